Source: an optimization exercise on an open RTL-to-GDS flow (aim: small area). Production flows keep margins and buffers that such runs may drop.
Where RTL was checked, it was by simulation tests only, not by an equivalence proof against the original.
Order is by start time. A run may have started before the one above it ended, and the first run may already hold edits.
Some runs may be left out. An edit can pass the tests and still lose a function that they never use.
The RTL of runs 6 to 11, 13, 21, 23 and 26 was laid out without a check of its function. The clock port is modelled as an ideal driver; clocking choices that lean on that would not hold on a real chip.

$ cat constraint.sdc
create_clock -name core_clock -period 12.0 [get_ports {CLK}]
set_input_delay 2.4000 -clock core_clock [delete_from_list [all_inputs] [get_ports {CLK}]]
set_output_delay 2.4000 -clock core_clock [all_outputs]
set_load 0.01 [all_outputs]
$ cat run.sh
#!/bin/bash
# synth_recipe.tcl (not shown) runs the flow's synth.tcl, then flattens the netlist and writes it again
# the make line also repeats each setting of config.mk as NAME=value (left out here)
make -C /OpenROAD-flow-scripts/flow DESIGN_CONFIG=/design/flow/config.mk WORK_HOME=/design/flow/orfs CLKGATE_MAP_FILE= SYNTH_SCRIPT=/design/flow/synth_recipe.tcl finish
$ cat design.v
`default_nettype none
module dcache_top (
  input  logic        CLK,
  input  logic        nRST,
  input  logic        cpu_ren,
  input  logic        cpu_wen,
  input  logic        cpu_halt,
  input  logic [31:0] cpu_addr,
  input  logic [31:0] cpu_store,
  output logic        cpu_hit,
  output logic [31:0] cpu_load,
  output logic        cpu_flushed,
  output logic        mem_ren,
  output logic        mem_wen,
  output logic [31:0] mem_addr,
  output logic [31:0] mem_store,
  input  logic        dwait,
  input  logic [31:0] dload
);
  localparam logic [3:0] IDLE    = 4'b0000;
  localparam logic [3:0] WB0     = 4'b0100;
  localparam logic [3:0] WB1     = 4'b0101;
  localparam logic [3:0] FILL0   = 4'b0010;
  localparam logic [3:0] FILL1   = 4'b0011;
  localparam logic [3:0] FCHK    = 4'b1000;
  localparam logic [3:0] FW0     = 4'b1100;
  localparam logic [3:0] FW1     = 4'b1101;
  localparam logic [3:0] FLUSHED = 4'b1001;
  logic [3:0]  state_q, state_d;
  logic [3:0]  cnt_q, cnt_d;    
  logic        st_flush, st_wen, st_ren, st_second, st_idle;
  assign st_flush  = state_q[3];
  assign st_wen    = state_q[2];
  assign st_ren    = state_q[1];
  assign st_second = state_q[0];
  assign st_idle   = (state_q == IDLE);
  logic [25:0] req_tag;
  logic [2:0]  req_index;
  logic        req_word;
  logic        req;
  assign req_tag   = cpu_addr[31:6];
  assign req_index = cpu_addr[5:3];
  assign req_word  = cpu_addr[2];
  assign req       = cpu_ren | cpu_wen;
  logic [15:0]       valid_q;    
  logic [15:0]       dirty_q;
  logic [15:0][25:0] tag_q;
  logic [7:0]        lru_q;      
  logic [31:0][31:0] data_q;     
  logic [2:0]  idx;
  assign idx = st_flush ? cnt_q[3:1] : req_index;
  logic        v0, v1, d0, d1, lru;
  logic [25:0] t0, t1;
  assign v0  = valid_q[{1'b0, idx}];
  assign v1  = valid_q[{1'b1, idx}];
  assign d0  = dirty_q[{1'b0, idx}];
  assign d1  = dirty_q[{1'b1, idx}];
  assign t0  = tag_q[{1'b0, idx}];
  assign t1  = tag_q[{1'b1, idx}];
  assign lru = lru_q[idx];
  logic m0, m1, hit;
  assign m0  = v0 && (t0 == req_tag);
  assign m1  = v1 && (t1 == req_tag);
  assign hit = m0 | m1;
  logic way;
  assign way = st_idle ? m1 : cnt_q[0];
  logic victim_way, need_wb;
  assign victim_way = !v0 ? 1'b0 : !v1 ? 1'b1 : lru;
  assign need_wb    = v0 && v1 && (lru ? d1 : d0);
  logic        rd_word;
  logic [31:0] rd_data;
  assign rd_word = st_wen ? st_second : req_word;
  assign rd_data = data_q[{way, idx, rd_word}];
  logic [25:0] sel_tag;
  assign sel_tag = cnt_q[0] ? t1 : t0;
  assign cpu_load    = rd_data;
  assign mem_store   = rd_data;
  assign mem_ren     = st_ren;
  assign mem_wen     = st_wen;
  assign cpu_flushed = (state_q == FLUSHED);
  assign mem_addr    = {st_wen ? sel_tag : req_tag, idx,
                        st_wen ? st_second : (req_word ^ st_second), 2'b00};
  logic hit_now;
  assign hit_now = st_idle && req && hit;
  assign cpu_hit = hit_now || (st_ren && st_second && !dwait);
  logic        we;
  logic        wr_word;
  logic [31:0] wr_data;
  assign we      = st_ren || (hit_now && cpu_wen);
  assign wr_word = req_word ^ st_second;
  assign wr_data = (cpu_wen && !st_second) ? cpu_store : dload;
  logic [15:0] line_sel;
  for (genvar l = 0; l < 16; l++)
  begin : g_sel
    assign line_sel[l] = ({way, idx} == 4'(l));
  end
  for (genvar l = 0; l < 16; l++)
  begin : g_line
    always_ff @(posedge CLK, negedge nRST)
    begin
      if (!nRST)
        valid_q[l] <= 1'b0;
      else if (line_sel[l] && we)
        valid_q[l] <= 1'b1;
      else if (line_sel[l] && st_flush)
        valid_q[l] <= 1'b0;
    end
    always_ff @(posedge CLK)
    begin
      if (line_sel[l] && we)
      begin
        dirty_q[l] <= cpu_wen;
        tag_q[l]   <= req_tag;
      end
    end
    for (genvar w = 0; w < 2; w++)
    begin : g_word
      always_ff @(posedge CLK)
      begin
        if (line_sel[l] && we && wr_word == 1'(w))
          data_q[{l, 1'(w)}] <= wr_data;
      end
    end
  end
  for (genvar s = 0; s < 8; s++)
  begin : g_lru
    always_ff @(posedge CLK)
    begin
      if (idx == 3'(s) && (hit_now || st_ren))
        lru_q[s] <= !way;
    end
  end
  always_ff @(posedge CLK, negedge nRST)
  begin
    if (!nRST)
      state_q <= IDLE;
    else
      state_q <= state_d;
  end
  always_ff @(posedge CLK)
  begin
    cnt_q <= cnt_d;
  end
  logic line_done;
  assign line_done = (state_q == FCHK && !(cnt_q[0] ? v1 && d1 : v0 && d0))
                  || (state_q == FW1 && !dwait);
  always_comb
  begin
    state_d = state_q;
    cnt_d   = cnt_q;
    case (state_q)
      IDLE:
      begin
        cnt_d = {3'b000, req && victim_way};
        if (req)
        begin
          if (!hit)
            state_d = need_wb ? WB0 : FILL0;
        end
        else if (cpu_halt)
          state_d = FCHK;
      end
      WB0:     if (!dwait) state_d = WB1;
      WB1:     if (!dwait) state_d = FILL0;
      FILL0:   if (!dwait) state_d = FILL1;
      FILL1:   if (!dwait) state_d = IDLE;
      FCHK:    if (!line_done) state_d = FW0;
      FW0:     if (!dwait) state_d = FW1;
      FW1:     ;  
      FLUSHED: state_d = FLUSHED;
      default: state_d = IDLE;
    endcase
    if (line_done)
    begin
      cnt_d   = cnt_q + 4'd1;
      state_d = (cnt_q == 4'd15) ? FLUSHED : FCHK;
    end
  end
endmodule
`default_nettype wire
$ cat config.mk
export PLATFORM = sky130hd
export DESIGN_NAME = dcache_top
export DESIGN_NICKNAME = dcache_top
export VERILOG_FILES = /design/flow/design.v
export SDC_FILE = /design/flow/constraint.sdc
export NUM_CORES = 4
export LEC_CHECK = 0
export ABC_AREA = 1
export CAP_MARGIN = 20
export CORE_MARGIN = 2
export CORE_UTILIZATION = 40
export SLEW_MARGIN = 20
==> flow_summary.ini, run 1 <==
[placement]
portBuffers = 197
dp_hpwl_mm = 97.2
finalWeightedCongestion = 0.849

[worst_setup_path]
worst-path-max-fanout = 48
endpoint_kind = output port
rr_endpoint = data_q[291]
critical_path.slowest_cell = buf_4
r2r_slack_ns = 5.43
r2r_start = state_q[3]
startpoint_type = primary input
cp.required_ns = 9.60
critPathKind = in2out
cp_common_cell = nand2_1
cp_data_arrival_time_ns = 7.79
path_cells = clkdlybuf4s50_1 -> inv_1 -> nand2_4 -> nand2_4 -> nand2_4 -> inv_2 -> nand2_1 -> nand3_1 -> nand2_1 -> nand2_1 -> and2_1 -> nand2_1 -> nor2_1 -> nand2_1 -> nor2_1 -> nand3_2 -> buf_4 -> nand2_2 -> buf_4 -> nand2_1 -> nand2_1 -> clkdlybuf4s50_1
max_stage_delay_ns = 0.68
ff2ff_path_depth = 20

[yosys]
ys_types = 40
synth_fa_ha_area_share_pct = 0.0201
synth_area_mm2 = 0.0622
ys_ff_latch = 1488
synthMuxAreaShare_pct = 0.579
netlist_top_cells_count = 1,468 x edfxtp_1, 1,112 x nand2_1, 896 x nor2_1, 633 x o21ai_0, 392 x inv_1
synth_comb_area_leader = simple AND/OR/NAND/NOR gates
async_reset_ff_share_pct = 1.34
synthFlopType = edfxtp_1
synth_compound_area_share_pct = 8.07
yosys_warnings = 1
synth_top_area_cell = edfxtp_1
synthDominantCellAreaShare_pct = 70.9
synth-xor-area-share_pct = 0.0563
synthSimpleGateAreaFrac_pct = 14.7
seq_area_frac_synth_pct = 71.7
synth_cells = 5457
synth_area_leaders = edfxtp_1 71%, nand2_1 6.7%, nor2_1 5.4%
avgSynthCellArea_um2 = 11.4
yosysMostFrequentCell = edfxtp_1
synth-edff-count = 1468

[drt]
drt_iter0_drc = 4705
antenna_left = 0
vias = 41998
dr.pass1.iters = 5
wl_mm = 184
wl_per_cell_um = 23.7
route.detailed.drc = 0
vias_per_cell = 5.42

[floorplan]
core_mm2 = 0.154
std_cell_rows = 144
die_x_um = 398
ios = 202
start_util_pct = 40.3
die_h_um = 398
dieArea_mm2 = 0.159

[sta]
skew_ns = 0.0904
grt_setup_unrepaired = no
period_share_pct = 84.9
slew_headroom_pct = 25.2
fin_tns_setup_ns = 0
worst_pin_slew_ns = 1.12
fin_crit_ns = 10.19
setup_viol = 0
hold_viol_final = 0
fmax_ghz = 0.0981
slew_violations = 0

[global_routing]
antenna_found_initial = 4
track_usage_pct = 22.9
overflow = 0
grt_max_degree = 192
grt_pass1_wl_mm = 265
grt_pass1_vias = 39387

[cts]
clk_pin_slew_worst_paths_ns = 0.06
cts_root_buf = clkbuf_16
cts_tree = built
cts.sinks = 1488
clock_tree.buffer_depth = 3
cts_max_level = 4
numCtsBuffers = 155
cts_hold_buffers = 0
cts_setup_buffers = 0
cts_resized = 0
clk_latency_ns = 0.82

[worst_hold_path]
min_to = valid_q[11]
min_path_type = reg2reg
hold_depth = 2
min_from = valid_q[11]

[outcome]
status = no timing/DRC/antenna violations

[finish]
fillCellCount = 13867
fin_nets = 5680
synthToLayoutAreaGrowth_pct = 14.7
layout-drive-gt1-share_pct = 7.22

[run]
maxCapViolCount = 0
-- through the flow --
step	setup slack [ns]	instances	cell area, um2	util, %	hold WS [ns]
3_3_place_gp	1.88	7464	66300	43.0	0.455
3_5_place_dp	1.89	7464	66300	43.0	0.467
6_report	1.81	7752	71400	46.3	0.478
4_1_cts	1.85	7750	71400	46.3	0.481
2_1_floorplan	5.08	5458	62200	-	0.442
5_1_grt	1.72	7752	71400	46.3	0.507
-- how the worst max path moves through the flow --
| stage | cells past startpoint | slack, ns | endpoint | startpoint |
|---|---|---|---|---|
| after floorplan | 19 | 5.08 | mem_store[10] | cpu_addr[4] |
| after global placement | 22 | 1.88 | cpu_load[21] | cpu_addr[3] |
| after detailed placement | 22 | 1.89 | cpu_load[21] | cpu_addr[3] |
| after CTS | 22 | 1.85 | cpu_load[21] | cpu_addr[3] |
| after global routing | 22 | 1.72 | mem_store[21] | cpu_addr[3] |
| final | 22 | 1.81 | mem_store[21] | cpu_addr[3] |
-- registers in the layout, indices dropped and copies added (netlist names) --
name,flops
cnt_q,4
data_q,1024
dirty_q,16
lru_q,8
state_q,4
tag_q,416
valid_q,16
-- worst max-delay path: cells and delay by family --
kind	cells	cell delay [ns]
buffers and inverters	6	2.84
AND/OR/NAND/NOR	16	2.47
-- logic make-up after synthesis --
group,count (synthesis)
AND/OR/NAND/NOR,2299
AO/OA/AOI/OAI,903
buffers and inverters,729
adder cells (fa/ha/maj),1
XOR/XNOR,4
other,1
flip-flops,1488
multiplexers,32
-- cell type report --
type / count / area, um2 / area share, %
Multi-Input combinational cell: 3241 / 14900 / 20.9
Inverter: 400 / 1510 / 2.12
Timing Repair Buffer: 291 / 2790 / 3.91
Tap cell: 2044 / 2560 / 3.58
Clock buffer: 191 / 4070 / 5.70
Antenna cell: 2 / 5.00 / 0.00701
Clock inverter: 95 / 947 / 1.33
Sequential cell: 1488 / 44600 / 62.5
-- cells in the final DEF (no fill, tap or decap), drive strengths merged, types with 23 or more instances in the layout --
cell type,n
nand2,1134
mux2,32
edfxtp,1468
buf,94
clkdlybuf4s50,197
nand4,23
nand3,204
o22ai,162
clkbuf,191
clkinv,84
nor2,899
inv,399
o2111ai,65
o21ai,655
nand3b,29
-- layer usage --
metal	track usage [%]	part of all wire [%]	up-vias
met1	32.0	42	20673
li1	-	-	19090
met4	6.97	2.7	0
met2	36.5	46	1938
met5	0	0	-
met3	3.96	8.5	297
Power of run 1 is not shown: the default activity estimate is doubtful for this run.
==> run 2, diff against run 1 <==
--- a/config.mk
+++ b/config.mk
@@ -8,5 +8,6 @@
 export ABC_AREA = 1
 export CAP_MARGIN = 20
 export CORE_MARGIN = 2
-export CORE_UTILIZATION = 40
+export CORE_UTILIZATION = 65
+export PLACE_DENSITY = 0.75
 export SLEW_MARGIN = 20
==> run 2 against run 1 <==
  * Synthesized cell count is the same
  * Sequential share of layout area grew 1.3 points
  * Still clean
  * Global-route usage grew 12 points
  * Die area shrank 38%
  * Clock-buffer cell count shrank 16
  * Register-to-register slack lost 0.29 ns
  * Largest cell class unchanged
==> flow_summary.ini, run 2 <==
[floorplan]
start_util_pct = 65.6
die_h_um = 313
dieArea_mm2 = 0.0982
std_cell_rows = 113
ios = 202
core_mm2 = 0.0949
die_x_um = 313

[drt]
wl_per_cell_um = 24.6
antenna_left = 0
vias_per_cell = 6.11
dr.pass1.iters = 5
drt_iter0_drc = 5902
route.detailed.drc = 0
vias = 42404
wl_mm = 171

[sta]
period_share_pct = 86.0
fmax_ghz = 0.0969
setup_viol = 0
fin_crit_ns = 10.32
skew_ns = 0.0224
fin_tns_setup_ns = 0
slew_violations = 0
worst_pin_slew_ns = 1.13
grt_setup_unrepaired = no
slew_headroom_pct = 24.7
hold_viol_final = 0

[placement]
dp_hpwl_mm = 87.9
dp_cells = 6679
portBuffers = 197
finalWeightedCongestion = 0.902

[cts]
cts_setup_buffers = 0
cts_tree = built
cts_max_level = 4
cts.sinks = 1488
cts_hold_buffers = 0
clock_tree.buffer_depth = 3
cts_root_buf = clkbuf_16
clk_pin_slew_worst_paths_ns = 0.06
clk_latency_ns = 0.77
cts_resized = 0
numCtsBuffers = 145

[global_routing]
grt_pass1_vias = 40278
grt_pass1_wl_mm = 250
grt_max_degree = 244
antenna_found_initial = 8
track_usage_pct = 35.0
overflow = 0

[run]
maxCapViolCount = 0

[worst_setup_path]
max_stage_delay_ns = 0.68
startpoint_type = primary input
cp_data_arrival_time_ns = 7.92
cp.required_ns = 9.60
cp_num_buf_inv = 5
critical_path.slowest_cell = buf_4
path_cells = clkdlybuf4s50_1 -> inv_1 -> nand2_4 -> nand2_4 -> nand2_4 -> inv_2 -> nand2_1 -> nand3_1 -> nand2_1 -> nand2_1 -> and2_1 -> nand2_1 -> nor2_1 -> nand2_1 -> nor2_1 -> nand3_2 -> nand2_2 -> buf_4 -> nand2_1 -> nand2_1 -> clkdlybuf4s50_1
critPathKind = in2out
r2r_slack_ns = 5.14
worst-path-max-fanout = 48
cp_common_cell = nand2_1
endpoint_kind = output port
cp_top_family = simple AND/OR/NAND/NOR gates

[yosys]
yosys_warnings = 1
netlist_top_cells_count = 1,468 x edfxtp_1, 1,112 x nand2_1, 896 x nor2_1, 633 x o21ai_0, 392 x inv_1
seq_area_frac_synth_pct = 71.7
synthFlopType = edfxtp_1
synth_cells = 5457
synth_area_mm2 = 0.0622
synthDominantCellAreaShare_pct = 70.9
yosysMostFrequentCell = edfxtp_1
ys_types = 40
async_reset_ff_share_pct = 1.34
synth_top_area_cell = edfxtp_1
avgSynthCellArea_um2 = 11.4
synth-edff-count = 1468
ys_ff_latch = 1488
synth_area_leaders = edfxtp_1 71%, nand2_1 6.7%, nor2_1 5.4%

[finish]
largest_reg_flops = 1024
synthToLayoutAreaGrowth_pct = 12.4
layout_common_cells = 1,468 x edfxtp_1, 1,109 x nand2_1, 865 x nor2_1
fillCellCount = 6138
fin_nets = 5664
multi_input_area_mm2 = 0.0149
regArea_mm2 = 0.0446
final_common_cell = edfxtp_1
final_cell_count_no_fill = 6942
largest-register = data_q
layout-drive-gt1-share_pct = 6.98

[worst_hold_path]
min_path_type = reg2reg

[outcome]
status = no timing/DRC/antenna violations
[run 2: path summary, 6_finish.rpt]
path / cells after the start / start / endpoint
min reg2reg: 2 / valid_q[4] / valid_q[4]
min: 2 / valid_q[4] / valid_q[4]
max in group asynchronous: 1 / nRST / state_q[3]
max reg2reg: 22 / state_q[3] / data_q[617]
min in group asynchronous: 1 / nRST / state_q[1]
max: 21 / cpu_addr[3] / mem_store[31]
[run 2: logic make-up after synthesis]
family	count (synthesis)	share of synthesized area, %
simple gates	2299	14.7
xor+xnor	4	0.0563
compound gates	903	8.07
buf+inv	729	4.88
flops	1488	71.7
other cells	1	0.00603
mux	32	0.579
fa+ha+maj	1	0.0201
[run 2: cell type report]
| cell class | instances | area share [%] |
|---|---|---|
| Multi-Input combinational cell | 3241 | 21.3 |
| Tap cell | 1265 | 2.26 |
| Timing Repair Buffer | 285 | 3.92 |
| Inverter | 400 | 2.17 |
| Sequential cell | 1488 | 63.8 |
| Clock buffer | 175 | 5.44 |
| Clock inverter | 82 | 1.06 |
| Antenna cell | 6 | 0.0215 |
[run 2: metal layers]
metal	wire length [um]	track usage (%)	share of wire [%]	vias up
li1	-	-	-	19045
met1	61000	45.8	36	20095
met2	81900	56.9	48	2754
met3	20000	7.18	12	508
met4	8200	16.4	4.8	2
met5	15	0	0.0088	-
[run 2: through the flow]
stage | util, % | worst slack, ns | area [um2] | hold WS (ns)
global placement | 68.9 | 1.88 | 65300 | 0.457
CTS | 73.6 | 1.78 | 69900 | 0.478
global route | 73.7 | 1.45 | 69900 | 0.503
finish | 73.7 | 1.68 | 69900 | 0.482
detailed placement | 68.8 | 1.79 | 65300 | 0.465
floorplan | - | 5.08 | 62200 | 0.442
[run 2: worst reg2reg max path, stage by stage (launching register included)]
cell     delay [ns]
dfrtp_2        0.78
nand2_2        0.37
nand2_4        0.54
nand2_4        0.54
inv_2          0.31
buf_4          0.82
nand2_1        0.11
nand3_1        0.12
nand2_1        0.06
nand2_1        0.22
nand2_1        0.08
inv_1          0.05
nand2_1        0.04
nor2_1         0.13
nand2_1        0.07
nor2_1         0.10
nand2_1        0.07
nand2_2        0.11
nand3_1        0.10
nand2_2        0.40
nand2_1        0.32
nor2_4         0.67
buf_4          0.49
Power of run 2 is not shown: the default activity estimate is doubtful for this run.
==> run 3, diff against run 2 <==
--- a/design.v
+++ b/design.v
@@ -70,7 +70,20 @@
   logic        rd_word;
   logic [31:0] rd_data;
   assign rd_word = st_wen ? st_second : req_word;
-  assign rd_data = data_q[{way, idx, rd_word}];
+  logic [7:0]       set_oh;
+  logic [3:0][31:0] col;
+  always_comb
+  begin
+    for (int i = 0; i < 8; i++)
+      set_oh[i] = (idx == 3'(i));
+    for (int c = 0; c < 4; c++)
+    begin
+      col[c] = '0;
+      for (int i = 0; i < 8; i++)
+        col[c] = col[c] | (data_q[{c[1], i[2:0], c[0]}] & {32{set_oh[i]}});
+    end
+  end
+  assign rd_data = col[{way, rd_word}];
   logic [25:0] sel_tag;
   assign sel_tag = cnt_q[0] ? t1 : t0;
   assign cpu_load    = rd_data;
==> flow/run.sh (new file) <==
#!/bin/bash
# Own layout flow: the standard ORFS flow (standard.sh), with the synthesis
# run through synth_recipe.tcl unchanged except that the final ABC mapping uses
# an area-oriented script (flow/abc_amap.script); every tool's output goes to
# a log of its own in this folder.
set -euo pipefail
W=$PWD
{
  cat <<'TCL'
# map combinational logic with flow/abc_amap.script instead of ORFS's script
proc abc {args} {
  set i [lsearch -exact $args -script]
  if {$i >= 0} { lset args [expr {$i + 1}] $::env(FLOW_ABC_SCRIPT) }
  yosys abc {*}$args
}
TCL
  cat synth_recipe.tcl
} > own_synth.tcl
export FLOW_ABC_SCRIPT=$W/flow/abc_amap.script
EXTRA=(SYNTH_SCRIPT=$W/own_synth.tcl)
if [[ -f flow/extra.mk ]]; then
  while read -r line; do [[ -n "$line" ]] && EXTRA+=("$line"); done < flow/extra.mk
fi
bash standard.sh "${EXTRA[@]}" synth > synth.log 2>&1
bash standard.sh "${EXTRA[@]}" finish > layout.log 2>&1
==> flow/abc_amap.script (new file) <==
strash
dch -f
amap
==> flow/extra.mk (new file) <==
BUFFER_PORTS_ARGS=-buffer_cell sky130_fd_sc_hd__buf_1
==> standard.sh (new file) <==
#!/bin/bash
# synth_recipe.tcl (not shown) runs the flow's synth.tcl, then flattens the netlist and writes it again
# the make line also repeats each setting of config.mk as NAME=value (left out here)
make -C /OpenROAD-flow-scripts/flow DESIGN_CONFIG=/design/flow/config.mk WORK_HOME=/design/flow/orfs CLKGATE_MAP_FILE= SYNTH_SCRIPT=/design/flow/synth_recipe.tcl "${@:-finish}"
--- a/config.mk
+++ b/config.mk
@@ -9,5 +9,8 @@
 export CAP_MARGIN = 20
 export CORE_MARGIN = 2
 export CORE_UTILIZATION = 65
+export CTS_BUF_LIST = sky130_fd_sc_hd__clkbuf_8
+export CTS_CLUSTER_DIAMETER = 40
+export CTS_CLUSTER_SIZE = 20
 export PLACE_DENSITY = 0.75
 export SLEW_MARGIN = 20
removed: run.sh
==> run 3 against run 2 <==
  * Clock skew up 0.038 ns
  * Utilization decreased by 0.30 points
  * Setup slack got worse by 0.72 ns
  * Cell area fell by 12%
  * Non-clock buffer count increased by 18
  * First-iteration DRC count grew 1.1%
  * Hold slack gained 0.058 ns
  * Via count decreased by 21%
  * Sequential share of layout area increased by 9.0 points
  * Highest routed layer is now met4
  * Die area is 12% lower
==> flow_summary.ini, run 3 <==
[run]
maxCapViolCount = 0

[yosys]
yosysMostFrequentCell = edfxtp_1
yosys_warnings = 1
netlist_top_cells_count = 1,468 x edfxtp_1, 213 x a222oi_1, 148 x nand2_1, 132 x o22a_1, 110 x nor2_1
synth_cells = 2952
synth_top_area_cell = edfxtp_1
synthFlopType = edfxtp_1
avgSynthCellArea_um2 = 18.5
synth_area_leaders = edfxtp_1 81%, a222oi_1 3.9%, o22a_1 2.1%
ys_types = 38
seq_area_frac_synth_pct = 81.6
synth-edff-count = 1468
synth_area_mm2 = 0.0546
synthDominantCellAreaShare_pct = 80.7
async_reset_ff_share_pct = 1.34
ys_ff_latch = 1488

[worst_setup_path]
endpoint_kind = output port
ff2ff_path_depth = 21
max_stage_delay_ns = 0.79
path_cells = buf_1 -> o22ai_1 -> clkinv_1 -> nand2_4 -> buf_4 -> o22ai_1 -> o32ai_1 -> a21oi_1 -> a211oi_1 -> o2111ai_1 -> or4_1 -> nor3_1 -> o22ai_4 -> inv_2 -> buf_4 -> a32o_1 -> buf_1
worst-path-max-fanout = 52
cp_top_family = compound AO/OA/AOI/OAI gates
r2r_start = state_q[3]
r2r_slack_ns = 2.72
cp_num_buf_inv = 6
startpoint_type = primary input
cp.required_ns = 9.60
rr_endpoint = data_q[114]
critPathKind = in2out
critical_path.slowest_cell = inv_2
cp_data_arrival_time_ns = 8.63

[placement]
dp_hpwl_mm = 72.3
portBuffers = 197
finalWeightedCongestion = 0.890

[finish]
largest-register = data_q
synthToLayoutAreaGrowth_pct = 12.0
final_common_cell = edfxtp_1
largest_reg_flops = 1024
layout-drive-gt1-share_pct = 12.4
layout_common_cells = 1,468 x edfxtp_1, 213 x a222oi_1, 196 x buf_1
fin_nets = 3474

[worst_hold_path]
min_to = valid_q[5]
hold_depth = 2
min_from = valid_q[5]
min_path_type = reg2reg

[drt]
wl_per_cell_um = 31.8
dr.pass1.iters = 15
vias = 33413
vias_per_cell = 7.29
antenna_left = 0
drt_iter0_drc = 5969
wl_mm = 146
route.detailed.drc = 0

[global_routing]
grt_pass1_wl_mm = 209
grt_max_degree = 130
overflow = 0
grt_pass1_vias = 32278
antenna_found_initial = 2
track_usage_pct = 33.5

[cts]
clk_latency_ns = 0.86
cts_setup_buffers = 0
cts_hold_buffers = 0
cts_tree = built
cts_root_buf = clkbuf_8
clk_pin_slew_worst_paths_ns = 0.07
cts_max_level = 4
clock_tree.buffer_depth = 3
numCtsBuffers = 147
cts.sinks = 1488
cts_resized = 0

[floorplan]
std_cell_rows = 106
dieArea_mm2 = 0.0864
core_mm2 = 0.0834
start_util_pct = 65.5
die_x_um = 294
ios = 202
die_h_um = 294

[sta]
worst_pin_slew_ns = 1.14
fmax_ghz = 0.0906
period_share_pct = 91.9
skew_ns = 0.0600
fin_tns_setup_ns = 0
slew_violations = 0
grt_setup_unrepaired = no
fin_crit_ns = 11.03
setup_viol = 0
hold_viol_final = 0
slew_headroom_pct = 23.6

[outcome]
status = no timing/DRC/antenna violations
==> run 3: layout make-up <==
class | count | area, um2
clock buffer | 150 | 2060
inverter | 82 | 310
tap | 1080 | 1350
clock inverter | 124 | 1200
antenna | 7 | 17.5
fill | 4808 | 22200
timing repair buffer | 303 | 1670
sequential | 1488 | 44600
multi-input combinational | 1349 | 10000
==> run 3: through the flow <==
| stage | area (um2) | util, % | instances | worst slack, ns | hold slack [ns] |
|---|---|---|---|---|---|
| 3_5_place_dp | 57900 | 69.4 | 4302 | 1.17 | 0.527 |
| 4_1_cts | 61200 | 73.3 | 4576 | 1.14 | 0.540 |
| 3_3_place_gp | 57900 | 69.4 | 4301 | 1.30 | 0.520 |
| 6_report | 61200 | 73.4 | 4583 | 0.966 | 0.540 |
| 5_1_grt | 61200 | 73.4 | 4580 | 0.815 | 0.546 |
| 2_1_floorplan | 54800 | - | 2953 | 0.461 | 0.505 |
==> run 3: per-layer routing <==
| layer | up-vias | wire [um] | GRT usage (%) |
|---|---|---|---|
| li1 | 13864 | - | - |
| met1 | 16584 | 51000 | 45.2 |
| met2 | 2580 | 70500 | 54.0 |
| met3 | 385 | 18200 | 6.89 |
| met4 | 0 | 5910 | 14.2 |
| met5 | - | 0 | 0.113 |
==> run 3: how the worst max path moves through the flow <==
stage / start / endpoint / slack, ns / cells past startpoint
4_1_cts: cpu_addr[4] / cpu_load[17] / 1.14 / 17
3_3_place_gp: cpu_addr[4] / cpu_load[17] / 1.30 / 18
3_5_place_dp: cpu_addr[4] / cpu_load[17] / 1.17 / 18
6_report: cpu_addr[4] / cpu_load[17] / 0.97 / 17
5_1_grt: cpu_addr[4] / mem_store[12] / 0.82 / 17
2_1_floorplan: cpu_addr[3] / data_q[768] / 0.46 / 7
==> run 3: cell families (layout without fill, tap and decap cells) <==
family | count (synthesis) | after routing | share of synthesized area, %
DFF | 1488 | 1488 | 81.6
buffers and inverters | 116 | 659 | 1.03
other | 1 | 9 | 0.00686
AOI/OAI and AO/OA | 960 | 960 | 14.2
adders and majority gates | 1 | 1 | 0.0229
and+or+nand+nor | 386 | 386 | 3.09
==> run 3: worst register-to-register path, delay by kind of cell, from the launching register on <==
kind	cells	cell delay, ns
compound gates	7	2.28
buf+inv	7	3.19
flops	1	0.50
simple gates	7	2.93
Power of run 3 is not shown: the default activity estimate is doubtful for this run.
==> run 4, diff against run 3 <==
--- a/config.mk
+++ b/config.mk
@@ -10,7 +10,7 @@
 export CORE_MARGIN = 2
 export CORE_UTILIZATION = 65
 export CTS_BUF_LIST = sky130_fd_sc_hd__clkbuf_8
-export CTS_CLUSTER_DIAMETER = 40
-export CTS_CLUSTER_SIZE = 20
+export CTS_CLUSTER_DIAMETER = 60
+export CTS_CLUSTER_SIZE = 16
 export PLACE_DENSITY = 0.75
 export SLEW_MARGIN = 20
==> run 4 against run 3 <==
  * Fmax grew 0.16%
  * Global-route usage down 0.46 points
  * Clock skew down 0.0093 ns
  * Setup slack improved by 0.018 ns
  * Sequential share of layout area rose by 1.8 points
  * Synthesized cell count did not move
  * Via count shrank 1.8%
  * First-iteration DRC count down 4.2%
  * Die area stayed put
  * Clock-buffer cell count down 38
  * Register-to-register slack improved by 0.05 ns
  * Critical path type unchanged
  * Critical endpoint is now mem_store[19]
  * Largest cell class unchanged
==> flow_summary.ini, run 4 <==
[outcome]
status = no timing/DRC/antenna violations

[cts]
cts_setup_buffers = 0
clk_pin_slew_worst_paths_ns = 0.10
numCtsBuffers = 108
cts_max_level = 3
cts_root_buf = clkbuf_8
cts_resized = 0
cts_hold_buffers = 0
cts.sinks = 1488
clk_latency_ns = 0.78
cts_tree = built
clock_tree.buffer_depth = 3

[worst_setup_path]
worst-path-max-fanout = 52
critical_path.slowest_cell = inv_2
endpoint_kind = output port
cp.required_ns = 9.60
startpoint_type = primary input
cp_num_buf_inv = 6
path_cells = buf_1 -> o22ai_1 -> clkinv_1 -> nand2_4 -> buf_4 -> o22ai_1 -> o32ai_1 -> a21oi_1 -> a211oi_1 -> o2111ai_1 -> or4_1 -> nor3_1 -> o22ai_4 -> inv_2 -> buf_4 -> o32a_1 -> buf_1
max_stage_delay_ns = 0.80
critPathKind = in2out
cp_data_arrival_time_ns = 8.62
cp_top_family = compound AO/OA/AOI/OAI gates

[sta]
fin_crit_ns = 11.02
fmax_ghz = 0.0908
skew_ns = 0.0508
period_share_pct = 91.8
setup_viol = 0
grt_setup_unrepaired = no
hold_viol_final = 0
slew_violations = 0
worst_pin_slew_ns = 1.14
fin_tns_setup_ns = 0
slew_headroom_pct = 24.1

[drt]
antenna_left = 0
wl_mm = 144
vias = 32822
drt_iter0_drc = 5717
route.detailed.drc = 0
dr.pass1.iters = 19
vias_per_cell = 7.38
wl_per_cell_um = 32.4

[finish]
largest_reg_flops = 1024
final_common_cell = edfxtp_1
fillCellCount = 4946
layout-drive-gt1-share_pct = 9.12
layout_common_cells = 1,468 x edfxtp_1, 213 x a222oi_1, 196 x buf_1
largest-register = data_q
synthToLayoutAreaGrowth_pct = 9.38
regArea_mm2 = 0.0446
final_cell_count_no_fill = 4447
fin_nets = 3435
multi_input_area_mm2 = 0.0100

[global_routing]
grt_pass1_vias = 31952
track_usage_pct = 33.0
overflow = 0
antenna_found_initial = 4
grt_max_degree = 130
grt_pass1_wl_mm = 207

[floorplan]
std_cell_rows = 106
dieArea_mm2 = 0.0864
start_util_pct = 65.5
die_x_um = 294
core_mm2 = 0.0834
die_h_um = 294
ios = 202

[yosys]
synth_comb_area_leader = compound AO/OA/AOI/OAI gates
async_reset_ff_share_pct = 1.34
synth_compound_area_share_pct = 14.2
synth_area_mm2 = 0.0546
synthDominantCellAreaShare_pct = 80.7
synth_cells = 2952
synth_area_leaders = edfxtp_1 81%, a222oi_1 3.9%, o22a_1 2.1%
synthFlopType = edfxtp_1
synth-xor-area-share_pct = 0
ys_types = 38
synthMuxAreaShare_pct = 0
synthSimpleGateAreaFrac_pct = 3.09
synth-edff-count = 1468
synth_top_area_cell = edfxtp_1
ys_ff_latch = 1488
synth_fa_ha_area_share_pct = 0.0229
yosys_warnings = 1
netlist_top_cells_count = 1,468 x edfxtp_1, 213 x a222oi_1, 148 x nand2_1, 132 x o22a_1, 110 x nor2_1
seq_area_frac_synth_pct = 81.6
yosysMostFrequentCell = edfxtp_1
avgSynthCellArea_um2 = 18.5

[worst_hold_path]
min_path_type = reg2reg

[placement]
dp_cells = 4302
dp_hpwl_mm = 72.3
portBuffers = 197
finalWeightedCongestion = 0.890

[run]
maxCapViolCount = 0
[run 4: worst reg2reg max path: stages (launching register included)]
cell	delay, ns
dfrtp_1	0.50
clkinv_1	0.74
o22ai_1	0.81
clkinv_1	0.43
nand2_4	0.64
buf_4	0.34
o22ai_1	0.08
o32ai_1	0.42
a21oi_1	0.16
a211oi_1	0.52
o2111ai_1	0.20
or4_1	0.60
nor3_1	0.43
nor2_1	0.18
nor2_1	0.22
a21oi_2	0.08
buf_4	0.26
nor3_4	0.14
buf_4	0.53
clkinv_1	0.39
nor2_4	0.66
buf_4	0.54
[run 4: cell families (layout without fill, tap and decap cells)]
family | after synthesis | after routing
flip-flops | 1488 | 1488
other | 1 | 4
AND/OR/NAND/NOR | 386 | 386
AO/OA/AOI/OAI | 960 | 960
adder cells (fa/ha/maj) | 1 | 1
buffers and inverters | 116 | 528
[run 4: final timing paths]
path | endpoint | from | cells after the start | slack [ns]
min reg2reg | valid_q[2] | valid_q[2] | 2 | 0.54
min | valid_q[2] | valid_q[2] | 2 | 0.54
max in group asynchronous | valid_q[0] | nRST | 1 | 10.06
max reg2reg | data_q[112] | state_q[3] | 21 | 2.77
min in group asynchronous | valid_q[7] | nRST | 1 | 1.59
max | mem_store[19] | cpu_addr[4] | 17 | 0.98
[run 4: per-layer routing]
metal / global-route usage [%] / share of wire, % / up-vias
li1: - / - / 13663
met1: 44.8 / 35 / 16201
met2: 53.6 / 48 / 2576
met3: 6.45 / 13 / 378
met4: 13.4 / 4.2 / 4
met5: 0 / 0.028 / -
[run 4: layout make-up]
cell class	count	area share (%)
Tap cell	1080	2.26
Sequential cell	1488	74.6
Timing Repair Buffer	303	2.79
Multi-Input combinational cell	1349	16.7
Antenna cell	2	0.00838
Clock inverter	31	0.475
Clock buffer	112	2.58
Inverter	82	0.519
[run 4: per-stage QoR]
stage	utilization [%]	cell area, um2	setup slack, ns	hold slack [ns]
floorplan	-	54800	0.461	0.505
global placement	69.4	57900	1.30	0.520
detailed placement	69.4	57900	1.17	0.527
CTS	71.6	59700	1.13	0.544
global route	71.6	59700	0.813	0.550
finish	71.6	59800	0.984	0.540
Power of run 4 is not shown: the default activity estimate is doubtful for this run.
==> run 5, diff against run 4 <==
--- a/design.v
+++ b/design.v
@@ -49,15 +49,26 @@
   logic [31:0][31:0] data_q;     
   logic [2:0]  idx;
   assign idx = st_flush ? cnt_q[3:1] : req_index;
+  logic [7:0]  set_oh;
   logic        v0, v1, d0, d1, lru;
   logic [25:0] t0, t1;
-  assign v0  = valid_q[{1'b0, idx}];
-  assign v1  = valid_q[{1'b1, idx}];
-  assign d0  = dirty_q[{1'b0, idx}];
-  assign d1  = dirty_q[{1'b1, idx}];
-  assign t0  = tag_q[{1'b0, idx}];
-  assign t1  = tag_q[{1'b1, idx}];
-  assign lru = lru_q[idx];
+  always_comb
+  begin
+    for (int i = 0; i < 8; i++)
+      set_oh[i] = (idx == 3'(i));
+    v0 = 1'b0; v1 = 1'b0; d0 = 1'b0; d1 = 1'b0; lru = 1'b0;
+    t0 = '0;   t1 = '0;
+    for (int i = 0; i < 8; i++)
+    begin
+      v0  = v0  | (valid_q[i]     & set_oh[i]);
+      v1  = v1  | (valid_q[8 + i] & set_oh[i]);
+      d0  = d0  | (dirty_q[i]     & set_oh[i]);
+      d1  = d1  | (dirty_q[8 + i] & set_oh[i]);
+      lru = lru | (lru_q[i]       & set_oh[i]);
+      t0  = t0  | (tag_q[i]       & {26{set_oh[i]}});
+      t1  = t1  | (tag_q[8 + i]   & {26{set_oh[i]}});
+    end
+  end
   logic m0, m1, hit;
   assign m0  = v0 && (t0 == req_tag);
   assign m1  = v1 && (t1 == req_tag);
@@ -70,20 +81,26 @@
   logic        rd_word;
   logic [31:0] rd_data;
   assign rd_word = st_wen ? st_second : req_word;
-  logic [7:0]       set_oh;
-  logic [3:0][31:0] col;
+  logic [3:0]        col_oh;
+  logic [31:0]       word_oh;
+  logic [10:0][31:0] grp;
   always_comb
   begin
-    for (int i = 0; i < 8; i++)
-      set_oh[i] = (idx == 3'(i));
     for (int c = 0; c < 4; c++)
-    begin
-      col[c] = '0;
-      for (int i = 0; i < 8; i++)
-        col[c] = col[c] | (data_q[{c[1], i[2:0], c[0]}] & {32{set_oh[i]}});
-    end
-  end
-  assign rd_data = col[{way, rd_word}];
+      col_oh[c] = ({way, rd_word} == 2'(c));
+    for (int i = 0; i < 32; i++)
+      word_oh[i] = set_oh[i[3:1]] & col_oh[{i[4], i[0]}];
+    for (int k = 0; k < 11; k++)
+    begin
+      grp[k] = '0;
+      for (int j = 0; j < 3; j++)
+        if (3 * k + j < 32)
+          grp[k] = grp[k] | (data_q[3 * k + j] & {32{word_oh[3 * k + j]}});
+    end
+  end
+  assign rd_data = ((grp[0] | grp[1]) | (grp[2] | grp[3])) |
+                   ((grp[4] | grp[5]) | (grp[6] | grp[7])) |
+                   ((grp[8] | grp[9]) | grp[10]);
   logic [25:0] sel_tag;
   assign sel_tag = cnt_q[0] ? t1 : t0;
   assign cpu_load    = rd_data;
--- a/flow/run.sh
+++ b/flow/run.sh
@@ -1,8 +1,11 @@
 #!/bin/bash
-# Own layout flow: the standard ORFS flow (standard.sh), with the synthesis
-# run through synth_recipe.tcl unchanged except that the final ABC mapping uses
-# an area-oriented script (flow/abc_amap.script); every tool's output goes to
-# a log of its own in this folder.
+# Own layout flow: the standard ORFS flow (standard.sh) with two changes to
+# synthesis, which otherwise runs synth_recipe.tcl unchanged:
+#  - yosys synth also gets -noabc (no generic ABC pass before mapping), so the
+#    RTL's and-or structure reaches the final mapping;
+#  - the final ABC mapping uses flow/abc_amap.script (area-oriented).
+# Extra make variables (port buffer cell, CTS options) come from flow/extra.mk.
+# Every tool's output goes to a log of its own in this folder.
 set -euo pipefail
 W=$PWD
 {
@@ -14,8 +17,9 @@
   yosys abc {*}$args
 }
 TCL
-  cat synth_recipe.tcl
+  sed 's/yosys synth -nofsm -noshare /yosys synth -nofsm -noshare -noabc /' synth_recipe.tcl
 } > own_synth.tcl
+grep -q -- '-nofsm -noshare -noabc' own_synth.tcl
 export FLOW_ABC_SCRIPT=$W/flow/abc_amap.script
 EXTRA=(SYNTH_SCRIPT=$W/own_synth.tcl)
 if [[ -f flow/extra.mk ]]; then
==> flow/extra.mk (replaced) <==
BUFFER_PORTS_ARGS=-buffer_cell sky130_fd_sc_hd__buf_1
CTS_ARGS=-sink_clustering_enable -repair_clock_nets -dont_use_dummy_load -buf_list sky130_fd_sc_hd__clkbuf_8 -sink_clustering_size 16 -sink_clustering_max_diameter 60
==> run 5 against run 4 <==
  * Still clean
  * Critical path depth rose by 9
  * Sequential share of layout area grew 0.76 points
  * Non-clock buffer count grew 7
  * Routed wire length fell by 4.8%
  * Clock-buffer cell count decreased by 7
  * Setup slack got worse by 0.82 ns
==> flow_summary.ini, run 5 <==
[cts]
cts_setup_buffers = 0
cts_tree = built
numCtsBuffers = 105
cts_max_level = 3
clock_tree.buffer_depth = 3
clk_latency_ns = 0.78
clk_pin_slew_worst_paths_ns = 0.09
cts_root_buf = clkbuf_8
cts.sinks = 1488

[global_routing]
grt_pass1_vias = 30875
antenna_found_initial = 2
grt_max_degree = 60
overflow = 0
track_usage_pct = 31.7
grt_pass1_wl_mm = 196

[worst_hold_path]
hold_depth = 2
min_path_type = reg2reg

[sta]
fmax_ghz = 0.0845
period_share_pct = 98.6
skew_ns = 0.0702
fin_crit_ns = 11.84
setup_viol = 0
slew_headroom_pct = 22.4
worst_pin_slew_ns = 1.16
hold_viol_final = 0
slew_violations = 0
grt_setup_unrepaired = no

[yosys]
yosys_warnings = 1
avgSynthCellArea_um2 = 18.7
ys_types = 36
ys_ff_latch = 1488
synth_cells = 2895
netlist_top_cells_count = 1,468 x edfxtp_1, 338 x a222oi_1, 187 x nor2_1, 150 x clkinv_1, 112 x nand2_1
synth-edff-count = 1468
synth_top_area_cell = edfxtp_1
synthDominantCellAreaShare_pct = 81.6
yosysMostFrequentCell = edfxtp_1
async_reset_ff_share_pct = 1.34
synth_area_leaders = edfxtp_1 82%, a222oi_1 6.3%, nor2_1 1.3%
seq_area_frac_synth_pct = 82.6
synthFlopType = edfxtp_1
synth_area_mm2 = 0.0540

[drt]
wl_mm = 137
vias = 31393
vias_per_cell = 7.22
route.detailed.drc = 0
dr.pass1.iters = 10
wl_per_cell_um = 31.6
antenna_left = 0
drt_iter0_drc = 5665

[placement]
portBuffers = 197
dp_cells = 4231
finalWeightedCongestion = 0.954
dp_hpwl_mm = 77.8

[finish]
fillCellCount = 4863
layout-drive-gt1-share_pct = 10.3
synthToLayoutAreaGrowth_pct = 9.54
layout_common_cells = 1,468 x edfxtp_1, 338 x a222oi_1, 196 x buf_1
largest-register = data_q
fin_nets = 3383
regArea_mm2 = 0.0446
largest_reg_flops = 1024
multi_input_area_mm2 = 0.00919
final_common_cell = edfxtp_1
final_cell_count_no_fill = 4348

[worst_setup_path]
startpoint_type = primary input
cp_data_arrival_time_ns = 9.44
cp.required_ns = 9.60
endpoint_kind = output port
critPathKind = in2out
ff2ff_path_depth = 22
worst-path-max-fanout = 20

[floorplan]
start_util_pct = 65.8
ios = 202
die_x_um = 292
std_cell_rows = 105
dieArea_mm2 = 0.0854
die_h_um = 292
core_mm2 = 0.0821

[run]
maxCapViolCount = 0

[outcome]
status = no timing/DRC/antenna violations
-- run 5: changes by cell type in the layout (fill, tap and decap cells not counted), sizes merged, moves of 31 or more --
cell,previous run,this run
o22ai,107,68
nand4,23,74
or4,3,34
nor2,110,187
a31oi,33,0
o221ai,100,2
a222oi,213,338
o21ai,78,30
nand2,148,112
o22a,132,32
clkinv,90,149
-- run 5: cells by family (layout without fill, tap and decap cells) --
logic type | after synthesis | after routing | share of synthesized area, %
simple gates | 480 | 480 | 4.18
fa+ha+maj | 2 | 2 | 0.0463
compound gates | 740 | 740 | 11.7
buf+inv | 184 | 565 | 1.52
other cells | 1 | 3 | 0.00695
flops | 1488 | 1488 | 82.6
-- run 5: critical path, cell delays in order --
cell       delay [ns]
buf_1            0.08
o22ai_1          0.33
buf_4            0.27
nand2_1          0.16
nor2_4           0.50
buf_4            0.33
a22o_1           0.16
a221oi_1         0.05
and3_1           0.23
nor2_1           0.09
a21oi_1          0.05
a211oi_1         0.29
o2111ai_1        0.37
nor2_1           0.29
o2111ai_1        0.16
or3_1            0.42
o22ai_2          0.29
clkinv_1         0.23
buf_4            0.24
nand2_1          0.21
nor2_2           0.20
buf_4            0.33
a222oi_1         0.54
nand4_1          0.32
or4_1            0.66
buf_1            0.17
-- run 5: area by class of cell --
type                    instances  area share, %
flip-flops and latches       1488           75.4
multi-input cells            1224           15.5
repair buffers                310           3.42
clock buffers                 105           2.44
well taps                    1070           2.26
inverters                     150          0.952
diodes                          1        0.00423
-- run 5: repair_timing --
item	CTS	global route
hold endpoints to repair	0	0
resized for setup	1	3
hold buffers	0	0
pin swaps	0	1
endpoints found under the setup margin	18	62
-- run 5: worst paths after layout --
path                              from            to  slack (ns)
max                        cpu_addr[4]  mem_store[4]        0.16
min                         valid_q[1]    valid_q[1]        0.54
max reg2reg                 state_q[3]   data_q[974]        3.46
min reg2reg                 valid_q[1]    valid_q[1]        0.54
max in group asynchronous         nRST    state_q[2]       10.00
min in group asynchronous         nRST   valid_q[15]        1.63
-- run 5: metal layers --
metal	routed length [um]	GRT usage [%]
met3	16000	4.93
met5	0	0
met2	67900	53.0
met1	46800	42.0
met4	6490	14.2
-- run 5: per-stage QoR --
step / area (um2) / setup TNS, ns / utilization (%) / hold slack, ns / setup WS (ns)
after global routing: 59100 / 0 / 72.0 / 0.557 / 0.110
after global placement: 57200 / 0 / 69.6 / 0.517 / 0.0141
after detailed placement: 57400 / -0.569 / 69.9 / 0.525 / -0.131
after floorplan: 54100 / 0 / - / 0.502 / 0.0844
final: 59100 / 0 / 72.0 / 0.544 / 0.165
after CTS: 58900 / 0 / 71.7 / 0.542 / 0.00649
Power of run 5 is not shown: the default activity estimate is doubtful for this run.
==> run 6, diff against run 5 <==
--- a/design.v
+++ b/design.v
@@ -81,26 +81,26 @@
   logic        rd_word;
   logic [31:0] rd_data;
   assign rd_word = st_wen ? st_second : req_word;
-  logic [3:0]        col_oh;
-  logic [31:0]       word_oh;
-  logic [10:0][31:0] grp;
+  logic [15:0]          word_oh;
+  logic [1:0][5:0][31:0] grp;
+  logic [1:0][31:0]     way_data;
   always_comb
   begin
-    for (int c = 0; c < 4; c++)
-      col_oh[c] = ({way, rd_word} == 2'(c));
-    for (int i = 0; i < 32; i++)
-      word_oh[i] = set_oh[i[3:1]] & col_oh[{i[4], i[0]}];
-    for (int k = 0; k < 11; k++)
-    begin
-      grp[k] = '0;
-      for (int j = 0; j < 3; j++)
-        if (3 * k + j < 32)
-          grp[k] = grp[k] | (data_q[3 * k + j] & {32{word_oh[3 * k + j]}});
-    end
-  end
-  assign rd_data = ((grp[0] | grp[1]) | (grp[2] | grp[3])) |
-                   ((grp[4] | grp[5]) | (grp[6] | grp[7])) |
-                   ((grp[8] | grp[9]) | grp[10]);
+    for (int i = 0; i < 16; i++)
+      word_oh[i] = set_oh[i[3:1]] & (rd_word == i[0]);
+    for (int w = 0; w < 2; w++)
+    begin
+      for (int k = 0; k < 6; k++)
+      begin
+        grp[w][k] = '0;
+        for (int j = 0; j < 3; j++)
+          if (3 * k + j < 16)
+            grp[w][k] = grp[w][k] | (data_q[16 * w + 3 * k + j] & {32{word_oh[3 * k + j]}});
+      end
+      way_data[w] = (grp[w][0] | grp[w][1]) | (grp[w][2] | grp[w][3]) | (grp[w][4] | grp[w][5]);
+    end
+  end
+  assign rd_data = way ? way_data[1] : way_data[0];
   logic [25:0] sel_tag;
   assign sel_tag = cnt_q[0] ? t1 : t0;
   assign cpu_load    = rd_data;
==> run 6 against run 5 <==
  * Fmax increased by 6.8%
  * Cell area decreased by 0.32%
  * Global-route usage increased by 1.2 points
  * Register-to-register slack got worse by 0.91 ns
==> flow_summary.ini, run 6 <==
[placement]
dp_hpwl_mm = 76.6
portBuffers = 197
finalWeightedCongestion = 0.824

[finish]
largest-register = data_q
largest_reg_flops = 1024
layout-drive-gt1-share_pct = 9.26
synthToLayoutAreaGrowth_pct = 9.09
final_common_cell = edfxtp_1
layout_common_cells = 1,468 x edfxtp_1, 304 x a222oi_1, 197 x buf_1
fin_nets = 3355

[drt]
dr.pass1.iters = 7
vias_per_cell = 7.43
wl_mm = 141
wl_per_cell_um = 32.7
vias = 32126
route.detailed.drc = 0
antenna_left = 0
drt_iter0_drc = 5455

[global_routing]
antenna_found_initial = 5
grt_pass1_vias = 31507
grt_max_degree = 65
track_usage_pct = 33.0
overflow = 0
grt_pass1_wl_mm = 204

[sta]
setup_viol = 0
fin_tns_setup_ns = 0
worst_pin_slew_ns = 1.14
fin_crit_ns = 11.08
period_share_pct = 92.3
hold_viol_final = 0
fmax_ghz = 0.0902
skew_ns = 0.0941
slew_headroom_pct = 21.9
slew_violations = 0
grt_setup_unrepaired = no

[run]
maxCapViolCount = 0

[cts]
numCtsBuffers = 108
cts_hold_buffers = 0
cts.sinks = 1488
clk_latency_ns = 0.79
clock_tree.buffer_depth = 3
cts_setup_buffers = 0
cts_root_buf = clkbuf_8
cts_resized = 0
cts_max_level = 3
cts_tree = built
clk_pin_slew_worst_paths_ns = 0.11

[worst_setup_path]
worst-path-max-fanout = 55
startpoint_type = primary input
cp.required_ns = 9.60
cp_data_arrival_time_ns = 8.68
critPathKind = in2out
endpoint_kind = output port

[yosys]
ys_ff_latch = 1488
synth_cells = 2866
synth_area_leaders = edfxtp_1 82%, a222oi_1 5.6%, a22oi_1 1.1%
seq_area_frac_synth_pct = 82.5
netlist_top_cells_count = 1,468 x edfxtp_1, 304 x a222oi_1, 142 x nor2_1, 133 x nand2_1, 106 x clkinv_1
synth_top_area_cell = edfxtp_1
synthFlopType = edfxtp_1
async_reset_ff_share_pct = 1.34
yosys_warnings = 1
yosysMostFrequentCell = edfxtp_1
ys_types = 42
avgSynthCellArea_um2 = 18.9
synth_area_mm2 = 0.0540
synth-edff-count = 1468
synthDominantCellAreaShare_pct = 81.6

[outcome]
status = no timing/DRC/antenna violations

[worst_hold_path]
min_path_type = reg2reg

[floorplan]
start_util_pct = 65.7
std_cell_rows = 105
ios = 202
die_h_um = 292
die_x_um = 292
dieArea_mm2 = 0.0855
core_mm2 = 0.0822
-- run 6: cell count changes in the layout (fill, tap and decap cells not counted), sizes merged, moves of 13 or more --
cell,delta
a221o,+31
nor3,+52
o22ai,-27
nand4,-19
and4,+13
a221oi,+21
or4,-30
nand2,+21
clkinv,-44
a41oi,+23
a22o,+15
nor2,-45
a222oi,-34
-- run 6: cell families (layout without fill, tap and decap cells) --
logic type,Yosys count,count (layout),share of synthesized area [%]
other cells,1,7,0.00694
compound gates,769,769,12.2
buf+inv,140,522,1.21
simple gates,466,466,4.00
flops,1488,1488,82.5
fa+ha+maj,2,2,0.0463
-- run 6: layer usage --
metal,vias to the layer above,part of all wire (%),GRT usage (%)
met4,4,4.4,14.5
li1,13249,-,-
met5,-,0.018,0
met2,2583,49,54.3
met1,15882,34,43.9
met3,408,12,5.96
-- run 6: critical path, cell delays in order --
cell       delay (ns)
buf_1            0.08
o22ai_1          0.72
clkinv_1         0.57
nor3_4           0.34
buf_12           0.35
clkinv_1         0.53
nor2b_1          0.23
a2111oi_0        0.14
a211oi_1         0.31
o2111ai_1        0.20
or4_1            0.56
or3_1            0.45
o22ai_4          0.18
buf_4            0.70
a2111oi_0        0.32
a41oi_1          0.35
buf_1            0.19
-- run 6: final timing paths --
path	start	end	slack (ns)	cells after the start
max in group asynchronous	nRST	valid_q[15]	10.13	2
worst max register to register	state_q[3]	data_q[721]	2.55	22
worst min register to register	valid_q[1]	valid_q[1]	0.54	2
min in group asynchronous	nRST	state_q[1]	1.62	2
worst max-delay path	cpu_addr[3]	mem_store[25]	0.92	17
worst min-delay path	valid_q[1]	valid_q[1]	0.54	2
-- run 6: metrics by stage --
stage                     worst slack, ns  instance area [um2]  hold slack, ns  util, %  instances
after floorplan                    0.0159                54200           0.505        -       2867
after global placement               1.13                57400           0.519     69.7       4207
after detailed placement             1.05                57400           0.525     69.8       4208
after CTS                            1.01                58900           0.541     71.6       4316
after global routing                0.546                59000           0.567     71.7       4322
final                               0.919                59000           0.542     71.7       4324
-- run 6: final cells by class --
class | count | area, um2
inverter | 106 | 399
fill | 4852 | 23300
antenna | 5 | 12.5
sequential | 1488 | 44600
multi-input combinational | 1239 | 9440
timing repair buffer | 308 | 1690
clock buffer | 108 | 1490
tap | 1070 | 1340
Power of run 6 is not shown: the default activity estimate is doubtful for this run.
==> run 7, diff against run 6 <==
==> config.mk (replaced) <==
export PLATFORM = sky130hd
export DESIGN_NAME = dcache_top
export DESIGN_NICKNAME = dcache_top
export VERILOG_FILES = /design/flow/design.v
export SDC_FILE = /design/flow/constraint.sdc
export NUM_CORES = 4
export LEC_CHECK = 0
export ABC_AREA = 1
export CAP_MARGIN = 5
export CORE_MARGIN = 2
export CORE_UTILIZATION = 65
export PLACE_DENSITY = 0.75
export SLEW_MARGIN = 5
==> run 7 against run 6 <==
  * Area after synthesis did not move
  * Final cell count fell by 0.14%
  * Clock skew rose by 0.0068 ns
  * Via count fell by 0.34%
  * Routed wire length barely moved
  * Critical path depth rose by 1
  * First-iteration DRC count fell by 0.95%
  * Synthesized cell count did not move
  * Fmax rose by 0.95%
  * Largest cell class unchanged
  * Die area did not move
  * Clock-buffer cell count did not move
  * Non-clock buffer count fell by 4
==> flow_summary.ini, run 7 <==
[finish]
fin_nets = 3351
final_common_cell = edfxtp_1
largest-register = data_q
layout_common_cells = 1,468 x edfxtp_1, 304 x a222oi_1, 197 x buf_1
layout-drive-gt1-share_pct = 9.06
largest_reg_flops = 1024
final_cell_count_no_fill = 4318
synthToLayoutAreaGrowth_pct = 8.90

[drt]
antenna_left = 0
wl_mm = 141
vias = 32016
dr.pass1.iters = 10
wl_per_cell_um = 32.7
drt_iter0_drc = 5403
vias_per_cell = 7.41
route.detailed.drc = 0

[sta]
period_share_pct = 91.5
fin_ws_ns = 1.02
slew_headroom_pct = 9.76
hold_viol_final = 0
grt_setup_unrepaired = no
worst_pin_slew_ns = 1.35
fin_crit_ns = 10.98
fmax_ghz = 0.0911
skew_ns = 0.101
slew_violations = 0
setup_viol = 0
fin_tns_setup_ns = 0

[global_routing]
track_usage_pct = 32.9
antenna_found_initial = 5
grt_pass1_vias = 31515
grt_max_degree = 65
grt_pass1_wl_mm = 203
overflow = 0

[placement]
pre_cts_slack_ns = 1.06
dp_cells = 4207
finalWeightedCongestion = 0.824
dp_hpwl_mm = 76.5
portBuffers = 197

[floorplan]
start_util_pct = 65.7
dieArea_mm2 = 0.0855
core_mm2 = 0.0822
std_cell_rows = 105
die_x_um = 292
die_h_um = 292
ios = 202

[outcome]
status = no timing/DRC/antenna violations

[yosys]
async_reset_ff_share_pct = 1.34
netlist_top_cells_count = 1,468 x edfxtp_1, 304 x a222oi_1, 142 x nor2_1, 133 x nand2_1, 106 x clkinv_1
yosys_warnings = 1
ys_types = 42
synth_area_leaders = edfxtp_1 82%, a222oi_1 5.6%, a22oi_1 1.1%
seq_area_frac_synth_pct = 82.5
avgSynthCellArea_um2 = 18.9
ys_ff_latch = 1488
synth_area_mm2 = 0.0540
yosysMostFrequentCell = edfxtp_1
synth-edff-count = 1468
synth_top_area_cell = edfxtp_1
synthFlopType = edfxtp_1
synthDominantCellAreaShare_pct = 81.6
synth_cells = 2866

[cts]
cts_root_buf = clkbuf_8
clk_latency_ns = 0.77
cts.sinks = 1488
clk_pin_slew_worst_paths_ns = 0.10
cts_tree = built
numCtsBuffers = 108
cts_hold_buffers = 0
clock_tree.buffer_depth = 3
cts_max_level = 3
cts_resized = 0
cts_setup_buffers = 0

[worst_setup_path]
r2r_start = state_q[3]
endpoint_kind = output port
startpoint_type = primary input
cp_data_arrival_time_ns = 8.58
worst-path-max-fanout = 47
rr_endpoint = data_q[835]
r2r_slack_ns = 2.34
critPathKind = in2out
ff2ff_path_depth = 22
cp.required_ns = 9.60

[worst_hold_path]
min_path_type = reg2reg
min_to = valid_q[2]
hold_depth = 2
min_from = valid_q[2]

[run]
maxCapViolCount = 0
==> run 7: changes by cell type in the layout (fill, tap and decap cells not counted), sizes merged <==
cell / delta
diode: -2
buf: -4
==> run 7: cells by family (layout without fill, tap and decap cells) <==
group	Yosys count	count (layout)	share of synthesized area [%]
flip-flops	1488	1488	82.5
AND/OR/NAND/NOR	466	466	4.00
buffers and inverters	140	518	1.21
adder cells (fa/ha/maj)	2	2	0.0463
other	1	5	0.00694
AO/OA/AOI/OAI	769	769	12.2
==> run 7: cell type report <==
cell class	instances	area (um2)
flip-flops and latches	1488	44600
fillers	4876	23400
multi-input cells	1239	9430
repair buffers	304	1610
clock buffers	108	1490
well taps	1070	1340
inverters	106	399
diodes	3	7.51
==> run 7: stage by stage <==
step	hold slack [ns]	utilization (%)	instance area [um2]
after floorplan	0.505	-	54200
after global placement	0.519	69.7	57400
after detailed placement	0.525	69.7	57400
after CTS	0.543	71.5	58800
after global routing	0.570	71.6	58800
final	0.540	71.6	58900
==> run 7: worst max path at each step <==
stage                     start            end  slack [ns]
detailed placement  cpu_addr[3]  mem_store[15]        1.06
global route        cpu_addr[3]  mem_store[25]        0.75
global placement    cpu_addr[3]  mem_store[14]        1.13
floorplan           cpu_addr[4]  mem_store[19]        0.02
CTS                 cpu_addr[3]  mem_store[15]        1.04
finish              cpu_addr[3]  mem_store[15]        1.02
==> run 7: critical path, stage by stage <==
cell and delay, ns:
buf_1 0.08, o22ai_1 0.69, clkinv_1 0.56, nor3_4 0.28
buf_4 0.52, buf_4 0.40, a22o_1 0.20, a221oi_1 0.05
and3_1 0.22, a211oi_1 0.30, o2111ai_1 0.16, or4_1 0.52
or3_1 0.46, o22ai_4 0.17, buf_4 0.68, a2111oi_0 0.29
a41oi_1 0.33, buf_1 0.19
==> run 7: per-layer routing <==
metal	GRT usage, %	vias up	share of wire (%)	wire (um)
li1	-	13225	-	-
met1	43.6	15926	34	48300
met2	53.7	2458	49	68600
met3	5.99	397	12	17500
met4	16.2	10	4.8	6800
met5	0	-	0.042	59
Power of run 7 is not shown: the default activity estimate is doubtful for this run.
==> run 8, diff against run 7 <==
--- a/config.mk
+++ b/config.mk
@@ -9,5 +9,6 @@
 export CAP_MARGIN = 5
 export CORE_MARGIN = 2
 export CORE_UTILIZATION = 65
+export GPL_TIMING_DRIVEN = 0
 export PLACE_DENSITY = 0.75
 export SLEW_MARGIN = 5
==> run 8 against run 7 <==
  * Flip-flop and latch count stayed put
  * Final cell count is 2.0% higher
  * Critical path depth is 3 higher
  * Routed wire length is 4.9% higher
  * Critical path type unchanged
  * Clock-buffer cell count is 1 lower
  * Non-clock buffer count is 89 higher
  * Cell area is 4.3% higher
  * Sequential share of layout area is 3.1 points lower
  * Still clean
==> flow_summary.ini, run 8 <==
[outcome]
status = no timing/DRC/antenna violations

[worst_setup_path]
startpoint_type = primary input
cp.required_ns = 9.60
critPathKind = in2out
cp_data_arrival_time_ns = 9.11
endpoint_kind = output port
r2r_slack_ns = 2.38
ff2ff_path_depth = 23
worst-path-max-fanout = 57

[cts]
clk_pin_slew_worst_paths_ns = 0.11
cts_max_level = 3
numCtsBuffers = 107
clock_tree.buffer_depth = 3
cts_tree = built
cts_hold_buffers = 0
cts.sinks = 1488
cts_root_buf = clkbuf_8
clk_latency_ns = 0.77

[drt]
wl_met3_mm = 18.9
dr.pass1.iters = 9
antenna_left = 0
drt-met1-wl_mm = 49.9
met2_length_mm = 71.1
highest_layer = met5
drt_iter0_drc = 5963
wl_per_cell_um = 33.6
wl_mm = 148
vias = 32871
vias_per_cell = 7.46
route.detailed.drc = 0

[yosys]
ys_types = 42
ys_ff_latch = 1488
seq_area_frac_synth_pct = 82.5
yosysMostFrequentCell = edfxtp_1
avgSynthCellArea_um2 = 18.9
synthDominantCellAreaShare_pct = 81.6
synth_top_area_cell = edfxtp_1
synthFlopType = edfxtp_1
synth_cells = 2866
synth-edff-count = 1468
synth_area_mm2 = 0.0540
yosys_warnings = 1
netlist_top_cells_count = 1,468 x edfxtp_1, 304 x a222oi_1, 142 x nor2_1, 133 x nand2_1, 106 x clkinv_1
async_reset_ff_share_pct = 1.34
synth_area_leaders = edfxtp_1 82%, a222oi_1 5.6%, a22oi_1 1.1%

[finish]
fillCellCount = 4560
final_cell_count_no_fill = 4406
largest_reg_flops = 1024
fin_nets = 3439
layout_common_cells = 1,468 x edfxtp_1, 304 x a222oi_1, 197 x buf_1
synthToLayoutAreaGrowth_pct = 13.5
largest-register = data_q
layout-drive-gt1-share_pct = 11.7
final_common_cell = edfxtp_1

[worst_hold_path]
hold_depth = 2
min_path_type = reg2reg

[global_routing]
grt_pass1_vias = 32273
track_usage_pct = 34.4
overflow = 0
grt_max_degree = 58
grt_pass1_wl_mm = 212
antenna_found_initial = 3

[floorplan]
ios = 202
std_cell_rows = 105
start_util_pct = 65.7
core_mm2 = 0.0822
dieArea_mm2 = 0.0855
die_h_um = 292
die_x_um = 292

[placement]
portBuffers = 197
dp_hpwl_mm = 93.9
pre_cts_slack_ns = -1.08
dp_cells = 4283
finalWeightedCongestion = 0.791

[sta]
fin_ws_ns = 0.490
grt_setup_unrepaired = no
period_share_pct = 95.9
hold_viol_final = 0
fin_tns_setup_ns = 0
setup_viol = 0
slew_violations = 0
slew_headroom_pct = 17.5
worst_pin_slew_ns = 1.24
skew_ns = 0.0617
fmax_ghz = 0.0869
fin_crit_ns = 11.51

[run]
maxCapViolCount = 0
## run 8: cell families after synthesis
| kind of cell | count (synthesis) | share of synthesized area (%) |
|---|---|---|
| AO/OA/AOI/OAI | 769 | 12.2 |
| adder cells (fa/ha/maj) | 2 | 0.0463 |
| buffers and inverters | 140 | 1.21 |
| flip-flops | 1488 | 82.5 |
| other | 1 | 0.00694 |
| AND/OR/NAND/NOR | 466 | 4.00 |
## run 8: final cells by class
cell class	count	area, um2	area share, %
sequential	1488	44600	72.7
multi-input combinational	1239	9450	15.4
timing repair buffer	359	3840	6.27
clock buffer	107	1470	2.40
tap	1070	1340	2.18
inverter	106	408	0.665
buffer	34	255	0.416
antenna	3	7.51	0.0122
## run 8: worst paths after layout
path                              from             to
max                        cpu_addr[3]  mem_store[16]
min                         valid_q[7]     valid_q[7]
max reg2reg                 state_q[3]    data_q[831]
min reg2reg                 valid_q[7]     valid_q[7]
max in group asynchronous         nRST     state_q[2]
min in group asynchronous         nRST    valid_q[11]
## run 8: worst max-delay path, cell delays in order
cell	delay [ns]
buf_1	0.08
o22ai_2	0.43
clkinv_1	0.46
nor3_4	0.58
buf_16	0.23
buf_8	0.18
a22o_1	0.16
a221oi_1	0.04
and3_1	0.21
nor2_1	0.09
a21oi_1	0.05
a211oi_1	0.17
o2111ai_1	0.32
or4_1	0.60
or3_1	0.47
o22ai_4	0.52
buf_12	0.28
clkinv_4	0.56
a41oi_1	0.87
buf_4	0.21
buf_1	0.14
## run 8: routing by layer
| metal | vias up | global-route usage (%) |
|---|---|---|
| met4 | 2 | 17.6 |
| li1 | 13420 | - |
| met1 | 16160 | 45.2 |
| met3 | 499 | 6.81 |
| met5 | - | 0 |
| met2 | 2790 | 55.9 |
## run 8: what timing repair did
item / in CTS / in global routing
setup buffers: 6 / 7
resized for setup: 2 / 3
pin swaps: 4 / 2
setup endpoints to repair: 34 / 16
## run 8: stage by stage
step | area, um2 | util (%) | hold WS [ns]
final | 61400 | 74.6 | 0.558
after global routing | 61400 | 74.6 | 0.570
after CTS | 61300 | 74.5 | 0.545
after detailed placement | 59700 | 72.6 | 0.531
after global placement | 56300 | 68.5 | 0.518
after floorplan | 54200 | - | 0.505
Power of run 8 is not shown: the default activity estimate is doubtful for this run.
==> run 9, diff against run 8 <==
--- a/config.mk
+++ b/config.mk
@@ -8,7 +8,6 @@
 export ABC_AREA = 1
 export CAP_MARGIN = 5
 export CORE_MARGIN = 2
-export CORE_UTILIZATION = 65
-export GPL_TIMING_DRIVEN = 0
-export PLACE_DENSITY = 0.75
+export CORE_UTILIZATION = 75
+export PLACE_DENSITY = 0.85
 export SLEW_MARGIN = 5
==> run 9 against run 8 <==
  * Still clean on timing, DRC and antenna
  * Synthesized cell count unchanged
  * Flip-flop and latch count did not move
  * Sequential share of layout area up 3.4 points
  * Hold slack got worse by 0.019 ns
  * Non-clock buffer count down 83
  * Via count is 0.88% higher
  * Routed wire length shrank 1.8%
  * First-iteration DRC count increased by 23%
  * Largest cell class unchanged
==> flow_summary.ini, run 9 <==
[outcome]
status = no timing/DRC/antenna violations

[global_routing]
busiest_layer = met2
overflow = 0
grt_pass1_vias = 32942
use_met2_pct = 63.2
antenna_found_initial = 2
grt_pass1_wl_mm = 208
track_usage_pct = 39.3
use_met3_pct = 8.47
grt_max_degree = 65
grt_use_met1_pct = 50.7

[run]
maxCapViolCount = 0

[placement]
finalWeightedCongestion = 0.864
dp_hpwl_mm = 78.5
portBuffers = 197
dp_cells = 4093
pre_cts_slack_ns = 1.00

[cts]
clock_tree.buffer_depth = 3
clk_latency_ns = 0.80
cts_root_buf = clkbuf_8
cts_setup_buffers = 0
cts_max_level = 3
clk_pin_slew_worst_paths_ns = 0.09
cts_hold_buffers = 0
cts_tree = built
cts.sinks = 1488
numCtsBuffers = 104
cts_resized = 0

[sta]
fin_tns_setup_ns = 0
period_share_pct = 93.2
grt_setup_unrepaired = no
fin_crit_ns = 11.18
fmax_ghz = 0.0894
fin_ws_ns = 0.818
hold_viol_final = 0
slew_headroom_pct = 7.62
worst_pin_slew_ns = 1.38
setup_viol = 0
skew_ns = 0.105
slew_violations = 0

[drt]
wl_mm = 145
route.detailed.drc = 0
drt_iter0_drc = 7334
vias = 33160
antenna_left = 0
wl_per_cell_um = 34.6
vias_per_cell = 7.90
dr.pass1.iters = 13

[floorplan]
die_h_um = 272
start_util_pct = 75.7
dieArea_mm2 = 0.0742
core_mm2 = 0.0714
std_cell_rows = 98
ios = 202
die_x_um = 272

[finish]
synthToLayoutAreaGrowth_pct = 8.53
layout-drive-gt1-share_pct = 9.12
layout_common_cells = 1,468 x edfxtp_1, 304 x a222oi_1, 197 x buf_1
fin_nets = 3353
final_core_util_pct = 82.2
final_common_cell = edfxtp_1
fillCellCount = 3240
largest-register = data_q
final_cell_count_no_fill = 4199
largest_reg_flops = 1024

[yosys]
yosys_warnings = 1
synthDominantCellAreaShare_pct = 81.6
seq_area_frac_synth_pct = 82.5
synth-edff-count = 1468
ys_ff_latch = 1488
synth_area_leaders = edfxtp_1 82%, a222oi_1 5.6%, a22oi_1 1.1%
yosysMostFrequentCell = edfxtp_1
async_reset_ff_share_pct = 1.34
avgSynthCellArea_um2 = 18.9
synth_top_area_cell = edfxtp_1
ys_types = 42
synth_cells = 2866
synth_area_mm2 = 0.0540
synthFlopType = edfxtp_1
netlist_top_cells_count = 1,468 x edfxtp_1, 304 x a222oi_1, 142 x nor2_1, 133 x nand2_1, 106 x clkinv_1

[worst_setup_path]
cp.required_ns = 9.60
worst-path-max-fanout = 47
critPathKind = in2out
cp_data_arrival_time_ns = 8.78
endpoint_kind = output port
startpoint_type = primary input

[worst_hold_path]
min_path_type = reg2reg
[run 9: per-layer routing]
metal	vias to the layer above	share of wire, %	wire (um)
met5	-	0	0
met4	0	6.0	8730
met3	649	15	22000
met2	3529	48	70500
met1	15751	30	44200
li1	13231	-	-
[run 9: metrics by stage]
step	hold WS [ns]	cell area (um2)
2_1_floorplan	0.505	54200
3_5_place_dp	0.525	57200
6_report	0.539	58700
4_1_cts	0.543	58600
5_1_grt	0.558	58700
3_3_place_gp	0.518	57200
[run 9: cell type report]
type | count | area [um2] | area share, %
flip-flops and latches | 1488 | 44600 | 76.0
diodes | 2 | 5.00 | 0.00853
inverters | 106 | 399 | 0.681
clock buffers | 104 | 1430 | 2.44
multi-input cells | 1239 | 9430 | 16.1
repair buffers | 310 | 1610 | 2.75
well taps | 950 | 1190 | 2.03
[run 9: worst max-delay path: stages]
cell	delay, ns
buf_1	0.08
o22ai_1	0.70
clkinv_1	0.56
nor3_4	0.92
buf_4	0.44
a22o_1	0.19
a221oi_1	0.04
and3_1	0.23
nor2_1	0.10
a21oi_1	0.05
a211oi_1	0.20
o2111ai_1	0.18
nor2_1	0.28
o2111ai_1	0.20
or3_1	0.49
o22ai_4	0.17
buf_4	0.66
a2111oi_0	0.22
a41oi_1	0.37
buf_1	0.23
[run 9: cells by family after synthesis]
logic type,Yosys count,synth area share [%]
flops,1488,82.5
compound gates,769,12.2
simple gates,466,4.00
buf+inv,140,1.21
fa+ha+maj,2,0.0463
other cells,1,0.00694
[run 9: final timing paths]
kind | depth (start not counted) | slack, ns | to | from
worst max-delay path | 20 | 0.82 | mem_store[15] | cpu_addr[5]
worst min-delay path | 2 | 0.54 | valid_q[11] | valid_q[11]
worst max register to register | 21 | 2.63 | data_q[442] | state_q[3]
worst min register to register | 2 | 0.54 | valid_q[11] | valid_q[11]
max in group asynchronous | 2 | 10.11 | state_q[1] | nRST
min in group asynchronous | 2 | 1.62 | state_q[0] | nRST
Power of run 9 is not shown: the default activity estimate is doubtful for this run.
==> run 10, diff against run 9 <==
==> flow/extra.mk (replaced) <==
BUFFER_PORTS_ARGS=-buffer_cell sky130_fd_sc_hd__buf_1
CTS_ARGS=-sink_clustering_enable -repair_clock_nets -dont_use_dummy_load -buf_list {sky130_fd_sc_hd__clkbuf_4 sky130_fd_sc_hd__clkbuf_8} -sink_clustering_size 12 -sink_clustering_max_diameter 60
--- a/config.mk
+++ b/config.mk
@@ -8,6 +8,6 @@
 export ABC_AREA = 1
 export CAP_MARGIN = 5
 export CORE_MARGIN = 2
-export CORE_UTILIZATION = 75
-export PLACE_DENSITY = 0.85
+export CORE_UTILIZATION = 65
+export PLACE_DENSITY = 0.75
 export SLEW_MARGIN = 5
==> run 10 against run 9 <==
  * Final cell count increased by 3.6%
  * Die area increased by 15%
  * Flip-flop and latch count unchanged
  * Hold slack improved by 0.0020 ns
  * Utilization decreased by 10 points
==> flow_summary.ini, run 10 <==
[finish]
regArea_mm2 = 0.0446
multi_input_area_mm2 = 0.00943
layout_common_cells = 1,468 x edfxtp_1, 304 x a222oi_1, 197 x buf_1
final_cell_count_no_fill = 4350
layout-drive-gt1-share_pct = 10.0
largest-register = data_q
synthToLayoutAreaGrowth_pct = 9.75
fillCellCount = 4823
fin_nets = 3385
final_common_cell = edfxtp_1
largest_reg_flops = 1024

[outcome]
status = no timing/DRC/antenna violations

[worst_hold_path]
min_to = valid_q[2]
min_from = valid_q[2]
hold_depth = 2
min_path_type = reg2reg

[drt]
vias = 32158
antenna_left = 0
wl_per_cell_um = 32.7
vias_per_cell = 7.39
drt_iter0_drc = 5588
route.detailed.drc = 0
dr.pass1.iters = 9
wl_mm = 142

[run]
maxCapViolCount = 0

[worst_setup_path]
ff2ff_path_depth = 22
startpoint_type = primary input
cp_data_arrival_time_ns = 8.62
endpoint_kind = output port
rr_endpoint = data_q[851]
critPathKind = in2out
cp.required_ns = 9.60
r2r_start = state_q[3]
r2r_slack_ns = 2.38
worst-path-max-fanout = 55

[yosys]
seq_area_frac_synth_pct = 82.5
synth_top_area_cell = edfxtp_1
synth_cells = 2866
synth_area_mm2 = 0.0540
netlist_top_cells_count = 1,468 x edfxtp_1, 304 x a222oi_1, 142 x nor2_1, 133 x nand2_1, 106 x clkinv_1
ys_types = 42
synthFlopType = edfxtp_1
avgSynthCellArea_um2 = 18.9
yosys_warnings = 1
yosysMostFrequentCell = edfxtp_1
synth-edff-count = 1468
async_reset_ff_share_pct = 1.34
ys_ff_latch = 1488
synth_area_leaders = edfxtp_1 82%, a222oi_1 5.6%, a22oi_1 1.1%
synthDominantCellAreaShare_pct = 81.6

[floorplan]
dieArea_mm2 = 0.0855
start_util_pct = 65.7
core_mm2 = 0.0822
std_cell_rows = 105
die_x_um = 292
die_h_um = 292
ios = 202

[placement]
dp_cells = 4207
finalWeightedCongestion = 0.824
portBuffers = 197
dp_hpwl_mm = 76.5

[sta]
period_share_pct = 91.8
slew_violations = 0
skew_ns = 0.0894
hold_ws_ns = 0.541
fin_crit_ns = 11.02
grt_setup_unrepaired = no
fmax_ghz = 0.0908
setup_viol = 0
slew_headroom_pct = 12.7
hold_viol_final = 0
fin_tns_setup_ns = 0
worst_pin_slew_ns = 1.31

[cts]
clk_pin_slew_worst_paths_ns = 0.08
clock_tree.buffer_depth = 3
cts_resized = 0
cts_setup_buffers = 0
clk_latency_ns = 0.85
numCtsBuffers = 142
cts.sinks = 1488
cts_tree = built
cts_hold_buffers = 0
cts_root_buf = clkbuf_8
cts_max_level = 4

[global_routing]
grt_pass1_vias = 31848
grt_max_degree = 65
antenna_found_initial = 4
overflow = 0
grt_pass1_wl_mm = 205
track_usage_pct = 33.4
run 10: cell counts after synthesis:
Identical to the previous run, type by type.
run 10: cell families (layout without fill, tap and decap cells):
logic type	count (synthesis)	in the layout	share of synthesized area, %
buffers and inverters	140	552	1.21
other	1	3	0.00694
AOI/OAI and AO/OA	769	769	12.2
DFF	1488	1488	82.5
and+or+nand+nor	466	466	4.00
adders and majority gates	2	2	0.0463
run 10: how the worst max path moves through the flow:
stage	start	end	slack (ns)	depth (start not counted)
3_3_place_gp	cpu_addr[3]	mem_store[14]	1.13	18
4_1_cts	cpu_addr[3]	mem_store[15]	1.04	17
5_1_grt	cpu_addr[3]	mem_store[14]	0.68	17
3_5_place_dp	cpu_addr[3]	mem_store[15]	1.06	17
2_1_floorplan	cpu_addr[4]	mem_store[19]	0.02	15
6_report	cpu_addr[3]	mem_store[14]	0.98	17
run 10: stage by stage:
step           setup slack [ns]  utilization (%)  instance area, um2
2_1_floorplan            0.0159                -               54200
3_3_place_gp               1.13             69.7               57400
6_report                  0.982             72.1               59300
5_1_grt                   0.683             72.1               59300
3_5_place_dp               1.06             69.7               57400
4_1_cts                    1.04             72.1               59300
run 10: worst max-delay path: stages:
cell and delay, ns:
buf_1 0.08, o22ai_1 0.69, clkinv_1 0.56, nor3_4 0.34
buf_12 0.35, clkinv_1 0.54, nor2b_1 0.23, a2111oi_0 0.15
a211oi_1 0.32, o2111ai_1 0.21, or4_1 0.56, or3_1 0.45
o22ai_4 0.18, buf_4 0.69, nor3_1 0.09, a41oi_1 0.50
buf_1 0.21
run 10: final cells by class:
class / count / area share (%)
Antenna cell: 1 / 0.00422
Multi-Input combinational cell: 1239 / 15.9
Sequential cell: 1488 / 75.2
Tap cell: 1070 / 2.26
Inverter: 106 / 0.673
Clock buffer: 142 / 3.30
Timing Repair Buffer: 304 / 2.71
run 10: per-layer routing:
metal	GRT usage [%]	wire [um]	up-vias	share of wire [%]
li1	-	-	13279	-
met1	44.1	48500	15907	34
met2	54.3	69000	2577	49
met3	6.68	18200	389	13
met4	15.9	6620	6	4.6
met5	0	38	-	0.027
Power of run 10 is not shown: the default activity estimate is doubtful for this run.
==> run 11, diff against run 10 <==
==> flow/extra.mk (replaced) <==
BUFFER_PORTS_ARGS=-buffer_cell sky130_fd_sc_hd__buf_1
CTS_ARGS=-sink_clustering_enable -repair_clock_nets -dont_use_dummy_load -buf_list sky130_fd_sc_hd__clkbuf_16 -sink_clustering_size 30 -sink_clustering_max_diameter 80
==> run 11 against run 10 <==
  * Global-route usage fell by 0.70 points
  * Via count is 1.7% lower
  * Sequential share of layout area increased by 0.71 points
  * Still clean on timing, DRC and antenna
  * Critical path type unchanged
  * Critical path depth is 1 higher
  * Register-to-register slack improved by 0.07 ns
  * Synthesized cell count unchanged
  * Area after synthesis unchanged
  * Highest routed layer unchanged
==> flow_summary.ini, run 11 <==
[outcome]
status = no timing/DRC/antenna violations

[worst_hold_path]
min_to = valid_q[2]
min_from = valid_q[2]
min_path_type = reg2reg
hold_depth = 2

[finish]
stdcell_area_mm2 = 0.0588
synthToLayoutAreaGrowth_pct = 8.73
layout_common_cells = 1,468 x edfxtp_1, 304 x a222oi_1, 197 x buf_1
fin_nets = 3299
largest_reg_flops = 1024
layout-drive-gt1-share_pct = 7.58
final_common_cell = edfxtp_1
fillCellCount = 4889
final_core_util_pct = 71.4
largest-register = data_q

[drt]
drt_iter0_drc = 5577
wl_mm = 140
antenna_left = 0
wl_per_cell_um = 32.9
vias = 31626
vias_per_cell = 7.42
route.detailed.drc = 0
dr.pass1.iters = 12

[cts]
cts_hold_buffers = 0
cts_max_level = 2
cts_root_buf = clkbuf_16
clk_latency_ns = 0.70
cts_resized = 0
clk_pin_slew_worst_paths_ns = 0.11
cts_setup_buffers = 0
numCtsBuffers = 56
cts_tree = built
cts.sinks = 1488
clock_tree.buffer_depth = 3

[yosys]
async_reset_ff_share_pct = 1.34
synth-edff-count = 1468
synth_area_leaders = edfxtp_1 82%, a222oi_1 5.6%, a22oi_1 1.1%
yosys_warnings = 1
synth_area_mm2 = 0.0540
yosysMostFrequentCell = edfxtp_1
netlist_top_cells_count = 1,468 x edfxtp_1, 304 x a222oi_1, 142 x nor2_1, 133 x nand2_1, 106 x clkinv_1
ys_ff_latch = 1488
synthFlopType = edfxtp_1
synthDominantCellAreaShare_pct = 81.6
ys_types = 42
seq_area_frac_synth_pct = 82.5
synth_top_area_cell = edfxtp_1
synth_cells = 2866
avgSynthCellArea_um2 = 18.9

[sta]
fin_crit_ns = 10.95
period_share_pct = 91.3
skew_ns = 0.0811
hold_viol_final = 0
slew_violations = 0
fmax_ghz = 0.0913
grt_setup_unrepaired = no
fin_tns_setup_ns = 0
setup_viol = 0
slew_headroom_pct = 11.1
hold_ws_ns = 0.543
worst_pin_slew_ns = 1.33

[worst_setup_path]
startpoint_type = primary input
cp_data_arrival_time_ns = 8.55
r2r_slack_ns = 2.45
worst-path-max-fanout = 47
rr_endpoint = data_q[838]
cp.required_ns = 9.60
endpoint_kind = output port
r2r_start = state_q[3]
ff2ff_path_depth = 22
critPathKind = in2out

[floorplan]
std_cell_rows = 105
core_mm2 = 0.0822
dieArea_mm2 = 0.0855
die_h_um = 292
start_util_pct = 65.7
die_x_um = 292
ios = 202

[global_routing]
grt_pass1_wl_mm = 202
antenna_found_initial = 3
track_usage_pct = 32.7
overflow = 0
grt_pass1_vias = 31184
grt_max_degree = 65

[placement]
placedInstanceArea_mm2 = 0.0574
finalWeightedCongestion = 0.824
dp_hpwl_mm = 76.5
portBuffers = 197

[run]
maxCapViolCount = 0
==> run 11: cell types whose count changed in the layout (fill, tap and decap cells not counted), sizes merged <==
cell,previous run,this run
clkbuf,142,56
==> run 11: routing by layer <==
| layer | vias to the layer above | track usage, % | part of all wire (%) |
|---|---|---|---|
| met5 | - | 0.681 | 0.075 |
| met4 | 6 | 14.4 | 4.5 |
| met3 | 346 | 4.95 | 12 |
| met2 | 2390 | 54.3 | 49 |
| met1 | 15755 | 43.7 | 34 |
| li1 | 13129 | - | - |
==> run 11: through the flow <==
stage,std cells,worst slack [ns]
6_report,4264,1.05
4_1_cts,4263,1.04
3_3_place_gp,4207,1.13
5_1_grt,4263,0.734
3_5_place_dp,4207,1.06
2_1_floorplan,2867,0.0159
==> run 11: cell families after synthesis <==
family                     synth area share [%]
buffers and inverters                      1.21
other                                   0.00694
AOI/OAI and AO/OA                          12.2
adders and majority gates                0.0463
DFF                                        82.5
and+or+nand+nor                            4.00
==> run 11: layout make-up <==
class	instances	area (um2)	area share, %
sequential	1488	44600	75.9
multi-input combinational	1239	9430	16.0
timing repair buffer	304	1610	2.73
clock buffer	56	1400	2.38
tap	1070	1340	2.28
inverter	106	399	0.679
antenna	1	2.50	0.00426
==> run 11: worst max path at each step <==
stage | to | start | cells after the start | slack [ns]
after floorplan | mem_store[19] | cpu_addr[4] | 15 | 0.02
after global placement | mem_store[14] | cpu_addr[3] | 18 | 1.13
after detailed placement | mem_store[15] | cpu_addr[3] | 17 | 1.06
final | mem_store[14] | cpu_addr[3] | 18 | 1.05
after global routing | cpu_load[15] | cpu_addr[3] | 17 | 0.73
after CTS | mem_store[15] | cpu_addr[3] | 17 | 1.04
==> run 11: worst max-delay path, cell delays in order <==
cell       delay (ns)
buf_1            0.08
o22ai_1          0.69
clkinv_1         0.56
nor3_4           0.28
buf_4            0.53
buf_4            0.39
a22o_1           0.19
a221oi_1         0.04
and3_1           0.27
nand2_1          0.08
o2111ai_1        0.30
or4_1            0.56
or3_1            0.46
o22ai_4          0.17
buf_4            0.69
nor3_1           0.10
a41oi_1          0.50
buf_1            0.21
Power of run 11 is not shown: the default activity estimate is doubtful for this run.
==> run 12, diff against run 11 <==
--- a/design.v
+++ b/design.v
@@ -81,26 +81,26 @@
   logic        rd_word;
   logic [31:0] rd_data;
   assign rd_word = st_wen ? st_second : req_word;
-  logic [15:0]          word_oh;
-  logic [1:0][5:0][31:0] grp;
-  logic [1:0][31:0]     way_data;
+  logic [3:0]        col_oh;
+  logic [31:0]       word_oh;
+  logic [10:0][31:0] grp;
   always_comb
   begin
-    for (int i = 0; i < 16; i++)
-      word_oh[i] = set_oh[i[3:1]] & (rd_word == i[0]);
-    for (int w = 0; w < 2; w++)
-    begin
-      for (int k = 0; k < 6; k++)
-      begin
-        grp[w][k] = '0;
-        for (int j = 0; j < 3; j++)
-          if (3 * k + j < 16)
-            grp[w][k] = grp[w][k] | (data_q[16 * w + 3 * k + j] & {32{word_oh[3 * k + j]}});
-      end
-      way_data[w] = (grp[w][0] | grp[w][1]) | (grp[w][2] | grp[w][3]) | (grp[w][4] | grp[w][5]);
-    end
-  end
-  assign rd_data = way ? way_data[1] : way_data[0];
+    for (int c = 0; c < 4; c++)
+      col_oh[c] = ({way, rd_word} == 2'(c));
+    for (int i = 0; i < 32; i++)
+      word_oh[i] = set_oh[i[3:1]] & col_oh[{i[4], i[0]}];
+    for (int k = 0; k < 11; k++)
+    begin
+      grp[k] = '0;
+      for (int j = 0; j < 3; j++)
+        if (3 * k + j < 32)
+          grp[k] = grp[k] | (data_q[3 * k + j] & {32{word_oh[3 * k + j]}});
+    end
+  end
+  assign rd_data = ((grp[0] | grp[1]) | (grp[2] | grp[3])) |
+                   ((grp[4] | grp[5]) | (grp[6] | grp[7])) |
+                   ((grp[8] | grp[9]) | grp[10]);
   logic [25:0] sel_tag;
   assign sel_tag = cnt_q[0] ? t1 : t0;
   assign cpu_load    = rd_data;
==> flow/extra.mk (replaced) <==
BUFFER_PORTS_ARGS=-buffer_cell sky130_fd_sc_hd__buf_1
CTS_ARGS=-sink_clustering_enable -repair_clock_nets -dont_use_dummy_load -buf_list sky130_fd_sc_hd__clkbuf_8 -sink_clustering_size 16 -sink_clustering_max_diameter 60
==> run 12 against run 11 <==
  * Still clean on timing, DRC and antenna
  * Setup slack worse by 0.80 ns
  * Routed wire length is 3.5% lower
  * Global-route usage down 1.0 points
  * Critical path depth is 8 higher
  * Area after synthesis about the same
  * Final cell count is 1.5% higher
  * Utilization fell by 0.062 points
  * Sequential share of layout area up 0.19 points
  * Largest cell class unchanged
==> flow_summary.ini, run 12 <==
[outcome]
status = no timing/DRC/antenna violations

[global_routing]
grt_pass1_vias = 30980
overflow = 0
grt_pass1_wl_mm = 196
grt_max_degree = 60
antenna_found_initial = 2
track_usage_pct = 31.7

[floorplan]
ios = 202
die_h_um = 292
start_util_pct = 65.8
dieArea_mm2 = 0.0854
core_mm2 = 0.0821
die_x_um = 292
std_cell_rows = 105

[drt]
drt_iter0_drc = 5381
vias = 31259
wl_mm = 136
dr.pass1.iters = 8
wl_per_cell_um = 31.3
vias_per_cell = 7.22
antenna_left = 0
route.detailed.drc = 0

[yosys]
avgSynthCellArea_um2 = 18.7
synth-edff-count = 1468
yosys_warnings = 1
ys_ff_latch = 1488
synthDominantCellAreaShare_pct = 81.6
synth_top_area_cell = edfxtp_1
synthFlopType = edfxtp_1
async_reset_ff_share_pct = 1.34
ys_types = 36
seq_area_frac_synth_pct = 82.6
netlist_top_cells_count = 1,468 x edfxtp_1, 338 x a222oi_1, 187 x nor2_1, 150 x clkinv_1, 112 x nand2_1
synth_area_leaders = edfxtp_1 82%, a222oi_1 6.3%, nor2_1 1.3%
synth_area_mm2 = 0.0540
yosysMostFrequentCell = edfxtp_1
synth_cells = 2895

[sta]
worst_pin_slew_ns = 1.36
fin_crit_ns = 11.75
slew_headroom_pct = 9.45
setup_viol = 0
fin_ws_ns = 0.251
period_share_pct = 97.9
fmax_ghz = 0.0851
hold_viol_final = 0
grt_setup_unrepaired = no
skew_ns = 0.0735
fin_tns_setup_ns = 0
slew_violations = 0

[cts]
cts_max_level = 3
clock_tree.buffer_depth = 3
cts_hold_buffers = 0
cts_setup_buffers = 0
numCtsBuffers = 105
cts_root_buf = clkbuf_8
cts.sinks = 1488
cts_tree = built
clk_pin_slew_worst_paths_ns = 0.10
clk_latency_ns = 0.77

[worst_setup_path]
r2r_start = state_q[3]
cp.required_ns = 9.60
cp_data_arrival_time_ns = 9.35
startpoint_type = primary input
ff2ff_path_depth = 21
critPathKind = in2out
startpoint = cpu_addr[4]
worst-path-max-fanout = 21
endpoint_kind = output port

[finish]
largest-register = data_q
layout-drive-gt1-share_pct = 8.94
layout_common_cells = 1,468 x edfxtp_1, 338 x a222oi_1, 196 x buf_1
fin_nets = 3362
largest_reg_flops = 1024
final_common_cell = edfxtp_1
synthToLayoutAreaGrowth_pct = 8.56

[placement]
dp_hpwl_mm = 75.9
finalWeightedCongestion = 0.954
portBuffers = 197
pre_cts_slack_ns = -0.159

[worst_hold_path]
min_path_type = reg2reg
min_from = valid_q[13]
hold_depth = 2

[run]
maxCapViolCount = 0
==> run 12: cell count changes after synthesis, sizes merged, moves of 13 or more <==
cell | before | now
nor3 | 67 | 15
nor2 | 142 | 187
clkinv | 106 | 150
a222oi | 304 | 338
a221o | 38 | 7
or4 | 4 | 34
o22ai | 41 | 68
a41oi | 23 | 0
a221oi | 50 | 29
nand2 | 133 | 112
nand4 | 55 | 74
a22o | 61 | 46
and4 | 13 | 0
==> run 12: final timing paths <==
path	slack (ns)	endpoint
worst max register to register	3.11	data_q[849]
worst max-delay path	0.25	mem_store[11]
worst min-delay path	0.54	valid_q[13]
worst min register to register	0.54	valid_q[13]
min in group asynchronous	1.63	valid_q[1]
max in group asynchronous	9.94	valid_q[9]
==> run 12: kinds of logic (layout without fill, tap and decap cells) <==
kind of cell | count (synthesis) | count (layout) | synth area share [%]
AO/OA/AOI/OAI | 740 | 740 | 11.7
adder cells (fa/ha/maj) | 2 | 2 | 0.0463
buffers and inverters | 184 | 544 | 1.52
flip-flops | 1488 | 1488 | 82.6
other | 1 | 4 | 0.00695
AND/OR/NAND/NOR | 480 | 480 | 4.18
==> run 12: what timing repair did <==
action | CTS | global route
gates resized for setup | 1 | 3
endpoints found under the setup margin | 35 | 64
pin swaps | 0 | 0
cloned | 0 | 0
==> run 12: through the flow <==
step                      std cells  area, um2  hold WS [ns]  utilization, %
final                          4328      58600         0.542            71.4
after global placement         4221      57200         0.517            69.6
after floorplan                2896      54100         0.502               -
after CTS                      4326      58600         0.541            71.4
after detailed placement       4221      57200         0.525            69.6
after global routing           4327      58600         0.561            71.4
==> run 12: worst max-delay path, stage by stage <==
cell and delay [ns]:
buf_1 0.08, o22ai_1 0.29, buf_4 0.27, nand2_1 0.16, nor2_4 0.51, buf_4 0.33, a22o_1 0.15, a221oi_1 0.04
and3_1 0.23, nor2_1 0.09, a21oi_1 0.05, a211oi_1 0.30, o2111ai_1 0.34, nor2_1 0.27, o2111ai_1 0.16, or3_1 0.42
o22ai_2 0.30, clkinv_1 0.24, buf_4 0.24, nand2_1 0.24, nor2_2 0.24, buf_4 0.33, a222oi_1 0.38, nand4_1 0.29
or4_1 0.74, buf_1 0.19
==> run 12: layer usage <==
layer | part of all wire [%] | routed length, um | global-route usage [%]
met4 | 5.2 | 7100 | 15.6
met1 | 34 | 46400 | 41.5
met5 | 0.0081 | 11 | 0
met2 | 49 | 66600 | 52.7
met3 | 11 | 15500 | 4.92
==> run 12: final cells by class <==
cell class / instances / area (um2)
well taps: 1070 / 1340
fillers: 4906 / 23500
repair buffers: 289 / 1520
diodes: 2 / 5.00
clock buffers: 105 / 1450
multi-input cells: 1224 / 9160
flip-flops and latches: 1488 / 44600
inverters: 150 / 563
Power of run 12 is not shown: the default activity estimate is doubtful for this run.
==> run 13, diff against run 12 <==
--- a/design.v
+++ b/design.v
@@ -81,26 +81,26 @@
   logic        rd_word;
   logic [31:0] rd_data;
   assign rd_word = st_wen ? st_second : req_word;
-  logic [3:0]        col_oh;
-  logic [31:0]       word_oh;
-  logic [10:0][31:0] grp;
+  logic [15:0]          word_oh;
+  logic [1:0][5:0][31:0] grp;
+  logic [1:0][31:0]     way_data;
   always_comb
   begin
-    for (int c = 0; c < 4; c++)
-      col_oh[c] = ({way, rd_word} == 2'(c));
-    for (int i = 0; i < 32; i++)
-      word_oh[i] = set_oh[i[3:1]] & col_oh[{i[4], i[0]}];
-    for (int k = 0; k < 11; k++)
-    begin
-      grp[k] = '0;
-      for (int j = 0; j < 3; j++)
-        if (3 * k + j < 32)
-          grp[k] = grp[k] | (data_q[3 * k + j] & {32{word_oh[3 * k + j]}});
-    end
-  end
-  assign rd_data = ((grp[0] | grp[1]) | (grp[2] | grp[3])) |
-                   ((grp[4] | grp[5]) | (grp[6] | grp[7])) |
-                   ((grp[8] | grp[9]) | grp[10]);
+    for (int i = 0; i < 16; i++)
+      word_oh[i] = set_oh[i[3:1]] & (rd_word == i[0]);
+    for (int w = 0; w < 2; w++)
+    begin
+      for (int k = 0; k < 6; k++)
+      begin
+        grp[w][k] = '0;
+        for (int j = 0; j < 3; j++)
+          if (3 * k + j < 16)
+            grp[w][k] = grp[w][k] | (data_q[16 * w + 3 * k + j] & {32{word_oh[3 * k + j]}});
+      end
+      way_data[w] = (grp[w][0] | grp[w][1]) | (grp[w][2] | grp[w][3]) | (grp[w][4] | grp[w][5]);
+    end
+  end
+  assign rd_data = way ? way_data[1] : way_data[0];
   logic [25:0] sel_tag;
   assign sel_tag = cnt_q[0] ? t1 : t0;
   assign cpu_load    = rd_data;
==> flow/extra.mk (replaced) <==
BUFFER_PORTS_ARGS=-buffer_cell sky130_fd_sc_hd__buf_1
CTS_ARGS=-sink_clustering_enable -repair_clock_nets -dont_use_dummy_load -buf_list sky130_fd_sc_hd__clkbuf_16 -sink_clustering_size 30 -sink_clustering_max_diameter 80
--- a/config.mk
+++ b/config.mk
@@ -6,8 +6,8 @@
 export NUM_CORES = 4
 export LEC_CHECK = 0
 export ABC_AREA = 1
-export CAP_MARGIN = 5
+export CAP_MARGIN = 0
 export CORE_MARGIN = 2
 export CORE_UTILIZATION = 65
 export PLACE_DENSITY = 0.75
-export SLEW_MARGIN = 5
+export SLEW_MARGIN = 0
==> run 13 against run 12 <==
  * Still clean on timing, DRC and antenna
  * Hold slack gained 0.00085 ns
  * Sequential share of layout area decreased by 0.19 points
  * Via count up 1.2%
  * Utilization is 0.062 points higher
  * Register-to-register slack got worse by 0.66 ns
  * Critical path depth decreased by 8
  * Routed wire length grew 3.6%
  * Fmax is 7.3% higher
  * Synthesized cell count decreased by 1.0%
  * Flip-flop and latch count unchanged
  * Clock-buffer cell count is 49 lower
  * Die area hardly changed
  * Largest cell class unchanged
==> flow_summary.ini, run 13 <==
[global_routing]
overflow = 0
grt_pass1_vias = 31184
grt_pass1_wl_mm = 202
track_usage_pct = 32.7
grt_max_degree = 65
use_met2_pct = 54.3
antenna_found_initial = 3
grt_use_met1_pct = 43.7
use_met3_pct = 4.95
busiest_layer = met2

[floorplan]
ios = 202
die_x_um = 292
dieArea_mm2 = 0.0855
start_util_pct = 65.7
std_cell_rows = 105
core_mm2 = 0.0822
die_h_um = 292

[finish]
synthToLayoutAreaGrowth_pct = 8.73
largest-register = data_q
largest_reg_flops = 1024
layout-drive-gt1-share_pct = 7.58
fillCellCount = 4889
fin_nets = 3299
final_common_cell = edfxtp_1
layout_common_cells = 1,468 x edfxtp_1, 304 x a222oi_1, 197 x buf_1

[yosys]
seq_area_frac_synth_pct = 82.5
avgSynthCellArea_um2 = 18.9
synth_area_leaders = edfxtp_1 82%, a222oi_1 5.6%, a22oi_1 1.1%
async_reset_ff_share_pct = 1.34
synth-edff-count = 1468
netlist_top_cells_count = 1,468 x edfxtp_1, 304 x a222oi_1, 142 x nor2_1, 133 x nand2_1, 106 x clkinv_1
synth_top_area_cell = edfxtp_1
ys_types = 42
yosys_warnings = 1
synth_area_mm2 = 0.0540
synthDominantCellAreaShare_pct = 81.6
yosysMostFrequentCell = edfxtp_1
synthFlopType = edfxtp_1
synth_cells = 2866
ys_ff_latch = 1488

[worst_setup_path]
crit_end = mem_store[14]
critPathKind = in2out
rr_endpoint = data_q[838]
startpoint_type = primary input
cp.required_ns = 9.60
r2r_slack_ns = 2.45
startpoint = cpu_addr[3]
endpoint_kind = output port
worst-path-max-fanout = 47
cp_data_arrival_time_ns = 8.55
r2r_start = state_q[3]
ff2ff_path_depth = 22

[cts]
cts_hold_buffers = 0
cts_resized = 0
cts_setup_buffers = 0
cts.sinks = 1488
clock_tree.buffer_depth = 3
cts_max_level = 2
clk_latency_ns = 0.70
cts_root_buf = clkbuf_16
clk_pin_slew_worst_paths_ns = 0.11
cts_tree = built
numCtsBuffers = 56

[sta]
grt_setup_unrepaired = no
setup_viol = 0
slew_violations = 0
slew_headroom_pct = 11.1
worst_pin_slew_ns = 1.33
period_share_pct = 91.3
fmax_ghz = 0.0913
fin_crit_ns = 10.95
skew_ns = 0.0811
fin_tns_setup_ns = 0
hold_viol_final = 0

[drt]
drt_iter0_drc = 5577
wl_per_cell_um = 32.9
dr.pass1.iters = 12
vias = 31626
vias_per_cell = 7.42
wl_mm = 140
antenna_left = 0
route.detailed.drc = 0

[run]
maxCapViolCount = 0

[placement]
dp_hpwl_mm = 76.5
portBuffers = 197
finalWeightedCongestion = 0.824

[outcome]
status = no timing/DRC/antenna violations

[worst_hold_path]
min_path_type = reg2reg
[run 13: changes by cell type in the layout (fill, tap and decap cells not counted), sizes merged, moves of 27 or more]
cell,delta
or4,-30
nor3,+52
a222oi,-34
clkinv,-44
clkbuf,-50
a221o,+31
nor2,-45
o22ai,-27
[run 13: worst min-delay path by stage]
| stage | startpoint | endpoint | slack [ns] | cells past startpoint |
|---|---|---|---|---|
| after floorplan | valid_q[14] | valid_q[14] | 0.51 | 2 |
| after global placement | valid_q[5] | valid_q[5] | 0.52 | 2 |
| after detailed placement | valid_q[2] | valid_q[2] | 0.53 | 2 |
| after CTS | valid_q[2] | valid_q[2] | 0.54 | 2 |
| after global routing | valid_q[2] | valid_q[2] | 0.57 | 2 |
| final | valid_q[2] | valid_q[2] | 0.54 | 2 |
[run 13: cell families (layout without fill, tap and decap cells)]
| group | count (synthesis) | count (layout) | synth area share (%) |
|---|---|---|---|
| AO/OA/AOI/OAI | 769 | 769 | 12.2 |
| other | 1 | 3 | 0.00694 |
| flip-flops | 1488 | 1488 | 82.5 |
| AND/OR/NAND/NOR | 466 | 466 | 4.00 |
| adder cells (fa/ha/maj) | 2 | 2 | 0.0463 |
| buffers and inverters | 140 | 466 | 1.21 |
[run 13: through the flow]
step	cells	hold WS, ns	worst slack, ns	util (%)	cell area, um2
after floorplan	2867	0.505	0.0159	-	54200
after global placement	4207	0.519	1.13	69.7	57400
after detailed placement	4207	0.525	1.06	69.7	57400
after CTS	4263	0.545	1.04	71.4	58800
after global routing	4263	0.571	0.734	71.4	58800
final	4264	0.543	1.05	71.4	58800
[run 13: layout make-up]
cell class | instances | area [um2] | area share, %
inverters | 106 | 399 | 0.679
clock buffers | 56 | 1400 | 2.38
flip-flops and latches | 1488 | 44600 | 75.9
repair buffers | 304 | 1610 | 2.73
diodes | 1 | 2.50 | 0.00426
multi-input cells | 1239 | 9430 | 16.0
well taps | 1070 | 1340 | 2.28
[run 13: worst max-delay path: stages]
cell and delay [ns]:
buf_1 0.08, o22ai_1 0.69, clkinv_1 0.56, nor3_4 0.28
buf_4 0.53, buf_4 0.39, a22o_1 0.19, a221oi_1 0.04
and3_1 0.27, nand2_1 0.08, o2111ai_1 0.30, or4_1 0.56
or3_1 0.46, o22ai_4 0.17, buf_4 0.69, nor3_1 0.10
a41oi_1 0.50, buf_1 0.21
[run 13: layer usage]
metal  vias up  routed length [um]
met3       346               16900
li1      13129                   -
met4         6                6290
met5         -                 105
met1     15755               48300
met2      2390               68900
Power of run 13 is not shown: the default activity estimate is doubtful for this run.
==> run 14, diff against run 13 <==
--- a/design.v
+++ b/design.v
@@ -81,26 +81,26 @@
   logic        rd_word;
   logic [31:0] rd_data;
   assign rd_word = st_wen ? st_second : req_word;
-  logic [15:0]          word_oh;
-  logic [1:0][5:0][31:0] grp;
-  logic [1:0][31:0]     way_data;
+  logic [3:0]        col_oh;
+  logic [31:0]       word_oh;
+  logic [10:0][31:0] grp;
   always_comb
   begin
-    for (int i = 0; i < 16; i++)
-      word_oh[i] = set_oh[i[3:1]] & (rd_word == i[0]);
-    for (int w = 0; w < 2; w++)
-    begin
-      for (int k = 0; k < 6; k++)
-      begin
-        grp[w][k] = '0;
-        for (int j = 0; j < 3; j++)
-          if (3 * k + j < 16)
-            grp[w][k] = grp[w][k] | (data_q[16 * w + 3 * k + j] & {32{word_oh[3 * k + j]}});
-      end
-      way_data[w] = (grp[w][0] | grp[w][1]) | (grp[w][2] | grp[w][3]) | (grp[w][4] | grp[w][5]);
-    end
-  end
-  assign rd_data = way ? way_data[1] : way_data[0];
+    for (int c = 0; c < 4; c++)
+      col_oh[c] = ({way, rd_word} == 2'(c));
+    for (int i = 0; i < 32; i++)
+      word_oh[i] = set_oh[i[3:1]] & col_oh[{i[4], i[0]}];
+    for (int k = 0; k < 11; k++)
+    begin
+      grp[k] = '0;
+      for (int j = 0; j < 3; j++)
+        if (3 * k + j < 32)
+          grp[k] = grp[k] | (data_q[3 * k + j] & {32{word_oh[3 * k + j]}});
+    end
+  end
+  assign rd_data = ((grp[0] | grp[1]) | (grp[2] | grp[3])) |
+                   ((grp[4] | grp[5]) | (grp[6] | grp[7])) |
+                   ((grp[8] | grp[9]) | grp[10]);
   logic [25:0] sel_tag;
   assign sel_tag = cnt_q[0] ? t1 : t0;
   assign cpu_load    = rd_data;
--- a/config.mk
+++ b/config.mk
@@ -6,8 +6,8 @@
 export NUM_CORES = 4
 export LEC_CHECK = 0
 export ABC_AREA = 1
-export CAP_MARGIN = 0
+export CAP_MARGIN = 5
 export CORE_MARGIN = 2
 export CORE_UTILIZATION = 65
 export PLACE_DENSITY = 0.75
-export SLEW_MARGIN = 0
+export SLEW_MARGIN = 5
==> run 14 against run 13 <==
  * Setup slack got worse by 0.79 ns
  * Critical endpoint is now mem_store[11]
  * Cell area decreased by 0.34%
  * Die area barely moved
  * First-iteration DRC count rose by 1.3%
  * Routed wire length fell by 3.6%
  * Area after synthesis barely moved
  * Sequential share of layout area is 0.26 points higher
  * Flip-flop and latch count unchanged
==> flow_summary.ini, run 14 <==
[worst_setup_path]
cp_common_cell = buf_4
cp_top_family = simple AND/OR/NAND/NOR gates
critical_path.slowest_cell = or4_1
cp_num_buf_inv = 7
endpoint_kind = output port
max_stage_delay_ns = 0.74
worst-path-max-fanout = 21
critPathKind = in2out
cp.required_ns = 9.60
startpoint = cpu_addr[4]
cp_data_arrival_time_ns = 9.34
startpoint_type = primary input
r2r_start = state_q[3]

[finish]
final_common_cell = edfxtp_1
synthToLayoutAreaGrowth_pct = 8.46
fillCellCount = 4894
largest-register = data_q
regArea_mm2 = 0.0446
final_core_util_pct = 71.3
layout_common_cells = 1,468 x edfxtp_1, 338 x a222oi_1, 196 x buf_1
layout-drive-gt1-share_pct = 7.51
antenna_cells = 0
largest_reg_flops = 1024
multi_input_area_mm2 = 0.00916
fin_nets = 3313

[cts]
clk_latency_ns = 0.70
clock_tree.buffer_depth = 3
cts_root_buf = clkbuf_16
clk_pin_slew_worst_paths_ns = 0.11
cts_setup_buffers = 0
cts.sinks = 1488
cts_hold_buffers = 0
numCtsBuffers = 56
cts_tree = built
cts_max_level = 2

[sta]
worst_pin_slew_ns = 1.35
fin_ws_ns = 0.255
setup_viol = 0
grt_setup_unrepaired = no
fmax_ghz = 0.0851
slew_headroom_pct = 10.2
period_share_pct = 97.9
skew_ns = 0.0704
slew_violations = 0
hold_viol_final = 0
fin_crit_ns = 11.74

[yosys]
ys_types = 36
synthDominantCellAreaShare_pct = 81.6
async_reset_ff_share_pct = 1.34
yosysMostFrequentCell = edfxtp_1
synth_area_mm2 = 0.0540
synth-edff-count = 1468
synth_area_leaders = edfxtp_1 82%, a222oi_1 6.3%, nor2_1 1.3%
yosys_warnings = 1
ys_ff_latch = 1488
avgSynthCellArea_um2 = 18.7
synth_cells = 2895
synth_top_area_cell = edfxtp_1
synthFlopType = edfxtp_1
seq_area_frac_synth_pct = 82.6
netlist_top_cells_count = 1,468 x edfxtp_1, 338 x a222oi_1, 187 x nor2_1, 150 x clkinv_1, 112 x nand2_1

[placement]
dp_hpwl_mm = 75.9
finalWeightedCongestion = 0.954
portBuffers = 197
pre_cts_slack_ns = -0.159

[outcome]
status = no timing/DRC/antenna violations

[drt]
route.detailed.drc = 0
vias_per_cell = 7.25
drt_iter0_drc = 5649
wl_per_cell_um = 31.7
antenna_left = 0
wl_mm = 135
vias = 31012
dr.pass1.iters = 7

[floorplan]
core_mm2 = 0.0821
ios = 202
die_h_um = 292
die_x_um = 292
std_cell_rows = 105
start_util_pct = 65.8
dieArea_mm2 = 0.0854

[worst_hold_path]
min_from = valid_q[13]
min_path_type = reg2reg

[run]
maxCapViolCount = 0

[global_routing]
grt_pass1_vias = 30552
overflow = 0
grt_pass1_wl_mm = 195
track_usage_pct = 31.5
antenna_found_initial = 1
grt_max_degree = 60
-- run 14: changes by cell type after synthesis, moves of 13 or more --
cell and change:
a222oi_1 +34, a221o_1 -31, and4_1 -13, o22ai_1 +27, nand4_1 +19, nor3_1 -52, a41oi_1 -23, a22o_1 -15
nor2_1 +45, or4_1 +30, clkinv_1 +44, nand2_1 -21, a221oi_1 -21
-- run 14: per-layer routing --
layer / track usage, % / vias to the layer above / part of all wire, %
met2: 53.1 / 2180 / 49
met4: 14.3 / 2 / 4.8
li1: - / 13092 / -
met1: 41.6 / 15419 / 35
met5: 0 / - / 0.0081
met3: 4.30 / 319 / 11
-- run 14: path summary, 6_finish.rpt --
path                                  to  slack (ns)  cells past startpoint
min reg2reg                  valid_q[13]        0.54                      2
min                          valid_q[13]        0.54                      2
max reg2reg                  data_q[863]        3.08                     21
max in group asynchronous     state_q[1]        9.87                      1
max                        mem_store[11]        0.26                     26
min in group asynchronous     valid_q[1]        1.72                      1
-- run 14: repair_timing --
| item | 4_1_cts | 5_1_grt |
|---|---|---|
| gates resized for setup | 1 | 2 |
| endpoints found under the setup margin | 34 | 64 |
| pin swaps | 0 | 0 |
-- run 14: area by class of cell --
type                       count  share of cell area (%)
timing repair buffer         289                    2.59
sequential                  1488                    76.1
clock buffer                  56                    2.39
tap                         1070                    2.29
inverter                     150                   0.961
multi-input combinational   1224                    15.6
-- run 14: tightest hold or removal path: cells and delay by family (launching register included) --
family	cells	cell delay (ns)
AO/OA/AOI/OAI	1	0.07
buffers and inverters	1	0.05
flip-flops	1	0.38
-- run 14: cells by family (layout without fill, tap and decap cells) --
group / Yosys count / in the layout / synth area share [%]
buffers and inverters: 184 / 495 / 1.52
AND/OR/NAND/NOR: 480 / 480 / 4.18
AO/OA/AOI/OAI: 740 / 740 / 11.7
flip-flops: 1488 / 1488 / 82.6
other: 1 / 2 / 0.00695
adder cells (fa/ha/maj): 2 / 2 / 0.0463
-- run 14: metrics by stage --
stage / area, um2 / instances / hold WS [ns] / TNS [ns]
6_report: 58600 / 4277 / 0.542 / 0
3_3_place_gp: 57200 / 4221 / 0.517 / 0
3_5_place_dp: 57200 / 4221 / 0.525 / -1.06
2_1_floorplan: 54100 / 2896 / 0.502 / 0
5_1_grt: 58600 / 4277 / 0.562 / 0
4_1_cts: 58600 / 4277 / 0.543 / 0
Power of run 14 is not shown: the default activity estimate is doubtful for this run.
==> run 15, diff against run 14 <==
==> flow/abc_amap.script (replaced) <==
strash
dch -f
amap -F 8 -A 8 -C 1000
==> flow/extra.mk (replaced) <==
BUFFER_PORTS_ARGS=-buffer_cell sky130_fd_sc_hd__buf_1
CTS_ARGS=-sink_clustering_enable -repair_clock_nets -dont_use_dummy_load -buf_list sky130_fd_sc_hd__clkbuf_8 -sink_clustering_size 16 -sink_clustering_max_diameter 60
==> run 15 against run 14 <==
  * Clock skew grew 0.0023 ns
  * Clock-buffer cell count rose by 49
  * Fmax is 0.36% higher
  * Highest routed layer is now met4
  * Die area is 0.32% lower
  * Area after synthesis shrank 0.32%
  * Global-route usage grew 1.4 points
  * Critical endpoint is now mem_store[6]
  * Hold slack got worse by 0.016 ns
==> flow_summary.ini, run 15 <==
[drt]
dr.pass1.iters = 13
wl_per_cell_um = 32.4
route.detailed.drc = 0
wl_mm = 140
antenna_left = 0
vias = 31817
vias_per_cell = 7.36
drt_iter0_drc = 5963

[worst_setup_path]
cp.required_ns = 9.60
path_cells = buf_1 -> o22ai_1 -> clkinv_1 -> nor2_4 -> buf_12 -> buf_4 -> a22o_1 -> a221oi_1 -> and3_1 -> nand2_1 -> o21ai_0 -> or4_1 -> or4_1 -> or4_1 -> o22ai_1 -> clkinv_1 -> nand2_2 -> nor2_2 -> buf_4 -> a222oi_1 -> nand4_1 -> or4_1 -> buf_1
cp_top_family = simple AND/OR/NAND/NOR gates
r2r_start = state_q[3]
cp_data_arrival_time_ns = 9.30
critPathKind = in2out
cp_common_cell = or4_1
worst-path-max-fanout = 18
endpoint_kind = output port
cp_num_buf_inv = 7
max_stage_delay_ns = 0.75
startpoint = cpu_addr[5]
critical_path.slowest_cell = or4_1
startpoint_type = primary input

[finish]
layout-drive-gt1-share_pct = 9.72
regArea_mm2 = 0.0446
synthToLayoutAreaGrowth_pct = 8.94
multi_input_area_mm2 = 0.00902
layout_common_cells = 1,468 x edfxtp_1, 366 x a222oi_1, 196 x buf_1
fillCellCount = 4819
final_cell_count_no_fill = 4325
final_core_util_pct = 71.5
final_common_cell = edfxtp_1
fin_nets = 3357
largest_reg_flops = 1024
largest-register = data_q

[global_routing]
grt_max_degree = 41
use_met3_pct = 5.50
grt_pass1_vias = 31292
use_met2_pct = 53.8
grt_use_met1_pct = 43.2
overflow = 0
track_usage_pct = 32.9
antenna_found_initial = 2
grt_pass1_wl_mm = 202
busiest_layer = met2

[yosys]
ys_types = 35
synthFlopType = edfxtp_1
synth_area_mm2 = 0.0538
synth-edff-count = 1468
yosys_warnings = 1
async_reset_ff_share_pct = 1.34
avgSynthCellArea_um2 = 18.8
synth_area_leaders = edfxtp_1 82%, a222oi_1 6.8%, nand2_1 1.2%
ys_ff_latch = 1488
yosysMostFrequentCell = edfxtp_1
synth_top_area_cell = edfxtp_1
netlist_top_cells_count = 1,468 x edfxtp_1, 366 x a222oi_1, 175 x nand2_1, 136 x nor2_1, 130 x clkinv_1
synthDominantCellAreaShare_pct = 81.9
seq_area_frac_synth_pct = 82.8
synth_cells = 2862

[cts]
clock_tree.buffer_depth = 3
cts_max_level = 3
cts_root_buf = clkbuf_8
clk_pin_slew_worst_paths_ns = 0.10
cts_hold_buffers = 0
cts_tree = built
numCtsBuffers = 105
clk_latency_ns = 0.76
cts.sinks = 1488

[sta]
slew_headroom_pct = 11.0
hold_viol_final = 0
slew_violations = 0
fin_ws_ns = 0.297
skew_ns = 0.0727
fin_tns_setup_ns = 0
setup_viol = 0
worst_pin_slew_ns = 1.33
fin_crit_ns = 11.70
period_share_pct = 97.5
fmax_ghz = 0.0854
grt_setup_unrepaired = no

[floorplan]
std_cell_rows = 105
ios = 202
die_x_um = 292
dieArea_mm2 = 0.0851
start_util_pct = 65.7
core_mm2 = 0.0820
die_h_um = 292

[outcome]
status = no timing/DRC/antenna violations

[placement]
pre_cts_slack_ns = 0.184
dp_cells = 4216
portBuffers = 197
finalWeightedCongestion = 0.893
dp_hpwl_mm = 80.6

[run]
maxCapViolCount = 0

[worst_hold_path]
min_path_type = reg2reg
min_from = valid_q[7]
## run 15: per-stage QoR
step	hold WS [ns]	instance area, um2
floorplan	0.471	53800
global placement	0.489	57200
detailed placement	0.496	57200
CTS	0.520	58600
global route	0.547	58600
finish	0.526	58600
## run 15: worst paths after layout
check	end	slack (ns)	depth (start not counted)
worst max register to register	data_q[760]	3.25	22
max in group asynchronous	state_q[0]	9.96	1
min in group asynchronous	valid_q[8]	1.65	1
worst min register to register	valid_q[7]	0.53	2
worst max-delay path	mem_store[6]	0.30	23
worst min-delay path	valid_q[7]	0.53	2
## run 15: layer usage
metal	wire (um)	share of wire, %	vias to the layer above
met2	67900	48	2619
met4	7710	5.5	0
met1	46600	33	15658
li1	-	-	13152
met3	18000	13	388
met5	0	0	-
## run 15: cell families after synthesis
kind of cell             count (synthesis)  synth area share, %
other                                    1              0.00697
flip-flops                            1488                 82.8
AND/OR/NAND/NOR                        492                 4.41
adder cells (fa/ha/maj)                  2               0.0465
AO/OA/AOI/OAI                          715                 11.3
buffers and inverters                  164                 1.38
## run 15: cell type report
class / instances / share of cell area, %
Antenna cell: 4 / 0.0171
Inverter: 130 / 0.832
Multi-Input combinational cell: 1211 / 15.4
Timing Repair Buffer: 317 / 2.97
Sequential cell: 1488 / 76.0
Clock buffer: 105 / 2.46
Tap cell: 1070 / 2.28
## run 15: what timing repair did
| item | 4_1_cts | 5_1_grt |
|---|---|---|
| setup buffers | 0 | 0 |
| endpoints found under the setup margin | 0 | 47 |
| gates resized for setup | 0 | 2 |
## run 15: worst register-to-register path: stages, from the launching register on
cell      delay, ns
dfrtp_1        0.48
clkinv_1       0.60
o22ai_1        0.45
clkinv_1       0.18
nand2_1        0.21
nor2_4         0.12
buf_12         0.18
buf_4          0.20
a222oi_1       0.36
o21ai_0        0.13
a221o_1        0.27
a221oi_1       0.65
o21ai_0        0.16
or4_1          0.55
or4_1          0.63
o41a_1         0.56
nor2_1         0.26
a21oi_4        0.08
buf_4          0.30
nor2_4         0.13
buf_4          0.49
clkinv_1       0.35
nor2_4         1.04
Power of run 15 is not shown: the default activity estimate is doubtful for this run.
==> run 16, diff against run 15 <==
==> flow/abc_amap.script (replaced) <==
strash
dch -f
amap
==> flow/extra.mk (replaced) <==
BUFFER_PORTS_ARGS=-buffer_cell sky130_fd_sc_hd__buf_1
CTS_ARGS=-sink_clustering_enable -repair_clock_nets -dont_use_dummy_load -buf_list sky130_fd_sc_hd__clkbuf_16 -sink_clustering_size 30 -sink_clustering_max_diameter 80
GPL_KEEP_OVERFLOW=0.3
==> run 16 against run 15 <==
  * Still clean
  * Routed wire length decreased by 1.2%
  * Die area increased by 0.32%
  * Area after synthesis up 0.33%
==> flow_summary.ini, run 16 <==
[worst_setup_path]
startpoint_type = primary input
rr_endpoint = data_q[483]
endpoint_kind = output port
r2r_start = state_q[3]
worst-path-max-fanout = 11
cp_common_cell = buf_4
cp_data_arrival_time_ns = 9.08
critical_path.slowest_cell = or4_1
r2r_slack_ns = 3.49
critPathKind = in2out
max_stage_delay_ns = 0.72
ff2ff_path_depth = 23
cp.required_ns = 9.60

[global_routing]
grt_max_degree = 52
grt_pass1_vias = 31468
antenna_found_initial = 0
grt_pass1_wl_mm = 201
overflow = 0
track_usage_pct = 32.3

[cts]
cts_setup_buffers = 0
cts_root_buf = clkbuf_16
numCtsBuffers = 57
clk_pin_slew_worst_paths_ns = 0.09
cts_max_level = 2
cts_resized = 0
cts_hold_buffers = 0
clock_tree.buffer_depth = 3
cts.sinks = 1488
clk_latency_ns = 0.69
cts_tree = built

[finish]
final_core_util_pct = 74.3
layout-drive-gt1-share_pct = 13.3
layout_common_cells = 1,468 x edfxtp_1, 338 x a222oi_1, 240 x buf_4
fin_nets = 3524
synthToLayoutAreaGrowth_pct = 13.0
final_common_cell = edfxtp_1
largest_reg_flops = 1024
largest-register = data_q
final_cell_count_no_fill = 4490

[drt]
antenna_left = 0
wl_mm = 138
vias = 32153
route.detailed.drc = 0
wl_per_cell_um = 30.8
dr.pass1.iters = 7
vias_per_cell = 7.16
drt_iter0_drc = 5564

[yosys]
synth-edff-count = 1468
synth_area_leaders = edfxtp_1 82%, a222oi_1 6.3%, nor2_1 1.3%
synth_cells = 2895
ys_ff_latch = 1488
synth_area_mm2 = 0.0540
yosys_warnings = 1
ys_types = 36
netlist_top_cells_count = 1,468 x edfxtp_1, 338 x a222oi_1, 187 x nor2_1, 150 x clkinv_1, 112 x nand2_1
synthDominantCellAreaShare_pct = 81.6
seq_area_frac_synth_pct = 82.6
synthFlopType = edfxtp_1
avgSynthCellArea_um2 = 18.7
synth_top_area_cell = edfxtp_1
async_reset_ff_share_pct = 1.34
yosysMostFrequentCell = edfxtp_1

[floorplan]
dieArea_mm2 = 0.0854
core_mm2 = 0.0821
die_h_um = 292
die_x_um = 292
start_util_pct = 65.8
ios = 202
std_cell_rows = 105

[placement]
pre_cts_slack_ns = 0.660
portBuffers = 197
finalWeightedCongestion = 0.875
dp_hpwl_mm = 82.3
dp_cells = 4431

[sta]
slew_headroom_pct = 6.96
setup_viol = 0
period_share_pct = 95.6
grt_setup_unrepaired = no
fin_ws_ns = 0.524
fin_crit_ns = 11.48
fmax_ghz = 0.0871
hold_viol_final = 0
skew_ns = 0.0783
fin_tns_setup_ns = 0
slew_violations = 0
worst_pin_slew_ns = 1.40

[worst_hold_path]
min_from = valid_q[15]
min_path_type = reg2reg
hold_depth = 2
min_to = valid_q[15]

[outcome]
status = no timing/DRC/antenna violations

[run]
maxCapViolCount = 0
[run 16: routing by layer]
layer | track usage (%) | wire length (um)
met5 | 0 | 0
met4 | 14.3 | 6280
met3 | 3.66 | 15400
met2 | 54.4 | 69400
met1 | 43.3 | 47300
[run 16: critical path, delay by kind of cell]
kind | cells | cell delay, ns
AND/OR/NAND/NOR | 9 | 2.29
buffers and inverters | 13 | 2.09
AO/OA/AOI/OAI | 8 | 2.27
[run 16: area by class of cell]
type                       instances  area [um2]
sequential                      1488       44600
fill                            4596       21100
multi-input combinational       1224        9320
timing repair buffer             499        3780
clock buffer                      57        1430
tap                             1070        1340
inverter                         150         563
antenna                            2        5.00
[run 16: stage by stage]
step,instance area (um2),hold WS (ns)
4_1_cts,61000,0.533
6_report,61000,0.532
5_1_grt,61000,0.574
2_1_floorplan,54100,0.502
3_5_place_dp,59600,0.522
3_3_place_gp,59600,0.517
[run 16: how the worst max path moves through the flow]
stage                     start       endpoint  cells past startpoint
detailed placement  cpu_addr[5]  mem_store[19]                     29
floorplan           cpu_addr[4]   mem_store[0]                     19
global placement    cpu_addr[4]   cpu_load[19]                     30
global route        cpu_addr[5]  mem_store[19]                     29
finish              cpu_addr[4]  mem_store[19]                     30
CTS                 cpu_addr[4]  mem_store[19]                     31
[run 16: cell families after synthesis]
| logic type | synth area share [%] |
|---|---|
| and+or+nand+nor | 4.18 |
| AOI/OAI and AO/OA | 11.7 |
| adders and majority gates | 0.0463 |
| DFF | 82.6 |
| buffers and inverters | 1.52 |
| other | 0.00695 |
Power of run 16 is not shown: the default activity estimate is doubtful for this run.
==> run 17, diff against run 16 <==
--- a/design.v
+++ b/design.v
@@ -49,6 +49,11 @@
   logic [31:0][31:0] data_q;     
   logic [2:0]  idx;
   assign idx = st_flush ? cnt_q[3:1] : req_index;
+  function automatic logic sel8(input logic [7:0] x, input logic [7:0] oh);
+    sel8 = ((x[0] & oh[0]) | (x[1] & oh[1]) | (x[2] & oh[2])) |
+           ((x[3] & oh[3]) | (x[4] & oh[4]) | (x[5] & oh[5])) |
+           ((x[6] & oh[6]) | (x[7] & oh[7]));
+  endfunction
   logic [7:0]  set_oh;
   logic        v0, v1, d0, d1, lru;
   logic [25:0] t0, t1;
@@ -56,17 +61,17 @@
   begin
     for (int i = 0; i < 8; i++)
       set_oh[i] = (idx == 3'(i));
-    v0 = 1'b0; v1 = 1'b0; d0 = 1'b0; d1 = 1'b0; lru = 1'b0;
-    t0 = '0;   t1 = '0;
-    for (int i = 0; i < 8; i++)
-    begin
-      v0  = v0  | (valid_q[i]     & set_oh[i]);
-      v1  = v1  | (valid_q[8 + i] & set_oh[i]);
-      d0  = d0  | (dirty_q[i]     & set_oh[i]);
-      d1  = d1  | (dirty_q[8 + i] & set_oh[i]);
-      lru = lru | (lru_q[i]       & set_oh[i]);
-      t0  = t0  | (tag_q[i]       & {26{set_oh[i]}});
-      t1  = t1  | (tag_q[8 + i]   & {26{set_oh[i]}});
+    v0  = sel8(valid_q[7:0], set_oh);
+    v1  = sel8(valid_q[15:8], set_oh);
+    d0  = sel8(dirty_q[7:0], set_oh);
+    d1  = sel8(dirty_q[15:8], set_oh);
+    lru = sel8(lru_q, set_oh);
+    for (int b = 0; b < 26; b++)
+    begin
+      t0[b] = sel8({tag_q[7][b], tag_q[6][b], tag_q[5][b], tag_q[4][b],
+                    tag_q[3][b], tag_q[2][b], tag_q[1][b], tag_q[0][b]}, set_oh);
+      t1[b] = sel8({tag_q[15][b], tag_q[14][b], tag_q[13][b], tag_q[12][b],
+                    tag_q[11][b], tag_q[10][b], tag_q[9][b], tag_q[8][b]}, set_oh);
     end
   end
   logic m0, m1, hit;
==> flow/abc_amap.script (replaced) <==
strash
dch
amap
==> flow/extra.mk (replaced) <==
BUFFER_PORTS_ARGS=-buffer_cell sky130_fd_sc_hd__buf_1
CTS_ARGS=-sink_clustering_enable -repair_clock_nets -dont_use_dummy_load -buf_list sky130_fd_sc_hd__clkbuf_16 -sink_clustering_size 30 -sink_clustering_max_diameter 80
GPL_KEEP_OVERFLOW=0.1
==> run 17 against run 16 <==
  * Still clean on timing, DRC and antenna
  * Non-clock buffer count is 181 lower
  * Register-to-register slack worse by 1.4 ns
  * Clock-buffer cell count is 1 lower
  * Setup slack worse by 0.31 ns
  * First-iteration DRC count is 9.6% higher
  * Flip-flop and latch count stayed put
  * Via count is 1.5% lower
  * Critical path depth is 5 lower
  * Utilization is 0.63 points lower
  * Clock skew is 0.047 ns lower
  * Global-route usage is 0.57 points higher
  * Critical endpoint is now mem_store[22]
==> flow_summary.ini, run 17 <==
[floorplan]
die_h_um = 292
die_x_um = 292
start_util_pct = 65.6
ios = 202
dieArea_mm2 = 0.0850
core_mm2 = 0.0820
std_cell_rows = 105

[yosys]
synth-edff-count = 1468
synthDominantCellAreaShare_pct = 82.0
synthFlopType = edfxtp_1
ys_ff_latch = 1488
synth_area_mm2 = 0.0538
avgSynthCellArea_um2 = 19.2
yosysMostFrequentCell = edfxtp_1
ys_types = 40
synth_cells = 2803
async_reset_ff_share_pct = 1.34
yosys_warnings = 1
netlist_top_cells_count = 1,468 x edfxtp_1, 407 x a222oi_1, 161 x nor2_1, 152 x clkinv_1, 110 x nand2_1
synth_top_area_cell = edfxtp_1
synth_area_leaders = edfxtp_1 82%, a222oi_1 7.6%, nor2_1 1.1%
seq_area_frac_synth_pct = 82.9

[global_routing]
grt_max_degree = 36
grt_pass1_vias = 30982
grt_pass1_wl_mm = 203
antenna_found_initial = 2
track_usage_pct = 32.8
overflow = 0

[finish]
largest_reg_flops = 1024
final_common_cell = edfxtp_1
layout-drive-gt1-share_pct = 9.06
layout_common_cells = 1,468 x edfxtp_1, 407 x a222oi_1, 196 x buf_1
fin_nets = 3250
synthToLayoutAreaGrowth_pct = 12.3
largest-register = data_q

[run]
maxCapViolCount = 0

[placement]
dp_hpwl_mm = 90.7
portBuffers = 197
finalWeightedCongestion = 0.895

[cts]
cts_max_level = 2
numCtsBuffers = 56
clk_latency_ns = 0.67
cts_hold_buffers = 0
clk_pin_slew_worst_paths_ns = 0.10
cts.sinks = 1488
clock_tree.buffer_depth = 3
cts_root_buf = clkbuf_16
cts_tree = built

[sta]
fin_crit_ns = 11.79
period_share_pct = 98.2
skew_ns = 0.0310
slew_violations = 0
setup_viol = 0
hold_viol_final = 0
fmax_ghz = 0.0848
slew_headroom_pct = 9.22
grt_setup_unrepaired = no
hold_ws_ns = 0.562
worst_pin_slew_ns = 1.33

[worst_setup_path]
rr_endpoint = data_q[359]
cp_num_buf_inv = 9
startpoint_type = primary input
max_stage_delay_ns = 0.75
cp_common_cell = buf_16
critPathKind = in2out
ff2ff_path_depth = 22
cp.required_ns = 9.60
critical_path.slowest_cell = or4_1
r2r_slack_ns = 2.13
cp_top_family = simple AND/OR/NAND/NOR gates
endpoint_kind = output port
cp_data_arrival_time_ns = 9.39
r2r_start = state_q[3]
worst-path-max-fanout = 18

[drt]
drt_iter0_drc = 6099
vias_per_cell = 7.51
wl_mm = 142
vias = 31667
wl_per_cell_um = 33.7
antenna_left = 0
dr.pass1.iters = 9
route.detailed.drc = 0

[worst_hold_path]
min_path_type = reg2reg
min_from = valid_q[6]
hold_depth = 2
min_to = valid_q[6]

[outcome]
status = no timing/DRC/antenna violations
-- run 17: changes by cell type after synthesis, sizes merged, moves of 14 or more --
cell,before,now
a22oi,90,11
and3,22,1
a221oi,29,48
nand4,74,45
a222oi,338,407
a22o,46,65
nor2,187,161
nand3b,0,14
and4,0,17
or4,34,17
o22a,32,0
a21oi,57,30
-- run 17: area by class of cell --
cell class | count | area, um2
Antenna cell | 1 | 2.50
Clock buffer | 56 | 1400
Fill cell | 4477 | 21600
Inverter | 152 | 578
Multi-Input combinational cell | 1130 | 9160
Sequential cell | 1488 | 44600
Tap cell | 1070 | 1340
Timing Repair Buffer | 318 | 3330
-- run 17: worst max path at each step --
stage	start	slack (ns)	endpoint	cells after the start
2_1_floorplan	cpu_addr[4]	0.11	mem_store[11]	18
3_3_place_gp	cpu_addr[4]	-5.90	data_q[696]	19
3_5_place_dp	cpu_addr[3]	-1.87	mem_store[22]	24
4_1_cts	cpu_addr[5]	0.01	mem_store[22]	25
5_1_grt	cpu_addr[5]	0.09	cpu_load[22]	25
6_report	cpu_addr[3]	0.21	mem_store[22]	25
-- run 17: per-stage QoR --
stage	std cells	instance area, um2	util [%]	setup slack (ns)	TNS (ns)
after floorplan	2804	53900	-	0.113	0
after global placement	4037	55700	67.9	-5.90	-7027.93
after detailed placement	4145	58800	71.7	-1.87	-101.26
after CTS	4208	60300	73.6	0.0130	0
after global routing	4214	60400	73.7	0.0890	0
final	4215	60400	73.7	0.211	0
-- run 17: routing by layer --
layer	GRT usage, %	up-vias	part of all wire (%)
met1	44.1	15657	34
met2	54.4	2652	49
met4	14.8	4	5.2
met5	0	-	0.018
met3	4.70	392	12
li1	-	12962	-
-- run 17: worst register-to-register path, stage by stage, from the launching register on --
cell,delay (ns)
dfrtp_1,0.59
clkinv_1,0.86
o22ai_4,0.63
clkinv_2,0.27
nor3_4,0.31
buf_8,0.25
buf_8,0.23
clkinv_1,0.51
o2111ai_1,0.43
a221oi_1,0.13
nand2_1,0.09
o211ai_1,0.11
a2111oi_0,0.54
nand4b_1,0.33
a2111o_1,0.37
or4_1,0.44
o21a_1,0.24
nor2_1,0.50
a21oi_4,0.42
nor2_4,0.86
clkinv_1,0.48
nor2_4,0.70
buf_16,0.25
-- run 17: timing repair --
item                                   in CTS  in global routing
pin swaps                                   5                  1
resized for setup                          15                  3
setup endpoints to repair                  64                 54
endpoints found under the hold margin       0                  0
setup buffers                               7                  3
-- run 17: kinds of logic after synthesis --
| family | synth area share, % |
|---|---|
| adder cells (fa/ha/maj) | 0.0465 |
| buffers and inverters | 1.54 |
| flip-flops | 82.9 |
| AND/OR/NAND/NOR | 3.61 |
| AO/OA/AOI/OAI | 11.9 |
| other | 0.00697 |
Power of run 17 is not shown: the default activity estimate is doubtful for this run.
==> run 18, diff against run 17 <==
==> flow/abc_amap.script (replaced) <==
strash
dch
amap
topo
stime -c
upsize -c
dnsize -c
==> flow/extra.mk (replaced) <==
BUFFER_PORTS_ARGS=-buffer_cell sky130_fd_sc_hd__buf_1
CTS_ARGS=-sink_clustering_enable -repair_clock_nets -dont_use_dummy_load -buf_list sky130_fd_sc_hd__clkbuf_16 -sink_clustering_size 30 -sink_clustering_max_diameter 80
==> run 18 against run 17 <==
  * Cell area fell by 2.9%
  * Via count shrank 1.9%
  * Critical path type unchanged
  * Clock-buffer cell count rose by 1
  * Setup slack better by 0.28 ns
  * Global-route usage shrank 1.1 points
  * First-iteration DRC count down 5.5%
==> flow_summary.ini, run 18 <==
[worst_setup_path]
cp_top_family = simple AND/OR/NAND/NOR gates
endpoint_kind = output port
max_stage_delay_ns = 0.71
cp.required_ns = 9.60
path_cells = buf_1 -> o22ai_2 -> inv_2 -> nor3_4 -> buf_4 -> a222oi_1 -> nand2_1 -> a221oi_1 -> nand2_1 -> o21ai_1 -> a211oi_1 -> o2111ai_1 -> or4_1 -> or3_1 -> o22ai_4 -> inv_2 -> nand2_1 -> nor2_2 -> buf_4 -> a222oi_1 -> nand4_1 -> or4_1 -> buf_1
cp_common_cell = nand2_1
startpoint_type = primary input
cp_data_arrival_time_ns = 9.11
critPathKind = in2out
critical_path.slowest_cell = or4_1
startpoint = cpu_addr[4]
cp_num_buf_inv = 6
r2r_start = state_q[3]
worst-path-max-fanout = 19

[finish]
synthToLayoutAreaGrowth_pct = 8.73
multi_input_area_mm2 = 0.00900
regArea_mm2 = 0.0446
largest-register = data_q
layout_common_cells = 1,468 x edfxtp_1, 407 x a222oi_1, 197 x buf_1
final_common_cell = edfxtp_1
layout-drive-gt1-share_pct = 8.58
largest_reg_flops = 1024
fin_nets = 3243
fillCellCount = 4800
antenna_cells = 0

[drt]
drt_iter0_drc = 5766
dr.pass1.iters = 9
antenna_left = 0
vias = 31062
vias_per_cell = 7.38
wl_per_cell_um = 32.6
route.detailed.drc = 0
wl_mm = 137

[sta]
worst_pin_slew_ns = 1.34
fmax_ghz = 0.0869
fin_ws_ns = 0.491
setup_viol = 0
fin_tns_setup_ns = 0
slew_headroom_pct = 10.5
hold_viol_final = 0
hold_ws_ns = 0.542
skew_ns = 0.0629
fin_crit_ns = 11.51
grt_setup_unrepaired = no
period_share_pct = 95.9
slew_violations = 0

[global_routing]
grt_max_degree = 62
overflow = 0
grt_pass1_wl_mm = 197
antenna_found_initial = 0
grt_pass1_vias = 30389
track_usage_pct = 31.8

[cts]
clk_latency_ns = 0.69
clock_tree.buffer_depth = 3
numCtsBuffers = 57
cts_max_level = 2
cts_tree = built
cts_hold_buffers = 0
clk_pin_slew_worst_paths_ns = 0.11
cts.sinks = 1488
cts_root_buf = clkbuf_16
cts_resized = 0
cts_setup_buffers = 0

[outcome]
status = no timing/DRC/antenna violations

[yosys]
synthDominantCellAreaShare_pct = 81.7
synth_area_mm2 = 0.0539
synthFlopType = edfxtp_1
synth_top_area_cell = edfxtp_1
yosysMostFrequentCell = edfxtp_1
ys_ff_latch = 1488
avgSynthCellArea_um2 = 19.2
async_reset_ff_share_pct = 1.34
ys_types = 46
synth_area_leaders = edfxtp_1 82%, a222oi_1 7.6%, a22o_1 1.1%
synth_cells = 2803
yosys_warnings = 1
synth-edff-count = 1468
seq_area_frac_synth_pct = 82.7
netlist_top_cells_count = 1,468 x edfxtp_1, 407 x a222oi_1, 147 x clkinv_1, 147 x nor2_1, 110 x nand2_1

[floorplan]
std_cell_rows = 105
ios = 202
die_h_um = 292
start_util_pct = 65.7
die_x_um = 292
dieArea_mm2 = 0.0853
core_mm2 = 0.0821

[worst_hold_path]
min_path_type = reg2reg
min_from = valid_q[12]

[placement]
finalWeightedCongestion = 0.843
portBuffers = 197
dp_hpwl_mm = 79.0
pre_cts_slack_ns = 0.533

[run]
maxCapViolCount = 0
run 18: cell count changes in the layout (fill, tap and decap cells not counted), moves of 16 or more:
cell,delta
buf_12,-30
buf_16,-53
buf_4,+93
buf_8,-16
nor2_2,+21
nor2_4,-21
run 18: through the flow:
step | util [%] | instances | cell area, um2
floorplan | - | 2804 | 53900
global placement | 69.7 | 4150 | 57200
detailed placement | 69.7 | 4150 | 57200
CTS | 71.4 | 4207 | 58600
global route | 71.4 | 4207 | 58600
finish | 71.4 | 4207 | 58600
run 18: path summary, 6_finish.rpt:
kind	endpoint	slack (ns)	cells past startpoint
max in group asynchronous	state_q[1]	9.97	2
min	valid_q[12]	0.54	2
max reg2reg	data_q[759]	3.40	22
min in group asynchronous	valid_q[0]	1.71	2
min reg2reg	valid_q[12]	0.54	2
max	cpu_load[3]	0.49	23
run 18: layout make-up:
class / count / share of cell area (%)
inverter: 152 / 0.973
clock buffer: 57 / 2.43
timing repair buffer: 310 / 2.92
multi-input combinational: 1130 / 15.4
tap: 1070 / 2.28
sequential: 1488 / 76.0
run 18: worst register-to-register path, delay by kind of cell (launching register included):
family	cells	cell delay, ns
DFF	1	0.48
AOI/OAI and AO/OA	8	2.43
buffers and inverters	7	2.64
and+or+nand+nor	7	2.73
run 18: kinds of logic (layout without fill, tap and decap cells):
| group | count (synthesis) | after routing | share of synthesized area [%] |
|---|---|---|---|
| AND/OR/NAND/NOR | 409 | 409 | 3.84 |
| other | 1 | 2 | 0.00695 |
| flip-flops | 1488 | 1488 | 82.7 |
| buffers and inverters | 186 | 519 | 1.53 |
| adder cells (fa/ha/maj) | 2 | 2 | 0.0464 |
| AO/OA/AOI/OAI | 717 | 717 | 11.9 |
run 18: routing by layer:
layer	track usage [%]	wire length, um	vias to the layer above
met5	0	0	-
met3	4.29	15100	289
met4	13.5	6020	0
met1	42.4	47900	15555
met2	53.5	68000	2280
li1	-	-	12938
Power of run 18 is not shown: the default activity estimate is doubtful for this run.
==> run 19, diff against run 18 <==
==> flow/abc_amap.script (replaced) <==
strash
dch
amap
topo
buffer -c -N 16
upsize -c
dnsize -c
==> run 19 against run 18 <==
  * Still clean on timing, DRC and antenna
  * Final cell count increased by 0.33%
  * Area after synthesis rose by 0.66%
  * Clock-buffer cell count unchanged
  * Clock skew increased by 0.032 ns
  * Highest routed layer unchanged
==> flow_summary.ini, run 19 <==
[outcome]
status = no timing/DRC/antenna violations

[finish]
fin_nets = 3256
largest-register = data_q
final_common_cell = edfxtp_1
layout_common_cells = 1,468 x edfxtp_1, 407 x a222oi_1, 196 x buf_1
largest_reg_flops = 1024
stdcell_area_mm2 = 0.0589
synthToLayoutAreaGrowth_pct = 8.44
layout-drive-gt1-share_pct = 9.24

[yosys]
avgSynthCellArea_um2 = 18.7
synth_fa_ha_area_share_pct = 0.0461
synth-xor-area-share_pct = 0
synth-edff-count = 1468
synthDominantCellAreaShare_pct = 81.2
ys_ff_latch = 1488
synthFlopType = edfxtp_1
async_reset_ff_share_pct = 1.34
seq_area_frac_synth_pct = 82.1
netlist_top_cells_count = 1,468 x edfxtp_1, 407 x a222oi_1, 161 x nor2_1, 143 x inv_1, 109 x nand2_1
ys_types = 51
synthSimpleGateAreaFrac_pct = 3.64
synth_top_area_cell = edfxtp_1
synth_cells = 2906
yosys_warnings = 1
synth_area_leaders = edfxtp_1 81%, a222oi_1 7.5%, nor2_1 1.1%
synthMuxAreaShare_pct = 0
yosysMostFrequentCell = edfxtp_1
synth_compound_area_share_pct = 11.8
synth_comb_area_leader = compound AO/OA/AOI/OAI gates
synth_area_mm2 = 0.0543

[sta]
fmax_ghz = 0.0884
hold_viol_final = 0
fin_crit_ns = 11.32
hold_ws_ns = 0.557
fin_tns_setup_ns = 0
slew_violations = 0
worst_pin_slew_ns = 1.28
setup_viol = 0
slew_headroom_pct = 14.9
period_share_pct = 94.3
skew_ns = 0.0953
grt_setup_unrepaired = no

[worst_setup_path]
cp_data_arrival_time_ns = 8.92
r2r_slack_ns = 4.05
endpoint_kind = output port
cp_top_family = simple AND/OR/NAND/NOR gates
critPathKind = in2out
cp.required_ns = 9.60
worst-path-max-fanout = 19
path_cells = buf_1 -> o22ai_2 -> inv_2 -> nor3_4 -> buf_12 -> a222oi_1 -> nand2_1 -> a221oi_1 -> nor2_1 -> a21oi_1 -> a211oi_1 -> o2111ai_1 -> nor2_1 -> o2111ai_1 -> or3_1 -> o22ai_4 -> inv_4 -> nand2_1 -> nor2_4 -> buf_4 -> a222oi_1 -> nand4_1 -> or4_1 -> buf_1
startpoint_type = primary input
critical_path.slowest_cell = nor3_4
max_stage_delay_ns = 0.79
cp_num_buf_inv = 6
r2r_start = state_q[3]
rr_endpoint = data_q[608]
ff2ff_path_depth = 22

[floorplan]
std_cell_rows = 105
core_mm2 = 0.0824
die_h_um = 293
dieArea_mm2 = 0.0858
ios = 202
die_x_um = 293
start_util_pct = 65.9

[cts]
clk_pin_slew_worst_paths_ns = 0.11
cts_root_buf = clkbuf_16
cts_tree = built
cts_setup_buffers = 0
cts_resized = 0
clk_latency_ns = 0.71
numCtsBuffers = 57
cts.sinks = 1488
cts_hold_buffers = 0
clock_tree.buffer_depth = 3
cts_max_level = 2

[drt]
wl_per_cell_um = 34.0
drt_iter0_drc = 6347
wl_mm = 143
dr.pass1.iters = 9
route.detailed.drc = 0
antenna_left = 0
vias = 31622
vias_per_cell = 7.49

[run]
maxCapViolCount = 0

[worst_hold_path]
min_path_type = reg2reg
min_to = valid_q[12]
min_from = valid_q[12]
hold_depth = 2

[placement]
portBuffers = 197
dp_hpwl_mm = 80.6
finalWeightedCongestion = 0.871
placedInstanceArea_mm2 = 0.0574

[global_routing]
grt_pass1_vias = 31095
grt_max_degree = 62
track_usage_pct = 33.1
grt_pass1_wl_mm = 205
overflow = 0
antenna_found_initial = 0
-- run 19: cell types whose count changed in the layout (fill, tap and decap cells not counted), sizes merged --
| cell | previous run | this run |
|---|---|---|
| buf | 310 | 322 |
| clkbuf | 57 | 58 |
| clkinv | 147 | 1 |
| diode | 0 | 1 |
| inv | 5 | 151 |
-- run 19: cells by family (layout without fill, tap and decap cells) --
logic type / Yosys count / count (layout)
fa+ha+maj: 2 / 2
flops: 1488 / 1488
other cells: 1 / 3
simple gates: 409 / 409
compound gates: 717 / 717
buf+inv: 289 / 532
-- run 19: layout make-up --
| cell class | instances | area, um2 |
|---|---|---|
| Multi-Input combinational cell | 1130 | 9110 |
| Clock buffer | 57 | 1430 |
| Sequential cell | 1488 | 44600 |
| Inverter | 152 | 573 |
| Fill cell | 4875 | 23500 |
| Timing Repair Buffer | 323 | 1820 |
| Antenna cell | 1 | 2.50 |
| Tap cell | 1070 | 1340 |
-- run 19: worst max-delay path by stage --
| stage | startpoint | end | slack, ns | depth (start not counted) |
|---|---|---|---|---|
| after floorplan | cpu_addr[3] | mem_store[27] | 2.44 | 20 |
| after global placement | cpu_addr[4] | mem_store[23] | 0.95 | 22 |
| after detailed placement | cpu_addr[4] | cpu_load[27] | 0.76 | 24 |
| after CTS | cpu_addr[4] | cpu_load[27] | 0.75 | 24 |
| after global routing | cpu_addr[4] | cpu_load[23] | 0.55 | 25 |
| final | cpu_addr[4] | cpu_load[27] | 0.68 | 24 |
-- run 19: stage by stage --
step / worst slack (ns) / utilization, % / std cells
after CTS: 0.754 / 71.5 / 4220
final: 0.682 / 71.5 / 4221
after global routing: 0.553 / 71.5 / 4220
after global placement: 0.948 / 69.7 / 4163
after detailed placement: 0.758 / 69.7 / 4163
after floorplan: 2.44 / - / 2907
-- run 19: worst reg2reg max path, delay by kind of cell, from the launching register on --
kind / cells / cell delay [ns]
buf+inv: 7 / 2.41
compound gates: 8 / 2.64
simple gates: 7 / 2.15
flops: 1 / 0.47
-- run 19: layer usage --
layer  track usage [%]  vias up  routed length [um]
met5                 0        -                   0
met4              15.2        0                7570
met3              6.59      427               19300
met2              53.3     2574               68000
met1              44.5    15660               48600
li1                  -    12961                   -
Power of run 19 is not shown: the default activity estimate is doubtful for this run.
==> run 20, diff against run 19 <==
==> flow/abc_amap.script (replaced) <==
strash
dch
amap
==> run 20 against run 19 <==
  * Die area down 0.93%
  * Final cell count down 0.88%
  * Area after synthesis down 0.94%
  * Routed wire length down 5.1%
  * Still clean on timing, DRC and antenna
  * Fmax down 1.4%
  * Flip-flop and latch count unchanged
  * Clock skew down 0.011 ns
  * Critical path depth down 2
  * First-iteration DRC count down 3.7%
  * Critical endpoint is now cpu_load[28]
==> flow_summary.ini, run 20 <==
[outcome]
status = no timing/DRC/antenna violations

[sta]
fin_tns_setup_ns = 0
slew_headroom_pct = 12.4
period_share_pct = 95.6
grt_setup_unrepaired = no
skew_ns = 0.0839
worst_pin_slew_ns = 1.31
fin_crit_ns = 11.48
setup_viol = 0
fmax_ghz = 0.0871
slew_violations = 0
hold_viol_final = 0

[floorplan]
die_x_um = 292
start_util_pct = 65.6
core_mm2 = 0.0820
ios = 202
dieArea_mm2 = 0.0850
die_h_um = 292
std_cell_rows = 105

[worst_setup_path]
critPathKind = in2out
r2r_slack_ns = 2.83
cp_data_arrival_time_ns = 9.08
worst-path-max-fanout = 43
ff2ff_path_depth = 23
startpoint_type = primary input
endpoint_kind = output port
r2r_start = state_q[3]
cp.required_ns = 9.60
rr_endpoint = data_q[111]

[drt]
wl_per_cell_um = 32.5
antenna_left = 0
dr.pass1.iters = 9
vias = 31000
route.detailed.drc = 0
vias_per_cell = 7.41
drt_iter0_drc = 6112
wl_mm = 136

[cts]
clk_latency_ns = 0.69
cts.sinks = 1488
cts_setup_buffers = 0
numCtsBuffers = 57
cts_resized = 0
clk_pin_slew_worst_paths_ns = 0.11
cts_tree = built
cts_hold_buffers = 0
clock_tree.buffer_depth = 3
cts_max_level = 2
cts_root_buf = clkbuf_16

[global_routing]
track_usage_pct = 31.6
grt_max_degree = 49
grt_pass1_vias = 30483
use_met3_pct = 4.27
grt_pass1_wl_mm = 196
antenna_found_initial = 1
overflow = 0
busiest_layer = met2
use_met2_pct = 53.3
grt_use_met1_pct = 42.4

[worst_hold_path]
hold_depth = 2
min_from = valid_q[13]
min_path_type = reg2reg
min_to = valid_q[13]

[yosys]
ys_types = 40
synth_area_leaders = edfxtp_1 82%, a222oi_1 7.6%, nor2_1 1.1%
synth_area_mm2 = 0.0538
synth_cells = 2803
seq_area_frac_synth_pct = 82.9
async_reset_ff_share_pct = 1.34
synth_top_area_cell = edfxtp_1
ys_ff_latch = 1488
yosysMostFrequentCell = edfxtp_1
synthDominantCellAreaShare_pct = 82.0
synth-edff-count = 1468
avgSynthCellArea_um2 = 19.2
netlist_top_cells_count = 1,468 x edfxtp_1, 407 x a222oi_1, 161 x nor2_1, 152 x clkinv_1, 110 x nand2_1
synthFlopType = edfxtp_1
yosys_warnings = 1

[finish]
final_common_cell = edfxtp_1
final_cell_count_no_fill = 4184
largest_reg_flops = 1024
largest-register = data_q
layout_common_cells = 1,468 x edfxtp_1, 407 x a222oi_1, 197 x buf_1
layout-drive-gt1-share_pct = 7.58
synthToLayoutAreaGrowth_pct = 8.77
final_core_util_pct = 71.3
fin_nets = 3218

[placement]
dp_hpwl_mm = 75.9
dp_cells = 4125
portBuffers = 197
finalWeightedCongestion = 0.874

[run]
maxCapViolCount = 0
run 20: metal layers:
| layer | vias to the layer above | share of wire, % |
|---|---|---|
| met5 | - | 0 |
| met4 | 0 | 3.9 |
| met3 | 267 | 11 |
| met2 | 2322 | 50 |
| met1 | 15518 | 35 |
| li1 | 12893 | - |
run 20: kinds of logic (layout without fill, tap and decap cells):
family / count (synthesis) / in the layout / share of synthesized area (%)
compound gates: 717 / 717 / 11.9
fa+ha+maj: 2 / 2 / 0.0465
buf+inv: 186 / 494 / 1.54
flops: 1488 / 1488 / 82.9
other cells: 1 / 4 / 0.00697
simple gates: 409 / 409 / 3.61
run 20: critical path, stage by stage:
cell and delay, ns:
buf_1 0.07, o22ai_1 0.22, buf_4 0.25, nor3_4 0.06
buf_12 0.19, a222oi_1 0.40, nand2_1 0.10, a221oi_1 0.36
o21ai_0 0.14, a211oi_1 0.27, o2111ai_1 0.32, or4_1 0.60
or3_1 0.43, o22ai_1 0.22, clkinv_1 0.43, nand2_1 0.43
nor2_2 0.30, buf_4 0.31, a222oi_1 0.37, nand4_1 0.24
or4_1 0.69, buf_1 0.18
run 20: cell type report:
class                           count  area (um2)
Sequential cell                  1488       44600
Fill cell                        4884       23500
Multi-Input combinational cell   1130        9060
Timing Repair Buffer              285        1500
Clock buffer                       57        1430
Tap cell                         1070        1340
Inverter                          152         571
Antenna cell                        2        5.00
run 20: worst max path at each step:
| stage | start | endpoint | slack (ns) | depth (start not counted) |
|---|---|---|---|---|
| final | cpu_addr[5] | cpu_load[28] | 0.52 | 22 |
| after global routing | cpu_addr[4] | cpu_load[28] | 0.12 | 25 |
| after CTS | cpu_addr[5] | cpu_load[28] | 0.58 | 22 |
| after detailed placement | cpu_addr[5] | cpu_load[28] | 0.63 | 22 |
| after global placement | cpu_addr[5] | mem_store[28] | 0.72 | 22 |
| after floorplan | cpu_addr[4] | mem_store[11] | 0.11 | 18 |
run 20: metrics by stage:
stage / cell area, um2 / worst slack (ns) / hold slack (ns)
global placement: 57100 / 0.717 / 0.518
finish: 58500 / 0.524 / 0.543
floorplan: 53900 / 0.113 / 0.502
global route: 58500 / 0.117 / 0.569
CTS: 58500 / 0.580 / 0.546
detailed placement: 57100 / 0.626 / 0.529
Power of run 20 is not shown: the default activity estimate is doubtful for this run.
==> run 21, diff against run 20 <==
--- a/design.v
+++ b/design.v
@@ -86,26 +86,26 @@
   logic        rd_word;
   logic [31:0] rd_data;
   assign rd_word = st_wen ? st_second : req_word;
-  logic [3:0]        col_oh;
-  logic [31:0]       word_oh;
-  logic [10:0][31:0] grp;
+  logic [15:0]          word_oh;
+  logic [1:0][5:0][31:0] grp;
+  logic [1:0][31:0]     way_data;
   always_comb
   begin
-    for (int c = 0; c < 4; c++)
-      col_oh[c] = ({way, rd_word} == 2'(c));
-    for (int i = 0; i < 32; i++)
-      word_oh[i] = set_oh[i[3:1]] & col_oh[{i[4], i[0]}];
-    for (int k = 0; k < 11; k++)
-    begin
-      grp[k] = '0;
-      for (int j = 0; j < 3; j++)
-        if (3 * k + j < 32)
-          grp[k] = grp[k] | (data_q[3 * k + j] & {32{word_oh[3 * k + j]}});
-    end
-  end
-  assign rd_data = ((grp[0] | grp[1]) | (grp[2] | grp[3])) |
-                   ((grp[4] | grp[5]) | (grp[6] | grp[7])) |
-                   ((grp[8] | grp[9]) | grp[10]);
+    for (int i = 0; i < 16; i++)
+      word_oh[i] = set_oh[i[3:1]] & (rd_word == i[0]);
+    for (int w = 0; w < 2; w++)
+    begin
+      for (int k = 0; k < 6; k++)
+      begin
+        grp[w][k] = '0;
+        for (int j = 0; j < 3; j++)
+          if (3 * k + j < 16)
+            grp[w][k] = grp[w][k] | (data_q[16 * w + 3 * k + j] & {32{word_oh[3 * k + j]}});
+      end
+      way_data[w] = (grp[w][0] | grp[w][1]) | (grp[w][2] | grp[w][3]) | (grp[w][4] | grp[w][5]);
+    end
+  end
+  assign rd_data = way ? way_data[1] : way_data[0];
   logic [25:0] sel_tag;
   assign sel_tag = cnt_q[0] ? t1 : t0;
   assign cpu_load    = rd_data;
==> run 21 against run 20 <==
  * Sequential share of layout area down 0.25 points
  * Still clean
  * Synthesized cell count down 1.5%
  * Die area about the same
  * Utilization up 0.23 points
  * Fmax up 4.2%
  * Via count up 2.6%
  * Highest routed layer is now met5
  * Register-to-register slack worse by 0.13 ns
  * Critical endpoint is now mem_store[10]
  * Cell area up 0.33%
  * First-iteration DRC count up 10%
==> flow_summary.ini, run 21 <==
[outcome]
status = no timing/DRC/antenna violations

[floorplan]
std_cell_rows = 105
start_util_pct = 65.5
ios = 202
core_mm2 = 0.0820
dieArea_mm2 = 0.0850
die_h_um = 291
die_x_um = 291

[drt]
vias = 31797
dr.pass1.iters = 10
wl_per_cell_um = 34.5
wl_mm = 144
antenna_left = 0
route.detailed.drc = 0
vias_per_cell = 7.61
drt_iter0_drc = 6724

[sta]
setup_viol = 0
slew_headroom_pct = 18.1
fin_tns_setup_ns = 0
period_share_pct = 91.8
worst_pin_slew_ns = 1.22
hold_viol_final = 0
slew_violations = 0
grt_setup_unrepaired = no
hold_ws_ns = 0.540
fmax_ghz = 0.0908
skew_ns = 0.0782
fin_crit_ns = 11.02

[cts]
cts_hold_buffers = 0
cts_max_level = 2
cts_resized = 0
numCtsBuffers = 56
cts.sinks = 1488
cts_setup_buffers = 0
cts_root_buf = clkbuf_16
clk_pin_slew_worst_paths_ns = 0.11
clock_tree.buffer_depth = 3
cts_tree = built
clk_latency_ns = 0.69

[worst_setup_path]
cp_num_buf_inv = 4
max_stage_delay_ns = 0.83
critical_path.slowest_cell = nor3_4
endpoint_kind = output port
cp_common_cell = buf_1
cp.required_ns = 9.60
startpoint_type = primary input
worst-path-stages = 19
path_cells = buf_1 -> o22ai_1 -> clkinv_1 -> nor3_4 -> a222oi_1 -> nand2_1 -> a221oi_1 -> nor2_1 -> a21oi_1 -> a211oi_1 -> o2111ai_1 -> or4_1 -> a2111o_1 -> nor4_1 -> a21oi_4 -> buf_4 -> a2111oi_0 -> a41oi_1 -> buf_1
worst-path-max-fanout = 28
ff2ff_path_depth = 23
cp_data_arrival_time_ns = 8.62
critPathKind = in2out
cp_top_family = compound AO/OA/AOI/OAI gates

[global_routing]
antenna_found_initial = 2
grt_pass1_wl_mm = 206
grt_max_degree = 65
use_met2_pct = 54.8
grt_pass1_vias = 31132
use_met3_pct = 6.72
track_usage_pct = 33.6
overflow = 0
grt_use_met1_pct = 44.5
busiest_layer = met2

[worst_hold_path]
min_path_type = reg2reg
hold_depth = 2

[yosys]
synthDominantCellAreaShare_pct = 82.1
synth_area_leaders = edfxtp_1 82%, a222oi_1 7.0%, a22o_1 1.4%
ys_ff_latch = 1488
yosysMostFrequentCell = edfxtp_1
synth-edff-count = 1468
synth_cells = 2761
ys_types = 39
netlist_top_cells_count = 1,468 x edfxtp_1, 376 x a222oi_1, 144 x nand2_1, 109 x nor2_1, 87 x a22o_1
async_reset_ff_share_pct = 1.34
avgSynthCellArea_um2 = 19.5
synthFlopType = edfxtp_1
yosys_warnings = 1
synth_top_area_cell = edfxtp_1
synth_area_mm2 = 0.0537
seq_area_frac_synth_pct = 83.0

[finish]
multi_input_area_mm2 = 0.00921
fillCellCount = 4927
fin_nets = 3214
largest_reg_flops = 1024
layout_common_cells = 1,468 x edfxtp_1, 376 x a222oi_1, 197 x buf_1
regArea_mm2 = 0.0446
final_common_cell = edfxtp_1
synthToLayoutAreaGrowth_pct = 9.22
layout-drive-gt1-share_pct = 8.43
largest-register = data_q

[placement]
dp_hpwl_mm = 78.9
finalWeightedCongestion = 0.848
portBuffers = 197

[run]
maxCapViolCount = 0
[run 21: cell types whose count changed after synthesis, sizes merged, moves of 9 or more]
cell,change
a221oi,+23
nand2,+34
o32a,+9
nand3b,-14
a221o,+13
a222oi,-31
o22ai,-26
nor2,-52
clkinv,-72
a22o,+22
or4,-13
a2111oi,-9
a41oi,+17
nor3,+50
[run 21: cell families after synthesis]
logic type,Yosys count,share of synthesized area (%)
AOI/OAI and AO/OA,744,12.4
adders and majority gates,2,0.0466
buffers and inverters,114,1.03
DFF,1488,83.0
other,1,0.00698
and+or+nand+nor,412,3.54
[run 21: layout make-up]
cell class / instances / area share [%]
Antenna cell: 1 / 0.00426
Inverter: 80 / 0.512
Sequential cell: 1488 / 76.0
Timing Repair Buffer: 324 / 3.14
Clock buffer: 56 / 2.39
Tap cell: 1070 / 2.28
Multi-Input combinational cell: 1160 / 15.7
[run 21: worst reg2reg max path: cells and delay by family (launching register included)]
family / cells / cell delay (ns)
flip-flops: 1 / 0.45
AND/OR/NAND/NOR: 8 / 2.63
AO/OA/AOI/OAI: 8 / 2.31
buffers and inverters: 7 / 3.53
[run 21: worst paths after layout]
check | from | slack [ns] | endpoint
max reg2reg | state_q[3] | 2.70 | data_q[442]
max | cpu_addr[4] | 0.98 | mem_store[10]
min in group asynchronous | nRST | 1.70 | state_q[3]
min | valid_q[11] | 0.54 | valid_q[11]
min reg2reg | valid_q[11] | 0.54 | valid_q[11]
max in group asynchronous | nRST | 10.02 | state_q[1]
[run 21: layer usage]
layer | up-vias | routed length (um) | part of all wire [%]
met4 | 4 | 6930 | 4.8
met5 | - | 22 | 0.015
met2 | 2713 | 69800 | 48
met1 | 15685 | 48000 | 33
li1 | 12974 | - | -
met3 | 421 | 19400 | 13
[run 21: stage by stage]
stage / util, % / setup slack, ns / cells / cell area (um2)
after CTS: 71.6 / 1.07 / 4178 / 58700
after detailed placement: 69.9 / 1.08 / 4122 / 57300
after global placement: 69.9 / 1.19 / 4122 / 57300
after floorplan: - / 0.0580 / 2762 / 53900
final: 71.6 / 0.982 / 4179 / 58700
after global routing: 71.6 / 0.762 / 4178 / 58700
Power of run 21 is not shown: the default activity estimate is doubtful for this run.
==> run 22, diff against run 21 <==
--- a/design.v
+++ b/design.v
@@ -86,26 +86,26 @@
   logic        rd_word;
   logic [31:0] rd_data;
   assign rd_word = st_wen ? st_second : req_word;
-  logic [15:0]          word_oh;
-  logic [1:0][5:0][31:0] grp;
-  logic [1:0][31:0]     way_data;
+  logic [3:0]        col_oh;
+  logic [31:0]       word_oh;
+  logic [10:0][31:0] grp;
   always_comb
   begin
-    for (int i = 0; i < 16; i++)
-      word_oh[i] = set_oh[i[3:1]] & (rd_word == i[0]);
-    for (int w = 0; w < 2; w++)
-    begin
-      for (int k = 0; k < 6; k++)
-      begin
-        grp[w][k] = '0;
-        for (int j = 0; j < 3; j++)
-          if (3 * k + j < 16)
-            grp[w][k] = grp[w][k] | (data_q[16 * w + 3 * k + j] & {32{word_oh[3 * k + j]}});
-      end
-      way_data[w] = (grp[w][0] | grp[w][1]) | (grp[w][2] | grp[w][3]) | (grp[w][4] | grp[w][5]);
-    end
-  end
-  assign rd_data = way ? way_data[1] : way_data[0];
+    for (int c = 0; c < 4; c++)
+      col_oh[c] = ({way, rd_word} == 2'(c));
+    for (int i = 0; i < 32; i++)
+      word_oh[i] = set_oh[i[3:1]] & col_oh[{i[4], i[0]}];
+    for (int k = 0; k < 11; k++)
+    begin
+      grp[k] = '0;
+      for (int j = 0; j < 3; j++)
+        if (3 * k + j < 32)
+          grp[k] = grp[k] | (data_q[3 * k + j] & {32{word_oh[3 * k + j]}});
+    end
+  end
+  assign rd_data = ((grp[0] | grp[1]) | (grp[2] | grp[3])) |
+                   ((grp[4] | grp[5]) | (grp[6] | grp[7])) |
+                   ((grp[8] | grp[9]) | grp[10]);
   logic [25:0] sel_tag;
   assign sel_tag = cnt_q[0] ? t1 : t0;
   assign cpu_load    = rd_data;
==> flow/abc_amap.script (replaced) <==
strash
amap
==> run 22 against run 21 <==
  * Die area up 0.14%
  * Highest routed layer unchanged
  * Non-clock buffer count shrank 18
  * Critical endpoint is now mem_store[2]
  * Synthesized cell count up 2.4%
  * Setup slack got worse by 0.73 ns
  * Utilization fell by 0.095 points
  * Critical path depth rose by 5
  * Clock-buffer cell count rose by 1
  * Via count is 0.50% lower
  * Final cell count up 1.2%
  * Fmax decreased by 6.2%
  * Cell area fell by 0.13%
  * Hold slack worse by 0.052 ns
  * Still clean
==> flow_summary.ini, run 22 <==
[outcome]
status = no timing/DRC/antenna violations

[floorplan]
ios = 202
die_x_um = 292
start_util_pct = 65.6
dieArea_mm2 = 0.0851
core_mm2 = 0.0820
std_cell_rows = 105
die_h_um = 292

[sta]
slew_headroom_pct = 11.1
slew_violations = 0
period_share_pct = 97.9
worst_pin_slew_ns = 1.33
hold_viol_final = 0
grt_setup_unrepaired = no
setup_viol = 0
fmax_ghz = 0.0851
fin_crit_ns = 11.75
fin_tns_setup_ns = 0
skew_ns = 0.0698

[drt]
vias = 31639
vias_per_cell = 7.48
dr.pass1.iters = 7
drt_iter0_drc = 6245
route.detailed.drc = 0
wl_per_cell_um = 32.3
antenna_left = 0
wl_mm = 137

[global_routing]
grt_pass1_wl_mm = 199
track_usage_pct = 32.0
grt_pass1_vias = 30662
antenna_found_initial = 2
grt_max_degree = 61
overflow = 0

[placement]
finalWeightedCongestion = 0.890
dp_hpwl_mm = 78.8
portBuffers = 197
dp_cells = 4169
placedInstanceArea_mm2 = 0.0571

[cts]
cts_hold_buffers = 0
clk_pin_slew_worst_paths_ns = 0.07
cts_root_buf = clkbuf_16
clk_latency_ns = 0.68
cts_max_level = 2
cts_tree = built
cts.sinks = 1488
clock_tree.buffer_depth = 3
numCtsBuffers = 57

[worst_setup_path]
cp_data_arrival_time_ns = 9.35
max_stage_delay_ns = 0.74
r2r_slack_ns = 3.36
critPathKind = in2out
cp_num_buf_inv = 8
startpoint_type = primary input
cp_top_family = simple AND/OR/NAND/NOR gates
critical_path.slowest_cell = or4_1
cp_common_cell = buf_4
worst-path-max-fanout = 20
endpoint_kind = output port
r2r_start = state_q[3]
ff2ff_path_depth = 22
cp.required_ns = 9.60
rr_endpoint = data_q[347]
path_cells = buf_1 -> a22oi_2 -> clkinv_1 -> buf_4 -> nand2_1 -> nor2_4 -> buf_4 -> a222oi_1 -> nand2_1 -> a221oi_1 -> o22ai_1 -> or4_1 -> or4_1 -> nor3_1 -> a22oi_1 -> buf_4 -> nand2_1 -> buf_4 -> nor2_2 -> buf_4 -> a222oi_1 -> nand4_1 -> or4_1 -> buf_1

[yosys]
yosysMostFrequentCell = edfxtp_1
synth_area_leaders = edfxtp_1 82%, a222oi_1 8.1%, clkinv_1 1.2%
synthFlopType = edfxtp_1
synth-edff-count = 1468
synth_cells = 2828
synthDominantCellAreaShare_pct = 81.9
avgSynthCellArea_um2 = 19.0
yosys_warnings = 1
synth_top_area_cell = edfxtp_1
ys_ff_latch = 1488
ys_types = 30
synth_area_mm2 = 0.0538
netlist_top_cells_count = 1,468 x edfxtp_1, 434 x a222oi_1, 169 x clkinv_1, 127 x nor2_1, 121 x nand2_1
seq_area_frac_synth_pct = 82.9
async_reset_ff_share_pct = 1.34

[worst_hold_path]
min_from = valid_q[12]
min_path_type = reg2reg
hold_depth = 2
min_to = valid_q[12]

[finish]
layout_common_cells = 1,468 x edfxtp_1, 434 x a222oi_1, 196 x buf_1
final_core_util_pct = 71.5
stdcell_area_mm2 = 0.0586
layout-drive-gt1-share_pct = 8.20
regArea_mm2 = 0.0446
antenna_cells = 0
multi_input_area_mm2 = 0.00889
final_cell_count_no_fill = 4228
final_common_cell = edfxtp_1
largest-register = data_q
synthToLayoutAreaGrowth_pct = 8.92
fillCellCount = 4850
largest_reg_flops = 1024
fin_nets = 3264

[run]
maxCapViolCount = 0
[run 22: changes by cell type in the layout (fill, tap and decap cells not counted), sizes merged, moves of 20 or more]
cell / before / now
clkinv: 78 / 169
a221o: 20 / 0
a21oi: 30 / 3
a22oi: 17 / 55
a222oi: 376 / 434
o22ai: 36 / 93
or4: 4 / 47
nand2: 144 / 121
nand4: 46 / 81
nand3: 7 / 28
a221oi: 71 / 32
a22o: 87 / 32
nor3: 66 / 14
[run 22: worst max-delay path by stage]
stage / startpoint / end / slack [ns] / cells after the start
CTS: cpu_addr[3] / mem_store[15] / 0.007 / 23
global route: cpu_addr[3] / mem_store[2] / 0.02 / 24
finish: cpu_addr[3] / mem_store[2] / 0.25 / 24
detailed placement: cpu_addr[3] / mem_store[15] / 0.06 / 23
floorplan: cpu_addr[5] / mem_store[0] / 0.07 / 19
global placement: cpu_addr[3] / mem_store[3] / 0.25 / 23
[run 22: metrics by stage]
stage                     hold WS [ns]  setup WS [ns]
after global routing             0.500         0.0157
after global placement           0.466          0.251
final                            0.488          0.254
after detailed placement         0.471         0.0577
after floorplan                  0.449         0.0726
after CTS                        0.488        0.00700
[run 22: layer usage]
| layer | routed length, um | global-route usage, % |
|---|---|---|
| met5 | 8 | 0 |
| met4 | 7030 | 13.5 |
| met3 | 16300 | 4.41 |
| met2 | 67600 | 53.3 |
| met1 | 45700 | 43.0 |
[run 22: layout make-up]
class                   instances  share of cell area, %
multi-input cells            1138                   15.2
clock buffers                  57                   2.43
repair buffers                306                   2.94
inverters                     169                   1.08
well taps                    1070                   2.28
flip-flops and latches       1488                   76.1
[run 22: cells by family (layout without fill, tap and decap cells)]
logic type	count (synthesis)	count (layout)	share of synthesized area, %
AO/OA/AOI/OAI	710	710	11.6
AND/OR/NAND/NOR	423	423	3.78
other	1	2	0.00697
XOR/XNOR	1	1	0.0163
buffers and inverters	203	532	1.65
adder cells (fa/ha/maj)	2	2	0.0465
flip-flops	1488	1488	82.9
[run 22: timing repair]
| item | in CTS | in global routing |
|---|---|---|
| setup buffers | 0 | 0 |
| resized for setup | 0 | 4 |
| setup endpoints to repair | 0 | 62 |
[run 22: worst register-to-register path: stages, from the launching register on]
cell      delay, ns
dfrtp_1        0.48
clkinv_1       0.63
a22oi_1        0.67
buf_4          0.36
nand2_1        0.18
nor2_4         0.44
buf_4          0.31
a222oi_1       0.13
nand2_1        0.10
a221oi_1       0.07
clkinv_1       0.10
o22ai_1        0.10
or4_1          0.61
or4_1          0.69
nor3_1         0.39
a31oi_1        0.15
nor2_1         0.28
a21oi_4        0.08
buf_4          0.29
nor2_4         0.17
buf_4          0.50
clkinv_1       0.42
nor2_4         1.08
Power of run 22 is not shown: the default activity estimate is doubtful for this run.
==> run 23, diff against run 22 <==
--- a/design.v
+++ b/design.v
@@ -47,6 +47,10 @@
   logic [15:0][25:0] tag_q;
   logic [7:0]        lru_q;      
   logic [31:0][31:0] data_q;     
+  logic              phase_q;    
+  logic              pend_q;     
+  logic [3:0]        pend_line_q;
+  logic [31:0]       pend_data_q;
   logic [2:0]  idx;
   assign idx = st_flush ? cnt_q[3:1] : req_index;
   function automatic logic sel8(input logic [7:0] x, input logic [7:0] oh);
@@ -86,26 +90,28 @@
   logic        rd_word;
   logic [31:0] rd_data;
   assign rd_word = st_wen ? st_second : req_word;
-  logic [3:0]        col_oh;
-  logic [31:0]       word_oh;
-  logic [10:0][31:0] grp;
+  logic [15:0]          word_oh;
+  logic [1:0][5:0][31:0] grp;
+  logic [1:0][31:0]     way_data;
   always_comb
   begin
-    for (int c = 0; c < 4; c++)
-      col_oh[c] = ({way, rd_word} == 2'(c));
-    for (int i = 0; i < 32; i++)
-      word_oh[i] = set_oh[i[3:1]] & col_oh[{i[4], i[0]}];
-    for (int k = 0; k < 11; k++)
-    begin
-      grp[k] = '0;
-      for (int j = 0; j < 3; j++)
-        if (3 * k + j < 32)
-          grp[k] = grp[k] | (data_q[3 * k + j] & {32{word_oh[3 * k + j]}});
-    end
-  end
-  assign rd_data = ((grp[0] | grp[1]) | (grp[2] | grp[3])) |
-                   ((grp[4] | grp[5]) | (grp[6] | grp[7])) |
-                   ((grp[8] | grp[9]) | grp[10]);
+    for (int i = 0; i < 16; i++)
+      word_oh[i] = set_oh[i[3:1]] & ((rd_word ^ phase_q) == i[0]);
+    for (int w = 0; w < 2; w++)
+    begin
+      for (int k = 0; k < 6; k++)
+      begin
+        grp[w][k] = '0;
+        for (int j = 0; j < 3; j++)
+          if (3 * k + j < 16)
+            grp[w][k] = grp[w][k] | (data_q[16 * w + 3 * k + j] & {32{word_oh[3 * k + j]}});
+      end
+      way_data[w] = (grp[w][0] | grp[w][1]) | (grp[w][2] | grp[w][3]) | (grp[w][4] | grp[w][5]);
+    end
+  end
+  logic fwd;
+  assign fwd     = pend_q && pend_line_q == {way, idx} && rd_word == !phase_q;
+  assign rd_data = fwd ? pend_data_q : way ? way_data[1] : way_data[0];
   logic [25:0] sel_tag;
   assign sel_tag = cnt_q[0] ? t1 : t0;
   assign cpu_load    = rd_data;
@@ -148,14 +154,37 @@
         tag_q[l]   <= req_tag;
       end
     end
-    for (genvar w = 0; w < 2; w++)
-    begin : g_word
-      always_ff @(posedge CLK)
-      begin
-        if (line_sel[l] && we && wr_word == 1'(w))
-          data_q[{l, 1'(w)}] <= wr_data;
-      end
-    end
+    logic direct, pending;
+    assign direct  = line_sel[l] && we && wr_word != phase_q;
+    assign pending = pend_q && pend_line_q == 4'(l);
+    always_ff @(posedge CLK)
+    begin
+      data_q[{l, 1'b1}] <= data_q[{l, 1'b0}];
+      if (direct)
+        data_q[{l, 1'b0}] <= wr_data;
+      else if (pending)
+        data_q[{l, 1'b0}] <= pend_data_q;
+      else
+        data_q[{l, 1'b0}] <= data_q[{l, 1'b1}];
+    end
+  end
+  always_ff @(posedge CLK, negedge nRST)
+  begin
+    if (!nRST)
+    begin
+      phase_q <= 1'b0;
+      pend_q  <= 1'b0;
+    end
+    else
+    begin
+      phase_q <= !phase_q;
+      pend_q  <= we && wr_word == phase_q;
+    end
+  end
+  always_ff @(posedge CLK)
+  begin
+    pend_line_q <= {way, idx};
+    pend_data_q <= wr_data;
   end
   for (genvar s = 0; s < 8; s++)
   begin : g_lru
==> flow/abc_amap.script (replaced) <==
strash
dch
amap
==> run 23 against run 22 <==
  * Hold slack worse by 0.20 ns
  * Final cell count is 27% higher
  * Via count is 36% higher
  * Clock-buffer cell count stayed put
  * Flip-flop and latch count is 38 higher
  * Sequential share of layout area is 14 points lower
  * First-iteration DRC count is 24% higher
  * Critical path type unchanged
  * Highest routed layer is now met4
==> flow_summary.ini, run 23 <==
[finish]
largest-register = data_q
final_common_cell = o22ai_1
synthToLayoutAreaGrowth_pct = 10.3
layout_common_cells = 1,098 x o22ai_1, 1,060 x dfxtp_1, 444 x edfxtp_1
largest_reg_flops = 1024
layout-drive-gt1-share_pct = 7.06
fin_nets = 4439
final_cell_count_no_fill = 5375
fillCellCount = 5468

[sta]
fin_ws_ns = 0.468
skew_ns = 0.0657
grt_setup_unrepaired = no
worst_pin_slew_ns = 1.26
fmax_ghz = 0.0867
fin_crit_ns = 11.53
period_share_pct = 96.1
slew_headroom_pct = 16.2
hold_viol_final = 0
fin_tns_setup_ns = 0
slew_violations = 0
setup_viol = 0

[cts]
clock_tree.buffer_depth = 3
numCtsBuffers = 57
cts_hold_buffers = 0
cts.sinks = 1526
clk_pin_slew_worst_paths_ns = 0.11
cts_root_buf = clkbuf_16
cts_resized = 0
cts_tree = built
cts_setup_buffers = 0
clk_latency_ns = 0.71
cts_max_level = 2

[worst_hold_path]
min_to = data_q[957]
min_from = data_q[925]
min_path_type = reg2reg
hold_depth = 0

[placement]
dp_cells = 5316
pre_cts_slack_ns = 0.739
portBuffers = 197
dp_hpwl_mm = 92.1
finalWeightedCongestion = 0.870

[worst_setup_path]
cp_data_arrival_time_ns = 9.13
max_stage_delay_ns = 0.95
cp_common_cell = buf_4
r2r_slack_ns = 3.10
rr_endpoint = data_q[389]
cp_num_buf_inv = 8
r2r_start = state_q[3]
path_cells = buf_1 -> o22ai_1 -> buf_4 -> clkinv_1 -> nor3_4 -> buf_4 -> buf_4 -> a221oi_1 -> nor2_1 -> a21oi_1 -> o211ai_1 -> nand4b_1 -> nor3_1 -> a22oi_2 -> clkinv_4 -> o221ai_4 -> buf_12 -> nor2_1 -> a21oi_1 -> buf_1
critical_path.slowest_cell = o221ai_4
cp.required_ns = 9.60
endpoint_kind = output port
critPathKind = in2out
startpoint_type = primary input
ff2ff_path_depth = 22
worst-path-max-fanout = 50
cp_top_family = compound AO/OA/AOI/OAI gates

[yosys]
synth_area_leaders = dfxtp_1 42%, edfxtp_1 26%, o22ai_1 13%
netlist_top_cells_count = 1,098 x o22ai_1, 1,060 x dfxtp_1, 444 x edfxtp_1, 391 x a222oi_1, 144 x nor2_1
async_reset_ff_share_pct = 1.44
synthFlopType = dfxtp_1
seq_area_frac_synth_pct = 68.7
ys_ff_latch = 1526
synth_top_area_cell = dfxtp_1
avgSynthCellArea_um2 = 13.0
yosys_warnings = 1
yosysMostFrequentCell = o22ai_1
synth_cells = 3946
synthDominantCellAreaShare_pct = 41.5
ys_types = 43
synth-edff-count = 444
synth_area_mm2 = 0.0511

[drt]
drt_iter0_drc = 7759
wl_mm = 180
dr.pass1.iters = 13
vias_per_cell = 7.98
wl_per_cell_um = 33.5
vias = 42908
route.detailed.drc = 0
antenna_left = 0

[floorplan]
dieArea_mm2 = 0.0809
std_cell_rows = 102
core_mm2 = 0.0776
die_h_um = 284
ios = 202
start_util_pct = 65.9
die_x_um = 284

[global_routing]
overflow = 0
grt_max_degree = 65
grt_pass1_vias = 41173
track_usage_pct = 42.9
grt_pass1_wl_mm = 262
antenna_found_initial = 1

[outcome]
status = no timing/DRC/antenna violations

[run]
maxCapViolCount = 0
-- run 23: changes by cell type in the layout (fill, tap and decap cells not counted), moves of 28 or more --
cell / previous run / this run
buf_4: 96 / 153
clkinv_1: 169 / 131
o22ai_1: 92 / 1098
nor2_1: 45 / 96
a22oi_1: 54 / 10
dfxtp_1: 0 / 1060
edfxtp_1: 1468 / 444
nor2_2: 28 / 0
o32ai_1: 4 / 32
a21oi_1: 2 / 58
a222oi_1: 434 / 391
or4_1: 47 / 1
-- run 23: how the worst max path moves through the flow --
| stage | start | endpoint | cells after the start |
|---|---|---|---|
| floorplan | cpu_addr[4] | data_q[322] | 18 |
| global placement | cpu_addr[3] | mem_store[0] | 19 |
| detailed placement | cpu_addr[3] | cpu_load[0] | 19 |
| CTS | cpu_addr[3] | cpu_load[0] | 19 |
| global route | cpu_addr[3] | cpu_load[0] | 19 |
| finish | cpu_addr[3] | cpu_load[0] | 20 |
-- run 23: cells by family after synthesis --
family / synth area share (%)
adders and majority gates: 0.0490
other: 0.00734
and+or+nand+nor: 4.07
buffers and inverters: 1.50
DFF: 68.7
AOI/OAI and AO/OA: 25.7
-- run 23: final cells by class --
| cell class | count | area, um2 | share of cell area [%] |
|---|---|---|---|
| diodes | 2 | 5.00 | 0.00888 |
| clock buffers | 57 | 1430 | 2.53 |
| inverters | 136 | 515 | 0.915 |
| multi-input cells | 2251 | 15900 | 28.1 |
| flip-flops and latches | 1526 | 35100 | 62.3 |
| well taps | 1040 | 1300 | 2.31 |
| repair buffers | 363 | 2150 | 3.81 |
-- run 23: metrics by stage --
step | cell area (um2) | utilization (%) | hold slack [ns]
detailed placement | 54900 | 70.8 | 0.335
floorplan | 51300 | - | 0.324
finish | 56400 | 72.6 | 0.290
global route | 56400 | 72.6 | 0.285
CTS | 56400 | 72.6 | 0.292
global placement | 54900 | 70.8 | 0.327
-- run 23: worst reg2reg max path, cell delays in order, from the launching register on --
cell and delay [ns]:
dfrtp_1 0.43, clkinv_1 0.65, o22ai_1 0.32, buf_4 0.24, clkinv_1 0.35, nor3_4 0.78
buf_4 0.32, buf_4 0.22, a221oi_1 0.15, nor2_1 0.12, a21oi_1 0.06, o211ai_1 0.14
nand4b_1 0.15, nor3_1 0.11, a22oi_2 0.90, clkinv_4 0.90, nor3_4 0.37, buf_4 0.49
clkinv_1 0.24, nor2_4 0.12, buf_4 0.62, inv_2 0.73, o22ai_1 0.42
-- run 23: layer usage --
| layer | wire length [um] | part of all wire (%) | GRT usage, % |
|---|---|---|---|
| met5 | 0 | 0 | 0.298 |
| met4 | 13000 | 7.2 | 26.3 |
| met3 | 26800 | 15 | 10.9 |
| met2 | 78000 | 43 | 65.1 |
| met1 | 62200 | 35 | 55.6 |
Power of run 23 is not shown: the default activity estimate is doubtful for this run.
==> run 24, diff against run 23 <==
--- a/design.v
+++ b/design.v
@@ -44,7 +44,7 @@
   assign req       = cpu_ren | cpu_wen;
   logic [15:0]       valid_q;    
   logic [15:0]       dirty_q;
-  logic [15:0][25:0] tag_q;
+  logic [15:0][25:0] tag_q;      
   logic [7:0]        lru_q;      
   logic [31:0][31:0] data_q;     
   logic              phase_q;    
@@ -59,6 +59,7 @@
            ((x[6] & oh[6]) | (x[7] & oh[7]));
   endfunction
   logic [7:0]  set_oh;
+  logic [7:0]  slot_oh;    
   logic        v0, v1, d0, d1, lru;
   logic [25:0] t0, t1;
   always_comb
@@ -70,12 +71,14 @@
     d0  = sel8(dirty_q[7:0], set_oh);
     d1  = sel8(dirty_q[15:8], set_oh);
     lru = sel8(lru_q, set_oh);
+    for (int i = 0; i < 8; i++)
+      slot_oh[i] = set_oh[{i[2:1], i[0] ^ phase_q}];
     for (int b = 0; b < 26; b++)
     begin
       t0[b] = sel8({tag_q[7][b], tag_q[6][b], tag_q[5][b], tag_q[4][b],
-                    tag_q[3][b], tag_q[2][b], tag_q[1][b], tag_q[0][b]}, set_oh);
+                    tag_q[3][b], tag_q[2][b], tag_q[1][b], tag_q[0][b]}, slot_oh);
       t1[b] = sel8({tag_q[15][b], tag_q[14][b], tag_q[13][b], tag_q[12][b],
-                    tag_q[11][b], tag_q[10][b], tag_q[9][b], tag_q[8][b]}, set_oh);
+                    tag_q[11][b], tag_q[10][b], tag_q[9][b], tag_q[8][b]}, slot_oh);
     end
   end
   logic m0, m1, hit;
@@ -149,10 +152,7 @@
     always_ff @(posedge CLK)
     begin
       if (line_sel[l] && we)
-      begin
         dirty_q[l] <= cpu_wen;
-        tag_q[l]   <= req_tag;
-      end
     end
     logic direct, pending;
     assign direct  = line_sel[l] && we && wr_word != phase_q;
@@ -185,6 +185,16 @@
   begin
     pend_line_q <= {way, idx};
     pend_data_q <= wr_data;
+  end
+  for (genvar q = 0; q < 8; q++)
+  begin : g_tag
+    logic fill_tag;
+    assign fill_tag = st_ren && {way, idx[2:1]} == 3'(q) && idx[0] != phase_q;
+    always_ff @(posedge CLK)
+    begin
+      tag_q[{q[2:0], 1'b1}] <= tag_q[{q[2:0], 1'b0}];
+      tag_q[{q[2:0], 1'b0}] <= fill_tag ? req_tag : tag_q[{q[2:0], 1'b1}];
+    end
   end
   for (genvar s = 0; s < 8; s++)
   begin : g_lru
==> run 24 against run 23 <==
  * Sequential share of layout area shrank 5.8 points
  * Critical endpoint is now mem_store[17]
  * Final cell count grew 11%
  * Synthesized cell count grew 17%
==> flow_summary.ini, run 24 <==
[worst_hold_path]
hold_depth = 0
min_path_type = reg2reg
min_to = tag_q[149]
min_from = tag_q[123]

[yosys]
async_reset_ff_share_pct = 1.44
avgSynthCellArea_um2 = 10.8
netlist_top_cells_count = 1,476 x dfxtp_1, 1,334 x o22ai_1, 436 x clkinv_1, 281 x a222oi_1, 191 x nand2_1
synth_cells = 4598
synth_area_mm2 = 0.0497
synth_area_leaders = dfxtp_1 59%, o22ai_1 17%, a222oi_1 5.7%
seq_area_frac_synth_pct = 62.3
synth_top_area_cell = dfxtp_1
yosysMostFrequentCell = dfxtp_1
yosys_warnings = 1
synthFlopType = dfxtp_1
ys_types = 41
ys_ff_latch = 1526
synth-edff-count = 28
synthDominantCellAreaShare_pct = 59.5

[worst_setup_path]
endpoint_kind = output port
worst-path-max-fanout = 64
ff2ff_path_depth = 25
cp.required_ns = 9.60
cp_data_arrival_time_ns = 8.69
r2r_start = state_q[3]
rr_endpoint = data_q[653]
r2r_slack_ns = 2.61
critPathKind = in2out
startpoint_type = primary input

[global_routing]
grt_pass1_wl_mm = 271
grt_pass1_vias = 43343
grt_max_degree = 65
overflow = 0
track_usage_pct = 45.3
antenna_found_initial = 6

[cts]
cts_setup_buffers = 0
cts.sinks = 1526
cts_hold_buffers = 0
clock_tree.buffer_depth = 3
cts_root_buf = clkbuf_16
cts_tree = built
clk_latency_ns = 0.70
cts_resized = 0
numCtsBuffers = 58
clk_pin_slew_worst_paths_ns = 0.10
cts_max_level = 2

[sta]
period_share_pct = 92.4
slew_headroom_pct = 7.31
fin_crit_ns = 11.09
hold_viol_final = 0
setup_viol = 0
slew_violations = 0
fin_tns_setup_ns = 0
worst_pin_slew_ns = 1.39
fmax_ghz = 0.0902
grt_setup_unrepaired = no
skew_ns = 0.0654

[placement]
dp_hpwl_mm = 100
placedInstanceArea_mm2 = 0.0533
portBuffers = 197
finalWeightedCongestion = 0.886

[drt]
wl_mm = 185
vias_per_cell = 7.66
route.detailed.drc = 0
drt_iter0_drc = 8007
dr.pass1.iters = 10
antenna_left = 0
vias = 45766
wl_per_cell_um = 30.9

[floorplan]
ios = 202
die_h_um = 281
dieArea_mm2 = 0.0787
core_mm2 = 0.0758
std_cell_rows = 101
start_util_pct = 65.5
die_x_um = 281

[outcome]
status = no timing/DRC/antenna violations

[finish]
layout_common_cells = 1,476 x dfxtp_1, 1,331 x o22ai_1, 418 x clkinv_1
fin_nets = 5100
layout-drive-gt1-share_pct = 6.43
synthToLayoutAreaGrowth_pct = 10.3
largest_reg_flops = 1024
stdcell_area_mm2 = 0.0548
largest-register = data_q
final_common_cell = dfxtp_1

[run]
maxCapViolCount = 0
[run 24: final cells by class]
| type | instances | area (um2) |
|---|---|---|
| Inverter | 436 | 1650 |
| Fill cell | 5653 | 21000 |
| Timing Repair Buffer | 371 | 2130 |
| Multi-Input combinational cell | 2603 | 17400 |
| Sequential cell | 1526 | 30900 |
| Clock buffer | 58 | 1450 |
| Tap cell | 978 | 1220 |
| Antenna cell | 4 | 10.0 |
[run 24: cells by family after synthesis]
group           share of synthesized area (%)
simple gates                             4.97
buf+inv                                  3.81
fa+ha+maj                              0.0503
compound gates                           28.9
other cells                           0.00755
flops                                    62.3
[run 24: metrics by stage]
| stage | std cells | worst slack, ns | hold WS (ns) | util [%] |
|---|---|---|---|---|
| floorplan | 4599 | 0.0652 | 0.324 | - |
| finish | 5976 | 0.910 | 0.327 | 72.3 |
| CTS | 5972 | 1.11 | 0.323 | 72.3 |
| detailed placement | 5914 | 1.19 | 0.330 | 70.3 |
| global placement | 5914 | 1.22 | 0.326 | 70.3 |
| global route | 5973 | 0.596 | 0.326 | 72.3 |
[run 24: how the worst max path moves through the flow]
stage	to	cells after the start	startpoint
6_report	mem_store[17]	22	cpu_addr[3]
5_1_grt	cpu_load[25]	22	cpu_addr[3]
4_1_cts	mem_store[17]	22	cpu_addr[3]
3_5_place_dp	mem_store[17]	22	cpu_addr[3]
3_3_place_gp	cpu_load[17]	22	cpu_addr[3]
2_1_floorplan	mem_store[0]	20	cpu_addr[3]
[run 24: critical path, stage by stage]
cell and delay, ns:
buf_1 0.07, o22ai_1 0.14, buf_4 0.23, clkinv_2 0.15, o22ai_4 0.49, or3_4 0.58
o22ai_1 0.14, a2111oi_0 0.68, o21ai_0 0.23, a211oi_1 0.25, o2111ai_1 0.21, or4_1 0.71
nor3_1 0.33, a22oi_2 0.19, buf_4 0.31, o22ai_1 0.20, a221oi_1 0.07, nand4_1 0.15
buf_12 0.35, nor2_1 0.07, a21oi_1 0.44, buf_1 0.21
[run 24: per-layer routing]
metal / track usage [%] / vias to the layer above / share of wire (%) / routed length (um)
li1: - / 19391 / - / -
met1: 57.3 / 21580 / 35 / 65600
met2: 69.1 / 3853 / 43 / 80000
met3: 12.0 / 938 / 14 / 25900
met4: 28.3 / 4 / 7.2 / 13300
met5: 0 / - / 0.014 / 26
Power of run 24 is not shown: the default activity estimate is doubtful for this run.
==> run 25, diff against run 24 <==
--- a/config.mk
+++ b/config.mk
@@ -8,6 +8,6 @@
 export ABC_AREA = 1
 export CAP_MARGIN = 5
 export CORE_MARGIN = 2
-export CORE_UTILIZATION = 65
-export PLACE_DENSITY = 0.75
+export CORE_UTILIZATION = 70
+export PLACE_DENSITY = 0.8
 export SLEW_MARGIN = 5
==> run 25 against run 24 <==
  * The layout now fails its checks (max-capacitance violations, max-slew violations)
  * Via count increased by 2.2%
  * Area after synthesis unchanged
  * Register-to-register slack improved by 0.19 ns
  * Clock skew increased by 0.0014 ns
  * Final cell count decreased by 0.90%
  * Synthesized cell count unchanged
  * Non-clock buffer count decreased by 12
  * Global-route usage increased by 3.8 points
==> flow_summary.ini, run 25 <==
[floorplan]
start_util_pct = 70.9
ios = 202
die_h_um = 270
die_x_um = 270
dieArea_mm2 = 0.0731
core_mm2 = 0.0701
std_cell_rows = 97

[global_routing]
track_usage_pct = 49.1
grt_pass1_wl_mm = 275
overflow = 0
grt_max_degree = 65
grt_pass1_vias = 44766
antenna_found_initial = 2

[worst_setup_path]
max_stage_delay_ns = 0.72
critical_path.slowest_cell = nand3_2
endpoint_kind = output port
critPathKind = in2out
worst-path-max-fanout = 64
path_cells = buf_1 -> o22ai_2 -> clkinv_2 -> nand3_2 -> nor2_1 -> a2111oi_0 -> o21ai_0 -> a211oi_1 -> o2111ai_1 -> or4_1 -> nor3_1 -> a22oi_2 -> clkinv_4 -> o22ai_1 -> a221oi_1 -> nand4_1 -> buf_12 -> a21oi_1 -> buf_1
cp_data_arrival_time_ns = 8.68
startpoint_type = primary input
cp_common_cell = buf_1
cp.required_ns = 9.60

[cts]
cts_root_buf = clkbuf_16
cts_setup_buffers = 0
cts_tree = built
cts.sinks = 1526
cts_max_level = 2
cts_resized = 0
clock_tree.buffer_depth = 3
clk_latency_ns = 0.70
clk_pin_slew_worst_paths_ns = 0.11
numCtsBuffers = 57
cts_hold_buffers = 0

[yosys]
synthFlopType = dfxtp_1
synthDominantCellAreaShare_pct = 59.5
netlist_top_cells_count = 1,476 x dfxtp_1, 1,334 x o22ai_1, 436 x clkinv_1, 281 x a222oi_1, 191 x nand2_1
synth_area_mm2 = 0.0497
synth_area_leaders = dfxtp_1 59%, o22ai_1 17%, a222oi_1 5.7%
seq_area_frac_synth_pct = 62.3
yosysMostFrequentCell = dfxtp_1
avgSynthCellArea_um2 = 10.8
ys_ff_latch = 1526
synth_top_area_cell = dfxtp_1
ys_types = 41
synth_cells = 4598
yosys_warnings = 1
async_reset_ff_share_pct = 1.44
synth-edff-count = 28

[sta]
hold_viol_final = 0
setup_viol = 0
worst_pin_slew_ns = 1.51
grt_setup_unrepaired = no
slew_violations = 33
period_share_pct = 92.3
fmax_ghz = 0.0903
fin_crit_ns = 11.08
skew_ns = 0.0668
slew_headroom_pct = -0.637
fin_tns_setup_ns = 0

[worst_hold_path]
min_path_type = reg2reg

[finish]
final_common_cell = dfxtp_1
fillCellCount = 4831
fin_nets = 5087
largest-register = data_q
largest_reg_flops = 1024
layout-drive-gt1-share_pct = 6.12
synthToLayoutAreaGrowth_pct = 9.93
layout_common_cells = 1,476 x dfxtp_1, 1,330 x o22ai_1, 422 x clkinv_1

[placement]
finalWeightedCongestion = 0.889
portBuffers = 197
dp_hpwl_mm = 97.0

[drt]
vias = 46778
dr.pass1.iters = 13
vias_per_cell = 7.90
wl_per_cell_um = 31.7
antenna_left = 0
drt_iter0_drc = 8347
route.detailed.drc = 0
wl_mm = 187

[outcome]
status = failed layout checks
failed_checks = max-capacitance violations, max-slew violations

[run]
maxCapViolCount = 1
==> run 25: logic make-up after synthesis <==
| group | share of synthesized area [%] |
|---|---|
| flops | 62.3 |
| compound gates | 28.9 |
| other cells | 0.00755 |
| fa+ha+maj | 0.0503 |
| simple gates | 4.97 |
| buf+inv | 3.81 |
==> run 25: worst max-delay path: cells and delay by family <==
family / cells / cell delay, ns
AOI/OAI and AO/OA: 9 / 3.12
and+or+nand+nor: 5 / 1.92
buffers and inverters: 5 / 1.06
==> run 25: final cells by class <==
cell class	count	area (um2)	area share (%)
flip-flops and latches	1526	30900	56.6
well taps	940	1180	2.15
diodes	1	2.50	0.00458
multi-input cells	2603	17400	31.9
inverters	436	1650	3.01
clock buffers	57	1430	2.61
repair buffers	359	2040	3.74
==> run 25: path summary, 6_finish.rpt <==
path / to / slack, ns / cells past startpoint / start
worst max-delay path: mem_store[30] / 0.92 / 19 / cpu_addr[4]
worst min-delay path: data_q[894] / 0.33 / 0 / data_q[862]
worst max register to register: data_q[706] / 2.80 / 23 / state_q[3]
worst min register to register: data_q[894] / 0.33 / 0 / data_q[862]
max in group asynchronous: valid_q[2] / 9.99 / 2 / nRST
min in group asynchronous: state_q[1] / 1.71 / 2 / nRST
==> run 25: per-stage QoR <==
stage / util [%] / hold slack [ns] / setup slack (ns) / instances / cell area, um2
3_3_place_gp: 75.8 / 0.325 / 1.40 / 5864 / 53200
2_1_floorplan: - / 0.324 / 0.0652 / 4599 / 49800
3_5_place_dp: 75.8 / 0.330 / 1.32 / 5864 / 53200
6_report: 77.9 / 0.333 / 0.922 / 5922 / 54600
4_1_cts: 77.9 / 0.325 / 1.30 / 5921 / 54600
5_1_grt: 77.9 / 0.330 / 0.698 / 5921 / 54600
==> run 25: per-layer routing <==
layer	vias up	wire, um	track usage, %
met2	4476	78300	72.0
met1	21745	63300	60.9
li1	19321	-	-
met3	1232	29700	16.1
met5	-	119	0.658
met4	4	16100	35.4
Power of run 25 is not shown: the default activity estimate is doubtful for this run.
==> run 26, diff against run 25 <==
--- a/design.v
+++ b/design.v
@@ -193,7 +193,7 @@
     always_ff @(posedge CLK)
     begin
       tag_q[{q[2:0], 1'b1}] <= tag_q[{q[2:0], 1'b0}];
-      tag_q[{q[2:0], 1'b0}] <= fill_tag ? req_tag : tag_q[{q[2:0], 1'b1}];
+      tag_q[{q[2:0], 1'b0}] <= (req_tag & {26{fill_tag}}) | (tag_q[{q[2:0], 1'b1}] & {26{!fill_tag}});
     end
   end
   for (genvar s = 0; s < 8; s++)
--- a/config.mk
+++ b/config.mk
@@ -8,6 +8,6 @@
 export ABC_AREA = 1
 export CAP_MARGIN = 5
 export CORE_MARGIN = 2
-export CORE_UTILIZATION = 70
-export PLACE_DENSITY = 0.8
+export CORE_UTILIZATION = 65
+export PLACE_DENSITY = 0.75
 export SLEW_MARGIN = 5
==> run 26 against run 25 <==
  * Now clean on timing, DRC and antenna
  * Cell area rose by 0.30%
  * Area after synthesis shrank 0.20%
  * Fmax down 1.6%
  * Global-route usage is 3.9 points lower
  * Flip-flop and latch count unchanged
  * Non-clock buffer count rose by 18
  * Clock-buffer cell count stayed put
==> flow_summary.ini, run 26 <==
[outcome]
status = no timing/DRC/antenna violations

[cts]
cts_resized = 0
cts_root_buf = clkbuf_16
cts_setup_buffers = 0
cts_hold_buffers = 0
cts_max_level = 2
numCtsBuffers = 57
clk_latency_ns = 0.70
clk_pin_slew_worst_paths_ns = 0.11
cts.sinks = 1526
clock_tree.buffer_depth = 3
cts_tree = built

[finish]
layout-drive-gt1-share_pct = 6.53
fin_nets = 5085
final_core_util_pct = 72.4
largest-register = data_q
layout_common_cells = 1,476 x dfxtp_1, 1,307 x o22ai_1, 384 x clkinv_1
synthToLayoutAreaGrowth_pct = 10.5
largest_reg_flops = 1024
final_common_cell = dfxtp_1

[worst_setup_path]
cp.required_ns = 9.60
cp_data_arrival_time_ns = 8.86
critPathKind = in2out
startpoint = cpu_addr[3]
worst-path-max-fanout = 64
endpoint_kind = output port
r2r_start = state_q[3]
startpoint_type = primary input

[yosys]
synthFlopType = dfxtp_1
synth_area_mm2 = 0.0496
async_reset_ff_share_pct = 1.44
netlist_top_cells_count = 1,476 x dfxtp_1, 1,311 x o22ai_1, 398 x clkinv_1, 284 x a222oi_1, 211 x nand2_1
avgSynthCellArea_um2 = 10.8
ys_ff_latch = 1526
yosys_warnings = 1
synth_area_leaders = dfxtp_1 60%, o22ai_1 17%, a222oi_1 5.7%
synth_fa_ha_area_share_pct = 0.0504
synth-edff-count = 28
synthMuxAreaShare_pct = 0
synth_cells = 4578
synthDominantCellAreaShare_pct = 59.6
seq_area_frac_synth_pct = 62.4
synth_comb_area_leader = compound AO/OA/AOI/OAI gates
yosysMostFrequentCell = dfxtp_1
synth-xor-area-share_pct = 0.0177
ys_types = 40
synth_top_area_cell = dfxtp_1
synthSimpleGateAreaFrac_pct = 4.90
synth_compound_area_share_pct = 29.1

[drt]
wl_per_cell_um = 31.0
vias_per_cell = 7.65
wl_mm = 185
dr.pass1.iters = 13
antenna_left = 0
route.detailed.drc = 0
vias = 45594
drt_iter0_drc = 8354

[sta]
worst_pin_slew_ns = 1.31
setup_viol = 0
period_share_pct = 93.8
fmax_ghz = 0.0888
skew_ns = 0.0641
grt_setup_unrepaired = no
slew_headroom_pct = 12.5
hold_viol_final = 0
slew_violations = 0
fin_crit_ns = 11.26

[global_routing]
grt_pass1_vias = 42515
track_usage_pct = 45.2
antenna_found_initial = 4
grt_pass1_wl_mm = 269
grt_max_degree = 65
overflow = 0

[floorplan]
dieArea_mm2 = 0.0785
core_mm2 = 0.0757
start_util_pct = 65.5
die_h_um = 280
die_x_um = 280
ios = 202
std_cell_rows = 101

[placement]
finalWeightedCongestion = 0.893
portBuffers = 197
dp_hpwl_mm = 102

[worst_hold_path]
min_path_type = reg2reg
min_from = data_q[467]

[run]
maxCapViolCount = 0
## run 26: cell families (layout without fill, tap and decap cells)
logic type | count (synthesis) | in the layout
other cells | 1 | 6
simple gates | 537 | 537
fa+ha+maj | 2 | 2
xor+xnor | 1 | 1
buf+inv | 432 | 832
compound gates | 2079 | 2079
flops | 1526 | 1526
## run 26: final cells by class
| class | count | area [um2] |
|---|---|---|
| diodes | 4 | 10.0 |
| clock buffers | 57 | 1430 |
| fillers | 5659 | 20900 |
| inverters | 398 | 1520 |
| multi-input cells | 2621 | 17500 |
| flip-flops and latches | 1526 | 30900 |
| well taps | 978 | 1220 |
| repair buffers | 377 | 2180 |
## run 26: metrics by stage
stage | setup slack (ns) | cells | TNS (ns) | hold slack [ns] | area (um2)
floorplan | -0.480 | 4579 | -24.15 | 0.324 | 49800
global placement | 0.926 | 5900 | 0 | 0.327 | 53400
detailed placement | 0.875 | 5900 | 0 | 0.334 | 53400
CTS | 0.855 | 5957 | 0 | 0.320 | 54800
global route | 0.466 | 5957 | 0 | 0.324 | 54800
finish | 0.740 | 5961 | 0 | 0.317 | 54800
## run 26: routing by layer
layer	vias to the layer above	wire, um	global-route usage [%]
met1	21648	66100	57.7
li1	19320	-	-
met5	-	57	0.188
met4	6	13300	26.7
met3	869	26400	13.3
met2	3751	79000	68.2
## run 26: worst max-delay path, stage by stage
cell and delay, ns:
buf_1 0.10, o22ai_4 0.35, clkinv_4 0.17, o22ai_4 0.41, clkinv_4 0.17, nand3_2 0.23
buf_4 0.36, o22ai_1 0.12, a2111oi_0 0.93, nor2_1 0.10, a2111o_1 0.42, or4_1 0.58
or3_4 0.41, o22ai_4 0.30, buf_4 0.40, a221oi_2 0.12, nand4_1 0.15, buf_12 0.37
nor2_1 0.08, a21oi_1 0.44, buf_1 0.21
## run 26: path summary, 6_finish.rpt
path / to / slack (ns) / depth (start not counted)
setup / recovery: cpu_load[9] / 0.74 / 21
hold / removal: data_q[499] / 0.32 / 0
setup reg to reg: data_q[838] / 2.25 / 25
hold reg to reg: data_q[499] / 0.32 / 0
max in group asynchronous: state_q[0] / 10.03 / 2
min in group asynchronous: valid_q[14] / 1.70 / 2
Power of run 26 is not shown: the default activity estimate is doubtful for this run.

## re-timing with driven ports
In the flow no input, the clock included, has a driving cell. The finished layouts below were timed again as built, in two steps.
Step 1: set_driving_cell puts a clkbuf_16 on CLK and a buf_2 on each other input, an assumption about the parent block.
Step 2 times the ports against the registers' clock, not the clock port: input delays grow and output delays shrink by t, the midpoint of the rising clock arrivals with the driver on.
Slacks: no drivers / after step 1 / after step 2; pairs: no drivers / after step 1.
| run | shift t [ns] | setup slack, ns | worst slew at a driven data input, ns |
|---|---|---|---|
| run 1 | 0.863 | 1.809 / 1.774 / 1.774 | 0.14 |
| run 2 | 0.840 | 1.683 / 1.658 / 1.658 | 0.16 |
| run 3 | 0.897 | 0.966 / 0.942 / 0.942 | 0.09 |
| run 4 | 0.820 | 0.984 / 0.961 / 0.961 | 0.09 |
| run 5 | 0.808 | 0.165 / 0.142 / 0.142 | 0.09 |
| run 6 | 0.812 | 0.919 / 0.898 / 0.898 | 0.12 |
| run 7 | 0.782 | 1.023 / 1.001 / 1.001 | 0.13 |
| run 8 | 0.808 | 0.490 / 0.466 / 0.466 | 0.12 |
| run 9 | 0.812 | 0.818 / 0.792 / 0.792 | 0.08 |
| run 10 | 0.870 | 0.982 / 0.960 / 0.960 | 0.12 |
| run 11 | 0.728 | 1.048 / 1.026 / 1.026 | 0.12 |
| run 12 | 0.793 | 0.251 / 0.229 / 0.229 | 0.09 |
| run 13 | 0.728 | 1.048 / 1.026 / 1.026 | 0.12 |
| run 14 | 0.729 | 0.255 / 0.233 / 0.233 | 0.09 |
| run 15 | 0.788 | 0.297 / 0.265 / 0.265 | 0.09 |
| run 16 | 0.726 | 0.524 / 0.494 / 0.494 | 0.09 |
| run 17 | 0.720 | 0.211 / 0.185 / 0.185 | 0.10 |
| run 18 | 0.728 | 0.491 / 0.466 / 0.466 | 0.07 |
| run 19 | 0.722 | 0.682 / 0.645 / 0.645 | 0.07 |
| run 20 | 0.718 | 0.524 / 0.502 / 0.502 | 0.10 |
| run 21 | 0.722 | 0.982 / 0.955 / 0.955 | 0.14 |
| run 22 | 0.714 | 0.254 / 0.229 / 0.229 | 0.08 |
| run 23 | 0.740 | 0.468 / 0.444 / 0.444 | 0.11 |
| run 24 | 0.741 | 0.910 / 0.888 / 0.888 | 0.08 |
| run 25 | 0.736 | 0.922 / 0.900 / 0.900 | 0.06 |
| run 26 | 0.744 | 0.740 / 0.712 / 0.712 | 0.11 |
The setup slack of run 19, which loses most, moves by -0.037 ns with the drivers and by -0.037 ns with both steps.
